Context: an optimization exercise on an open-source flow, tuned for small area, a short achievable clock period and few clock cycles per item. The choices shown serve that exercise and are no tape-out recipe. RTL that was checked went through simulation tests only; none was proved equivalent to the original. The runs stand in the order in which they began. Some may have run side by side, so a run need not build on the results above it, and the first need not be the original design. Some runs may be left out. An edit can pass the tests and still lose a function that they never use. Function not checked in runs 5 to 7, 10 to 12, 14 to 16, 19 and 24: the RTL went through the layout flow alone.

==> design.v <==
`timescale 1ns/1ns
package blob_pkg;
  localparam int COL_W     = 11;
  localparam int ROW_W     = 11;
  localparam int MASS_W    = 21;
  localparam int MAX_OBJS  = 16;
  localparam int LABEL_W   = 4;
  localparam int MAX_RUNS  = 16;
  localparam int RUN_IDX_W = 4;
  localparam int MIN_MASS  = 8;   
  localparam int IN_DEPTH    = 4;
  localparam int IN_PTR_W    = 2;
  localparam int OUT_CREDITS = 4;
  localparam int CREDIT_W    = 3;
  localparam int TOKEN_W       = 23;
  localparam int TOK_EVENT_BIT = 22;
  localparam int TOK_FRAME_BIT = 0;
  localparam int TOK_START_LSB = 11;
  localparam int WORD_W = 32;
  typedef enum logic [1:0] {
    idle,
    search,
    stall_full,   
    frame_wait
  } label_state_t;
endpackage
`timescale 1ns/1ns
import blob_pkg::*;
module run_intake (
  input  logic               clk,
  input  logic               rst,
  input  logic               in_valid,
  input  logic [TOKEN_W-1:0] in_token,
  output logic               in_credit,
  output logic               tok_valid,
  output logic [TOKEN_W-1:0] tok_data,
  input  logic               tok_pop
);
  logic [TOKEN_W-1:0]  mem [IN_DEPTH];
  logic [IN_PTR_W-1:0] wr_ptr;
  logic [IN_PTR_W-1:0] rd_ptr;
  logic [IN_PTR_W:0]   fill;
  logic                pop;
  assign pop       = tok_pop && tok_valid;
  assign tok_valid = (fill != '0);
  assign tok_data  = mem[rd_ptr];
  always_ff @(posedge clk) begin
    if (rst) begin
      wr_ptr    <= '0;
      rd_ptr    <= '0;
      fill      <= '0;
      in_credit <= 1'b0;
    end else begin
      if (in_valid)
        wr_ptr <= wr_ptr + 1'b1;
      if (pop)
        rd_ptr <= rd_ptr + 1'b1;
      fill      <= fill + (IN_PTR_W+1)'(in_valid) - (IN_PTR_W+1)'(pop);
      in_credit <= pop;   
    end
  end
  always_ff @(posedge clk) begin
    if (in_valid)
      mem[wr_ptr] <= in_token;
  end
endmodule
`timescale 1ns/1ns
import blob_pkg::*;
module run_labeler (
  input  logic               clk,
  input  logic               rst,
  input  logic               tok_valid,
  input  logic [TOKEN_W-1:0] tok_data,
  output logic               tok_pop,
  output logic               upd_valid,
  output logic               upd_new,
  output logic [LABEL_W-1:0] upd_label,
  output logic [COL_W-1:0]   upd_start,
  output logic [COL_W-1:0]   upd_end,
  output logic [ROW_W-1:0]   upd_row,
  output logic               frame_end,
  input  logic               scan_done
);
  logic [COL_W-1:0]   start_mem [2*MAX_RUNS];
  logic [COL_W-1:0]   end_mem   [2*MAX_RUNS];
  logic [LABEL_W-1:0] label_mem [2*MAX_RUNS];
  blob_pkg::label_state_t state;
  logic               bank;        
  logic               flip_pend;
  logic [ROW_W-1:0]   row;
  logic [RUN_IDX_W:0] cur_cnt;
  logic [RUN_IDX_W:0] prev_cnt;
  logic [RUN_IDX_W:0] idx;
  logic [LABEL_W:0]   next_label;
  logic [COL_W-1:0]   run_start;
  logic [COL_W-1:0]   run_end;
  logic               hit;
  logic [LABEL_W-1:0] hit_label;
  logic               take;
  logic               is_event;
  logic               is_frame;
  logic               walk_done;
  logic               overlap;
  logic               store;
  logic [RUN_IDX_W:0] rd_addr;
  logic [RUN_IDX_W:0] wr_addr;
  logic [COL_W:0]     prev_start;
  logic [COL_W:0]     prev_end_p1;
  logic [COL_W:0]     cur_end_p1;
  assign is_event = tok_data[TOK_EVENT_BIT];
  assign is_frame = tok_data[TOK_FRAME_BIT];
  assign take     = tok_valid && !flip_pend && (state == idle || state == stall_full);
  assign tok_pop  = take;
  assign rd_addr = {~bank, idx[RUN_IDX_W-1:0]};
  assign wr_addr = {bank, cur_cnt[RUN_IDX_W-1:0]};
  assign prev_start  = {1'b0, start_mem[rd_addr]};
  assign prev_end_p1 = {1'b0, end_mem[rd_addr]} + 1'b1;
  assign cur_end_p1  = {1'b0, run_end} + 1'b1;
  assign overlap     = (prev_start <= cur_end_p1) && (prev_end_p1 >= {1'b0, run_start});
  assign walk_done = hit || (idx == prev_cnt);
  assign store     = (state == search) && walk_done && (hit || !next_label[LABEL_W]);
  always_ff @(posedge clk) begin
    if (rst) begin
      state      <= idle;
      bank       <= 1'b0;
      flip_pend  <= 1'b0;
      row        <= '0;
      cur_cnt    <= '0;
      prev_cnt   <= '0;
      next_label <= '0;
      idx        <= '0;
      hit        <= 1'b0;
      upd_valid  <= 1'b0;
      frame_end  <= 1'b0;
    end else begin
      upd_valid <= 1'b0;
      frame_end <= 1'b0;
      if (flip_pend) begin   
        bank      <= ~bank;
        prev_cnt  <= cur_cnt;
        cur_cnt   <= '0;
        row       <= row + 1'b1;
        flip_pend <= 1'b0;
      end
      case (state)
        idle, stall_full: begin
          if (take) begin
            if (is_event) begin
              state <= is_frame ? frame_wait : idle;
              frame_end <= is_frame;
              flip_pend <= !is_frame;
            end else if (state == idle) begin
              idx   <= '0;
              hit   <= 1'b0;
              state <= search;
            end
          end
        end
        search: begin
          if (walk_done) begin
            state <= idle;
            if (store) begin
              upd_valid <= 1'b1;
              cur_cnt   <= cur_cnt + 1'b1;
              if (!hit)
                next_label <= next_label + 1'b1;
              if (cur_cnt == (RUN_IDX_W+1)'(MAX_RUNS - 1))
                state <= stall_full;
            end
          end else begin
            if (overlap)
              hit <= 1'b1;   
            idx <= idx + 1'b1;
          end
        end
        frame_wait: begin
          if (scan_done) begin
            next_label <= '0;
            row        <= '0;
            cur_cnt    <= '0;
            prev_cnt   <= '0;
            state      <= idle;
          end
        end
        default: state <= idle;
      endcase
    end
  end
  always_ff @(posedge clk) begin
    if (take && !is_event && state == idle) begin
      run_start <= tok_data[TOK_START_LSB +: COL_W];
      run_end   <= tok_data[COL_W-1:0];
    end
    if (state == search && !walk_done && overlap)
      hit_label <= label_mem[rd_addr];
    if (store) begin
      upd_new            <= !hit;
      upd_label          <= hit ? hit_label : next_label[LABEL_W-1:0];
      upd_start          <= run_start;
      upd_end            <= run_end;
      upd_row            <= row;
      start_mem[wr_addr] <= run_start;
      end_mem[wr_addr]   <= run_end;
      label_mem[wr_addr] <= hit ? hit_label : next_label[LABEL_W-1:0];
    end
  end
endmodule
`timescale 1ns/1ns
import blob_pkg::*;
module object_table (
  input  logic               clk,
  input  logic               rst,
  input  logic               upd_valid,
  input  logic               upd_new,
  input  logic [LABEL_W-1:0] upd_label,
  input  logic [COL_W-1:0]   upd_start,
  input  logic [COL_W-1:0]   upd_end,
  input  logic [ROW_W-1:0]   upd_row,
  input  logic               frame_end,
  output logic               scan_done,
  input  logic               rec_ready,
  output logic               rec_valid,
  output logic [MASS_W-1:0]  rec_mass,
  output logic [COL_W-1:0]   rec_min_x,
  output logic [COL_W-1:0]   rec_max_x,
  output logic [ROW_W-1:0]   rec_min_y,
  output logic [ROW_W-1:0]   rec_max_y,
  output logic               count_valid,
  output logic [LABEL_W:0]   count
);
  logic [MASS_W-1:0]   mass_mem  [MAX_OBJS];
  logic [COL_W-1:0]    min_x_mem [MAX_OBJS];
  logic [COL_W-1:0]    max_x_mem [MAX_OBJS];
  logic [ROW_W-1:0]    min_y_mem [MAX_OBJS];
  logic [ROW_W-1:0]    max_y_mem [MAX_OBJS];
  logic [MAX_OBJS-1:0] used;
  logic               scanning;
  logic [LABEL_W:0]   scan_idx;
  logic [LABEL_W:0]   obj_cnt;
  logic [LABEL_W-1:0] sel;
  logic [MASS_W-1:0]  run_len;
  logic               scan_end;
  logic               reportable;
  logic               can_emit;
  logic               emit_rec;
  logic               emit_count;
  assign run_len = MASS_W'(upd_end) - MASS_W'(upd_start) + MASS_W'(1);
  assign sel        = scan_idx[LABEL_W-1:0];
  assign scan_end   = scan_idx[LABEL_W];
  assign reportable = used[sel] && (mass_mem[sel] > MASS_W'(MIN_MASS));
  assign can_emit   = rec_ready && !rec_valid && !count_valid;
  assign emit_rec   = scanning && !scan_end && reportable && can_emit;
  assign emit_count = scanning && scan_end && can_emit;
  always_ff @(posedge clk) begin
    if (upd_valid) begin
      if (upd_new) begin
        mass_mem[upd_label]  <= run_len;
        min_x_mem[upd_label] <= upd_start;
        max_x_mem[upd_label] <= upd_end;
        min_y_mem[upd_label] <= upd_row;   
      end else begin
        mass_mem[upd_label] <= mass_mem[upd_label] + run_len;
        if (upd_start < min_x_mem[upd_label])
          min_x_mem[upd_label] <= upd_start;
        if (upd_end > max_x_mem[upd_label])
          max_x_mem[upd_label] <= upd_end;
      end
      max_y_mem[upd_label] <= upd_row;
    end
  end
  always_ff @(posedge clk) begin
    if (rst) begin
      used        <= '0;
      scanning    <= 1'b0;
      scan_idx    <= '0;
      obj_cnt     <= '0;
      rec_valid   <= 1'b0;
      count_valid <= 1'b0;
      scan_done   <= 1'b0;
    end else begin
      rec_valid   <= emit_rec;
      count_valid <= emit_count;
      scan_done   <= emit_count;
      if (upd_valid)
        used[upd_label] <= 1'b1;
      if (frame_end) begin
        scanning <= 1'b1;
        scan_idx <= '0;
        obj_cnt  <= '0;
      end else if (scanning) begin
        if (emit_count) begin
          scanning <= 1'b0;
          used     <= '0;   
        end else if (!scan_end && !reportable) begin
          scan_idx <= scan_idx + 1'b1;
        end else if (emit_rec) begin
          scan_idx <= scan_idx + 1'b1;
          obj_cnt  <= obj_cnt + 1'b1;
        end
      end
    end
  end
  always_ff @(posedge clk) begin
    if (emit_rec) begin
      rec_mass  <= mass_mem[sel];
      rec_min_x <= min_x_mem[sel];
      rec_max_x <= max_x_mem[sel];
      rec_min_y <= min_y_mem[sel];
      rec_max_y <= max_y_mem[sel];
    end
    if (emit_count)
      count <= obj_cnt;
  end
endmodule
`timescale 1ns/1ns
import blob_pkg::*;
module report_writer (
  input  logic              clk,
  input  logic              rst,
  input  logic              rec_valid,
  input  logic [MASS_W-1:0] rec_mass,
  input  logic [COL_W-1:0]  rec_min_x,
  input  logic [COL_W-1:0]  rec_max_x,
  input  logic [ROW_W-1:0]  rec_min_y,
  input  logic [ROW_W-1:0]  rec_max_y,
  input  logic              count_valid,
  input  logic [LABEL_W:0]  count,
  output logic              rec_ready,
  output logic              out_valid,
  output logic [WORD_W-1:0] out_data,
  output logic              out_last,
  input  logic              out_credit
);
  logic [WORD_W-1:0]   words [3];   
  logic [1:0]          rem;
  logic                is_count;
  logic [CREDIT_W-1:0] credits;
  assign rec_ready = (rem == 2'd0);
  assign out_valid = (rem != 2'd0) && (credits != '0);
  assign out_data  = words[0];
  assign out_last  = out_valid && is_count;
  always_ff @(posedge clk) begin
    if (rst) begin
      rem      <= 2'd0;
      is_count <= 1'b0;
      credits  <= CREDIT_W'(OUT_CREDITS);
    end else begin
      credits <= credits - CREDIT_W'(out_valid) + CREDIT_W'(out_credit);
      if (rec_ready) begin
        if (rec_valid) begin
          rem      <= 2'd3;
          is_count <= 1'b0;
        end else if (count_valid) begin
          rem      <= 2'd1;
          is_count <= 1'b1;
        end
      end else if (out_valid) begin
        rem <= rem - 1'b1;
      end
    end
  end
  always_ff @(posedge clk) begin
    if (rec_ready && rec_valid) begin
      words[0] <= WORD_W'(rec_mass);
      words[1] <= {{(WORD_W/2-COL_W){1'b0}}, rec_max_x, {(WORD_W/2-COL_W){1'b0}}, rec_min_x};
      words[2] <= {{(WORD_W/2-ROW_W){1'b0}}, rec_max_y, {(WORD_W/2-ROW_W){1'b0}}, rec_min_y};
    end else if (rec_ready && count_valid) begin
      words[0] <= WORD_W'(count);
    end else if (out_valid) begin   
      words[0] <= words[1];
      words[1] <= words[2];
    end
  end
endmodule
`timescale 1ns/1ns
import blob_pkg::*;
module blob_detector (
  input  logic               clk,
  input  logic               rst,
  input  logic               in_valid,
  input  logic [TOKEN_W-1:0] in_token,
  output logic               in_credit,
  output logic               out_valid,
  output logic [WORD_W-1:0]  out_data,
  output logic               out_last,
  input  logic               out_credit
);
  logic               tok_valid;
  logic [TOKEN_W-1:0] tok_data;
  logic               tok_pop;
  logic               upd_valid;
  logic               upd_new;
  logic [LABEL_W-1:0] upd_label;
  logic [COL_W-1:0]   upd_start;
  logic [COL_W-1:0]   upd_end;
  logic [ROW_W-1:0]   upd_row;
  logic               frame_end;
  logic               scan_done;
  logic               rec_ready;
  logic               rec_valid;
  logic [MASS_W-1:0]  rec_mass;
  logic [COL_W-1:0]   rec_min_x;
  logic [COL_W-1:0]   rec_max_x;
  logic [ROW_W-1:0]   rec_min_y;
  logic [ROW_W-1:0]   rec_max_y;
  logic               count_valid;
  logic [LABEL_W:0]   count;
  run_intake u_intake (
    .clk(clk), .rst(rst), .in_valid(in_valid), .in_token(in_token),
    .in_credit(in_credit), .tok_valid(tok_valid), .tok_data(tok_data), .tok_pop(tok_pop)
  );
  run_labeler u_labeler (
    .clk(clk), .rst(rst), .tok_valid(tok_valid), .tok_data(tok_data), .tok_pop(tok_pop),
    .upd_valid(upd_valid), .upd_new(upd_new), .upd_label(upd_label),
    .upd_start(upd_start), .upd_end(upd_end), .upd_row(upd_row),
    .frame_end(frame_end), .scan_done(scan_done)
  );
  object_table u_table (
    .clk(clk), .rst(rst), .upd_valid(upd_valid), .upd_new(upd_new), .upd_label(upd_label),
    .upd_start(upd_start), .upd_end(upd_end), .upd_row(upd_row),
    .frame_end(frame_end), .scan_done(scan_done), .rec_ready(rec_ready),
    .rec_valid(rec_valid), .rec_mass(rec_mass), .rec_min_x(rec_min_x),
    .rec_max_x(rec_max_x), .rec_min_y(rec_min_y), .rec_max_y(rec_max_y),
    .count_valid(count_valid), .count(count)
  );
  report_writer u_writer (
    .clk(clk), .rst(rst), .rec_valid(rec_valid), .rec_mass(rec_mass),
    .rec_min_x(rec_min_x), .rec_max_x(rec_max_x), .rec_min_y(rec_min_y),
    .rec_max_y(rec_max_y), .count_valid(count_valid), .count(count),
    .rec_ready(rec_ready), .out_valid(out_valid), .out_data(out_data),
    .out_last(out_last), .out_credit(out_credit)
  );
endmodule
==> run.sh <==
#!/bin/bash
# synth_recipe.tcl (not shown) runs the flow's synth.tcl, then flattens the netlist and writes it again
# the make line also repeats each setting of config.mk as NAME=value (left out here)
make -C /OpenROAD-flow-scripts/flow DESIGN_CONFIG=/design/flow/config.mk WORK_HOME=/design/flow/orfs CLKGATE_MAP_FILE= SYNTH_SCRIPT=/design/flow/synth_recipe.tcl finish
==> config.mk <==
export PLATFORM = sky130hd
export DESIGN_NAME = blob_detector
export DESIGN_NICKNAME = blob_detector
export VERILOG_FILES = /design/flow/design.v
export SDC_FILE = /design/flow/constraint.sdc
export NUM_CORES = 4
export LEC_CHECK = 0
export CAP_MARGIN = 20
export CORE_MARGIN = 2
export CORE_UTILIZATION = 40
export SLEW_MARGIN = 20
==> constraint.sdc <==
create_clock -name core_clock -period 10.0 [get_ports {clk}]
set_input_delay 2.0000 -clock core_clock [delete_from_list [all_inputs] [get_ports {clk}]]
set_output_delay 2.0000 -clock core_clock [all_outputs]
set_load 0.01 [all_outputs]
==> flow_summary.json, run 1 <==
{
  "avgSynthCellArea_um2": 20.7,
  "grt_pass1_vias": 47700,
  "synth_edf_count": 2163,
  "grt_usage_pct": 20.5,
  "firstDrtPassIters": 6,
  "ys_warn_count": 5,
  "start_util_pct": 40.3,
  "routedLengthMet1_mm": 102,
  "grt_pass1_wl_mm": 348,
  "gp_congestion": 0.826,
  "cp_num_buf_inv": 1,
  "synth_area_leaders": "edfxtp_1 (69%), mux4_2 (19%), dfxtp_1 (2.1%), ha_1 (1.4%), nor2_1 (0.86%)",
  "hpwl_mm": 143,
  "hold_path.class": "flop to flop",
  "place_area_um2": 98900,
  "drive_gt1_share_pct": 28.8,
  "wl_met3_mm": 17.3,
  "cts_buffer_depth": 3,
  "clock_sinks": 2260,
  "synth_top_cell_by_area": "edfxtp_1",
  "die_area_um2": 238000,
  "max_stage_delay_ns": 0.76,
  "antenna_found_initial": 10,
  "path_max_fanout": 18,
  "grt_overflow": 0,
  "pre_cts_ws_ns": 3.56,
  "fin_ws_ns": 3.44,
  "htreeDepth": 4,
  "critPathCaptureType": "flop",
  "grt_max_degree": 129,
  "max_freq_mhz": 153,
  "synth_top_area_share_pct": 69.2,
  "highest_layer": "met5",
  "drt-initial-drc-count": 5671,
  "syn_area_um2": 93800,
  "path_clk_slew_ns": 0.06,
  "fin_worst_skew_ns": 0.0555,
  "post_cts_buffers": 0,
  "fp.dieH_um": 488,
  "finalHoldViolCount": 0,
  "slew_headroom_pct": 26.4,
  "cts_buffers": 223,
  "design.core.area_um2": 233000,
  "port_buffers": 56,
  "die_w_um": 488,
  "finalSetupViolCount": 0,
  "ys_types": 80,
  "vias": 47100,
  "period_share_pct": 65.6,
  "route.met2.wl_mm": 119,
  "tns_ns": 0,
  "ys_seq_area_share_pct": 71.3,
  "clkLatencyLatePin_ns": 0.88,
  "crit_family": "compound AO/OA/AOI/OAI gates",
  "post_cts_resized": 0,
  "critical_path_class": "flop to flop",
  "maxSlewViolCount": 0,
  "period_minus_slack_ns": 6.56,
  "wl_mm": 245,
  "syn2layout_area_growth_pct": 13.3,
  "postLayoutCellArea_um2": 106000,
  "final_antenna_net_count": 0,
  "final_util_pct": 45.6,
  "startpoint_type": "flop",
  "status": "finished clean",
  "cp.arrival_ns": 7.09,
  "cts_root_buf": "clkbuf_16",
  "rsz0062_at_grt": "false",
  "async_flop_share_pct": 0,
  "drc": 0,
  "vias_per_cell": 5.84,
  "yosys_most_used_dff": "edfxtp_1",
  "row_count": 177,
  "synth_cells": 4533,
  "io_pins": 62,
  "ys_ff_latch": 2260,
  "ctsHoldBuffers": 0,
  "cts_tree": "done",
  "worstPathRequired_ns": 10.53,
  "tightestPinTransition_ns": 1.10,
  "num-nets-final": 4861,
  "crit_chain": "ha_1, inv_1, fa_1, a21o_1, a22o_1, nor2_1, xor2_1, nor4bb_1, xor2_1, ha_1, a21o_1, a2111oi_0, nor2_1, a41oi_1, o211ai_1, a2111oi_0, nor3_1, a21boi_0, or4b_1",
  "wl_per_cell_um": 30.4,
  "slowest_stage": "or4b_1",
  "cap_violations": 0
}
## registers in the layout, indices dropped and copies added, names as in the netlist, 11 cells and up, named ones only
register / count
u_intake.mem: 92
u_labeler.end_mem: 352
u_labeler.label_mem: 128
u_labeler.row: 11
u_labeler.run_end: 11
u_labeler.run_start: 11
u_labeler.start_mem: 352
u_labeler.upd_end: 11
u_labeler.upd_row: 11
u_labeler.upd_start: 11
u_table.mass_mem: 336
u_table.max_x_mem: 176
u_table.max_y_mem: 176
u_table.min_x_mem: 176
u_table.min_y_mem: 176
u_table.rec_mass: 21
u_table.rec_max_x: 11
u_table.rec_max_y: 11
u_table.rec_min_x: 11
u_table.rec_min_y: 11
u_table.used: 16
u_writer.words: 71
## path summary, 6_finish.rpt
path | from | end | slack, ns | cells after the start
setup / recovery | u_labeler.upd_start[0] | u_table.mass_mem[7][20] | 3.44 | 19
hold / removal | u_table.rec_min_y[1] | u_writer.words[2][1] | 0.40 | 0
setup reg to reg | u_labeler.upd_start[0] | u_table.mass_mem[7][20] | 3.44 | 19
hold reg to reg | u_table.rec_min_y[1] | u_writer.words[2][1] | 0.40 | 0
## layout make-up
type | instances | area, um^2
diodes | 10 | 25.0
inverters | 82 | 308
clock buffers | 300 | 6040
well taps | 3132 | 3920
repair buffers | 210 | 1800
clock inverters | 115 | 1180
fillers | 19500 | 127000
multi-input cells | 1949 | 26000
flip-flops and latches | 2260 | 66900
## metal layers
layer	vias up	global-route usage (%)
li1	19300	-
met1	25600	29.0
met2	1780	33.1
met3	378	3.51
met4	6	5.30
met5	-	0
## cells by family after synthesis
| kind of cell | count (synthesis) | share of synthesized area [%] |
|---|---|---|
| multiplexers | 875 | 20.0 |
| adder cells (fa/ha/maj) | 108 | 1.47 |
| XOR/XNOR | 80 | 0.747 |
| AND/OR/NAND/NOR | 601 | 3.00 |
| AO/OA/AOI/OAI | 280 | 2.04 |
| flip-flops | 2260 | 71.3 |
| buffers and inverters | 328 | 1.44 |
| other | 1 | 0.00400 |
## cells in the mapped netlist (19+ instances only)
cell type	instances
xnor2_1	34
xor2_1	46
buf_2	21
ha_1	104
and2_1	32
inv_1	81
nor3_1	27
nor2b_1	26
mux4_2	795
clkbuf_1	149
nand2_1	160
a21oi_1	73
mux2i_1	54
mux2_2	26
a22oi_1	23
nor2_1	214
o21ai_0	53
nand4_1	19
nand3_1	31
dfxtp_1	97
buf_1	59
and3_1	29
edfxtp_1	2163
## through the flow
| stage | instances | hold slack (ns) |
|---|---|---|
| 5_1_grt | 8050 | 0.426 |
| 4_1_cts | 8044 | 0.398 |
| 3_5_place_dp | 7629 | 0.405 |
| 6_report | 8058 | 0.395 |
| 2_1_floorplan | 4537 | 0.400 |
| 3_3_place_gp | 7629 | 0.404 |
## layout by cell type, fill, tap and decap left out, types with 34 or more instances in the layout
cell and n:
nand2_1 160, a21oi_1 69, clkinv_2 42, clkdlybuf4s50_1 55
mux4_2 795, dfxtp_1 81, nor2_4 48, clkbuf_16 223
buf_4 145, clkbuf_1 60, nor2_1 145, xor2_1 46
edfxtp_1 2163, mux2i_1 54, o21ai_0 49, xnor2_1 34
inv_1 80, ha_1 104
Testbench counts, summed over its fixed seeds: cycles 39,198, tokens 11,777.
Power of run 1 is not shown: the default activity estimate is doubtful for this run.
==> run 2: changes to the inputs <==
==> design.v (replaced) <==
`timescale 1ns/1ns
package blob_pkg;
  localparam int COL_W     = 11;
  localparam int ROW_W     = 11;
  localparam int MASS_W    = 21;
  localparam int MAX_OBJS  = 16;
  localparam int LABEL_W   = 4;
  localparam int MAX_RUNS  = 16;
  localparam int RUN_IDX_W = 4;
  localparam int MIN_MASS  = 8;   
  localparam int IN_DEPTH    = 4;
  localparam int IN_PTR_W    = 2;
  localparam int OUT_CREDITS = 4;
  localparam int CREDIT_W    = 3;
  localparam int TOKEN_W       = 23;
  localparam int TOK_EVENT_BIT = 22;
  localparam int TOK_FRAME_BIT = 0;
  localparam int TOK_START_LSB = 11;
  localparam int WORD_W = 32;
  typedef enum logic [1:0] {
    idle,
    search,
    stall_full,   
    frame_wait
  } label_state_t;
endpackage
`timescale 1ns/1ns
import blob_pkg::*;
module run_intake (
  input  logic               clk,
  input  logic               rst,
  input  logic               in_valid,
  input  logic [TOKEN_W-1:0] in_token,
  output logic               in_credit,
  output logic               tok_valid,
  output logic [TOKEN_W-1:0] tok_data,
  input  logic               tok_pop
);
  logic [TOKEN_W-1:0]  mem [IN_DEPTH];
  logic [IN_PTR_W-1:0] wr_ptr;
  logic [IN_PTR_W-1:0] rd_ptr;
  logic [IN_PTR_W:0]   fill;
  logic                pop;
  assign pop       = tok_pop && tok_valid;
  assign tok_valid = (fill != '0);
  assign tok_data  = mem[rd_ptr];
  always_ff @(posedge clk) begin
    if (rst) begin
      wr_ptr    <= '0;
      rd_ptr    <= '0;
      fill      <= '0;
      in_credit <= 1'b0;
    end else begin
      if (in_valid)
        wr_ptr <= wr_ptr + 1'b1;
      if (pop)
        rd_ptr <= rd_ptr + 1'b1;
      fill      <= fill + (IN_PTR_W+1)'(in_valid) - (IN_PTR_W+1)'(pop);
      in_credit <= pop;   
    end
  end
  always_ff @(posedge clk) begin
    if (in_valid)
      mem[wr_ptr] <= in_token;
  end
endmodule
`timescale 1ns/1ns
import blob_pkg::*;
module run_labeler (
  input  logic               clk,
  input  logic               rst,
  input  logic               tok_valid,
  input  logic [TOKEN_W-1:0] tok_data,
  output logic               tok_pop,
  output logic               upd_valid,
  output logic               upd_new,
  output logic [LABEL_W-1:0] upd_label,
  output logic [COL_W-1:0]   upd_start,
  output logic [COL_W-1:0]   upd_end,
  output logic [ROW_W-1:0]   row,
  output logic               frame_end,
  output logic [LABEL_W:0]   n_labels,
  input  logic               scan_done
);
  logic [COL_W-1:0]   start_mem [2*MAX_RUNS];
  logic [COL_W-1:0]   end_mem   [2*MAX_RUNS];
  logic [LABEL_W-1:0] label_mem [2*MAX_RUNS];
  logic               hold;        
  logic               bank;        
  logic [RUN_IDX_W:0] cur_cnt;
  logic [RUN_IDX_W:0] prev_cnt;
  logic [LABEL_W:0]   next_label;
  logic               take;
  logic               is_event;
  logic               is_frame;
  logic [COL_W-1:0]   run_start;
  logic [COL_W-1:0]   run_end;
  logic [COL_W:0]     cur_end_p1;
  logic [MAX_RUNS-1:0] touch;
  logic [MAX_RUNS-1:0] first;
  logic               hit;
  logic [LABEL_W-1:0] hit_label;
  logic               store;
  logic [LABEL_W-1:0] new_label;
  assign is_event  = tok_data[TOK_EVENT_BIT];
  assign is_frame  = tok_data[TOK_FRAME_BIT];
  assign run_start = tok_data[TOK_START_LSB +: COL_W];
  assign run_end   = tok_data[COL_W-1:0];
  assign take      = tok_valid && (!hold || scan_done);
  assign tok_pop   = take;
  assign cur_end_p1 = {1'b0, run_end} + 1'b1;
  always_comb begin
    for (int i = 0; i < MAX_RUNS; i++) begin
      touch[i] = (RUN_IDX_W+1)'(i) < prev_cnt &&
                 {1'b0, start_mem[{~bank, 4'(i)}]} <= cur_end_p1 &&
                 ({1'b0, end_mem[{~bank, 4'(i)}]} + 1'b1) >= {1'b0, run_start};
    end
  end
  assign first = touch & (~touch + 1'b1);
  assign hit   = |touch;
  always_comb begin
    hit_label = '0;
    for (int i = 0; i < MAX_RUNS; i++)
      hit_label |= first[i] ? label_mem[{~bank, 4'(i)}] : '0;
  end
  assign new_label = hit ? hit_label : next_label[LABEL_W-1:0];
  assign store     = take && !is_event && !cur_cnt[RUN_IDX_W] && (hit || !next_label[LABEL_W]);
  always_ff @(posedge clk) begin
    if (rst) begin
      hold       <= 1'b0;
      bank       <= 1'b0;
      row        <= '0;
      cur_cnt    <= '0;
      prev_cnt   <= '0;
      next_label <= '0;
      upd_valid  <= 1'b0;
      frame_end  <= 1'b0;
    end else begin
      upd_valid <= store;
      frame_end <= 1'b0;
      if (scan_done)
        hold <= 1'b0;
      if (take && is_event) begin
        if (is_frame) begin
          hold       <= 1'b1;
          frame_end  <= 1'b1;
          n_labels   <= next_label;
          next_label <= '0;
          row        <= '0;
          cur_cnt    <= '0;
          prev_cnt   <= '0;
        end else begin
          bank     <= ~bank;
          prev_cnt <= cur_cnt;
          cur_cnt  <= '0;
          row      <= row + 1'b1;
        end
      end
      if (store) begin
        cur_cnt <= cur_cnt + 1'b1;
        if (!hit)
          next_label <= next_label + 1'b1;
      end
    end
  end
  always_ff @(posedge clk) begin
    if (store) begin
      upd_new                                <= !hit;
      upd_label                              <= new_label;
      upd_start                              <= run_start;
      upd_end                                <= run_end;
      start_mem[{bank, cur_cnt[RUN_IDX_W-1:0]}] <= run_start;
      end_mem[{bank, cur_cnt[RUN_IDX_W-1:0]}]   <= run_end;
      label_mem[{bank, cur_cnt[RUN_IDX_W-1:0]}] <= new_label;
    end
  end
endmodule
`timescale 1ns/1ns
import blob_pkg::*;
module object_table (
  input  logic               clk,
  input  logic               rst,
  input  logic               upd_valid,
  input  logic               upd_new,
  input  logic [LABEL_W-1:0] upd_label,
  input  logic [COL_W-1:0]   upd_start,
  input  logic [COL_W-1:0]   upd_end,
  input  logic [ROW_W-1:0]   upd_row,
  input  logic               frame_end,
  input  logic [LABEL_W:0]   n_labels,
  output logic               scan_done,
  input  logic               wr_ready,
  output logic               wr_valid,
  output logic [26:0]        wr_data,
  output logic               wr_last
);
  logic [MASS_W-1:0]   mass_mem  [MAX_OBJS];
  logic [COL_W-1:0]    min_x_mem [MAX_OBJS];
  logic [COL_W-1:0]    max_x_mem [MAX_OBJS];
  logic [ROW_W-1:0]    min_y_mem [MAX_OBJS];
  logic [ROW_W-1:0]    max_y_mem [MAX_OBJS];
  logic [MASS_W-1:0]   run_len;
  logic [MASS_W-1:0]   cur_mass;
  logic [COL_W-1:0]    cur_min_x;
  logic [COL_W-1:0]    cur_max_x;
  assign run_len   = MASS_W'(upd_end) - MASS_W'(upd_start) + MASS_W'(1);
  assign cur_mass  = mass_mem[upd_label];
  assign cur_min_x = min_x_mem[upd_label];
  assign cur_max_x = max_x_mem[upd_label];
  always_ff @(posedge clk) begin
    if (upd_valid) begin
      if (upd_new) begin
        mass_mem[upd_label]  <= run_len;
        min_x_mem[upd_label] <= upd_start;
        max_x_mem[upd_label] <= upd_end;
        min_y_mem[upd_label] <= upd_row;
      end else begin
        mass_mem[upd_label] <= cur_mass + run_len;
        if (upd_start < cur_min_x)
          min_x_mem[upd_label] <= upd_start;
        if (upd_end > cur_max_x)
          max_x_mem[upd_label] <= upd_end;
      end
      max_y_mem[upd_label] <= upd_row;
    end
  end
  logic                rep_on;
  logic [MAX_OBJS-1:0] rep_pend;
  logic [1:0]          phase;
  logic [LABEL_W:0]    rep_cnt;
  logic                on;
  logic [MAX_OBJS-1:0] pend;
  logic [MAX_OBJS-1:0] sel;
  logic [MAX_OBJS-1:0] big;
  logic                any;
  logic [MASS_W-1:0]   s_mass;
  logic [COL_W-1:0]    s_min_x;
  logic [COL_W-1:0]    s_max_x;
  logic [ROW_W-1:0]    s_min_y;
  logic [ROW_W-1:0]    s_max_y;
  always_comb begin
    for (int i = 0; i < MAX_OBJS; i++)
      big[i] = (LABEL_W+1)'(i) < n_labels && mass_mem[i] > MASS_W'(MIN_MASS);
  end
  assign on   = frame_end || rep_on;
  assign pend = frame_end ? big : rep_pend;
  assign sel  = pend & (~pend + 1'b1);
  assign any  = |pend;
  always_comb begin
    s_mass  = '0;
    s_min_x = '0;
    s_max_x = '0;
    s_min_y = '0;
    s_max_y = '0;
    for (int i = 0; i < MAX_OBJS; i++) begin
      s_mass  |= sel[i] ? mass_mem[i]  : '0;
      s_min_x |= sel[i] ? min_x_mem[i] : '0;
      s_max_x |= sel[i] ? max_x_mem[i] : '0;
      s_min_y |= sel[i] ? min_y_mem[i] : '0;
      s_max_y |= sel[i] ? max_y_mem[i] : '0;
    end
  end
  assign wr_valid  = on && wr_ready;
  assign wr_last   = !any;
  assign scan_done = on && wr_ready && !any;
  always_comb begin
    if (!any)
      wr_data = frame_end ? 27'(0) : 27'(rep_cnt);
    else if (phase == 2'd0)
      wr_data = 27'(s_mass);
    else if (phase == 2'd1)
      wr_data = {s_max_x, 5'b0, s_min_x};
    else
      wr_data = {s_max_y, 5'b0, s_min_y};
  end
  always_ff @(posedge clk) begin
    if (rst) begin
      rep_on   <= 1'b0;
      rep_pend <= '0;
      phase    <= '0;
      rep_cnt  <= '0;
    end else begin
      if (frame_end) begin
        rep_on   <= 1'b1;
        rep_pend <= big;
        phase    <= '0;
        rep_cnt  <= '0;
      end
      if (on && wr_ready) begin
        if (!any) begin
          rep_on <= 1'b0;
        end else if (phase == 2'd2) begin
          phase    <= '0;
          rep_pend <= pend & ~sel;
          rep_cnt  <= (frame_end ? '0 : rep_cnt) + 1'b1;
        end else begin
          phase <= phase + 1'b1;
        end
      end
    end
  end
endmodule
`timescale 1ns/1ns
import blob_pkg::*;
module report_writer (
  input  logic              clk,
  input  logic              rst,
  input  logic              wr_valid,
  input  logic [26:0]       wr_data,
  input  logic              wr_last,
  output logic              wr_ready,
  output logic              out_valid,
  output logic [WORD_W-1:0] out_data,
  output logic              out_last,
  input  logic              out_credit
);
  logic [CREDIT_W-1:0] credits;
  logic [26:0]         data_q;
  assign wr_ready = (credits > CREDIT_W'(out_valid));
  assign out_data = {5'b0, data_q};
  always_ff @(posedge clk) begin
    if (rst) begin
      out_valid <= 1'b0;
      out_last  <= 1'b0;
      credits   <= CREDIT_W'(OUT_CREDITS);
    end else begin
      out_valid <= wr_valid;
      out_last  <= wr_valid && wr_last;
      credits   <= credits - CREDIT_W'(out_valid) + CREDIT_W'(out_credit);
    end
  end
  always_ff @(posedge clk) begin
    if (wr_valid)
      data_q <= wr_data;
  end
endmodule
`timescale 1ns/1ns
import blob_pkg::*;
module blob_detector (
  input  logic               clk,
  input  logic               rst,
  input  logic               in_valid,
  input  logic [TOKEN_W-1:0] in_token,
  output logic               in_credit,
  output logic               out_valid,
  output logic [WORD_W-1:0]  out_data,
  output logic               out_last,
  input  logic               out_credit
);
  logic               tok_valid;
  logic [TOKEN_W-1:0] tok_data;
  logic               tok_pop;
  logic               upd_valid;
  logic               upd_new;
  logic [LABEL_W-1:0] upd_label;
  logic [COL_W-1:0]   upd_start;
  logic [COL_W-1:0]   upd_end;
  logic [ROW_W-1:0]   upd_row;
  logic               frame_end;
  logic [LABEL_W:0]   n_labels;
  logic               scan_done;
  logic               wr_ready;
  logic               wr_valid;
  logic [26:0]        wr_data;
  logic               wr_last;
  run_intake u_intake (
    .clk(clk), .rst(rst), .in_valid(in_valid), .in_token(in_token),
    .in_credit(in_credit), .tok_valid(tok_valid), .tok_data(tok_data), .tok_pop(tok_pop)
  );
  run_labeler u_labeler (
    .clk(clk), .rst(rst), .tok_valid(tok_valid), .tok_data(tok_data), .tok_pop(tok_pop),
    .upd_valid(upd_valid), .upd_new(upd_new), .upd_label(upd_label),
    .upd_start(upd_start), .upd_end(upd_end), .row(upd_row),
    .frame_end(frame_end), .n_labels(n_labels), .scan_done(scan_done)
  );
  object_table u_table (
    .clk(clk), .rst(rst), .upd_valid(upd_valid), .upd_new(upd_new), .upd_label(upd_label),
    .upd_start(upd_start), .upd_end(upd_end), .upd_row(upd_row),
    .frame_end(frame_end), .n_labels(n_labels), .scan_done(scan_done),
    .wr_ready(wr_ready), .wr_valid(wr_valid), .wr_data(wr_data), .wr_last(wr_last)
  );
  report_writer u_writer (
    .clk(clk), .rst(rst), .wr_valid(wr_valid), .wr_data(wr_data), .wr_last(wr_last),
    .wr_ready(wr_ready), .out_valid(out_valid), .out_data(out_data),
    .out_last(out_last), .out_credit(out_credit)
  );
endmodule
==> flow_summary.json, run 2 <==
{
  "status": "finished clean",
  "final_cell_mix": "edfxtp_1 (2023), ha_1 (408), nand2_1 (250), mux4_2 (237), buf_4 (236)",
  "antenna_found_initial": 12,
  "slew_headroom_pct": 19.2,
  "slowest_stage": "dfxtp_2",
  "ys_ff_latch": 2096,
  "synth_top_cell_by_area": "edfxtp_1",
  "period_minus_slack_ns": 8.13,
  "yosys_most_used_dff": "edfxtp_1",
  "fp.dieH_um": 496,
  "start_util_pct": 40.2,
  "grt_overflow": 0,
  "r2r-end": "u_labeler.start_mem[10][4]",
  "num-fill-cells": 20800,
  "hold_path.class": "flop to flop",
  "drc": 0,
  "ys_types": 112,
  "critical_path_class": "flop to flop",
  "cpMostUsedCell": "buf_4",
  "holdCritStartpoint": "u_labeler.cur_cnt[4]",
  "cts_buffer_depth": 3,
  "yosysMostFrequentCell": "edfxtp_1",
  "hpwl_mm": 189,
  "gp_congestion": 0.944,
  "post_cts_buffers": 0,
  "fin_worst_skew_ns": 0.0511,
  "cap_violations": 0,
  "routedLengthMet1_mm": 118,
  "finalHoldViolCount": 0,
  "post_cts_resized": 0,
  "synth_edf_count": 2023,
  "synth_cells": 6277,
  "period_share_pct": 81.3,
  "final_common_cell": "edfxtp_1",
  "area.sequential_um2": 62200,
  "crit_chain": "buf_4, mux4_2, and3_4, a21oi_2, or2_1, inv_2, ha_1, nand4_1, or3b_1, a2111oi_2, nor4_1, nor4_4, or3_1, nor3_4, nand4_4, o21a_4, nand2_1, nor2_2, buf_4",
  "max_stage_delay_ns": 0.72,
  "cp_num_buf_inv": 3,
  "drive_gt1_share_pct": 17.5,
  "syn2layout_area_growth_pct": 13.3,
  "startpoint_type": "flop",
  "multi_input_area_um2": 33400,
  "highest_layer": "met5",
  "die_area_um2": 246000,
  "num-nets-final": 6920,
  "cts_root_buf": "clkbuf_16",
  "tightestPinTransition_ns": 1.18,
  "reg2reg_slack_ns": 1.87,
  "port_buffers": 56,
  "wl_met3_mm": 24.0,
  "r2r_cells": 19,
  "cts_buffers": 213,
  "tns_ns": 0,
  "grt_usage_pct": 23.5,
  "htreeDepth": 4,
  "async_flop_share_pct": 0,
  "io_pins": 62,
  "maxSlewViolCount": 0,
  "synth_top_area_share_pct": 62.8,
  "finalSetupViolCount": 0,
  "synth_area_leaders": "edfxtp_1 (63%), mux4_2 (5.5%), ha_1 (5.3%), mux2_2 (2.3%), a221o_1 (1.8%)",
  "cp.arrival_ns": 8.67,
  "rsz0062_at_grt": "false",
  "crit_family": "simple AND/OR/NAND/NOR gates",
  "die_w_um": 496,
  "wl_mm": 294,
  "path_clk_slew_ns": 0.06,
  "final_antenna_net_count": 0,
  "vias_per_cell": 6.18,
  "cts_tree": "done",
  "ctsHoldBuffers": 0,
  "worstPathRequired_ns": 10.54,
  "clock_sinks": 2096,
  "holdPathEnd": "u_labeler.cur_cnt[4]",
  "grt_pass1_vias": 60100,
  "firstDrtPassIters": 10,
  "ys_warn_count": 4,
  "critPathCaptureType": "flop",
  "syn_area_um2": 96700,
  "vias": 60900,
  "hold_depth": 2,
  "grt_pass1_wl_mm": 422,
  "avgSynthCellArea_um2": 15.4,
  "ys_seq_area_share_pct": 64.3,
  "route.met2.wl_mm": 140,
  "max_freq_mhz": 123,
  "clkLatencyLatePin_ns": 0.88,
  "synth_common_cells": "edfxtp_1 (2023), ha_1 (408), nor2_1 (276), nand2_1 (250), mux4_2 (238)",
  "path_max_fanout": 40,
  "grt_max_degree": 125,
  "drt-initial-drc-count": 8077,
  "row_count": 180,
  "wl_per_cell_um": 29.8,
  "design.core.area_um2": 241000
}
## run 2: cell count changes in the layout (fill, tap and decap cells not counted), moves of 94 or more
| cell | delta |
|---|---|
| a21oi_1 | +139 |
| a221o_1 | +172 |
| a221oi_1 | +112 |
| a222oi_1 | +133 |
| edfxtp_1 | -140 |
| ha_1 | +304 |
| mux2_2 | +170 |
| mux2i_1 | +94 |
| mux4_2 | -558 |
| nand3_1 | +128 |
| nor2b_1 | +99 |
| xnor2_1 | +100 |
## run 2: area by class of cell
type | instances | share of cell area [%]
Antenna cell | 4 | 0.00913
Tap cell | 3185 | 3.64
Clock inverter | 144 | 1.45
Clock buffer | 260 | 5.06
Multi-Input combinational cell | 3771 | 30.5
Sequential cell | 2096 | 56.8
Timing Repair Buffer | 299 | 2.22
Inverter | 100 | 0.343
## run 2: worst max path at each step
stage	endpoint	from	cells after the start
after floorplan	u_labeler.end_mem[12][0]	u_labeler.bank	31
after global placement	u_labeler.label_mem[12][0]	flop	18
final	u_labeler.start_mem[10][4]	flop	19
after CTS	u_labeler.label_mem[12][1]	flop	19
after detailed placement	u_labeler.label_mem[12][0]	flop	19
after global routing	u_labeler.start_mem[10][4]	flop	19
## run 2: logic make-up after synthesis
| logic type | Yosys count | synth area share (%) |
|---|---|---|
| adder cells (fa/ha/maj) | 423 | 5.48 |
| AO/OA/AOI/OAI | 1252 | 10.1 |
| AND/OR/NAND/NOR | 1264 | 6.72 |
| multiplexers | 589 | 9.44 |
| flip-flops | 2096 | 64.3 |
| buffers and inverters | 414 | 1.76 |
| XOR/XNOR | 238 | 2.22 |
| other | 1 | 0.00388 |
## run 2: per-stage QoR
stage | instances | cell area, um^2 | setup WS (ns) | hold WS (ns) | utilization (%)
after floorplan | 6281 | 96700 | 0.820 | 0.453 | -
after global placement | 9448 | 102000 | 1.74 | 0.479 | 42.6
after detailed placement | 9451 | 102000 | 1.67 | 0.482 | 42.6
after CTS | 9855 | 110000 | 1.65 | 0.490 | 45.5
after global routing | 9857 | 110000 | 1.43 | 0.524 | 45.6
final | 9859 | 110000 | 1.87 | 0.492 | 45.6
## run 2: per-layer routing
layer | vias to the layer above | track usage (%)
li1 | 26100 | -
met2 | 3212 | 38.6
met5 | - | 0
met3 | 564 | 3.89
met1 | 31000 | 31.3
met4 | 4 | 9.02
## run 2: worst register-to-register path, cell delays in order, from the launching register on
cell	delay [ns]
dfxtp_2	0.72
buf_4	0.32
mux4_2	0.71
and3_4	0.31
a21oi_2	0.26
or2_1	0.50
inv_2	0.19
ha_1	0.34
nand4_1	0.09
or3b_1	0.43
a2111oi_2	0.30
nor4_1	0.14
nor4_4	0.55
or3_1	0.38
nor3_4	0.14
nand4_4	0.14
o21a_4	0.54
nand2_1	0.65
nor2_2	0.71
buf_4	0.38
Testbench counts for the RTL of run 2, summed over its fixed seeds: cycles 13,286, tokens 11,777.
Power of run 2 is not shown: the default activity estimate is doubtful for this run.
==> run 3: changes to the inputs <==
==> design.v (replaced) <==
`timescale 1ns/1ns
package blob_pkg;
  localparam int COL_W     = 11;
  localparam int ROW_W     = 11;
  localparam int MASS_W    = 21;
  localparam int MAX_OBJS  = 16;
  localparam int LABEL_W   = 4;
  localparam int MAX_RUNS  = 16;
  localparam int RUN_IDX_W = 4;
  localparam int MIN_MASS  = 8;   
  localparam int IN_DEPTH    = 4;
  localparam int IN_PTR_W    = 2;
  localparam int OUT_CREDITS = 4;
  localparam int CREDIT_W    = 3;
  localparam int TOKEN_W       = 23;
  localparam int TOK_EVENT_BIT = 22;
  localparam int TOK_FRAME_BIT = 0;
  localparam int TOK_START_LSB = 11;
  localparam int WORD_W = 32;
  typedef enum logic [1:0] {
    idle,
    search,
    stall_full,   
    frame_wait
  } label_state_t;
endpackage
`timescale 1ns/1ns
import blob_pkg::*;
module run_intake (
  input  logic               clk,
  input  logic               rst,
  input  logic               in_valid,
  input  logic [TOKEN_W-1:0] in_token,
  output logic               in_credit,
  output logic               tok_valid,
  output logic [TOKEN_W-1:0] tok_data,
  input  logic               tok_pop
);
  logic [TOKEN_W-1:0]  mem [IN_DEPTH];
  logic [IN_PTR_W-1:0] wr_ptr;
  logic [IN_PTR_W-1:0] rd_ptr;
  logic [IN_PTR_W:0]   fill;
  logic                pop;
  assign pop       = tok_pop && tok_valid;
  assign tok_valid = (fill != '0);
  assign tok_data  = mem[rd_ptr];
  always_ff @(posedge clk) begin
    if (rst) begin
      wr_ptr    <= '0;
      rd_ptr    <= '0;
      fill      <= '0;
      in_credit <= 1'b0;
    end else begin
      if (in_valid)
        wr_ptr <= wr_ptr + 1'b1;
      if (pop)
        rd_ptr <= rd_ptr + 1'b1;
      fill      <= fill + (IN_PTR_W+1)'(in_valid) - (IN_PTR_W+1)'(pop);
      in_credit <= pop;   
    end
  end
  always_ff @(posedge clk) begin
    if (in_valid)
      mem[wr_ptr] <= in_token;
  end
endmodule
`timescale 1ns/1ns
import blob_pkg::*;
module run_labeler (
  input  logic                clk,
  input  logic                rst,
  input  logic                tok_valid,
  input  logic [TOKEN_W-1:0]  tok_data,
  output logic                tok_pop,
  output logic                a_valid,
  output logic                a_new,
  output logic [LABEL_W-1:0]  a_slot,
  output logic [COL_W-1:0]    a_start,
  output logic [COL_W-1:0]    a_end,
  output logic [COL_W:0]      a_len,
  output logic                a_row_end,
  output logic                a_frame_end,
  output logic                fe_take,
  output logic [MAX_OBJS-1:0] fe_used,
  output logic [LABEL_W-1:0]  fe_base,
  output logic [LABEL_W:0]    fe_count,
  input  logic                rep_busy,
  input  logic [MAX_OBJS-1:0] rep_pend
);
  logic [COL_W-1:0]   prev_sm1 [MAX_RUNS];
  logic [COL_W-1:0]   prev_ep1 [MAX_RUNS];
  logic [LABEL_W-1:0] prev_lab [MAX_RUNS];
  logic [COL_W-1:0]   cur_sm1  [MAX_RUNS];
  logic [COL_W-1:0]   cur_ep1  [MAX_RUNS];
  logic [LABEL_W-1:0] cur_lab  [MAX_RUNS];
  logic [RUN_IDX_W:0]  cur_cnt;
  logic [RUN_IDX_W:0]  prev_cnt;
  logic [LABEL_W:0]    next_label;    
  logic [LABEL_W-1:0]  next_slot;
  logic [LABEL_W-1:0]  frame_base;    
  logic [MAX_OBJS-1:0] used;
  logic               take;
  logic               is_event;
  logic               is_frame;
  logic               row_end;
  logic [COL_W-1:0]   run_start;
  logic [COL_W-1:0]   run_end;
  logic [COL_W-1:0]   run_sm1;
  logic [COL_W-1:0]   run_ep1;
  logic [MAX_RUNS-1:0] touch;
  logic [MAX_RUNS-1:0] first;
  logic               hit;
  logic [LABEL_W-1:0] hit_slot;
  logic               store;
  logic [LABEL_W-1:0] new_slot;
  assign is_event  = tok_data[TOK_EVENT_BIT];
  assign is_frame  = tok_data[TOK_FRAME_BIT];
  assign run_start = tok_data[TOK_START_LSB +: COL_W];
  assign run_end   = tok_data[COL_W-1:0];
  assign take      = tok_valid && (is_event ? !(is_frame && rep_busy) : !rep_pend[next_slot]);
  assign tok_pop   = take;
  assign row_end   = take && is_event && !is_frame;
  assign fe_take   = take && is_event && is_frame;
  assign fe_used   = used;
  assign fe_base   = frame_base;
  assign fe_count  = next_label;
  assign run_sm1 = (run_start == '0) ? '0 : run_start - 1'b1;
  assign run_ep1 = (&run_end) ? run_end : run_end + 1'b1;
  always_comb begin
    for (int i = 0; i < MAX_RUNS; i++)
      touch[i] = (RUN_IDX_W+1)'(i) < prev_cnt && prev_sm1[i] <= run_end && prev_ep1[i] >= run_start;
  end
  assign first = touch & (~touch + 1'b1);
  assign hit   = |touch;
  always_comb begin
    hit_slot = '0;
    for (int i = 0; i < MAX_RUNS; i++)
      hit_slot |= first[i] ? prev_lab[i] : '0;
  end
  assign new_slot = hit ? hit_slot : next_slot;
  assign store    = take && !is_event && !cur_cnt[RUN_IDX_W] && (hit || !next_label[LABEL_W]);
  always_ff @(posedge clk) begin
    if (rst) begin
      cur_cnt     <= '0;
      prev_cnt    <= '0;
      next_label  <= '0;
      next_slot   <= '0;
      frame_base  <= '0;
      used        <= '0;
      a_valid     <= 1'b0;
      a_row_end   <= 1'b0;
      a_frame_end <= 1'b0;
    end else begin
      a_valid     <= store;
      a_row_end   <= row_end;
      a_frame_end <= fe_take;
      if (fe_take) begin
        next_label <= '0;
        frame_base <= next_slot;
        used       <= '0;
        cur_cnt    <= '0;
        prev_cnt   <= '0;
      end
      if (row_end) begin
        prev_cnt <= cur_cnt;
        cur_cnt  <= '0;
      end
      if (store) begin
        cur_cnt <= cur_cnt + 1'b1;
        if (!hit) begin
          next_label      <= next_label + 1'b1;
          next_slot       <= next_slot + 1'b1;
          used[next_slot] <= 1'b1;
        end
      end
    end
  end
  always_ff @(posedge clk) begin
    a_new   <= !hit;
    a_slot  <= new_slot;
    a_start <= run_start;
    a_end   <= run_end;
    a_len   <= {1'b0, run_end} - {1'b0, run_start} + 1'b1;
    if (store) begin
      cur_sm1[cur_cnt[RUN_IDX_W-1:0]] <= run_sm1;
      cur_ep1[cur_cnt[RUN_IDX_W-1:0]] <= run_ep1;
      cur_lab[cur_cnt[RUN_IDX_W-1:0]] <= new_slot;
    end
    if (row_end) begin
      for (int i = 0; i < MAX_RUNS; i++) begin
        prev_sm1[i] <= cur_sm1[i];
        prev_ep1[i] <= cur_ep1[i];
        prev_lab[i] <= cur_lab[i];
      end
    end
  end
endmodule
`timescale 1ns/1ns
import blob_pkg::*;
module object_table (
  input  logic                clk,
  input  logic                rst,
  input  logic                a_valid,
  input  logic                a_new,
  input  logic [LABEL_W-1:0]  a_slot,
  input  logic [COL_W-1:0]    a_start,
  input  logic [COL_W-1:0]    a_end,
  input  logic [COL_W:0]      a_len,
  input  logic                a_row_end,
  input  logic                a_frame_end,
  input  logic                fe_take,
  input  logic [MAX_OBJS-1:0] fe_used,
  input  logic [LABEL_W-1:0]  fe_base,
  input  logic [LABEL_W:0]    fe_count,
  output logic                rep_busy,
  output logic [MAX_OBJS-1:0] rep_pend,
  input  logic                wr_ready,
  output logic                wr_valid,
  output logic [26:0]         wr_data,
  output logic                wr_last
);
  logic [MASS_W-1:0]   mass_mem  [MAX_OBJS];
  logic [COL_W-1:0]    min_x_mem [MAX_OBJS];
  logic [COL_W-1:0]    max_x_mem [MAX_OBJS];
  logic [ROW_W-1:0]    min_y_mem [MAX_OBJS];
  logic [ROW_W-1:0]    max_y_mem [MAX_OBJS];
  logic                b_valid;
  logic                b_new;
  logic [LABEL_W-1:0]  b_slot;
  logic [COL_W-1:0]    b_start;
  logic [COL_W-1:0]    b_end;
  logic [COL_W:0]      b_len;
  logic [ROW_W-1:0]    b_row;
  logic [MASS_W-1:0]   b_mass;
  logic [COL_W-1:0]    b_min_x;
  logic [COL_W-1:0]    b_max_x;
  logic [MASS_W-1:0]   mass_d;
  logic [COL_W-1:0]    min_x_d;
  logic [COL_W-1:0]    max_x_d;
  logic                a_read;
  logic [LABEL_W-1:0]  rd_addr;
  logic [MASS_W-1:0]   rd_mass;
  logic [COL_W-1:0]    rd_min_x;
  logic [COL_W-1:0]    rd_max_x;
  logic [ROW_W-1:0]    rd_min_y;
  logic [ROW_W-1:0]    rd_max_y;
  logic                fwd;
  logic                rep_on;
  logic                rep_wait;
  logic [LABEL_W-1:0]  rep_slot;
  logic [LABEL_W:0]    rep_left;
  logic [1:0]          phase;
  logic [LABEL_W:0]    rep_cnt;
  logic                rep_go;
  logic                big;
  assign a_read   = a_valid && !a_new;
  assign rd_addr  = a_read ? a_slot : rep_slot;
  assign rd_mass  = mass_mem[rd_addr];
  assign rd_min_x = min_x_mem[rd_addr];
  assign rd_max_x = max_x_mem[rd_addr];
  assign rd_min_y = min_y_mem[rd_addr];
  assign rd_max_y = max_y_mem[rd_addr];
  assign fwd      = b_valid && b_slot == a_slot;
  assign mass_d  = b_new ? MASS_W'(b_len) : b_mass + MASS_W'(b_len);
  assign min_x_d = (b_new || b_start < b_min_x) ? b_start : b_min_x;
  assign max_x_d = (b_new || b_end > b_max_x) ? b_end : b_max_x;
  always_ff @(posedge clk) begin
    if (rst) begin
      b_valid <= 1'b0;
      b_row   <= '0;
    end else begin
      b_valid <= a_valid;
      if (a_frame_end)
        b_row <= '0;
      else if (a_row_end)
        b_row <= b_row + 1'b1;
    end
  end
  always_ff @(posedge clk) begin
    b_new   <= a_new;
    b_slot  <= a_slot;
    b_start <= a_start;
    b_end   <= a_end;
    b_len   <= a_len;
    b_mass  <= fwd ? mass_d  : rd_mass;
    b_min_x <= fwd ? min_x_d : rd_min_x;
    b_max_x <= fwd ? max_x_d : rd_max_x;
  end
  always_ff @(posedge clk) begin
    for (int i = 0; i < MAX_OBJS; i++) begin
      if (b_valid && b_slot == LABEL_W'(i)) begin
        mass_mem[i]  <= mass_d;
        min_x_mem[i] <= min_x_d;
        max_x_mem[i] <= max_x_d;
        max_y_mem[i] <= b_row;
        if (b_new)
          min_y_mem[i] <= b_row;
      end
    end
  end
  assign rep_busy = rep_on;
  assign big      = rd_mass > MASS_W'(MIN_MASS);
  assign rep_go   = rep_on && !rep_wait && !a_read && wr_ready;
  assign wr_valid = rep_go && (rep_left == '0 || phase != 2'd0 || big);
  assign wr_last  = rep_left == '0;
  always_comb begin
    if (rep_left == '0)
      wr_data = 27'(rep_cnt);
    else if (phase == 2'd0)
      wr_data = 27'(rd_mass);
    else if (phase == 2'd1)
      wr_data = {rd_max_x, 5'b0, rd_min_x};
    else
      wr_data = {rd_max_y, 5'b0, rd_min_y};
  end
  always_ff @(posedge clk) begin
    if (rst) begin
      rep_on   <= 1'b0;
      rep_wait <= 1'b0;
      rep_pend <= '0;
      phase    <= '0;
      rep_cnt  <= '0;
      rep_left <= '0;
      rep_slot <= '0;
    end else begin
      rep_wait <= 1'b0;
      if (fe_take) begin
        rep_on   <= 1'b1;
        rep_wait <= 1'b1;   
        rep_pend <= fe_used;
        rep_slot <= fe_base;
        rep_left <= fe_count;
        rep_cnt  <= '0;
        phase    <= '0;
      end else if (rep_go) begin
        if (rep_left == '0) begin
          rep_on <= 1'b0;
        end else if (phase == 2'd0 && !big) begin
          rep_pend[rep_slot] <= 1'b0;
          rep_slot           <= rep_slot + 1'b1;
          rep_left           <= rep_left - 1'b1;
        end else if (phase == 2'd2) begin
          phase              <= '0;
          rep_pend[rep_slot] <= 1'b0;
          rep_slot           <= rep_slot + 1'b1;
          rep_left           <= rep_left - 1'b1;
          rep_cnt            <= rep_cnt + 1'b1;
        end else begin
          phase <= phase + 1'b1;
        end
      end
    end
  end
endmodule
`timescale 1ns/1ns
import blob_pkg::*;
module report_writer (
  input  logic              clk,
  input  logic              rst,
  input  logic              wr_valid,
  input  logic [26:0]       wr_data,
  input  logic              wr_last,
  output logic              wr_ready,
  output logic              out_valid,
  output logic [WORD_W-1:0] out_data,
  output logic              out_last,
  input  logic              out_credit
);
  logic [CREDIT_W-1:0] credits;
  logic [26:0]         data_q;
  assign wr_ready = (credits > CREDIT_W'(out_valid));
  assign out_data = {5'b0, data_q};
  always_ff @(posedge clk) begin
    if (rst) begin
      out_valid <= 1'b0;
      out_last  <= 1'b0;
      credits   <= CREDIT_W'(OUT_CREDITS);
    end else begin
      out_valid <= wr_valid;
      out_last  <= wr_valid && wr_last;
      credits   <= credits - CREDIT_W'(out_valid) + CREDIT_W'(out_credit);
    end
  end
  always_ff @(posedge clk) begin
    if (wr_valid)
      data_q <= wr_data;
  end
endmodule
`timescale 1ns/1ns
import blob_pkg::*;
module blob_detector (
  input  logic               clk,
  input  logic               rst,
  input  logic               in_valid,
  input  logic [TOKEN_W-1:0] in_token,
  output logic               in_credit,
  output logic               out_valid,
  output logic [WORD_W-1:0]  out_data,
  output logic               out_last,
  input  logic               out_credit
);
  logic                tok_valid;
  logic [TOKEN_W-1:0]  tok_data;
  logic                tok_pop;
  logic                a_valid;
  logic                a_new;
  logic [LABEL_W-1:0]  a_slot;
  logic [COL_W-1:0]    a_start;
  logic [COL_W-1:0]    a_end;
  logic [COL_W:0]      a_len;
  logic                a_row_end;
  logic                a_frame_end;
  logic                fe_take;
  logic [MAX_OBJS-1:0] fe_used;
  logic [LABEL_W-1:0]  fe_base;
  logic [LABEL_W:0]    fe_count;
  logic                rep_busy;
  logic [MAX_OBJS-1:0] rep_pend;
  logic                wr_ready;
  logic                wr_valid;
  logic [26:0]         wr_data;
  logic                wr_last;
  run_intake u_intake (
    .clk(clk), .rst(rst), .in_valid(in_valid), .in_token(in_token),
    .in_credit(in_credit), .tok_valid(tok_valid), .tok_data(tok_data), .tok_pop(tok_pop)
  );
  run_labeler u_labeler (
    .clk(clk), .rst(rst), .tok_valid(tok_valid), .tok_data(tok_data), .tok_pop(tok_pop),
    .a_valid(a_valid), .a_new(a_new), .a_slot(a_slot), .a_start(a_start), .a_end(a_end),
    .a_len(a_len), .a_row_end(a_row_end), .a_frame_end(a_frame_end),
    .fe_take(fe_take), .fe_used(fe_used), .fe_base(fe_base), .fe_count(fe_count),
    .rep_busy(rep_busy), .rep_pend(rep_pend)
  );
  object_table u_table (
    .clk(clk), .rst(rst), .a_valid(a_valid), .a_new(a_new), .a_slot(a_slot),
    .a_start(a_start), .a_end(a_end), .a_len(a_len), .a_row_end(a_row_end),
    .a_frame_end(a_frame_end), .fe_take(fe_take), .fe_used(fe_used), .fe_base(fe_base),
    .fe_count(fe_count), .rep_busy(rep_busy), .rep_pend(rep_pend),
    .wr_ready(wr_ready), .wr_valid(wr_valid), .wr_data(wr_data), .wr_last(wr_last)
  );
  report_writer u_writer (
    .clk(clk), .rst(rst), .wr_valid(wr_valid), .wr_data(wr_data), .wr_last(wr_last),
    .wr_ready(wr_ready), .out_valid(out_valid), .out_data(out_data),
    .out_last(out_last), .out_credit(out_credit)
  );
endmodule
==> flow_summary.json, run 3 <==
{
  "async_flop_share_pct": 0,
  "grt_pass1_vias": 48800,
  "rsz0062_at_grt": "false",
  "largest_reg_flops": 336,
  "ys_types": 86,
  "grt_usage_pct": 21.4,
  "hpwl_mm": 142,
  "maxSlewViolCount": 0,
  "hold_depth": 0,
  "vias": 49800,
  "firstDrtPassIters": 9,
  "period_minus_slack_ns": 7.44,
  "ys_ff_latch": 2214,
  "fin_worst_skew_ns": 0.0394,
  "cts_root_buf": "clkbuf_16",
  "syn_area_um2": 86500,
  "die_w_um": 469,
  "num-nets-final": 6001,
  "drive_gt1_share_pct": 12.2,
  "path_max_fanout": 23,
  "worstPathRequired_ns": 10.52,
  "io_pins": 62,
  "vias_per_cell": 5.82,
  "final_common_cell": "edfxtp_1",
  "hold_slack_ns": 0.319,
  "finalHoldViolCount": 0,
  "grt_pass1_wl_mm": 343,
  "syn2layout_area_growth_pct": 14.1,
  "grt_overflow": 0,
  "start_util_pct": 40.3,
  "grt_max_degree": 156,
  "critPathCaptureType": "flop",
  "design.core.area_um2": 215000,
  "path_clk_slew_ns": 0.06,
  "reg2reg_slack_ns": 2.56,
  "tns_ns": 0,
  "htreeDepth": 4,
  "clock_sinks": 2214,
  "wl_mm": 240,
  "finalSetupViolCount": 0,
  "synth_edf_count": 1991,
  "holdCritStartpoint": "u_labeler.a_len[6]",
  "post_cts_buffers": 0,
  "clkLatencyLatePin_ns": 0.87,
  "startpoint_type": "flop",
  "synth_cells": 5293,
  "yosysMostFrequentCell": "edfxtp_1",
  "cts_buffers": 216,
  "ys_seq_area_share_pct": 74.3,
  "holdPathEnd": "u_table.b_len[6]",
  "antenna_found_initial": 17,
  "max_freq_mhz": 134,
  "post_cts_resized": 0,
  "drc": 0,
  "cts_buffer_depth": 3,
  "final_cell_mix": "edfxtp_1 (1991), ha_1 (435), a22oi_1 (252), nand2_1 (223), clkbuf_16 (220)",
  "place_area_um2": 91600,
  "wl_per_cell_um": 28.0,
  "avgSynthCellArea_um2": 16.3,
  "tightestPinTransition_ns": 1.16,
  "die_area_um2": 220000,
  "slew_headroom_pct": 22.6,
  "drt-initial-drc-count": 6500,
  "top_register": "u_table.mass_mem",
  "row_count": 170,
  "status": "finished clean",
  "postLayoutCellArea_um2": 98700,
  "port_buffers": 56,
  "synth_top_cell_by_area": "edfxtp_1",
  "cap_violations": 0,
  "critical_path_class": "flop to flop",
  "yosys_most_used_dff": "edfxtp_1",
  "ys_warn_count": 12,
  "fp.dieH_um": 469,
  "gp_congestion": 0.855,
  "num-fill-cells": 18400,
  "hold_path.class": "flop to flop",
  "period_share_pct": 74.4,
  "synth_common_cells": "edfxtp_1 (1991), ha_1 (435), a22oi_1 (252), nor2_1 (227), nand2_1 (225)",
  "ctsHoldBuffers": 0,
  "cp.arrival_ns": 7.96,
  "synth_area_leaders": "edfxtp_1 (69%), ha_1 (6.3%), dfxtp_1 (5.2%), a22oi_1 (2.2%), a21oi_1 (1.1%)",
  "r2r_cells": 16,
  "cts_tree": "done",
  "synth_top_area_share_pct": 69.1,
  "r2r-end": "u_labeler.cur_ep1[4][2]",
  "final_antenna_net_count": 0
}
[run 3: worst max-delay path: stages (launching register included)]
cell and delay, ns:
dfxtp_2 0.91, mux4_2 0.66, inv_1 0.62, buf_4 0.33
ha_1 0.27, nor2b_1 0.14, o21ai_0 0.15, a21oi_1 0.09
a211oi_1 0.19, o21ai_0 0.12, a211oi_1 0.87, a211oi_1 0.26
and4b_1 0.36, a31oi_1 0.67, nand2_1 0.33, nor3b_4 0.75
buf_4 0.36
[run 3: logic make-up (layout without fill, tap and decap cells)]
group,Yosys count,after routing,synth area share [%]
flops,2214,2214,74.3
compound gates,1212,1212,10.2
simple gates,898,898,5.14
fa+ha+maj,439,439,6.38
buf+inv,358,781,1.61
mux,107,107,1.78
xor+xnor,64,64,0.648
other cells,1,6,0.00433
[run 3: how the worst max path moves through the flow]
stage                     slack [ns]                  endpoint
after floorplan                 1.25  u_labeler.prev_ep1[0][0]
after global placement          2.44   u_labeler.cur_ep1[4][0]
after detailed placement        2.54   u_labeler.cur_ep1[4][0]
after CTS                       2.54   u_labeler.cur_ep1[4][9]
after global routing            2.08   u_labeler.cur_ep1[4][9]
final                           2.56   u_labeler.cur_ep1[4][2]
[run 3: through the flow]
stage / std cells / utilization, % / setup WS [ns]
final: 8559 / 46.0 / 2.56
after global routing: 8559 / 46.0 / 2.08
after global placement: 8154 / 42.6 / 2.44
after detailed placement: 8154 / 42.6 / 2.54
after floorplan: 5297 / - / 1.25
after CTS: 8557 / 45.9 / 2.54
[run 3: routing by layer]
layer | part of all wire [%] | track usage (%) | vias to the layer above
li1 | - | - | 21700
met1 | 41 | 28.7 | 25500
met2 | 48 | 35.6 | 2219
met3 | 7.7 | 3.61 | 435
met4 | 3.1 | 6.81 | 2
met5 | 0.0042 | 0 | -
[run 3: area by class of cell]
class	count	area (um^2)	area share, %
multi-input combinational	2725	21400	21.7
sequential	2214	64300	65.1
clock inverter	127	1300	1.32
timing repair buffer	225	1860	1.88
antenna	1	2.50	0.00253
tap	2838	3550	3.60
clock buffer	276	5780	5.85
inverter	153	574	0.582
Testbench counts for the RTL of run 3, summed over its fixed seeds: cycles 12,160, tokens 11,777.
Power of run 3 is not shown: the default activity estimate is doubtful for this run.
==> run 4: changes to the inputs <==
--- a/config.mk
+++ b/config.mk
@@ -8,4 +8,5 @@
 export CAP_MARGIN = 20
 export CORE_MARGIN = 2
 export CORE_UTILIZATION = 40
+export SETUP_SLACK_MARGIN = 5
 export SLEW_MARGIN = 20
==> flow_summary.json, run 4 <==
{
  "slowest_stage": "mux4_2",
  "max_freq_mhz": 200,
  "grt_pass1_wl_mm": 344,
  "cts_root_buf": "clkbuf_16",
  "final_antenna_net_count": 0,
  "tns_ns": 0,
  "syn2layout_area_growth_pct": 17.1,
  "tightestPinTransition_ns": 1.15,
  "synth_cells": 5293,
  "port_buffers": 56,
  "hold_path.class": "flop to flop",
  "io_pins": 62,
  "firstDrtPassIters": 6,
  "cap_violations": 0,
  "path_max_fanout": 10,
  "critPathCaptureType": "flop",
  "avgSynthCellArea_um2": 16.3,
  "grt_max_degree": 192,
  "hpwl_mm": 139,
  "wl_per_cell_um": 27.9,
  "syn_area_um2": 86500,
  "async_flop_share_pct": 0,
  "startpoint_type": "flop",
  "max_stage_delay_ns": 0.60,
  "die_area_um2": 220000,
  "synth_top_area_share_pct": 69.1,
  "num-fill-cells": 18100,
  "design.core.area_um2": 215000,
  "final_util_pct": 47.1,
  "synth_area_leaders": "edfxtp_1 (69%), ha_1 (6.3%), dfxtp_1 (5.2%), a22oi_1 (2.2%), a21oi_1 (1.1%)",
  "yosysMostFrequentCell": "edfxtp_1",
  "area.sequential_um2": 64300,
  "wl_mm": 243,
  "grt_pass1_vias": 49100,
  "status": "finished clean",
  "synth_edf_count": 1991,
  "start_util_pct": 40.3,
  "die_w_um": 469,
  "period_share_pct": 49.9,
  "drc": 0,
  "rsz0062_at_grt": "true",
  "ys_types": 86,
  "row_count": 170,
  "worstPathRequired_ns": 10.60,
  "cpMostUsedCell": "a21o_1",
  "final_common_cell": "edfxtp_1",
  "final_cell_mix": "edfxtp_1 (1991), ha_1 (432), a22oi_1 (252), clkbuf_16 (224), buf_4 (221)",
  "gp_congestion": 0.867,
  "grt_overflow": 0,
  "vias": 50200,
  "num-nets-final": 6137,
  "crit_chain": "buf_12, buf_8, mux4_2, clkinvlp_4, buf_12, ha_1, a21o_1, a21o_1, a21o_1, o21ai_0, o21ai_2, and3_4, a211oi_4, and4b_2, a31oi_4, buf_6, buf_4, nand4_1, buf_4, clkinvlp_4, clkbuf_16",
  "path_clk_slew_ns": 0.07,
  "vias_per_cell": 5.76,
  "top_register": "u_table.mass_mem",
  "multi_input_area_um2": 22000,
  "grt_usage_pct": 21.6,
  "slew_headroom_pct": 23.4,
  "ys_ff_latch": 2214,
  "maxSlewViolCount": 0,
  "antenna_found_initial": 23,
  "fin_worst_skew_ns": 0.0485,
  "ys_seq_area_share_pct": 74.3,
  "htreeDepth": 4,
  "period_minus_slack_ns": 4.99,
  "clock_sinks": 2214,
  "drt-initial-drc-count": 6363,
  "cts_buffer_depth": 3,
  "largest_reg_flops": 336,
  "fp.dieH_um": 469,
  "drive_gt1_share_pct": 15.8,
  "synth_top_cell_by_area": "edfxtp_1",
  "cts_tree": "done",
  "finalSetupViolCount": 0,
  "cts_buffers": 214,
  "ys_warn_count": 12,
  "yosys_most_used_dff": "edfxtp_1",
  "holdCritStartpoint": "u_labeler.a_start[4]",
  "synth_common_cells": "edfxtp_1 (1991), ha_1 (435), a22oi_1 (252), nor2_1 (227), nand2_1 (225)",
  "ctsHoldBuffers": 0,
  "clkLatencyLatePin_ns": 0.85,
  "critical_path_class": "flop to flop",
  "cp.arrival_ns": 5.59,
  "finalHoldViolCount": 0
}
==> run 4: cell counts after synthesis <==
No cell type changed its count.
==> run 4: routing by layer <==
layer  vias to the layer above  global-route usage [%]  part of all wire, %
li1                      21900                       -                    -
met1                     25600                    29.0                   41
met2                      2160                    35.8                   49
met3                       418                    3.44                  7.7
met4                         6                    6.93                  3.1
met5                         -                       0                0.014
==> run 4: repair_timing <==
action / CTS / global route
cloned: 8 / 4
setup buffers: 80 / 53
endpoints found under the setup margin: 573 / 400
pin swaps: 26 / 30
resized for setup: 145 / 92
==> run 4: worst max-delay path, delay by kind of cell, from the launching register on <==
family / cells / cell delay [ns]
and+or+nand+nor: 3 / 0.68
buffers and inverters: 9 / 1.44
muxes: 1 / 0.60
adders and majority gates: 1 / 0.26
AOI/OAI and AO/OA: 7 / 1.31
DFF: 1 / 0.41
==> run 4: cells by family after synthesis <==
kind of cell,synth area share (%)
xor+xnor,0.648
buf+inv,1.61
other cells,0.00433
fa+ha+maj,6.38
flops,74.3
simple gates,5.14
compound gates,10.2
mux,1.78
==> run 4: area by class of cell <==
cell class	count	share of cell area, %
well taps	2838	3.51
repair buffers	356	3.57
inverters	153	0.604
clock buffers	279	5.78
clock inverters	123	1.31
diodes	9	0.0222
repair inverters	1	0.00741
flip-flops and latches	2214	63.5
multi-input cells	2731	21.7
==> run 4: worst paths after layout <==
| path | endpoint | slack [ns] | cells after the start |
|---|---|---|---|
| min | u_table.b_start[4] | 0.32 | 0 |
| max reg2reg | u_labeler.cur_ep1[15][10] | 5.01 | 21 |
| max | u_labeler.cur_ep1[15][10] | 5.01 | 21 |
| min reg2reg | u_table.b_start[4] | 0.32 | 0 |
==> run 4: metrics by stage <==
step	setup slack [ns]	hold WS [ns]	instance area [um^2]	std cells
final	5.01	0.317	101000	8704
after global routing	4.93	0.330	101000	8698
after CTS	5.02	0.316	100000	8636
after detailed placement	2.93	0.314	91600	8146
after global placement	3.02	0.313	91600	8145
after floorplan	1.91	0.310	86600	5297
Power of run 4 is not shown: the default activity estimate is doubtful for this run.
==> run 5: changes to the inputs <==
--- a/design.v
+++ b/design.v
@@ -37,31 +37,34 @@
   input  logic               tok_pop
 );
   logic [TOKEN_W-1:0]  mem [IN_DEPTH];
-  logic [IN_PTR_W-1:0] wr_ptr;
-  logic [IN_PTR_W-1:0] rd_ptr;
-  logic [IN_PTR_W:0]   fill;
+  logic [IN_DEPTH-1:0] full;    
   logic                pop;
-  assign pop       = tok_pop && tok_valid;
-  assign tok_valid = (fill != '0);
-  assign tok_data  = mem[rd_ptr];
+  assign pop       = tok_pop && full[0];
+  assign tok_valid = full[0];
+  assign tok_data  = mem[0];
   always_ff @(posedge clk) begin
     if (rst) begin
-      wr_ptr    <= '0;
-      rd_ptr    <= '0;
-      fill      <= '0;
+      full      <= '0;
       in_credit <= 1'b0;
     end else begin
-      if (in_valid)
-        wr_ptr <= wr_ptr + 1'b1;
       if (pop)
-        rd_ptr <= rd_ptr + 1'b1;
-      fill      <= fill + (IN_PTR_W+1)'(in_valid) - (IN_PTR_W+1)'(pop);
+        full <= in_valid ? full : {1'b0, full[IN_DEPTH-1:1]};
+      else if (in_valid)
+        full <= {full[IN_DEPTH-2:0], 1'b1};
       in_credit <= pop;   
     end
   end
   always_ff @(posedge clk) begin
-    if (in_valid)
-      mem[wr_ptr] <= in_token;
+    for (int i = 0; i < IN_DEPTH; i++) begin
+      if (pop) begin
+        if (in_valid && (i == IN_DEPTH - 1 || !full[i + 1]) && full[i])
+          mem[i] <= in_token;
+        else if (i < IN_DEPTH - 1)
+          mem[i] <= mem[(i + 1) % IN_DEPTH];
+      end else if (in_valid && !full[i] && (i == 0 || full[(i + IN_DEPTH - 1) % IN_DEPTH])) begin
+        mem[i] <= in_token;
+      end
+    end
   end
 endmodule
 `timescale 1ns/1ns
@@ -112,6 +115,7 @@
   logic               hit;
   logic [LABEL_W-1:0] hit_slot;
   logic               store;
+  logic               run_in;
   logic [LABEL_W-1:0] new_slot;
   assign is_event  = tok_data[TOK_EVENT_BIT];
   assign is_frame  = tok_data[TOK_FRAME_BIT];
@@ -130,7 +134,14 @@
     for (int i = 0; i < MAX_RUNS; i++)
       touch[i] = (RUN_IDX_W+1)'(i) < prev_cnt && prev_sm1[i] <= run_end && prev_ep1[i] >= run_start;
   end
-  assign first = touch & (~touch + 1'b1);
+  always_comb begin
+    logic seen;
+    seen = 1'b0;
+    for (int i = 0; i < MAX_RUNS; i++) begin
+      first[i] = touch[i] && !seen;
+      seen     = seen || touch[i];
+    end
+  end
   assign hit   = |touch;
   always_comb begin
     hit_slot = '0;
@@ -138,7 +149,8 @@
       hit_slot |= first[i] ? prev_lab[i] : '0;
   end
   assign new_slot = hit ? hit_slot : next_slot;
-  assign store    = take && !is_event && !cur_cnt[RUN_IDX_W] && (hit || !next_label[LABEL_W]);
+  assign run_in   = take && !is_event && !cur_cnt[RUN_IDX_W];
+  assign store    = run_in && (hit || !next_label[LABEL_W]);
   always_ff @(posedge clk) begin
     if (rst) begin
       cur_cnt     <= '0;
@@ -181,7 +193,7 @@
     a_start <= run_start;
     a_end   <= run_end;
     a_len   <= {1'b0, run_end} - {1'b0, run_start} + 1'b1;
-    if (store) begin
+    if (run_in) begin
       cur_sm1[cur_cnt[RUN_IDX_W-1:0]] <= run_sm1;
       cur_ep1[cur_cnt[RUN_IDX_W-1:0]] <= run_ep1;
       cur_lab[cur_cnt[RUN_IDX_W-1:0]] <= new_slot;
==> flow_summary.json, run 5 <==
{
  "max_freq_mhz": 204,
  "async_flop_share_pct": 0,
  "drc": 0,
  "row_count": 170,
  "yosys_most_used_dff": "edfxtp_1",
  "clkLatencyLatePin_ns": 0.86,
  "synth_cells": 5518,
  "grt_pass1_wl_mm": 343,
  "hold_path.class": "flop to flop",
  "htreeDepth": 4,
  "ys_seq_area_share_pct": 73.5,
  "ys_types": 86,
  "synth_top_area_share_pct": 67.4,
  "final_cell_mix": "edfxtp_1 (1945), ha_1 (429), a22oi_1 (350), nor2_1 (300), dfxtp_1 (262)",
  "tightestPinTransition_ns": 1.17,
  "drive_gt1_share_pct": 12.3,
  "top_register": "u_table.mass_mem",
  "tns_ns": 0,
  "vias": 50600,
  "cts_buffers": 214,
  "final_common_cell": "edfxtp_1",
  "firstDrtPassIters": 6,
  "path_max_fanout": 38,
  "yosysMostFrequentCell": "edfxtp_1",
  "startpoint_type": "flop",
  "critPathCaptureType": "flop",
  "hold_depth": 0,
  "vias_per_cell": 5.78,
  "design.core.area_um2": 215000,
  "final_antenna_net_count": 0,
  "antenna_found_initial": 11,
  "syn2layout_area_growth_pct": 14.2,
  "gp_congestion": 0.853,
  "worstPathRequired_ns": 10.67,
  "period_minus_slack_ns": 4.90,
  "synth_edf_count": 1945,
  "cts_buffer_depth": 3,
  "synth_area_leaders": "edfxtp_1 (67%), ha_1 (6.2%), dfxtp_1 (6.1%), a22oi_1 (3.0%), nor2_1 (1.6%)",
  "avgSynthCellArea_um2": 15.7,
  "finalHoldViolCount": 0,
  "grt_pass1_vias": 49700,
  "wl_mm": 237,
  "wl_per_cell_um": 27.0,
  "drt-initial-drc-count": 5772,
  "finalSetupViolCount": 0,
  "synth_top_cell_by_area": "edfxtp_1",
  "grt_usage_pct": 21.0,
  "clock_sinks": 2209,
  "largest_reg_flops": 336,
  "status": "finished clean",
  "grt_max_degree": 182,
  "path_clk_slew_ns": 0.06,
  "hpwl_mm": 139,
  "io_pins": 62,
  "ctsHoldBuffers": 0,
  "num-nets-final": 6200,
  "synth_common_cells": "edfxtp_1 (1945), ha_1 (429), nor2_1 (363), a22oi_1 (350), dfxtp_1 (264)",
  "maxSlewViolCount": 0,
  "cts_root_buf": "clkbuf_16",
  "max_stage_delay_ns": 0.72,
  "slowest_stage": "nor4bb_1",
  "start_util_pct": 40.3,
  "crit_chain": "nor4bb_1, a21oi_2, buf_4, nor2_4, buf_4, a22oi_1, nand4_1, nor2_1, nand3_1, o21ai_0, o21ai_0, mux2i_1, a21oi_1",
  "cap_violations": 0,
  "fin_worst_skew_ns": 0.0413,
  "port_buffers": 56,
  "die_w_um": 469,
  "period_share_pct": 49.0,
  "ys_warn_count": 14,
  "die_area_um2": 220000,
  "syn_area_um2": 86600,
  "slew_headroom_pct": 22.0,
  "rsz0062_at_grt": "true",
  "cts_tree": "done",
  "ys_ff_latch": 2209,
  "fp.dieH_um": 469,
  "critical_path_class": "flop to flop",
  "grt_overflow": 0,
  "r2r_cells": 13,
  "cp.arrival_ns": 5.58
}
==> run 5: routing by layer <==
layer | vias up | GRT usage [%] | share of wire [%]
met5 | - | 0 | 0
met4 | 0 | 7.92 | 3.8
met3 | 425 | 3.27 | 7.9
met2 | 2202 | 35.0 | 48
met1 | 25700 | 27.9 | 40
li1 | 22300 | - | -
==> run 5: repair_timing <==
item	CTS	global route
resized for setup	7	16
gates cloned	1	0
setup buffers	5	4
pin swaps	2	2
endpoints found under the hold margin	0	0
endpoints found under the setup margin	107	157
==> run 5: path summary, 6_finish.rpt <==
kind | from | endpoint | slack (ns)
worst min register to register | u_labeler.a_end[0] | u_table.b_end[0] | 0.32
worst max register to register | u_labeler.a_slot[1] | u_writer.data_q[0] | 5.10
worst min-delay path | u_labeler.a_end[0] | u_table.b_end[0] | 0.32
worst max-delay path | u_labeler.a_slot[1] | u_writer.data_q[0] | 5.10
==> run 5: metrics by stage <==
step	instance area [um^2]	worst slack [ns]	hold slack (ns)	util (%)	instances
after floorplan	86700	2.22	0.310	-	5522
after global placement	91600	4.48	0.312	42.6	8350
after global routing	98900	5.00	0.327	46.0	8766
after detailed placement	91600	4.43	0.312	42.7	8351
final	98900	5.10	0.317	46.0	8767
after CTS	98700	4.88	0.317	46.0	8756
==> run 5: cell families (layout without fill, tap and decap cells) <==
logic type,after synthesis,after routing,share of synthesized area [%]
simple gates,1079,1079,5.90
fa+ha+maj,432,432,6.27
xor+xnor,65,65,0.657
flops,2209,2209,73.5
other cells,1,10,0.00433
compound gates,1243,1244,10.3
buf+inv,363,764,1.66
mux,126,126,1.69
==> run 5: layout make-up <==
cell class	instances	area [um^2]
multi-input cells	2951	22200
flip-flops and latches	2209	63700
clock inverters	123	1170
repair buffers	224	1890
fillers	18500	116000
clock buffers	276	5790
diodes	5	12.5
inverters	141	529
well taps	2838	3550
==> run 5: critical path: cells and delay by family, from the launching register on <==
| kind | cells | cell delay, ns |
|---|---|---|
| AOI/OAI and AO/OA | 5 | 1.32 |
| buffers and inverters | 2 | 0.94 |
| DFF | 1 | 0.46 |
| muxes | 1 | 0.36 |
| and+or+nand+nor | 5 | 1.59 |
Power of run 5 is not shown: the default activity estimate is doubtful for this run.
==> run 6: changes to the inputs <==
==> flow/run.sh (new file) <==
#!/bin/bash
# Standard layout; repair_timing aims for 6 ns of setup slack instead of 5.
bash standard.sh SETUP_SLACK_MARGIN=6 finish > standard.log 2>&1
==> standard.sh (new file) <==
#!/bin/bash
# synth_recipe.tcl (not shown) runs the flow's synth.tcl, then flattens the netlist and writes it again
# the make line also repeats each setting of config.mk as NAME=value (left out here)
make -C /OpenROAD-flow-scripts/flow DESIGN_CONFIG=/design/flow/config.mk WORK_HOME=/design/flow/orfs CLKGATE_MAP_FILE= SYNTH_SCRIPT=/design/flow/synth_recipe.tcl "${@:-finish}"
removed: run.sh
==> flow_summary.json, run 6 <==
{
  "rsz0062_at_grt": "true",
  "synth_top_area_share_pct": 67.4,
  "ctsHoldBuffers": 0,
  "avgSynthCellArea_um2": 15.7,
  "path_max_fanout": 22,
  "synth_edf_count": 1945,
  "design.core.area_um2": 215000,
  "drt-initial-drc-count": 6435,
  "hold_path.class": "flop to flop",
  "gp_congestion": 0.870,
  "cts_buffers": 216,
  "path_clk_slew_ns": 0.06,
  "htreeDepth": 4,
  "wl_mm": 247,
  "cp.arrival_ns": 4.86,
  "vias_per_cell": 5.80,
  "drive_gt1_share_pct": 16.3,
  "ys_types": 86,
  "ys_ff_latch": 2209,
  "synth_top_cell_by_area": "edfxtp_1",
  "synth_area_leaders": "edfxtp_1 (67%), ha_1 (6.2%), dfxtp_1 (6.1%), a22oi_1 (3.0%), nor2_1 (1.6%)",
  "tightestPinTransition_ns": 1.15,
  "reg2reg_slack_ns": 5.89,
  "drc": 0,
  "grt_pass1_vias": 50600,
  "async_flop_share_pct": 0,
  "status": "finished clean",
  "wl_per_cell_um": 27.7,
  "start_util_pct": 40.3,
  "grt_pass1_wl_mm": 354,
  "firstDrtPassIters": 9,
  "cts_buffer_depth": 3,
  "cts_root_buf": "clkbuf_16",
  "max_freq_mhz": 244,
  "fin_worst_skew_ns": 0.0696,
  "ys_warn_count": 14,
  "synth_cells": 5518,
  "antenna_found_initial": 13,
  "finalSetupViolCount": 0,
  "final_antenna_net_count": 0,
  "synth_common_cells": "edfxtp_1 (1945), ha_1 (429), nor2_1 (363), a22oi_1 (350), dfxtp_1 (264)",
  "grt_overflow": 0,
  "period_minus_slack_ns": 4.11,
  "startpoint_type": "flop",
  "max_stage_delay_ns": 0.46,
  "slowest_stage": "o32ai_2",
  "grt_max_degree": 183,
  "largest_reg_flops": 336,
  "cp_num_buf_inv": 6,
  "crit_family": "compound AO/OA/AOI/OAI gates",
  "fp.dieH_um": 469,
  "maxSlewViolCount": 0,
  "tns_ns": 0,
  "top_register": "u_table.mass_mem",
  "hpwl_mm": 141,
  "worstPathRequired_ns": 10.75,
  "final_cell_mix": "edfxtp_1 (1945), ha_1 (429), a22oi_1 (348), nor2_1 (294), dfxtp_1 (248)",
  "syn_area_um2": 86600,
  "cpMostUsedCell": "buf_12",
  "die_area_um2": 220000,
  "die_w_um": 469,
  "grt_usage_pct": 21.8,
  "vias": 51600,
  "yosysMostFrequentCell": "edfxtp_1",
  "finalHoldViolCount": 0,
  "cts_tree": "done",
  "io_pins": 62,
  "syn2layout_area_growth_pct": 17.4,
  "ys_seq_area_share_pct": 73.5,
  "critPathCaptureType": "flop",
  "port_buffers": 56,
  "slew_headroom_pct": 23.5,
  "crit_chain": "nand2b_4, buf_12, buf_8, mux2_8, buf_12, nand2_8, buf_16, o21ai_0, a211o_1, o32ai_2, nand4b_1, o31ai_4, buf_6, buf_12, nand4_1, a32o_1",
  "period_share_pct": 41.1,
  "critical_path_class": "flop to flop",
  "final_common_cell": "edfxtp_1",
  "clkLatencyLatePin_ns": 0.88,
  "yosys_most_used_dff": "edfxtp_1",
  "clock_sinks": 2209,
  "cap_violations": 0,
  "num-nets-final": 6336,
  "row_count": 170
}
==> run 6: cell counts after synthesis <==
No cell type changed its count.
==> run 6: final cells by class <==
cell class	count	area (um^2)
clock inverter	126	1360
timing repair buffer	347	3490
sequential	2209	63700
tap	2838	3550
inverter	141	539
fill	18100	113000
antenna	2	5.00
multi-input combinational	2962	23200
clock buffer	283	5790
==> run 6: path summary, 6_finish.rpt <==
kind,start,end,cells after the start
max,u_labeler.a_new,u_table.rep_pend[0],16
max reg2reg,u_labeler.a_new,u_table.rep_pend[0],16
min,u_labeler.a_start[10],u_table.b_start[10],0
min reg2reg,u_labeler.a_start[10],u_table.b_start[10],0
==> run 6: kinds of logic after synthesis <==
family / Yosys count / share of synthesized area [%]
DFF: 2209 / 73.5
AOI/OAI and AO/OA: 1243 / 10.3
and+or+nand+nor: 1079 / 5.90
adders and majority gates: 432 / 6.27
buffers and inverters: 363 / 1.66
muxes: 126 / 1.69
xor gates and xnor gates: 65 / 0.657
other: 1 / 0.00433
==> run 6: routing by layer <==
| layer | wire length [um] | vias up | global-route usage [%] | part of all wire [%] |
|---|---|---|---|---|
| met5 | 12 | - | 0 | 0.0049 |
| li1 | - | 22600 | - | - |
| met4 | 9750 | 2 | 8.19 | 3.9 |
| met2 | 117000 | 2354 | 35.8 | 48 |
| met3 | 19700 | 464 | 3.42 | 8.0 |
| met1 | 100000 | 26200 | 29.2 | 41 |
==> run 6: repair_timing <==
item | 4_1_cts | 5_1_grt
resized for setup | 199 | 125
setup endpoints to repair | 688 | 249
pin swaps | 43 | 45
setup buffers | 90 | 29
cloned | 18 | 3
==> run 6: worst register-to-register path: stages, from the launching register on <==
cell and delay, ns:
dfxtp_4 0.38, nand2b_4 0.16, buf_12 0.14, buf_8 0.17
mux2_8 0.43, buf_12 0.16, nand2_8 0.09, buf_16 0.19
o21ai_0 0.12, a211o_1 0.25, o32ai_2 0.46, nand4b_1 0.37
o31ai_4 0.32, buf_6 0.19, buf_12 0.14, nand4_1 0.14
a32o_1 0.30
==> run 6: metrics by stage <==
step	std cells	hold slack [ns]	setup slack (ns)	instance area, um^2	util, %
3_5_place_dp	8356	0.313	4.56	91700	42.7
5_1_grt	8907	0.325	5.83	102000	47.3
3_3_place_gp	8354	0.314	4.67	91600	42.6
2_1_floorplan	5522	0.310	2.22	86800	-
6_report	8908	0.320	5.89	102000	47.3
4_1_cts	8873	0.313	5.99	101000	46.9
Power of run 6 is not shown: the default activity estimate is doubtful for this run.
==> run 7: changes to the inputs <==
==> flow/run.sh (replaced) <==
#!/bin/bash
# Standard layout; repair_timing aims for 7 ns of setup slack instead of 5.
bash standard.sh SETUP_SLACK_MARGIN=7 finish > standard.log 2>&1
==> flow_summary.json, run 7 <==
{
  "status": "finished clean",
  "drt-initial-drc-count": 8027,
  "num-fill-cells": 16800,
  "cts_tree": "done",
  "grt_overflow": 0,
  "final_common_cell": "edfxtp_1",
  "largest_reg_flops": 336,
  "postLayoutCellArea_um2": 113000,
  "hold_path.class": "flop to flop",
  "design.core.area_um2": 215000,
  "syn_area_um2": 86600,
  "tightestPinTransition_ns": 1.22,
  "ys_types": 86,
  "slowest_stage": "or4_4",
  "wl_per_cell_um": 30.0,
  "place_area_um2": 91800,
  "path_clk_slew_ns": 0.06,
  "slew_headroom_pct": 18.5,
  "synth_area_leaders": "edfxtp_1 (67%), ha_1 (6.2%), dfxtp_1 (6.1%), a22oi_1 (3.0%), nor2_1 (1.6%)",
  "yosysMostFrequentCell": "edfxtp_1",
  "synth_edf_count": 1945,
  "critical_path_class": "flop to flop",
  "cpMostUsedCell": "buf_12",
  "rsz0062_at_grt": "true",
  "row_count": 170,
  "synth_top_area_share_pct": 67.4,
  "grt_max_degree": 178,
  "grt_pass1_vias": 54500,
  "syn2layout_area_growth_pct": 30.7,
  "cts_root_buf": "clkbuf_16",
  "fin_worst_skew_ns": 0.0493,
  "synth_top_cell_by_area": "edfxtp_1",
  "io_pins": 62,
  "ys_ff_latch": 2209,
  "wl_mm": 284,
  "start_util_pct": 40.3,
  "grt_usage_pct": 24.3,
  "final_util_pct": 52.7,
  "num-nets-final": 6901,
  "final_antenna_net_count": 0,
  "startpoint_type": "flop",
  "max_stage_delay_ns": 0.58,
  "gp_congestion": 0.867,
  "cts_buffers": 214,
  "avgSynthCellArea_um2": 15.7,
  "ys_seq_area_share_pct": 73.5,
  "async_flop_share_pct": 0,
  "die_area_um2": 220000,
  "period_minus_slack_ns": 4.00,
  "maxSlewViolCount": 0,
  "cts_buffer_depth": 3,
  "drc": 0,
  "port_buffers": 56,
  "cap_violations": 0,
  "ctsHoldBuffers": 0,
  "ys_warn_count": 14,
  "vias_per_cell": 5.96,
  "finalHoldViolCount": 0,
  "final_cell_mix": "edfxtp_1 (1945), ha_1 (406), buf_4 (398), a22oi_1 (316), nor2_1 (243)",
  "hpwl_mm": 138,
  "worstPathRequired_ns": 10.61,
  "tns_ns": 0,
  "period_share_pct": 40.0,
  "fp.dieH_um": 469,
  "antenna_found_initial": 10,
  "clkLatencyLatePin_ns": 0.86,
  "fin_ws_ns": 6.00,
  "cp.arrival_ns": 4.62,
  "synth_cells": 5518,
  "max_freq_mhz": 250,
  "critPathCaptureType": "flop",
  "path_max_fanout": 7,
  "yosys_most_used_dff": "edfxtp_1",
  "crit_chain": "nand2b_4, buf_12, mux2i_4, buf_12, nor2_4, buf_12, a222oi_1, o21ai_1, o32a_1, or4_4, nor3_4, and3_4, nor2_4, buf_12, clkbuf_16",
  "die_w_um": 469,
  "synth_common_cells": "edfxtp_1 (1945), ha_1 (429), nor2_1 (363), a22oi_1 (350), dfxtp_1 (264)",
  "top_register": "u_table.mass_mem",
  "firstDrtPassIters": 6,
  "clock_sinks": 2209,
  "pre_cts_ws_ns": 4.31,
  "vias": 56500,
  "finalSetupViolCount": 0,
  "grt_pass1_wl_mm": 390,
  "htreeDepth": 4,
  "drive_gt1_share_pct": 29.8
}
## run 7: final cells by class
type	instances	area [um^2]	share of cell area [%]
Tap cell	2838	3550	3.14
Inverter	141	548	0.484
Antenna cell	4	10.0	0.00885
Clock buffer	264	5660	5.00
Timing Repair Buffer	898	11500	10.1
Multi-Input combinational cell	2978	26600	23.5
Clock inverter	135	1560	1.38
Sequential cell	2209	63700	56.3
## run 7: final timing paths
kind	cells past startpoint	start	slack, ns	to
max	15	u_labeler.a_new	6.00	u_writer.data_q[14]
min	0	u_labeler.a_start[0]	0.29	u_table.b_start[0]
max reg2reg	15	u_labeler.a_new	6.00	u_writer.data_q[14]
min reg2reg	0	u_labeler.a_start[0]	0.29	u_table.b_start[0]
## run 7: per-stage QoR
stage          cells  hold WS (ns)
3_3_place_gp    8365         0.311
5_1_grt         9466         0.311
3_5_place_dp    8368         0.312
4_1_cts         9275         0.284
6_report        9467         0.295
2_1_floorplan   5522         0.310
## run 7: cells by family after synthesis
group	synth area share, %
AO/OA/AOI/OAI	10.3
XOR/XNOR	0.657
adder cells (fa/ha/maj)	6.27
buffers and inverters	1.66
flip-flops	73.5
multiplexers	1.69
other	0.00433
AND/OR/NAND/NOR	5.90
## run 7: routing by layer
metal / part of all wire, % / track usage [%] / vias to the layer above
met5: 0 / 0 / -
met3: 9.9 / 4.67 / 714
met4: 5.6 / 11.4 / 0
met1: 37 / 31.7 / 28600
li1: - / - / 23800
met2: 47 / 39.3 / 3320
## run 7: worst max-delay path, delay by kind of cell, from the launching register on
kind | cells | cell delay (ns)
compound gates | 3 | 0.99
buf+inv | 5 | 0.77
flops | 1 | 0.36
mux | 1 | 0.28
simple gates | 6 | 1.33
## run 7: timing repair
action,in CTS,in global routing
setup buffers,413,154
cloned,95,32
endpoints found under the setup margin,2296,1627
gates resized for setup,1116,480
pin swaps,259,227
Power of run 7 is not shown: the default activity estimate is doubtful for this run.
==> run 8: changes to the inputs <==
--- a/design.v
+++ b/design.v
@@ -265,6 +265,7 @@
   logic [LABEL_W:0]    rep_cnt;
   logic                rep_go;
   logic                big;
+  logic [MAX_OBJS-1:0] slot_big;
   assign a_read   = a_valid && !a_new;
   assign rd_addr  = a_read ? a_slot : rep_slot;
   assign rd_mass  = mass_mem[rd_addr];
@@ -311,7 +312,11 @@
     end
   end
   assign rep_busy = rep_on;
-  assign big      = rd_mass > MASS_W'(MIN_MASS);
+  always_comb begin
+    for (int i = 0; i < MAX_OBJS; i++)
+      slot_big[i] = mass_mem[i] > MASS_W'(MIN_MASS);
+  end
+  assign big      = slot_big[rep_slot];
   assign rep_go   = rep_on && !rep_wait && !a_read && wr_ready;
   assign wr_valid = rep_go && (rep_left == '0 || phase != 2'd0 || big);
   assign wr_last  = rep_left == '0;
@@ -393,10 +398,8 @@
       credits   <= credits - CREDIT_W'(out_valid) + CREDIT_W'(out_credit);
     end
   end
-  always_ff @(posedge clk) begin
-    if (wr_valid)
-      data_q <= wr_data;
-  end
+  always_ff @(posedge clk)
+    data_q <= wr_data;
 endmodule
 `timescale 1ns/1ns
 import blob_pkg::*;
==> flow/run.sh (replaced) <==
#!/bin/bash
# Standard layout; repair_timing aims for 6 ns of setup slack instead of 5.
bash standard.sh SETUP_SLACK_MARGIN=6 finish > standard.log 2>&1
==> flow_summary.json, run 8 <==
{
  "cts_buffer_depth": 3,
  "path_max_fanout": 27,
  "worstPathRequired_ns": 10.69,
  "drc": 0,
  "met2_usage_pct": 36.7,
  "vias": 52000,
  "gp_congestion": 0.909,
  "io_pins": 62,
  "period_share_pct": 40.4,
  "path_clk_slew_ns": 0.06,
  "ys_types": 84,
  "largest_reg_flops": 336,
  "syn2layout_area_growth_pct": 16.2,
  "cts_tree": "done",
  "ys_warn_count": 14,
  "row_count": 170,
  "syn_area_um2": 86400,
  "die_w_um": 469,
  "vias_per_cell": 5.91,
  "critical_path_class": "flop to flop",
  "final_common_cell": "edfxtp_1",
  "grt_pass1_wl_mm": 358,
  "slew_headroom_pct": 21.5,
  "synth_top_cell_by_area": "edfxtp_1",
  "grt_overflow": 0,
  "synth_top_area_share_pct": 66.7,
  "period_minus_slack_ns": 4.04,
  "cts_root_buf": "clkbuf_16",
  "tns_ns": 0,
  "yosysMostFrequentCell": "edfxtp_1",
  "synth_area_leaders": "edfxtp_1 (67%), dfxtp_1 (6.7%), ha_1 (6.2%), a22oi_1 (2.8%), mux2_2 (1.4%)",
  "yosys_most_used_dff": "edfxtp_1",
  "async_flop_share_pct": 0,
  "num-nets-final": 6216,
  "ctsHoldBuffers": 0,
  "tightestPinTransition_ns": 1.18,
  "synth_cells": 5462,
  "synth_edf_count": 1918,
  "met3_usage_pct": 3.88,
  "finalHoldViolCount": 0,
  "final_antenna_net_count": 0,
  "drive_gt1_share_pct": 14.6,
  "finalSetupViolCount": 0,
  "clock_sinks": 2209,
  "num-fill-cells": 18200,
  "wl_per_cell_um": 28.9,
  "ys_ff_latch": 2209,
  "fin_worst_skew_ns": 0.0502,
  "wl_mm": 254,
  "status": "finished clean",
  "max_freq_mhz": 248,
  "maxSlewViolCount": 0,
  "critPathCaptureType": "flop",
  "rsz0062_at_grt": "true",
  "grt_pass1_vias": 50600,
  "start_util_pct": 40.3,
  "htreeDepth": 4,
  "ys_seq_area_share_pct": 73.4,
  "top_register": "u_table.mass_mem",
  "antenna_found_initial": 19,
  "drt-initial-drc-count": 6617,
  "avgSynthCellArea_um2": 15.8,
  "synth_common_cells": "edfxtp_1 (1918), ha_1 (429), a22oi_1 (320), nor2_1 (317), dfxtp_1 (291)",
  "cts_buffers": 218,
  "die_area_um2": 220000,
  "final_cell_mix": "edfxtp_1 (1918), ha_1 (429), a22oi_1 (318), dfxtp_1 (277), nor2_1 (274)",
  "startpoint_type": "flop",
  "grt_max_degree": 150,
  "firstDrtPassIters": 6,
  "grt_usage_pct": 22.6,
  "design.core.area_um2": 215000,
  "hold_path.class": "flop to flop",
  "top_usage_layer": "met2",
  "multi_input_area_um2": 22800,
  "area.sequential_um2": 63400,
  "fp.dieH_um": 469,
  "grt_util_met1_pct": 30.0,
  "cap_violations": 0,
  "port_buffers": 56,
  "cp.arrival_ns": 4.73,
  "hpwl_mm": 147,
  "clkLatencyLatePin_ns": 0.88
}
[run 8: cell count changes after synthesis, moves of 34 or more]
cell      previous run  this run
nand2_1            247       155
o22a_1               4        45
nand4_1             94       128
nor2_1             363       317
o21a_1              53        19
a221oi_1            21        75
a22o_1              47        91
nor4_1              25        63
and3_1              47        12
nand3_1             92       164
[run 8: cell type report]
class / count / area share (%)
clock inverters: 130 / 1.69
flip-flops and latches: 2209 / 63.2
diodes: 4 / 0.00997
repair buffers: 269 / 2.49
well taps: 2838 / 3.54
multi-input cells: 2928 / 22.7
clock buffers: 280 / 5.85
inverters: 131 / 0.502
[run 8: timing repair]
action                                 CTS  global route
resized for setup                      130            48
setup endpoints to repair              698           472
setup buffers                           45            26
gates cloned                            10             1
pin swaps                               36            12
endpoints found under the hold margin    0             0
[run 8: per-layer routing]
layer | up-vias | routed length (um)
met1 | 26400 | 101000
met4 | 6 | 10800
met3 | 559 | 21800
li1 | 22400 | -
met5 | - | 46
met2 | 2583 | 120000
[run 8: per-stage QoR]
stage               utilization, %  hold WS, ns  instances  instance area, um^2  setup slack [ns]
floorplan                        -        0.310       5466                86500              2.57
global placement              42.5        0.313       8292                91300              4.37
detailed placement            42.5        0.313       8292                91300              4.16
CTS                           46.5        0.299       8757                99900              6.00
global route                  46.8        0.306       8788               100000              5.90
finish                        46.8        0.291       8789               100000              5.96
[run 8: worst max-delay path, cell delays in order, from the launching register on]
cell and delay (ns):
dfxtp_1 0.54, nor4bb_1 0.39, a31o_2 0.36, and2_4 0.41, buf_6 0.32, buf_6 0.40, a22o_1 0.21, a221oi_1 0.05
nand3_1 0.18, o221ai_1 0.24, a31o_2 0.32, a21oi_2 0.39
[run 8: worst paths after layout]
check                       endpoint  slack, ns                 start  depth (start not counted)
setup / recovery  u_writer.data_q[2]       5.96   u_labeler.a_slot[3]                         11
hold / removal    u_table.b_start[2]       0.29  u_labeler.a_start[2]                          0
setup reg to reg  u_writer.data_q[2]       5.96   u_labeler.a_slot[3]                         11
hold reg to reg   u_table.b_start[2]       0.29  u_labeler.a_start[2]                          0
[run 8: cells by family after synthesis]
family	count (synthesis)	share of synthesized area (%)
flip-flops	2209	73.4
AO/OA/AOI/OAI	1188	9.86
AND/OR/NAND/NOR	1089	6.39
adder cells (fa/ha/maj)	432	6.28
buffers and inverters	340	1.51
multiplexers	132	1.83
XOR/XNOR	71	0.720
other	1	0.00434
Testbench counts for the RTL of run 8, summed over its fixed seeds: cycles 12,160, tokens 11,777.
Power of run 8 is not shown: the default activity estimate is doubtful for this run.
==> run 9: changes to the inputs <==
==> flow/run.sh (replaced) <==
#!/bin/bash
# Standard layout; repair_timing aims for 7 ns of setup slack instead of 5.
bash standard.sh SETUP_SLACK_MARGIN=7 finish > standard.log 2>&1
==> flow_summary.json, run 9 <==
{
  "hold_path.class": "flop to flop",
  "port_buffers": 56,
  "synth_area_leaders": "edfxtp_1 (67%), dfxtp_1 (6.7%), ha_1 (6.2%), a22oi_1 (2.8%), mux2_2 (1.4%)",
  "hold_depth": 0,
  "status": "finished clean",
  "fin_worst_skew_ns": 0.0624,
  "final_antenna_net_count": 0,
  "grt_pass1_vias": 53300,
  "critical_path_class": "flop to flop",
  "htreeDepth": 4,
  "rsz0062_at_grt": "true",
  "slew_headroom_pct": 24.0,
  "cp.arrival_ns": 4.82,
  "drt-initial-drc-count": 7616,
  "firstDrtPassIters": 11,
  "yosys_most_used_dff": "edfxtp_1",
  "wl_per_cell_um": 30.8,
  "max_freq_mhz": 246,
  "cts_root_buf": "clkbuf_16",
  "tightestPinTransition_ns": 1.14,
  "startpoint_type": "flop",
  "finalSetupViolCount": 0,
  "io_pins": 62,
  "num-nets-final": 6653,
  "cts_buffers": 214,
  "wl_mm": 284,
  "synth_top_cell_by_area": "edfxtp_1",
  "design.core.area_um2": 215000,
  "drive_gt1_share_pct": 27.0,
  "row_count": 170,
  "grt_usage_pct": 24.7,
  "ys_ff_latch": 2209,
  "synth_cells": 5462,
  "worstPathRequired_ns": 10.75,
  "cap_violations": 0,
  "critPathCaptureType": "flop",
  "period_share_pct": 40.7,
  "vias_per_cell": 6.00,
  "tns_ns": 0,
  "synth_edf_count": 1918,
  "grt_max_degree": 159,
  "finalHoldViolCount": 0,
  "syn_area_um2": 86400,
  "maxSlewViolCount": 0,
  "ys_types": 84,
  "die_w_um": 469,
  "ctsHoldBuffers": 0,
  "vias": 55300,
  "grt_overflow": 0,
  "clock_sinks": 2209,
  "synth_top_area_share_pct": 66.7,
  "ys_warn_count": 14,
  "final_common_cell": "edfxtp_1",
  "period_minus_slack_ns": 4.07,
  "cts_buffer_depth": 3,
  "clkLatencyLatePin_ns": 0.89,
  "gp_congestion": 0.884,
  "grt_pass1_wl_mm": 388,
  "async_flop_share_pct": 0,
  "start_util_pct": 40.3,
  "path_clk_slew_ns": 0.07,
  "drc": 0,
  "die_area_um2": 220000,
  "ys_seq_area_share_pct": 73.4,
  "antenna_found_initial": 21,
  "top_register": "u_table.mass_mem",
  "yosysMostFrequentCell": "edfxtp_1",
  "path_max_fanout": 18,
  "syn2layout_area_growth_pct": 27.2,
  "final_cell_mix": "edfxtp_1 (1918), ha_1 (391), a22oi_1 (314), buf_4 (305), dfxtp_1 (250)",
  "largest_reg_flops": 336,
  "synth_common_cells": "edfxtp_1 (1918), ha_1 (429), a22oi_1 (320), nor2_1 (317), dfxtp_1 (291)",
  "fp.dieH_um": 469,
  "r2r_cells": 15,
  "hpwl_mm": 146,
  "cts_tree": "done",
  "avgSynthCellArea_um2": 15.8
}
[run 9: cell counts after synthesis]
Identical to the previous run, type by type.
[run 9: cells by family (layout without fill, tap and decap cells)]
| logic type | after synthesis | after routing | share of synthesized area [%] |
|---|---|---|---|
| flip-flops | 2209 | 2209 | 73.4 |
| AO/OA/AOI/OAI | 1188 | 1191 | 9.86 |
| AND/OR/NAND/NOR | 1089 | 1122 | 6.39 |
| adder cells (fa/ha/maj) | 432 | 432 | 6.28 |
| buffers and inverters | 340 | 1218 | 1.51 |
| multiplexers | 132 | 132 | 1.83 |
| XOR/XNOR | 71 | 71 | 0.720 |
| other | 1 | 12 | 0.00434 |
[run 9: through the flow]
step / std cells / hold slack, ns / area (um^2) / worst slack (ns) / util (%)
after floorplan: 5466 / 0.310 / 86900 / 2.57 / -
after global placement: 8286 / 0.311 / 91600 / 4.60 / 42.7
after global routing: 9224 / 0.322 / 110000 / 5.85 / 51.2
after detailed placement: 8291 / 0.312 / 91700 / 4.50 / 42.7
final: 9225 / 0.305 / 110000 / 5.93 / 51.2
after CTS: 9076 / 0.306 / 106000 / 6.20 / 49.3
[run 9: final timing paths]
path	from	end	slack, ns
hold / removal	u_labeler.a_start[7]	u_table.b_start[7]	0.31
hold reg to reg	u_labeler.a_start[7]	u_table.b_start[7]	0.31
setup / recovery	u_intake.mem[0][18]	u_labeler.cur_lab[11][3]	5.93
setup reg to reg	u_intake.mem[0][18]	u_labeler.cur_lab[11][3]	5.93
[run 9: per-layer routing]
layer  routed length, um  vias up  global-route usage (%)
li1                    -    23400                       -
met1              107000    28000                    31.9
met2              133000     3219                    39.7
met3               27600      761                    4.69
met4               17000        6                    12.6
met5                  46        -                       0
[run 9: critical path, stage by stage, from the launching register on]
cell and delay (ns):
edfxtp_1 0.47, inv_1 0.11, clkbuf_8 0.32, ha_1 0.29, nor3_1 0.22, o21bai_1 0.13, a21oi_2 0.24, nor4_4 0.09
a22oi_2 0.28, nand3b_1 0.23, buf_4 0.21, or3_4 0.43, a2111oi_4 0.35, nor4bb_4 0.10, a31oi_4 0.28, clkbuf_16 0.21
[run 9: area by class of cell]
class	instances	area, um^2
Sequential cell	2209	63500
Clock buffer	292	5930
Tap cell	2838	3550
Clock inverter	110	1380
Multi-Input combinational cell	2953	26300
Timing Repair Buffer	685	8700
Inverter	131	548
Antenna cell	7	17.5
Fill cell	17200	105000
[run 9: repair_timing]
action	CTS	global route
gates cloned	72	29
setup buffers	311	113
pin swaps	160	175
gates resized for setup	792	444
endpoints found under the setup margin	1598	1150
Power of run 9 is not shown: the default activity estimate is doubtful for this run.
==> run 10: changes to the inputs <==
--- a/design.v
+++ b/design.v
@@ -8,8 +8,7 @@
   localparam int MAX_RUNS  = 16;
   localparam int RUN_IDX_W = 4;
   localparam int MIN_MASS  = 8;   
-  localparam int IN_DEPTH    = 4;
-  localparam int IN_PTR_W    = 2;
+  localparam int IN_DEPTH    = 3;   
   localparam int OUT_CREDITS = 4;
   localparam int CREDIT_W    = 3;
   localparam int TOKEN_W       = 23;
@@ -34,7 +33,8 @@
   output logic               in_credit,
   output logic               tok_valid,
   output logic [TOKEN_W-1:0] tok_data,
-  input  logic               tok_pop
+  input  logic               tok_pop,
+  input  logic               tok_done
 );
   logic [TOKEN_W-1:0]  mem [IN_DEPTH];
   logic [IN_DEPTH-1:0] full;    
@@ -51,7 +51,7 @@
         full <= in_valid ? full : {1'b0, full[IN_DEPTH-1:1]};
       else if (in_valid)
         full <= {full[IN_DEPTH-2:0], 1'b1};
-      in_credit <= pop;   
+      in_credit <= tok_done;   
     end
   end
   always_ff @(posedge clk) begin
@@ -75,12 +75,12 @@
   input  logic                tok_valid,
   input  logic [TOKEN_W-1:0]  tok_data,
   output logic                tok_pop,
+  output logic                tok_done,
   output logic                a_valid,
   output logic                a_new,
   output logic [LABEL_W-1:0]  a_slot,
   output logic [COL_W-1:0]    a_start,
   output logic [COL_W-1:0]    a_end,
-  output logic [COL_W:0]      a_len,
   output logic                a_row_end,
   output logic                a_frame_end,
   output logic                fe_take,
@@ -110,19 +110,61 @@
   logic [COL_W-1:0]   run_end;
   logic [COL_W-1:0]   run_sm1;
   logic [COL_W-1:0]   run_ep1;
-  logic [MAX_RUNS-1:0] touch;
-  logic [MAX_RUNS-1:0] first;
   logic               hit;
   logic [LABEL_W-1:0] hit_slot;
   logic               store;
   logic               run_in;
   logic [LABEL_W-1:0] new_slot;
-  assign is_event  = tok_data[TOK_EVENT_BIT];
-  assign is_frame  = tok_data[TOK_FRAME_BIT];
-  assign run_start = tok_data[TOK_START_LSB +: COL_W];
-  assign run_end   = tok_data[COL_W-1:0];
-  assign take      = tok_valid && (is_event ? !(is_frame && rep_busy) : !rep_pend[next_slot]);
-  assign tok_pop   = take;
+  logic [COL_W-1:0]    h_start;
+  logic [COL_W-1:0]    h_end;
+  logic [MAX_RUNS-1:0] h_after_prev;
+  logic [MAX_RUNS-1:0] h_after_cur;
+  logic [MAX_RUNS-1:0] h_after;
+  logic [RUN_IDX_W:0]  h_cnt;
+  logic [MAX_RUNS-1:0] h_first;
+  logic                s1_valid;
+  logic [TOKEN_W-1:0]  s1_tok;
+  logic [MAX_RUNS-1:0] s1_first;
+  logic                s1_row_end;
+  logic                s1_frame_end;
+  logic                load;
+  logic [COL_W-1:0]    first_sm1;
+  logic [LABEL_W-1:0]  first_lab;
+  assign h_start = tok_data[TOK_START_LSB +: COL_W];
+  assign h_end   = tok_data[COL_W-1:0];
+  assign s1_row_end   = s1_valid && s1_tok[TOK_EVENT_BIT] && !s1_tok[TOK_FRAME_BIT];
+  assign s1_frame_end = s1_valid && s1_tok[TOK_EVENT_BIT] && s1_tok[TOK_FRAME_BIT];
+  assign h_cnt = s1_frame_end ? '0 : s1_row_end ? cur_cnt : prev_cnt;
+  always_comb begin
+    for (int i = 0; i < MAX_RUNS; i++) begin
+      h_after_prev[i] = prev_ep1[i] >= h_start;
+      h_after_cur[i]  = cur_ep1[i] >= h_start;
+      h_after[i]      = (s1_row_end ? h_after_cur[i] : h_after_prev[i]) &&
+                        (RUN_IDX_W+1)'(i) < h_cnt;
+    end
+    for (int i = 0; i < MAX_RUNS; i++)
+      h_first[i] = h_after[i] && (i == 0 || !h_after[(i + MAX_RUNS - 1) % MAX_RUNS]);
+  end
+  assign load       = tok_valid && (!s1_valid || take);
+  assign tok_pop    = load;
+  assign tok_done   = take;
+  always_ff @(posedge clk) begin
+    if (rst)
+      s1_valid <= 1'b0;
+    else if (load || take)
+      s1_valid <= load;
+  end
+  always_ff @(posedge clk) begin
+    if (load) begin
+      s1_tok   <= tok_data;
+      s1_first <= h_first;
+    end
+  end
+  assign is_event  = s1_tok[TOK_EVENT_BIT];
+  assign is_frame  = s1_tok[TOK_FRAME_BIT];
+  assign run_start = s1_tok[TOK_START_LSB +: COL_W];
+  assign run_end   = s1_tok[COL_W-1:0];
+  assign take      = s1_valid && (is_event ? !(is_frame && rep_busy) : !rep_pend[next_slot]);
   assign row_end   = take && is_event && !is_frame;
   assign fe_take   = take && is_event && is_frame;
   assign fe_used   = used;
@@ -131,23 +173,15 @@
   assign run_sm1 = (run_start == '0) ? '0 : run_start - 1'b1;
   assign run_ep1 = (&run_end) ? run_end : run_end + 1'b1;
   always_comb begin
-    for (int i = 0; i < MAX_RUNS; i++)
-      touch[i] = (RUN_IDX_W+1)'(i) < prev_cnt && prev_sm1[i] <= run_end && prev_ep1[i] >= run_start;
-  end
-  always_comb begin
-    logic seen;
-    seen = 1'b0;
+    first_sm1 = '0;
+    first_lab = '0;
     for (int i = 0; i < MAX_RUNS; i++) begin
-      first[i] = touch[i] && !seen;
-      seen     = seen || touch[i];
+      first_sm1 |= s1_first[i] ? prev_sm1[i] : '0;
+      first_lab |= s1_first[i] ? prev_lab[i] : '0;
     end
   end
-  assign hit   = |touch;
-  always_comb begin
-    hit_slot = '0;
-    for (int i = 0; i < MAX_RUNS; i++)
-      hit_slot |= first[i] ? prev_lab[i] : '0;
-  end
+  assign hit      = (|s1_first) && first_sm1 <= run_end;
+  assign hit_slot = first_lab;
   assign new_slot = hit ? hit_slot : next_slot;
   assign run_in   = take && !is_event && !cur_cnt[RUN_IDX_W];
   assign store    = run_in && (hit || !next_label[LABEL_W]);
@@ -192,7 +226,6 @@
     a_slot  <= new_slot;
     a_start <= run_start;
     a_end   <= run_end;
-    a_len   <= {1'b0, run_end} - {1'b0, run_start} + 1'b1;
     if (run_in) begin
       cur_sm1[cur_cnt[RUN_IDX_W-1:0]] <= run_sm1;
       cur_ep1[cur_cnt[RUN_IDX_W-1:0]] <= run_ep1;
@@ -217,7 +250,6 @@
   input  logic [LABEL_W-1:0]  a_slot,
   input  logic [COL_W-1:0]    a_start,
   input  logic [COL_W-1:0]    a_end,
-  input  logic [COL_W:0]      a_len,
   input  logic                a_row_end,
   input  logic                a_frame_end,
   input  logic                fe_take,
@@ -294,7 +326,7 @@
     b_slot  <= a_slot;
     b_start <= a_start;
     b_end   <= a_end;
-    b_len   <= a_len;
+    b_len   <= {1'b0, a_end} - {1'b0, a_start} + 1'b1;
     b_mass  <= fwd ? mass_d  : rd_mass;
     b_min_x <= fwd ? min_x_d : rd_min_x;
     b_max_x <= fwd ? max_x_d : rd_max_x;
@@ -417,12 +449,12 @@
   logic                tok_valid;
   logic [TOKEN_W-1:0]  tok_data;
   logic                tok_pop;
+  logic                tok_done;
   logic                a_valid;
   logic                a_new;
   logic [LABEL_W-1:0]  a_slot;
   logic [COL_W-1:0]    a_start;
   logic [COL_W-1:0]    a_end;
-  logic [COL_W:0]      a_len;
   logic                a_row_end;
   logic                a_frame_end;
   logic                fe_take;
@@ -437,18 +469,19 @@
   logic                wr_last;
   run_intake u_intake (
     .clk(clk), .rst(rst), .in_valid(in_valid), .in_token(in_token),
-    .in_credit(in_credit), .tok_valid(tok_valid), .tok_data(tok_data), .tok_pop(tok_pop)
+    .in_credit(in_credit), .tok_valid(tok_valid), .tok_data(tok_data), .tok_pop(tok_pop),
+    .tok_done(tok_done)
   );
   run_labeler u_labeler (
     .clk(clk), .rst(rst), .tok_valid(tok_valid), .tok_data(tok_data), .tok_pop(tok_pop),
-    .a_valid(a_valid), .a_new(a_new), .a_slot(a_slot), .a_start(a_start), .a_end(a_end),
-    .a_len(a_len), .a_row_end(a_row_end), .a_frame_end(a_frame_end),
+    .tok_done(tok_done), .a_valid(a_valid), .a_new(a_new), .a_slot(a_slot), .a_start(a_start), .a_end(a_end),
+    .a_row_end(a_row_end), .a_frame_end(a_frame_end),
     .fe_take(fe_take), .fe_used(fe_used), .fe_base(fe_base), .fe_count(fe_count),
     .rep_busy(rep_busy), .rep_pend(rep_pend)
   );
   object_table u_table (
     .clk(clk), .rst(rst), .a_valid(a_valid), .a_new(a_new), .a_slot(a_slot),
-    .a_start(a_start), .a_end(a_end), .a_len(a_len), .a_row_end(a_row_end),
+    .a_start(a_start), .a_end(a_end), .a_row_end(a_row_end),
     .a_frame_end(a_frame_end), .fe_take(fe_take), .fe_used(fe_used), .fe_base(fe_base),
     .fe_count(fe_count), .rep_busy(rep_busy), .rep_pend(rep_pend),
     .wr_ready(wr_ready), .wr_valid(wr_valid), .wr_data(wr_data), .wr_last(wr_last)
==> flow_summary.json, run 10 <==
{
  "routedLengthMet1_mm": 114,
  "period_share_pct": 36.3,
  "grt_usage_pct": 25.7,
  "drc": 0,
  "tightestPinTransition_ns": 1.39,
  "final_util_pct": 50.8,
  "status": "finished clean",
  "route.met2.wl_mm": 140,
  "cts_buffer_depth": 3,
  "tns_ns": 0,
  "vias_per_cell": 6.26,
  "syn2layout_area_growth_pct": 26.6,
  "grt_max_degree": 79,
  "wl_per_cell_um": 32.9,
  "finalSetupViolCount": 0,
  "avgSynthCellArea_um2": 15.7,
  "antenna_found_initial": 11,
  "die_w_um": 473,
  "slew_headroom_pct": 6.84,
  "path_max_fanout": 8,
  "gp_congestion": 0.915,
  "die_area_um2": 224000,
  "hold_path.class": "flop to flop",
  "highest_layer": "met5",
  "cp.arrival_ns": 4.22,
  "slowest_stage": "mux4_2",
  "rsz0062_at_grt": "true",
  "cpMostUsedCell": "buf_12",
  "place_area_um2": 93200,
  "clkLatencyLatePin_ns": 0.90,
  "synth_common_cells": "edfxtp_1 (1957), ha_1 (440), a22oi_1 (351), nor2_1 (287), dfxtp_1 (256)",
  "cts_tree": "done",
  "cts_root_buf": "clkbuf_16",
  "final_cell_mix": "edfxtp_1 (1957), ha_1 (433), a22oi_1 (302), buf_4 (260), clkbuf_16 (251)",
  "fp.dieH_um": 473,
  "port_buffers": 56,
  "area.sequential_um2": 64000,
  "synth_edf_count": 1957,
  "fin_ws_ns": 6.37,
  "final_common_cell": "edfxtp_1",
  "grt_pass1_vias": 55900,
  "synth_top_area_share_pct": 66.8,
  "max_stage_delay_ns": 0.58,
  "wl_mm": 308,
  "row_count": 172,
  "htreeDepth": 4,
  "cp_num_buf_inv": 5,
  "fin_worst_skew_ns": 0.0460,
  "design.core.area_um2": 219000,
  "cap_violations": 0,
  "synth_top_cell_by_area": "edfxtp_1",
  "async_flop_share_pct": 0,
  "r2r_cells": 12,
  "yosysMostFrequentCell": "edfxtp_1",
  "final_antenna_net_count": 0,
  "postLayoutCellArea_um2": 111000,
  "worstPathRequired_ns": 10.59,
  "syn_area_um2": 88000,
  "critical_path_class": "flop to flop",
  "grt_overflow": 0,
  "crit_chain": "mux4_2, mux4_2, mux2_4, or2_4, nor3_4, buf_6, buf_12, nor3b_4, buf_12, buf_6, and2_4, buf_12",
  "ys_warn_count": 14,
  "top_register": "u_table.mass_mem",
  "pre_cts_ws_ns": 5.37,
  "ys_types": 85,
  "vias": 58700,
  "wl_met3_mm": 35.7,
  "path_clk_slew_ns": 0.07,
  "io_pins": 62,
  "num-fill-cells": 17500,
  "finalHoldViolCount": 0,
  "period_minus_slack_ns": 3.63,
  "firstDrtPassIters": 10,
  "ys_seq_area_share_pct": 72.6,
  "hpwl_mm": 160,
  "maxSlewViolCount": 0,
  "num-nets-final": 6784,
  "multi_input_area_um2": 26700,
  "critPathCaptureType": "flop",
  "grt_pass1_wl_mm": 413,
  "largest_reg_flops": 336,
  "startpoint_type": "flop",
  "synth_cells": 5605,
  "cts_buffers": 217,
  "yosys_most_used_dff": "edfxtp_1",
  "ys_ff_latch": 2213,
  "start_util_pct": 40.2,
  "crit_family": "multiplexers",
  "drt-initial-drc-count": 10000,
  "max_freq_mhz": 275,
  "hold_depth": 0,
  "synth_area_leaders": "edfxtp_1 (67%), ha_1 (6.3%), dfxtp_1 (5.8%), a22oi_1 (3.0%), mux2_2 (1.4%)",
  "worstSetupPathDepth": 12,
  "clock_sinks": 2213,
  "drive_gt1_share_pct": 26.3
}
==> run 10: cell count changes in the layout (fill, tap and decap cells not counted), moves of 39 or more <==
cell and change:
nand3_1 -54, edfxtp_1 +39, ha_1 +42, a22oi_2 +43
nor4_1 +44, nand4_1 -58, a222oi_1 +76, dfxtp_1 -43
a21oi_1 -72, nand2_1 +72, buf_4 -45, o21a_1 +67
==> run 10: layer usage <==
layer | global-route usage, % | vias up
met3 | 5.36 | 924
met5 | 0 | -
met4 | 12.7 | 10
met1 | 33.8 | 29500
li1 | - | 24100
met2 | 40.6 | 4164
==> run 10: cell families after synthesis <==
family	Yosys count	share of synthesized area, %
buffers and inverters	365	1.61
multiplexers	142	1.85
AO/OA/AOI/OAI	1300	10.9
AND/OR/NAND/NOR	1080	6.12
XOR/XNOR	61	0.607
adder cells (fa/ha/maj)	443	6.33
flip-flops	2213	72.6
other	1	0.00426
==> run 10: final cells by class <==
cell class                      count  area share [%]
Sequential cell                  2213            57.5
Multi-Input combinational cell   3062            24.0
Timing Repair Buffer              687            8.21
Clock buffer                      292            5.49
Tap cell                         2871            3.23
Clock inverter                    115            1.11
Inverter                          132           0.475
Antenna cell                        5          0.0112
Timing Repair inverter              1         0.00786
==> run 10: worst paths after layout <==
check	to	slack, ns	startpoint
min	u_table.b_start[2]	0.34	u_labeler.a_start[2]
min reg2reg	u_table.b_start[2]	0.34	u_labeler.a_start[2]
max	u_labeler.cur_sm1[1][6]	6.37	u_labeler.next_slot[0]
max reg2reg	u_labeler.cur_sm1[1][6]	6.37	u_labeler.next_slot[0]
==> run 10: what timing repair did <==
item,CTS,global route
setup buffers,272,147
pin swaps,191,221
hold buffers,0,0
resized for setup,827,436
endpoints found under the setup margin,1794,1311
gates cloned,58,31
==> run 10: metrics by stage <==
| step | hold slack, ns | std cells |
|---|---|---|
| 3_3_place_gp | 0.340 | 8451 |
| 3_5_place_dp | 0.339 | 8457 |
| 2_1_floorplan | 0.331 | 5609 |
| 6_report | 0.341 | 9378 |
| 4_1_cts | 0.352 | 9194 |
| 5_1_grt | 0.358 | 9375 |
Power of run 10 is not shown: the default activity estimate is doubtful for this run.
==> run 11: changes to the inputs <==
==> flow/run.sh (replaced) <==
#!/bin/bash
# Standard layout; repair_timing aims for 6 ns of setup slack instead of 5.
bash standard.sh SETUP_SLACK_MARGIN=6 finish > standard.log 2>&1
==> flow_summary.json, run 11 <==
{
  "cts_buffers": 223,
  "cts_buffer_depth": 3,
  "num-fill-cells": 18800,
  "final_antenna_net_count": 0,
  "io_pins": 62,
  "fin_worst_skew_ns": 0.0578,
  "reg2reg_slack_ns": 6.00,
  "ys_types": 85,
  "cp_num_buf_inv": 2,
  "hold_path.class": "flop to flop",
  "status": "finished clean",
  "grt_pass1_vias": 53200,
  "ys_ff_latch": 2213,
  "hpwl_mm": 164,
  "largest_reg_flops": 336,
  "maxSlewViolCount": 0,
  "max_freq_mhz": 250,
  "slew_headroom_pct": 20.0,
  "hold_depth": 0,
  "holdPathEnd": "u_table.b_start[0]",
  "crit_chain": "buf_8, a22o_1, a221oi_1, nand4_1, ha_1, nor2b_1, o21a_1, o21ai_0, a21o_1, a21oi_1, o21bai_4, nand2_4, nor3_1, a21oi_2, buf_6",
  "top_register": "u_table.mass_mem",
  "rsz0062_at_grt": "true",
  "vias": 54500,
  "firstDrtPassIters": 9,
  "ys_warn_count": 14,
  "fp.dieH_um": 473,
  "final_util_pct": 46.3,
  "cts_root_buf": "clkbuf_16",
  "grt_usage_pct": 24.1,
  "syn2layout_area_growth_pct": 15.2,
  "critical_path_class": "flop to flop",
  "synth_common_cells": "edfxtp_1 (1957), ha_1 (440), a22oi_1 (351), nor2_1 (287), dfxtp_1 (256)",
  "max_stage_delay_ns": 0.42,
  "clkLatencyLatePin_ns": 0.91,
  "ys_seq_area_share_pct": 72.6,
  "final_common_cell": "edfxtp_1",
  "design.core.area_um2": 219000,
  "r2r-end": "u_labeler.cur_lab[2][2]",
  "avgSynthCellArea_um2": 15.7,
  "die_w_um": 473,
  "cts_tree": "done",
  "synth_cells": 5605,
  "synth_area_leaders": "edfxtp_1 (67%), ha_1 (6.3%), dfxtp_1 (5.8%), a22oi_1 (3.0%), mux2_2 (1.4%)",
  "synth_top_cell_by_area": "edfxtp_1",
  "finalHoldViolCount": 0,
  "place_area_um2": 93200,
  "die_area_um2": 224000,
  "num-nets-final": 6362,
  "period_minus_slack_ns": 4.00,
  "drt-initial-drc-count": 8426,
  "drive_gt1_share_pct": 13.7,
  "pre_cts_ws_ns": 4.81,
  "vias_per_cell": 6.09,
  "path_clk_slew_ns": 0.06,
  "period_share_pct": 40.0,
  "wl_mm": 276,
  "htreeDepth": 4,
  "r2r_start": "u_labeler.s1_first[7]",
  "tightestPinTransition_ns": 1.20,
  "critPathCaptureType": "flop",
  "holdCritStartpoint": "u_labeler.a_start[0]",
  "yosys_most_used_dff": "edfxtp_1",
  "antenna_found_initial": 22,
  "path_max_fanout": 16,
  "multi_input_area_um2": 23500,
  "drc": 0,
  "async_flop_share_pct": 0,
  "port_buffers": 56,
  "start_util_pct": 40.2,
  "grt_pass1_wl_mm": 389,
  "gp_congestion": 0.925,
  "cap_violations": 0,
  "final_cell_mix": "edfxtp_1 (1957), ha_1 (440), a22oi_1 (351), nor2_1 (246), dfxtp_1 (238)",
  "clock_sinks": 2213,
  "startpoint_type": "flop",
  "cp.arrival_ns": 4.61,
  "grt_max_degree": 134,
  "crit_family": "compound AO/OA/AOI/OAI gates",
  "tns_ns": 0,
  "worstPathRequired_ns": 10.61,
  "area.sequential_um2": 63900,
  "wl_per_cell_um": 30.8,
  "finalSetupViolCount": 0,
  "synth_top_area_share_pct": 66.8,
  "slowest_stage": "a221oi_1",
  "r2r_cells": 15,
  "syn_area_um2": 88000,
  "yosysMostFrequentCell": "edfxtp_1",
  "grt_overflow": 0,
  "row_count": 172,
  "synth_edf_count": 1957,
  "fin_ws_ns": 6.00,
  "postLayoutCellArea_um2": 101000
}
[run 11: repair_timing]
item | 4_1_cts | 5_1_grt
hold buffers | 0 | 0
hold endpoints to repair | 0 | 0
setup endpoints to repair | 722 | 234
setup buffers | 51 | 11
gates resized for setup | 70 | 29
pin swaps | 14 | 6
gates cloned | 8 | 2
[run 11: final cells by class]
type,count,share of cell area [%]
antenna,3,0.00740
clock buffer,291,5.89
clock inverter,127,1.22
inverter,132,0.523
multi-input combinational,3039,23.2
sequential,2213,63.0
tap,2871,3.54
timing repair buffer,281,2.58
timing repair inverter,2,0.0123
[run 11: cells by family after synthesis]
logic type / count (synthesis) / synth area share (%)
adder cells (fa/ha/maj): 443 / 6.33
AND/OR/NAND/NOR: 1080 / 6.12
multiplexers: 142 / 1.85
other: 1 / 0.00426
AO/OA/AOI/OAI: 1300 / 10.9
flip-flops: 2213 / 72.6
XOR/XNOR: 61 / 0.607
buffers and inverters: 365 / 1.61
[run 11: worst max path at each step]
stage / slack, ns / end / startpoint / cells after the start
4_1_cts: 6.00 / out_valid / u_writer.out_valid / 1
6_report: 6.00 / u_labeler.cur_lab[2][2] / u_labeler.s1_first[7] / 15
5_1_grt: 5.94 / u_intake.mem[2][11] / u_labeler.next_slot[0] / 8
3_3_place_gp: 4.54 / u_labeler.cur_lab[3][2] / u_labeler.s1_first[8] / 9
3_5_place_dp: 4.81 / u_labeler.cur_lab[14][0] / u_labeler.s1_first[11] / 12
2_1_floorplan: 6.10 / u_labeler.s1_first[12] / u_labeler.s1_tok[22] / 9
[run 11: stage by stage]
step | hold slack (ns) | cells
5_1_grt | 0.338 | 8957
6_report | 0.329 | 8959
3_5_place_dp | 0.346 | 8465
4_1_cts | 0.324 | 8942
2_1_floorplan | 0.331 | 5609
3_3_place_gp | 0.342 | 8449
[run 11: layer usage]
layer / vias up / share of wire [%] / GRT usage, %
li1: 23200 / - / -
met1: 27600 / 39 / 32.2
met2: 3200 / 47 / 38.8
met3: 600 / 9.6 / 4.45
met4: 10 / 4.4 / 9.84
met5: - / 0.026 / 0
Power of run 11 is not shown: the default activity estimate is doubtful for this run.
==> run 12: changes to the inputs <==
--- a/design.v
+++ b/design.v
@@ -84,11 +84,11 @@
   output logic                a_row_end,
   output logic                a_frame_end,
   output logic                fe_take,
-  output logic [MAX_OBJS-1:0] fe_used,
   output logic [LABEL_W-1:0]  fe_base,
   output logic [LABEL_W:0]    fe_count,
   input  logic                rep_busy,
-  input  logic [MAX_OBJS-1:0] rep_pend
+  input  logic                rep_slot_busy,
+  output logic [LABEL_W-1:0]  next_slot        
 );
   logic [COL_W-1:0]   prev_sm1 [MAX_RUNS];
   logic [COL_W-1:0]   prev_ep1 [MAX_RUNS];
@@ -99,9 +99,7 @@
   logic [RUN_IDX_W:0]  cur_cnt;
   logic [RUN_IDX_W:0]  prev_cnt;
   logic [LABEL_W:0]    next_label;    
-  logic [LABEL_W-1:0]  next_slot;
   logic [LABEL_W-1:0]  frame_base;    
-  logic [MAX_OBJS-1:0] used;
   logic               take;
   logic               is_event;
   logic               is_frame;
@@ -164,10 +162,9 @@
   assign is_frame  = s1_tok[TOK_FRAME_BIT];
   assign run_start = s1_tok[TOK_START_LSB +: COL_W];
   assign run_end   = s1_tok[COL_W-1:0];
-  assign take      = s1_valid && (is_event ? !(is_frame && rep_busy) : !rep_pend[next_slot]);
+  assign take      = s1_valid && (is_event ? !(is_frame && rep_busy) : !rep_slot_busy);
   assign row_end   = take && is_event && !is_frame;
   assign fe_take   = take && is_event && is_frame;
-  assign fe_used   = used;
   assign fe_base   = frame_base;
   assign fe_count  = next_label;
   assign run_sm1 = (run_start == '0) ? '0 : run_start - 1'b1;
@@ -192,7 +189,6 @@
       next_label  <= '0;
       next_slot   <= '0;
       frame_base  <= '0;
-      used        <= '0;
       a_valid     <= 1'b0;
       a_row_end   <= 1'b0;
       a_frame_end <= 1'b0;
@@ -203,7 +199,6 @@
       if (fe_take) begin
         next_label <= '0;
         frame_base <= next_slot;
-        used       <= '0;
         cur_cnt    <= '0;
         prev_cnt   <= '0;
       end
@@ -216,7 +211,6 @@
         if (!hit) begin
           next_label      <= next_label + 1'b1;
           next_slot       <= next_slot + 1'b1;
-          used[next_slot] <= 1'b1;
         end
       end
     end
@@ -253,11 +247,11 @@
   input  logic                a_row_end,
   input  logic                a_frame_end,
   input  logic                fe_take,
-  input  logic [MAX_OBJS-1:0] fe_used,
   input  logic [LABEL_W-1:0]  fe_base,
   input  logic [LABEL_W:0]    fe_count,
   output logic                rep_busy,
-  output logic [MAX_OBJS-1:0] rep_pend,
+  input  logic [LABEL_W-1:0]  next_slot,
+  output logic                rep_slot_busy,
   input  logic                wr_ready,
   output logic                wr_valid,
   output logic [26:0]         wr_data,
@@ -300,11 +294,22 @@
   logic [MAX_OBJS-1:0] slot_big;
   assign a_read   = a_valid && !a_new;
   assign rd_addr  = a_read ? a_slot : rep_slot;
-  assign rd_mass  = mass_mem[rd_addr];
-  assign rd_min_x = min_x_mem[rd_addr];
-  assign rd_max_x = max_x_mem[rd_addr];
-  assign rd_min_y = min_y_mem[rd_addr];
-  assign rd_max_y = max_y_mem[rd_addr];
+  always_comb begin
+    rd_mass  = '0;
+    rd_min_x = '0;
+    rd_max_x = '0;
+    rd_min_y = '0;
+    rd_max_y = '0;
+    for (int i = 0; i < MAX_OBJS; i++) begin
+      if (rd_addr == LABEL_W'(i)) begin
+        rd_mass  |= mass_mem[i];
+        rd_min_x |= min_x_mem[i];
+        rd_max_x |= max_x_mem[i];
+        rd_min_y |= min_y_mem[i];
+        rd_max_y |= max_y_mem[i];
+      end
+    end
+  end
   assign fwd      = b_valid && b_slot == a_slot;
   assign mass_d  = b_new ? MASS_W'(b_len) : b_mass + MASS_W'(b_len);
   assign min_x_d = (b_new || b_start < b_min_x) ? b_start : b_min_x;
@@ -344,6 +349,7 @@
     end
   end
   assign rep_busy = rep_on;
+  assign rep_slot_busy = rep_left != '0 && next_slot == rep_slot;
   always_comb begin
     for (int i = 0; i < MAX_OBJS; i++)
       slot_big[i] = mass_mem[i] > MASS_W'(MIN_MASS);
@@ -366,7 +372,6 @@
     if (rst) begin
       rep_on   <= 1'b0;
       rep_wait <= 1'b0;
-      rep_pend <= '0;
       phase    <= '0;
       rep_cnt  <= '0;
       rep_left <= '0;
@@ -376,7 +381,6 @@
       if (fe_take) begin
         rep_on   <= 1'b1;
         rep_wait <= 1'b1;   
-        rep_pend <= fe_used;
         rep_slot <= fe_base;
         rep_left <= fe_count;
         rep_cnt  <= '0;
@@ -385,12 +389,10 @@
         if (rep_left == '0) begin
           rep_on <= 1'b0;
         end else if (phase == 2'd0 && !big) begin
-          rep_pend[rep_slot] <= 1'b0;
           rep_slot           <= rep_slot + 1'b1;
           rep_left           <= rep_left - 1'b1;
         end else if (phase == 2'd2) begin
           phase              <= '0;
-          rep_pend[rep_slot] <= 1'b0;
           rep_slot           <= rep_slot + 1'b1;
           rep_left           <= rep_left - 1'b1;
           rep_cnt            <= rep_cnt + 1'b1;
@@ -458,11 +460,11 @@
   logic                a_row_end;
   logic                a_frame_end;
   logic                fe_take;
-  logic [MAX_OBJS-1:0] fe_used;
   logic [LABEL_W-1:0]  fe_base;
   logic [LABEL_W:0]    fe_count;
   logic                rep_busy;
-  logic [MAX_OBJS-1:0] rep_pend;
+  logic                rep_slot_busy;
+  logic [LABEL_W-1:0]  next_slot;
   logic                wr_ready;
   logic                wr_valid;
   logic [26:0]         wr_data;
@@ -476,14 +478,15 @@
     .clk(clk), .rst(rst), .tok_valid(tok_valid), .tok_data(tok_data), .tok_pop(tok_pop),
     .tok_done(tok_done), .a_valid(a_valid), .a_new(a_new), .a_slot(a_slot), .a_start(a_start), .a_end(a_end),
     .a_row_end(a_row_end), .a_frame_end(a_frame_end),
-    .fe_take(fe_take), .fe_used(fe_used), .fe_base(fe_base), .fe_count(fe_count),
-    .rep_busy(rep_busy), .rep_pend(rep_pend)
+    .fe_take(fe_take), .fe_base(fe_base), .fe_count(fe_count),
+    .rep_busy(rep_busy), .rep_slot_busy(rep_slot_busy), .next_slot(next_slot)
   );
   object_table u_table (
     .clk(clk), .rst(rst), .a_valid(a_valid), .a_new(a_new), .a_slot(a_slot),
     .a_start(a_start), .a_end(a_end), .a_row_end(a_row_end),
-    .a_frame_end(a_frame_end), .fe_take(fe_take), .fe_used(fe_used), .fe_base(fe_base),
-    .fe_count(fe_count), .rep_busy(rep_busy), .rep_pend(rep_pend),
+    .a_frame_end(a_frame_end), .fe_take(fe_take), .fe_base(fe_base),
+    .fe_count(fe_count), .rep_busy(rep_busy), .next_slot(next_slot),
+    .rep_slot_busy(rep_slot_busy),
     .wr_ready(wr_ready), .wr_valid(wr_valid), .wr_data(wr_data), .wr_last(wr_last)
   );
   report_writer u_writer (
==> flow/run.sh (replaced) <==
#!/bin/bash
# Standard layout; repair_timing aims for 7 ns of setup slack (a period of 3 ns).
bash standard.sh SETUP_SLACK_MARGIN=7 finish > standard.log 2>&1
==> flow_summary.json, run 12 <==
{
  "holdCritStartpoint": "u_labeler.a_end[9]",
  "tightestPinTransition_ns": 1.37,
  "yosys_most_used_dff": "edfxtp_1",
  "startpoint_type": "flop",
  "top_register": "u_table.mass_mem",
  "final_antenna_net_count": 0,
  "num-fill-cells": 17700,
  "ys_ff_latch": 2181,
  "ctsHoldBuffers": 0,
  "max_stage_delay_ns": 0.42,
  "crit_family": "buffers and inverters",
  "die_w_um": 468,
  "cp_num_buf_inv": 8,
  "worstSetupPathDepth": 19,
  "cap_violations": 0,
  "cts_buffers": 213,
  "synth_edf_count": 1957,
  "r2r_cells": 19,
  "cts_buffer_depth": 3,
  "hpwl_mm": 148,
  "reg2reg_slack_ns": 6.52,
  "period_share_pct": 34.8,
  "vias_per_cell": 5.99,
  "slowest_stage": "edfxtp_1",
  "cp.arrival_ns": 4.08,
  "cts_tree": "done",
  "synth_top_area_share_pct": 68.1,
  "ys_seq_area_share_pct": 73.3,
  "gp_congestion": 0.871,
  "worstPathRequired_ns": 10.60,
  "design.core.area_um2": 214000,
  "crit_chain": "buf_12, buf_8, buf_4, buf_4, a221oi_2, nand4_1, ha_1, nor2b_1, o21a_1, o21ai_1, a21oi_2, o21ai_4, buf_12, buf_8, nand2_8, nand2_4, o21ai_4, buf_6, buf_16",
  "ys_warn_count": 14,
  "grt_usage_pct": 23.2,
  "io_pins": 62,
  "num-nets-final": 6362,
  "finalSetupViolCount": 0,
  "grt_max_degree": 188,
  "fp.dieH_um": 468,
  "fin_worst_skew_ns": 0.0275,
  "max_freq_mhz": 287,
  "async_flop_share_pct": 0,
  "largest_reg_flops": 336,
  "clock_sinks": 2181,
  "synth_cells": 5400,
  "yosysMostFrequentCell": "edfxtp_1",
  "firstDrtPassIters": 10,
  "r2r-end": "u_labeler.cur_lab[4][2]",
  "synth_common_cells": "edfxtp_1 (1957), ha_1 (432), a22oi_1 (408), nor2_1 (284), dfxtp_1 (224)",
  "hold_depth": 0,
  "slew_headroom_pct": 8.42,
  "antenna_found_initial": 22,
  "cts_root_buf": "clkbuf_16",
  "grt_pass1_vias": 51700,
  "tns_ns": 0,
  "r2r_start": "u_labeler.s1_first[7]",
  "period_minus_slack_ns": 3.48,
  "syn_area_um2": 86300,
  "final_common_cell": "edfxtp_1",
  "drive_gt1_share_pct": 21.1,
  "synth_area_leaders": "edfxtp_1 (68%), ha_1 (6.3%), dfxtp_1 (5.2%), a22oi_1 (3.6%), nor2_1 (1.2%)",
  "holdPathEnd": "u_table.b_end[9]",
  "hold_path.class": "flop to flop",
  "status": "finished clean",
  "start_util_pct": 40.2,
  "die_area_um2": 219000,
  "htreeDepth": 4,
  "drc": 0,
  "syn2layout_area_growth_pct": 21.4,
  "drt-initial-drc-count": 7697,
  "critPathCaptureType": "flop",
  "row_count": 170,
  "wl_mm": 265,
  "critical_path_class": "flop to flop",
  "final_cell_mix": "edfxtp_1 (1957), a22oi_1 (407), ha_1 (404), buf_4 (232), clkbuf_16 (229)",
  "path_max_fanout": 5,
  "port_buffers": 56,
  "synth_top_cell_by_area": "edfxtp_1",
  "rsz0062_at_grt": "true",
  "wl_per_cell_um": 29.7,
  "vias": 53500,
  "clkLatencyLatePin_ns": 0.86,
  "grt_overflow": 0,
  "finalHoldViolCount": 0,
  "grt_pass1_wl_mm": 368,
  "ys_types": 82,
  "path_clk_slew_ns": 0.06,
  "avgSynthCellArea_um2": 16.0,
  "maxSlewViolCount": 0
}
==> run 12: cell count changes after synthesis, moves of 19 or more <==
cell	delta
dfxtp_1	-32
mux2_2	-35
o21a_1	+27
a22oi_1	+57
o22ai_1	-20
nand4_1	+19
nand3_1	+34
nor4_1	-19
clkbuf_1	-77
buf_2	+62
nand2_1	-64
==> run 12: area by class of cell <==
| cell class | instances | area, um^2 | share of cell area (%) |
|---|---|---|---|
| Sequential cell | 2181 | 63300 | 60.5 |
| Multi-Input combinational cell | 2884 | 24000 | 22.9 |
| Timing Repair Buffer | 483 | 5890 | 5.63 |
| Clock buffer | 266 | 5770 | 5.51 |
| Tap cell | 2838 | 3550 | 3.39 |
| Clock inverter | 137 | 1550 | 1.48 |
| Inverter | 135 | 542 | 0.518 |
| Timing Repair inverter | 2 | 17.5 | 0.0167 |
| Antenna cell | 1 | 2.50 | 0.00239 |
==> run 12: how the worst max path moves through the flow <==
stage                      startpoint                       to  slack [ns]
5_1_grt         u_labeler.s1_first[7]     u_labeler.cur_cnt[3]        6.43
6_report        u_labeler.s1_first[7]  u_labeler.cur_lab[4][2]        6.52
4_1_cts            u_writer.data_q[3]              out_data[3]        6.54
3_5_place_dp   u_labeler.s1_first[10]     u_labeler.cur_cnt[2]        5.28
2_1_floorplan         u_table.b_valid   u_table.mass_mem[4][0]        6.26
3_3_place_gp                 in_valid      u_intake.mem[2][12]        5.30
==> run 12: cells by family (layout without fill, tap and decap cells) <==
family / count (synthesis) / count (layout) / share of synthesized area, %
multiplexers: 105 / 107 / 1.36
XOR/XNOR: 65 / 65 / 0.660
AO/OA/AOI/OAI: 1252 / 1252 / 10.8
flip-flops: 2181 / 2181 / 73.3
adder cells (fa/ha/maj): 435 / 435 / 6.34
buffers and inverters: 353 / 1023 / 1.74
AND/OR/NAND/NOR: 1008 / 1020 / 5.81
other: 1 / 6 / 0.00435
==> run 12: metal layers <==
layer  track usage [%]  vias to the layer above  wire length (um)
li1                  -                    22800                 -
met1              31.5                    27000            105000
met2              37.2                     3052            123000
met3              3.80                      649             25500
met4              9.12                        6             12700
met5                 0                        -                42
==> run 12: stage by stage <==
stage               std cells  instance area, um^2  worst slack (ns)  hold slack, ns  util [%]
floorplan                5404                86500              6.26           0.331         -
global placement         8220                91000              5.30           0.355      42.4
detailed placement       8224                91100              5.28           0.358      42.5
CTS                      8824               102000              6.54           0.366      47.7
global route             8927               105000              6.43           0.371      48.8
finish                   8927               105000              6.52           0.363      48.8
==> run 12: timing repair <==
| action | CTS | global route |
|---|---|---|
| setup buffers | 162 | 86 |
| resized for setup | 567 | 274 |
| endpoints found under the setup margin | 1785 | 1017 |
| gates cloned | 35 | 16 |
| pin swaps | 110 | 157 |
==> run 12: worst register-to-register path, delay by kind of cell, from the launching register on <==
family,cells,cell delay [ns]
buf+inv,8,1.08
compound gates,6,0.86
simple gates,4,0.53
flops,1,0.42
fa+ha+maj,1,0.35
Power of run 12 is not shown: the default activity estimate is doubtful for this run.
==> run 13: changes to the inputs <==
--- a/design.v
+++ b/design.v
@@ -115,8 +115,7 @@
   logic [LABEL_W-1:0] new_slot;
   logic [COL_W-1:0]    h_start;
   logic [COL_W-1:0]    h_end;
-  logic [MAX_RUNS-1:0] h_after_prev;
-  logic [MAX_RUNS-1:0] h_after_cur;
+  logic [COL_W-1:0]    h_ep1 [MAX_RUNS];
   logic [MAX_RUNS-1:0] h_after;
   logic [RUN_IDX_W:0]  h_cnt;
   logic [MAX_RUNS-1:0] h_first;
@@ -135,10 +134,8 @@
   assign h_cnt = s1_frame_end ? '0 : s1_row_end ? cur_cnt : prev_cnt;
   always_comb begin
     for (int i = 0; i < MAX_RUNS; i++) begin
-      h_after_prev[i] = prev_ep1[i] >= h_start;
-      h_after_cur[i]  = cur_ep1[i] >= h_start;
-      h_after[i]      = (s1_row_end ? h_after_cur[i] : h_after_prev[i]) &&
-                        (RUN_IDX_W+1)'(i) < h_cnt;
+      h_ep1[i]   = s1_row_end ? cur_ep1[i] : prev_ep1[i];
+      h_after[i] = h_ep1[i] >= h_start && (RUN_IDX_W+1)'(i) < h_cnt;
     end
     for (int i = 0; i < MAX_RUNS; i++)
       h_first[i] = h_after[i] && (i == 0 || !h_after[(i + MAX_RUNS - 1) % MAX_RUNS]);
--- a/config.mk
+++ b/config.mk
@@ -8,5 +8,7 @@
 export CAP_MARGIN = 20
 export CORE_MARGIN = 2
 export CORE_UTILIZATION = 40
+export CTS_CLUSTER_DIAMETER = 100
+export CTS_CLUSTER_SIZE = 30
 export SETUP_SLACK_MARGIN = 5
 export SLEW_MARGIN = 20
==> flow_summary.json, run 13 <==
{
  "top_register": "u_table.mass_mem",
  "tns_ns": 0,
  "period_minus_slack_ns": 3.62,
  "slew_headroom_pct": 16.0,
  "wl_mm": 250,
  "dp.cells": 7896,
  "maxSlewViolCount": 0,
  "finalSetupViolCount": 0,
  "wl_per_cell_um": 30.0,
  "synth_cells": 5117,
  "synth_common_cells": "edfxtp_1 (1957), a22oi_1 (413), ha_1 (256), nor2_1 (237), mux2_2 (233)",
  "synth_comb_area_leader": "compound AO/OA/AOI/OAI gates",
  "gp_congestion": 0.877,
  "synth.area.mux_share_pct": 3.47,
  "slowest_stage": "edfxtp_1",
  "design.core.area_um2": 210000,
  "status": "finished clean",
  "die_area_um2": 214000,
  "worstPathRequired_ns": 10.52,
  "holdPathEnd": "u_table.b_start[10]",
  "finalHoldViolCount": 0,
  "r2r_start": "u_labeler.s1_first[2]",
  "worstSetupPathDepth": 17,
  "routedLengthMet1_mm": 101,
  "ctsHoldBuffers": 0,
  "syn_area_um2": 84300,
  "path_clk_slew_ns": 0.11,
  "clock_sinks": 2181,
  "syn2layout_area_growth_pct": 15.5,
  "ys_warn_count": 15,
  "io_pins": 62,
  "async_flop_share_pct": 0,
  "avgSynthCellArea_um2": 16.5,
  "critPathCaptureType": "flop",
  "holdCritStartpoint": "u_labeler.a_start[10]",
  "ys_ff_latch": 2181,
  "largest_reg_flops": 336,
  "hold_depth": 0,
  "route.met2.wl_mm": 118,
  "grt_max_degree": 175,
  "synthXorXnorAreaFrac_pct": 0.655,
  "yosysMostFrequentCell": "edfxtp_1",
  "crit_family": "compound AO/OA/AOI/OAI gates",
  "tightestPinTransition_ns": 1.26,
  "cap_violations": 0,
  "synth-compound-area-share_pct": 9.86,
  "cts_buffer_depth": 3,
  "synth_area_leaders": "edfxtp_1 (70%), dfxtp_1 (5.3%), ha_1 (3.8%), a22oi_1 (3.7%), mux2_2 (3.1%)",
  "crit_chain": "buf_12, a22o_1, a221oi_2, nand4_1, ha_1, nor2b_1, o21a_1, o21a_1, o21ai_2, a211oi_4, buf_6, buf_6, nor2_4, buf_6, buf_6, a41oi_4, buf_6",
  "final_antenna_net_count": 0,
  "final_common_cell": "edfxtp_1",
  "hold_path.class": "flop to flop",
  "drt-initial-drc-count": 7256,
  "grt_usage_pct": 22.3,
  "wl_met3_mm": 21.4,
  "ys_types": 84,
  "yosys_most_used_dff": "edfxtp_1",
  "final_cell_mix": "edfxtp_1 (1957), a22oi_1 (406), ha_1 (228), buf_4 (221), mux2_2 (215)",
  "path_max_fanout": 6,
  "grt_overflow": 0,
  "synth_edf_count": 1957,
  "fp.dieH_um": 463,
  "period_share_pct": 36.2,
  "r2r_cells": 17,
  "cpMostUsedCell": "buf_6",
  "max_freq_mhz": 276,
  "vias": 49600,
  "vias_per_cell": 5.96,
  "drc": 0,
  "highest_layer": "met5",
  "start_util_pct": 40.2,
  "startpoint_type": "flop",
  "synth_top_cell_by_area": "edfxtp_1",
  "die_w_um": 463,
  "firstDrtPassIters": 7,
  "antenna_found_initial": 14,
  "ys_seq_area_share_pct": 75.1,
  "cts_root_buf": "clkbuf_16",
  "max_stage_delay_ns": 0.49,
  "hpwl_mm": 143,
  "yosys.area_share.simple_pct": 5.49,
  "synth_top_area_share_pct": 69.7,
  "drive_gt1_share_pct": 20.6,
  "grt_pass1_wl_mm": 349,
  "cts_buffers": 87,
  "reg2reg_slack_ns": 6.38,
  "hold_slack_ns": 0.363,
  "cts_tree": "done",
  "fin_worst_skew_ns": 0.0778,
  "rsz0062_at_grt": "true",
  "final_cells": 8317,
  "grt_pass1_vias": 47600,
  "clkLatencyLatePin_ns": 0.80,
  "synthAdderAreaFrac_pct": 3.87,
  "num-nets-final": 5720,
  "row_count": 168,
  "r2r-end": "u_labeler.cur_lab[1][2]",
  "critical_path_class": "flop to flop",
  "port_buffers": 56,
  "cp.arrival_ns": 4.14,
  "htreeDepth": 3,
  "cp_num_buf_inv": 6
}
==> run 13: cell types whose count changed in the layout (fill, tap and decap cells not counted), sizes merged, moves of 31 or more <==
| cell | previous run | this run |
|---|---|---|
| ha | 432 | 256 |
| mux2 | 82 | 233 |
| clkbuf | 282 | 146 |
| clkinv | 90 | 9 |
| nor2 | 301 | 242 |
| inv | 143 | 99 |
| nand3 | 143 | 104 |
| buf | 433 | 398 |
| o21ai | 139 | 108 |
==> run 13: metrics by stage <==
step | area (um^2) | worst slack, ns | util (%)
finish | 97300 | 6.38 | 46.4
global route | 97300 | 6.30 | 46.4
CTS | 96100 | 6.40 | 45.9
detailed placement | 89100 | 5.18 | 42.5
global placement | 89000 | 5.03 | 42.5
floorplan | 84500 | 5.93 | -
==> run 13: worst register-to-register path, delay by kind of cell (launching register included) <==
family / cells / cell delay (ns)
AO/OA/AOI/OAI: 7 / 1.22
adder cells (fa/ha/maj): 1 / 0.31
buffers and inverters: 6 / 0.88
flip-flops: 1 / 0.49
AND/OR/NAND/NOR: 3 / 0.43
==> run 13: cell families after synthesis <==
logic type / after synthesis
DFF: 2181
other: 1
buffers and inverters: 323
adders and majority gates: 259
xor gates and xnor gates: 63
and+or+nand+nor: 904
muxes: 263
AOI/OAI and AO/OA: 1123
==> run 13: area by class of cell <==
| cell class | count | area, um^2 |
|---|---|---|
| tap | 2805 | 3510 |
| antenna | 8 | 20.0 |
| clock buffer | 136 | 2420 |
| fill | 17800 | 112000 |
| clock inverter | 23 | 357 |
| sequential | 2181 | 63400 |
| timing repair buffer | 442 | 5210 |
| inverter | 91 | 357 |
| multi-input combinational | 2631 | 22000 |
==> run 13: how the worst max path moves through the flow <==
stage / start / to / slack, ns
floorplan: u_labeler.s1_tok[22] / u_labeler.s1_first[15] / 5.93
global placement: u_table.rep_left[0] / u_intake.mem[1][14] / 5.03
detailed placement: u_labeler.s1_tok[22] / u_labeler.s1_first[13] / 5.18
CTS: u_labeler.s1_first[2] / u_labeler.cur_lab[12][1] / 6.40
global route: u_labeler.s1_first[2] / u_labeler.cur_cnt[3] / 6.30
finish: u_labeler.s1_first[2] / u_labeler.cur_lab[1][2] / 6.38
==> run 13: timing repair <==
action,CTS,global route
setup buffers,162,44
gates cloned,38,10
endpoints found under the setup margin,1694,790
pin swaps,128,62
gates resized for setup,619,117
==> run 13: per-layer routing <==
metal	vias to the layer above	track usage (%)
li1	21100	-
met1	25700	30.5
met2	2344	36.5
met3	414	3.29
met4	4	7.58
met5	-	0
Testbench counts for the RTL of run 13, summed over its fixed seeds: cycles 12,168, tokens 11,777.
Power of run 13 is not shown: the default activity estimate is doubtful for this run.
==> run 14: changes to the inputs <==
--- a/design.v
+++ b/design.v
@@ -121,12 +121,16 @@
   logic [MAX_RUNS-1:0] h_first;
   logic                s1_valid;
   logic [TOKEN_W-1:0]  s1_tok;
-  logic [MAX_RUNS-1:0] s1_first;
+  logic                s1_any;
+  logic [COL_W-1:0]    s1_sm1;
+  logic [LABEL_W-1:0]  s1_lab;
+  logic [COL_W-1:0]    h_sm1_prev;
+  logic [COL_W-1:0]    h_sm1_cur;
+  logic [LABEL_W-1:0]  h_lab_prev;
+  logic [LABEL_W-1:0]  h_lab_cur;
   logic                s1_row_end;
   logic                s1_frame_end;
   logic                load;
-  logic [COL_W-1:0]    first_sm1;
-  logic [LABEL_W-1:0]  first_lab;
   assign h_start = tok_data[TOK_START_LSB +: COL_W];
   assign h_end   = tok_data[COL_W-1:0];
   assign s1_row_end   = s1_valid && s1_tok[TOK_EVENT_BIT] && !s1_tok[TOK_FRAME_BIT];
@@ -140,6 +144,18 @@
     for (int i = 0; i < MAX_RUNS; i++)
       h_first[i] = h_after[i] && (i == 0 || !h_after[(i + MAX_RUNS - 1) % MAX_RUNS]);
   end
+  always_comb begin
+    h_sm1_prev = '0;
+    h_sm1_cur  = '0;
+    h_lab_prev = '0;
+    h_lab_cur  = '0;
+    for (int i = 0; i < MAX_RUNS; i++) begin
+      h_sm1_prev |= h_first[i] ? prev_sm1[i] : '0;
+      h_sm1_cur  |= h_first[i] ? cur_sm1[i]  : '0;
+      h_lab_prev |= h_first[i] ? prev_lab[i] : '0;
+      h_lab_cur  |= h_first[i] ? cur_lab[i]  : '0;
+    end
+  end
   assign load       = tok_valid && (!s1_valid || take);
   assign tok_pop    = load;
   assign tok_done   = take;
@@ -152,7 +168,9 @@
   always_ff @(posedge clk) begin
     if (load) begin
       s1_tok   <= tok_data;
-      s1_first <= h_first;
+      s1_any   <= |h_first;
+      s1_sm1   <= s1_row_end ? h_sm1_cur : h_sm1_prev;
+      s1_lab   <= s1_row_end ? h_lab_cur : h_lab_prev;
     end
   end
   assign is_event  = s1_tok[TOK_EVENT_BIT];
@@ -166,16 +184,8 @@
   assign fe_count  = next_label;
   assign run_sm1 = (run_start == '0) ? '0 : run_start - 1'b1;
   assign run_ep1 = (&run_end) ? run_end : run_end + 1'b1;
-  always_comb begin
-    first_sm1 = '0;
-    first_lab = '0;
-    for (int i = 0; i < MAX_RUNS; i++) begin
-      first_sm1 |= s1_first[i] ? prev_sm1[i] : '0;
-      first_lab |= s1_first[i] ? prev_lab[i] : '0;
-    end
-  end
-  assign hit      = (|s1_first) && first_sm1 <= run_end;
-  assign hit_slot = first_lab;
+  assign hit      = s1_any && s1_sm1 <= run_end;
+  assign hit_slot = s1_lab;
   assign new_slot = hit ? hit_slot : next_slot;
   assign run_in   = take && !is_event && !cur_cnt[RUN_IDX_W];
   assign store    = run_in && (hit || !next_label[LABEL_W]);
--- a/config.mk
+++ b/config.mk
@@ -8,7 +8,7 @@
 export CAP_MARGIN = 20
 export CORE_MARGIN = 2
 export CORE_UTILIZATION = 40
-export CTS_CLUSTER_DIAMETER = 100
-export CTS_CLUSTER_SIZE = 30
+export CTS_CLUSTER_DIAMETER = 120
+export CTS_CLUSTER_SIZE = 25
 export SETUP_SLACK_MARGIN = 5
 export SLEW_MARGIN = 20
==> flow_summary.json, run 14 <==
{
  "ys_seq_area_share_pct": 73.6,
  "hpwl_mm": 148,
  "fp.dieH_um": 467,
  "final_cell_mix": "edfxtp_1 (1957), nand2_1 (907), a22oi_1 (500), buf_4 (287), ha_1 (244)",
  "row_count": 170,
  "finalSetupViolCount": 0,
  "largest_reg_flops": 336,
  "cp_num_buf_inv": 5,
  "die_area_um2": 218000,
  "synth_area_leaders": "edfxtp_1 (68%), dfxtp_1 (5.2%), a22oi_1 (4.8%), nand2_1 (4.1%), ha_1 (3.7%)",
  "synth_top_area_share_pct": 68.4,
  "yosysMostFrequentCell": "edfxtp_1",
  "synth_top_cell_by_area": "edfxtp_1",
  "vias_per_cell": 6.06,
  "synth_cells": 5870,
  "max_freq_mhz": 238,
  "ys_warn_count": 15,
  "r2r_start": "u_labeler.s1_tok[0]",
  "fin_worst_skew_ns": 0.0970,
  "num-nets-final": 6574,
  "grt_pass1_vias": 52200,
  "status": "finished clean",
  "num-fill-cells": 18200,
  "crit_chain": "buf_6, or2_4, buf_4, inv_16, nand2_1, nand2_1, ha_1, a2111o_1, a211oi_2, nor3_4, nor3b_4, buf_12, buf_4, a222oi_1, nand3_1, a2111oi_2, a32oi_1",
  "path_max_fanout": 30,
  "top_register": "u_table.mass_mem",
  "ys_ff_latch": 2181,
  "hold_path.class": "flop to flop",
  "syn_area_um2": 85900,
  "yosys_most_used_dff": "edfxtp_1",
  "grt_usage_pct": 24.4,
  "hold_depth": 0,
  "drive_gt1_share_pct": 19.1,
  "cts_tree": "done",
  "slew_headroom_pct": 22.4,
  "synth_edf_count": 1957,
  "vias": 55800,
  "grt_overflow": 0,
  "holdCritStartpoint": "u_labeler.a_end[5]",
  "crit_family": "compound AO/OA/AOI/OAI gates",
  "final_antenna_net_count": 0,
  "final_common_cell": "edfxtp_1",
  "design.core.area_um2": 214000,
  "ctsHoldBuffers": 0,
  "r2r_cells": 17,
  "critical_path_class": "flop to flop",
  "path_clk_slew_ns": 0.10,
  "period_minus_slack_ns": 4.20,
  "antenna_found_initial": 8,
  "tns_ns": 0,
  "cts_buffers": 98,
  "grt_max_degree": 175,
  "rsz0062_at_grt": "true",
  "r2r-end": "u_labeler.s1_sm1[5]",
  "grt_pass1_wl_mm": 384,
  "io_pins": 62,
  "wl_mm": 278,
  "cts_buffer_depth": 3,
  "htreeDepth": 3,
  "start_util_pct": 40.1,
  "port_buffers": 56,
  "drt-initial-drc-count": 8225,
  "startpoint": "u_labeler.s1_tok[0]",
  "worstPathRequired_ns": 10.53,
  "finalHoldViolCount": 0,
  "slowest_stage": "a2111o_1",
  "gp_congestion": 0.881,
  "die_w_um": 467,
  "tightestPinTransition_ns": 1.16,
  "syn2layout_area_growth_pct": 18.6,
  "cts_root_buf": "clkbuf_16",
  "wl_per_cell_um": 30.2,
  "async_flop_share_pct": 0,
  "drc": 0,
  "synth_common_cells": "edfxtp_1 (1957), nand2_1 (949), a22oi_1 (548), ha_1 (256), nor2_1 (226)",
  "startpoint_type": "flop",
  "critPathCaptureType": "flop",
  "clock_sinks": 2181,
  "cp.arrival_ns": 4.73,
  "reg2reg_slack_ns": 5.80,
  "period_share_pct": 42.0,
  "avgSynthCellArea_um2": 14.6,
  "cap_violations": 0,
  "firstDrtPassIters": 8,
  "clkLatencyLatePin_ns": 0.82,
  "holdPathEnd": "u_table.b_end[5]",
  "ys_types": 84,
  "maxSlewViolCount": 0,
  "max_stage_delay_ns": 0.43
}
run 14: changes by cell type in the layout (fill, tap and decap cells not counted), moves of 31 or more:
cell	delta
nand2_1	+766
mux2_2	-143
a22oi_1	+94
a22o_1	-86
buf_4	+66
a22oi_2	+42
buf_12	+33
inv_1	+33
o21a_1	-31
run 14: timing repair:
action,in CTS,in global routing
cloned,53,11
pin swaps,132,163
resized for setup,639,251
setup endpoints to repair,1430,1013
setup buffers,196,115
run 14: metrics by stage:
step	std cells	util, %	hold WS, ns	cell area, um^2	worst slack [ns]
3_3_place_gp	8649	42.5	0.348	91000	4.27
6_report	9208	47.6	0.367	102000	5.80
2_1_floorplan	5874	-	0.331	86400	5.36
4_1_cts	9076	46.4	0.365	99400	5.88
3_5_place_dp	8651	42.5	0.349	91000	4.13
5_1_grt	9204	47.6	0.383	102000	5.70
run 14: logic make-up after synthesis:
family                   synth area share, %
adder cells (fa/ha/maj)                 3.80
multiplexers                            1.35
AO/OA/AOI/OAI                           10.1
XOR/XNOR                               0.714
AND/OR/NAND/NOR                         8.65
buffers and inverters                   1.76
other                                0.00437
flip-flops                              73.6
run 14: worst register-to-register path: cells and delay by family (launching register included):
kind / cells / cell delay (ns)
compound gates: 5 / 1.47
simple gates: 6 / 0.99
buf+inv: 5 / 0.84
flops: 1 / 0.39
fa+ha+maj: 1 / 0.25
run 14: layout make-up:
type                    instances  area (um^2)  area share, %
clock buffers                 168         2760           2.71
inverters                     125          503          0.494
flip-flops and latches       2181        63300           62.1
multi-input cells            3312        24500           24.1
clock inverters                 8          188          0.184
diodes                          6         15.0         0.0147
well taps                    2838         3550           3.49
repair buffers                565         6970           6.84
repair inverters                5         78.8         0.0774
run 14: layer usage:
| metal | global-route usage [%] | up-vias | routed length (um) |
|---|---|---|---|
| li1 | - | 23600 | - |
| met1 | 34.0 | 28300 | 110000 |
| met2 | 38.2 | 3439 | 126000 |
| met3 | 4.54 | 522 | 29600 |
| met4 | 8.50 | 2 | 12100 |
| met5 | 0 | - | 13 |
run 14: worst max path at each step:
stage                           endpoint  cells after the start
floorplan            u_labeler.s1_sm1[3]                     20
global placement     u_labeler.s1_sm1[4]                     16
detailed placement   u_labeler.s1_sm1[9]                     16
CTS                 u_labeler.s1_sm1[10]                     18
global route         u_labeler.s1_sm1[7]                     19
finish               u_labeler.s1_sm1[5]                     17
Power of run 14 is not shown: the default activity estimate is doubtful for this run.
==> run 15: changes to the inputs <==
==> flow/run.sh (replaced) <==
#!/bin/bash
# Standard layout; repair_timing aims for 7.5 ns of setup slack (a period of 2.5 ns).
bash standard.sh SETUP_SLACK_MARGIN=7.5 finish > standard.log 2>&1
==> flow_summary.json, run 15 <==
{
  "status": "finished clean",
  "max_freq_mhz": 233,
  "synth_top_cell_by_area": "edfxtp_1",
  "wl_mm": 316,
  "met3_usage_pct": 5.41,
  "synth_top_area_share_pct": 68.4,
  "syn2layout_area_growth_pct": 29.6,
  "ys_warn_count": 15,
  "critical_path_class": "flop to flop",
  "num-nets-final": 7011,
  "slew_headroom_pct": 14.6,
  "final_antenna_net_count": 0,
  "rsz0062_at_grt": "true",
  "period_minus_slack_ns": 4.29,
  "r2r_start": "u_labeler.s1_tok[0]",
  "vias_per_cell": 6.25,
  "grt_usage_pct": 26.6,
  "ys_ff_latch": 2181,
  "maxSlewViolCount": 0,
  "hold_slack_ns": 0.359,
  "cts_root_buf": "clkbuf_16",
  "hold_path.class": "flop to flop",
  "final_util_pct": 52.0,
  "r2r_cells": 12,
  "grt_overflow": 0,
  "slowest_stage": "a2111oi_4",
  "die_area_um2": 218000,
  "startpoint": "u_labeler.s1_tok[0]",
  "vias": 60300,
  "synth_cells": 5870,
  "max_stage_delay_ns": 0.69,
  "ys_seq_area_share_pct": 73.6,
  "synth_edf_count": 1957,
  "top_usage_layer": "met2",
  "endpoint": "u_labeler.s1_sm1[5]",
  "tightestPinTransition_ns": 1.28,
  "synth_area_leaders": "edfxtp_1 (68%), dfxtp_1 (5.2%), a22oi_1 (4.8%), nand2_1 (4.1%), ha_1 (3.7%)",
  "crit_chain": "buf_12, buf_12, buf_4, and4b_1, a2111oi_4, nand3_1, nor3_4, nor2_2, a221o_1, a221o_1, a2111oi_4, a32oi_1",
  "clkLatencyLatePin_ns": 0.84,
  "die_w_um": 467,
  "critPathCaptureType": "flop",
  "period_share_pct": 42.9,
  "clock_sinks": 2181,
  "tns_ns": 0,
  "path_max_fanout": 10,
  "synth_common_cells": "edfxtp_1 (1957), nand2_1 (949), a22oi_1 (548), ha_1 (256), nor2_1 (226)",
  "port_buffers": 56,
  "wl_per_cell_um": 32.8,
  "cts_tree": "done",
  "async_flop_share_pct": 0,
  "grt_pass1_wl_mm": 416,
  "dp.cells": 8654,
  "fp.dieH_um": 467,
  "startpoint_type": "flop",
  "io_pins": 62,
  "start_util_pct": 40.1,
  "finalSetupViolCount": 0,
  "htreeDepth": 3,
  "worstPathRequired_ns": 10.54,
  "grt_max_degree": 94,
  "design.core.area_um2": 214000,
  "drc": 0,
  "cts_buffer_depth": 3,
  "grt_pass1_vias": 55700,
  "avgSynthCellArea_um2": 14.6,
  "ys_types": 84,
  "antenna_found_initial": 7,
  "syn_area_um2": 85900,
  "row_count": 170,
  "r2r-end": "u_labeler.s1_sm1[5]",
  "yosys_most_used_dff": "edfxtp_1",
  "yosysMostFrequentCell": "edfxtp_1",
  "cts_buffers": 99,
  "final_common_cell": "edfxtp_1",
  "grt_util_met1_pct": 35.8,
  "firstDrtPassIters": 8,
  "drive_gt1_share_pct": 30.5,
  "top_register": "u_table.mass_mem",
  "drt-initial-drc-count": 9673,
  "largest_reg_flops": 336,
  "finalHoldViolCount": 0,
  "cap_violations": 0,
  "hpwl_mm": 149,
  "final_cells": 9641,
  "gp_congestion": 0.860,
  "path_clk_slew_ns": 0.11,
  "met2_usage_pct": 41.1,
  "fin_worst_skew_ns": 0.0874,
  "reg2reg_slack_ns": 5.71,
  "cp.arrival_ns": 4.83,
  "final_cell_mix": "edfxtp_1 (1957), nand2_1 (816), a22oi_1 (391), buf_4 (364), ha_1 (227)"
}
[run 15: area by class of cell]
cell class	instances	area (um^2)
Fill cell	17000	103000
Sequential cell	2181	63400
Multi-Input combinational cell	3343	27600
Timing Repair Buffer	968	13300
Tap cell	2838	3550
Clock buffer	164	2720
Inverter	125	523
Clock inverter	10	211
Timing Repair inverter	7	95.1
Antenna cell	5	12.5
[run 15: worst min-delay path by stage]
stage	start	endpoint	slack, ns	cells after the start
final	u_labeler.a_start[10]	u_table.b_start[10]	0.36	0
after global routing	u_labeler.a_end[5]	u_table.b_end[5]	0.37	0
after CTS	u_labeler.a_start[10]	u_table.b_start[10]	0.36	0
after detailed placement	u_labeler.a_start[10]	u_table.b_start[10]	0.34	0
after global placement	u_labeler.a_end[7]	u_table.b_end[7]	0.34	0
after floorplan	u_labeler.a_end[1]	u_table.b_end[1]	0.33	0
[run 15: kinds of logic (layout without fill, tap and decap cells)]
kind of cell,after synthesis,after routing,synth area share [%]
buffers and inverters,392,1274,1.76
DFF,2181,2181,73.6
adders and majority gates,259,259,3.80
other,1,10,0.00437
muxes,107,127,1.35
xor gates and xnor gates,70,70,0.714
AOI/OAI and AO/OA,1195,1201,10.1
and+or+nand+nor,1665,1681,8.65
[run 15: stage by stage]
step	setup WS, ns	cell area [um^2]
after floorplan	5.36	86400
after global placement	3.90	91000
after detailed placement	3.84	91100
after CTS	5.78	106000
after global routing	5.60	111000
final	5.71	111000
[run 15: repair_timing]
action                     4_1_cts  5_1_grt
hold buffers                     0        0
setup endpoints to repair     2583     1597
gates resized for setup       1326      630
cloned                         123       65
setup buffers                  445      175
pin swaps                      331      351
[run 15: critical path, delay by kind of cell (launching register included)]
| family | cells | cell delay [ns] |
|---|---|---|
| flops | 1 | 0.39 |
| compound gates | 5 | 1.87 |
| buf+inv | 3 | 0.36 |
| simple gates | 4 | 1.38 |
[run 15: routing by layer]
| metal | up-vias | part of all wire [%] |
|---|---|---|
| met4 | 2 | 6.6 |
| met5 | - | 0.0041 |
| li1 | 24500 | - |
| met3 | 916 | 13 |
| met1 | 30300 | 36 |
| met2 | 4517 | 44 |
Power of run 15 is not shown: the default activity estimate is doubtful for this run.
==> run 16: changes to the inputs <==
--- a/design.v
+++ b/design.v
@@ -133,8 +133,6 @@
   logic                load;
   assign h_start = tok_data[TOK_START_LSB +: COL_W];
   assign h_end   = tok_data[COL_W-1:0];
-  assign s1_row_end   = s1_valid && s1_tok[TOK_EVENT_BIT] && !s1_tok[TOK_FRAME_BIT];
-  assign s1_frame_end = s1_valid && s1_tok[TOK_EVENT_BIT] && s1_tok[TOK_FRAME_BIT];
   assign h_cnt = s1_frame_end ? '0 : s1_row_end ? cur_cnt : prev_cnt;
   always_comb begin
     for (int i = 0; i < MAX_RUNS; i++) begin
@@ -160,10 +158,15 @@
   assign tok_pop    = load;
   assign tok_done   = take;
   always_ff @(posedge clk) begin
-    if (rst)
-      s1_valid <= 1'b0;
-    else if (load || take)
-      s1_valid <= load;
+    if (rst) begin
+      s1_valid     <= 1'b0;
+      s1_row_end   <= 1'b0;
+      s1_frame_end <= 1'b0;
+    end else if (load || take) begin
+      s1_valid     <= load;
+      s1_row_end   <= load && tok_data[TOK_EVENT_BIT] && !tok_data[TOK_FRAME_BIT];
+      s1_frame_end <= load && tok_data[TOK_EVENT_BIT] && tok_data[TOK_FRAME_BIT];
+    end
   end
   always_ff @(posedge clk) begin
     if (load) begin
==> flow/run.sh (replaced) <==
#!/bin/bash
# Standard layout; repair_timing aims for 7 ns of setup slack (a period of 3 ns).
bash standard.sh SETUP_SLACK_MARGIN=7 finish > standard.log 2>&1
==> flow_summary.json, run 16 <==
{
  "clkLatencyLatePin_ns": 0.81,
  "wl_mm": 269,
  "avgSynthCellArea_um2": 15.7,
  "firstDrtPassIters": 6,
  "die_w_um": 468,
  "synth_top_cell_by_area": "edfxtp_1",
  "final_cell_mix": "edfxtp_1 (1957), a22oi_1 (458), nand2_1 (338), ha_1 (248), mux2_2 (228)",
  "critPathCaptureType": "flop",
  "cap_violations": 0,
  "synth_top_area_share_pct": 68.3,
  "finalSetupViolCount": 0,
  "ys_seq_area_share_pct": 73.6,
  "grt_usage_pct": 23.3,
  "clock_sinks": 2183,
  "die_area_um2": 219000,
  "ys_warn_count": 15,
  "status": "finished clean",
  "r2r_cells": 14,
  "grt_pass1_wl_mm": 369,
  "cts_root_buf": "clkbuf_16",
  "port_buffers": 56,
  "synth_cells": 5485,
  "crit_family": "compound AO/OA/AOI/OAI gates",
  "num-fill-cells": 18100,
  "synthXorXnorAreaFrac_pct": 0.672,
  "synth-compound-area-share_pct": 10.5,
  "ctsHoldBuffers": 0,
  "rsz0062_at_grt": "true",
  "slew_headroom_pct": 25.1,
  "path_clk_slew_ns": 0.11,
  "ys_types": 92,
  "vias": 52900,
  "synthAdderAreaFrac_pct": 3.79,
  "cts_buffers": 97,
  "slowest_stage": "a31oi_4",
  "cts_tree": "done",
  "hold_path.class": "flop to flop",
  "io_pins": 62,
  "drive_gt1_share_pct": 20.4,
  "tns_ns": 0,
  "ys_ff_latch": 2183,
  "gp_congestion": 0.879,
  "synth.area.mux_share_pct": 3.53,
  "htreeDepth": 3,
  "max_stage_delay_ns": 0.49,
  "startpoint_type": "flop",
  "drt-initial-drc-count": 7494,
  "maxSlewViolCount": 0,
  "synth_comb_area_leader": "compound AO/OA/AOI/OAI gates",
  "worstPathRequired_ns": 10.55,
  "yosysMostFrequentCell": "edfxtp_1",
  "path_max_fanout": 31,
  "synth_area_leaders": "edfxtp_1 (68%), dfxtp_1 (5.3%), a22oi_1 (4.2%), ha_1 (3.7%), mux2_2 (3.1%)",
  "hpwl_mm": 150,
  "max_freq_mhz": 269,
  "fp.dieH_um": 468,
  "synth_edf_count": 1957,
  "grt_overflow": 0,
  "final_antenna_net_count": 0,
  "worstSetupPathDepth": 14,
  "yosys.area_share.simple_pct": 6.18,
  "cts_buffer_depth": 3,
  "grt_max_degree": 184,
  "multi_input_area_um2": 23900,
  "wl_per_cell_um": 30.8,
  "fin_worst_skew_ns": 0.0400,
  "cp_num_buf_inv": 3,
  "tightestPinTransition_ns": 1.12,
  "syn2layout_area_growth_pct": 16.2,
  "cp.arrival_ns": 4.27,
  "yosys_most_used_dff": "edfxtp_1",
  "top_register": "u_table.mass_mem",
  "period_share_pct": 37.2,
  "period_minus_slack_ns": 3.72,
  "final_common_cell": "edfxtp_1",
  "antenna_found_initial": 9,
  "row_count": 170,
  "hold_depth": 0,
  "syn_area_um2": 86000,
  "vias_per_cell": 6.07,
  "synth_common_cells": "edfxtp_1 (1957), a22oi_1 (482), nand2_1 (356), nor2_1 (287), ha_1 (256)",
  "finalHoldViolCount": 0,
  "async_flop_share_pct": 0,
  "start_util_pct": 40.2,
  "drc": 0,
  "design.core.area_um2": 214000,
  "num-nets-final": 6081,
  "crit_chain": "buf_12, buf_16, mux2_2, ha_1, nand2_1, o21ai_4, a41oi_2, a31oi_4, nor3_4, buf_8, a22o_1, a221oi_2, nor3b_2, a31oi_1",
  "largest_reg_flops": 336,
  "grt_pass1_vias": 50700,
  "critical_path_class": "flop to flop",
  "area.sequential_um2": 63400
}
[run 16: path summary, 6_finish.rpt]
kind | from | slack (ns) | end
max | u_labeler.s1_row_end | 6.28 | u_labeler.s1_lab[2]
min | u_labeler.a_end[5] | 0.34 | u_table.b_end[5]
max reg2reg | u_labeler.s1_row_end | 6.28 | u_labeler.s1_lab[2]
min reg2reg | u_labeler.a_end[5] | 0.34 | u_table.b_end[5]
[run 16: stage by stage]
stage / hold WS (ns) / setup WS, ns / util (%) / cell area (um^2) / cells
global placement: 0.344 / 5.04 / 42.5 / 91100 / 8282
detailed placement: 0.343 / 4.94 / 42.6 / 91200 / 8283
CTS: 0.343 / 6.31 / 45.8 / 98100 / 8631
floorplan: 0.331 / 2.52 / - / 86700 / 5489
global route: 0.359 / 6.17 / 46.7 / 100000 / 8711
finish: 0.342 / 6.28 / 46.7 / 100000 / 8713
[run 16: worst reg2reg max path, stage by stage (launching register included)]
cell and delay [ns]:
dfxtp_4 0.43, buf_12 0.18, buf_16 0.18, mux2_2 0.35, ha_1 0.31, nand2_1 0.09
o21ai_4 0.20, a41oi_2 0.19, a31oi_4 0.49, nor3_4 0.09, buf_8 0.20, a22o_1 0.30
a221oi_2 0.19, nor3b_2 0.21, a31oi_1 0.06
[run 16: cells by family after synthesis]
group           count (synthesis)
xor+xnor                       66
mux                           274
buf+inv                       384
compound gates               1209
flops                        2183
other cells                     1
simple gates                 1109
fa+ha+maj                     259
[run 16: what timing repair did]
item	in CTS	in global routing
pin swaps	86	57
setup endpoints to repair	1647	1004
resized for setup	595	175
cloned	30	21
setup buffers	143	57
[run 16: layout make-up]
cell class / count / area share [%]
Tap cell: 2838 / 3.55
Sequential cell: 2183 / 63.4
Clock inverter: 9 / 0.154
Timing Repair Buffer: 451 / 5.81
Inverter: 133 / 0.514
Multi-Input combinational cell: 2929 / 23.9
Antenna cell: 4 / 0.0100
Clock buffer: 166 / 2.69
[run 16: layer usage]
layer / GRT usage [%] / up-vias / routed length, um
met4: 8.72 / 2 / 10900
met3: 3.67 / 444 / 24900
li1: - / 22400 / -
met5: 0 / - / 13
met1: 31.9 / 27000 / 107000
met2: 37.6 / 2998 / 126000
Power of run 16 is not shown: the default activity estimate is doubtful for this run.
==> run 17: changes to the inputs <==
==> design.v: back to that of run 13 <==
==> flow_summary.json, run 17 <==
{
  "path_clk_slew_ns": 0.11,
  "cts_tree": "done",
  "clock_sinks": 2181,
  "ys_types": 84,
  "cts_buffers": 98,
  "design.core.area_um2": 210000,
  "tns_ns": 0,
  "yosys_most_used_dff": "edfxtp_1",
  "slowest_stage": "edfxtp_1",
  "synth_top_area_share_pct": 69.7,
  "port_buffers": 56,
  "rsz0062_at_grt": "true",
  "start_util_pct": 40.2,
  "num-fill-cells": 17800,
  "htreeDepth": 3,
  "antenna_found_initial": 10,
  "cts_root_buf": "clkbuf_16",
  "grt_max_degree": 175,
  "drt-initial-drc-count": 7320,
  "worstPathRequired_ns": 10.53,
  "path_max_fanout": 12,
  "final_util_pct": 46.6,
  "startpoint_type": "flop",
  "vias": 49700,
  "fin_worst_skew_ns": 0.0478,
  "cp.arrival_ns": 4.05,
  "syn2layout_area_growth_pct": 15.8,
  "max_stage_delay_ns": 0.46,
  "synth_edf_count": 1957,
  "largest_reg_flops": 336,
  "ys_warn_count": 15,
  "crit_chain": "buf_12, a22o_1, a221oi_2, nand4_1, ha_1, nor2b_1, o21a_1, o21a_1, o21ai_2, a211oi_4, buf_6, buf_12, nor2_4, buf_6, a41oi_4, buf_6",
  "drive_gt1_share_pct": 21.0,
  "crit_family": "compound AO/OA/AOI/OAI gates",
  "syn_area_um2": 84300,
  "synth_top_cell_by_area": "edfxtp_1",
  "avgSynthCellArea_um2": 16.5,
  "period_minus_slack_ns": 3.52,
  "synth_common_cells": "edfxtp_1 (1957), a22oi_1 (413), ha_1 (256), nor2_1 (237), mux2_2 (233)",
  "final_antenna_net_count": 0,
  "top_register": "u_table.mass_mem",
  "status": "finished clean",
  "cp_num_buf_inv": 5,
  "wl_met3_mm": 22.9,
  "cap_violations": 0,
  "die_w_um": 463,
  "wl_per_cell_um": 30.1,
  "num-nets-final": 5731,
  "gp_congestion": 0.877,
  "row_count": 168,
  "yosysMostFrequentCell": "edfxtp_1",
  "clkLatencyLatePin_ns": 0.81,
  "hold_path.class": "flop to flop",
  "ys_ff_latch": 2181,
  "critical_path_class": "flop to flop",
  "vias_per_cell": 5.96,
  "synth_area_leaders": "edfxtp_1 (70%), dfxtp_1 (5.3%), ha_1 (3.8%), a22oi_1 (3.7%), mux2_2 (3.1%)",
  "maxSlewViolCount": 0,
  "final_cell_mix": "edfxtp_1 (1957), a22oi_1 (404), buf_4 (225), ha_1 (217), mux2_2 (214)",
  "final_common_cell": "edfxtp_1",
  "async_flop_share_pct": 0,
  "grt_pass1_vias": 47600,
  "routedLengthMet1_mm": 101,
  "slew_headroom_pct": 22.4,
  "ctsHoldBuffers": 0,
  "grt_pass1_wl_mm": 349,
  "finalHoldViolCount": 0,
  "die_area_um2": 214000,
  "postLayoutCellArea_um2": 97600,
  "ys_seq_area_share_pct": 75.1,
  "critPathCaptureType": "flop",
  "cpMostUsedCell": "buf_6",
  "io_pins": 62,
  "wl_mm": 251,
  "hpwl_mm": 143,
  "multi_input_area_um2": 22200,
  "fp.dieH_um": 463,
  "grt_overflow": 0,
  "place_area_um2": 89100,
  "period_share_pct": 35.2,
  "grt_usage_pct": 22.4,
  "firstDrtPassIters": 7,
  "route.met2.wl_mm": 119,
  "synth_cells": 5117,
  "drc": 0,
  "tightestPinTransition_ns": 1.16,
  "finalSetupViolCount": 0,
  "max_freq_mhz": 284,
  "highest_layer": "met4",
  "cts_buffer_depth": 3,
  "area.sequential_um2": 63400
}
-- run 17: cell types whose count changed after synthesis, sizes merged, moves of 37 or more --
cell   previous run  this run
inv             132        91
o21a             48        85
a22o             57       113
nor2            287       237
nand2           356       159
a22oi           482       413
-- run 17: worst paths after layout --
path,slack [ns],cells past startpoint,endpoint,start
min reg2reg,0.35,0,u_table.b_start[10],u_labeler.a_start[10]
min,0.35,0,u_table.b_start[10],u_labeler.a_start[10]
max reg2reg,6.48,16,u_labeler.cur_lab[13][2],u_labeler.s1_first[2]
max,6.48,16,u_labeler.cur_lab[13][2],u_labeler.s1_first[2]
-- run 17: area by class of cell --
class | instances | area share, %
flip-flops and latches | 2181 | 64.9
multi-input cells | 2629 | 22.7
repair buffers | 444 | 5.37
well taps | 2805 | 3.60
clock buffers | 176 | 2.82
inverters | 91 | 0.365
clock inverters | 9 | 0.178
diodes | 6 | 0.0154
-- run 17: cell families (layout without fill, tap and decap cells) --
| family | Yosys count | count (layout) | synth area share [%] |
|---|---|---|---|
| flops | 2181 | 2181 | 75.1 |
| compound gates | 1123 | 1124 | 9.86 |
| simple gates | 904 | 915 | 5.49 |
| buf+inv | 323 | 720 | 1.59 |
| mux | 263 | 263 | 3.47 |
| fa+ha+maj | 259 | 259 | 3.87 |
| xor+xnor | 63 | 63 | 0.655 |
| other cells | 1 | 11 | 0.00445 |
-- run 17: what timing repair did --
action | in CTS | in global routing
hold endpoints to repair | 0 | 0
gates resized for setup | 606 | 161
pin swaps | 132 | 92
cloned | 34 | 12
endpoints found under the setup margin | 1652 | 938
setup buffers | 150 | 58
-- run 17: routing by layer --
metal | GRT usage, % | vias up
met5 | 0 | -
met4 | 6.87 | 0
met3 | 3.45 | 404
met2 | 36.6 | 2512
met1 | 30.7 | 25600
li1 | - | 21200
-- run 17: stage by stage --
step           hold WS, ns  cells  worst slack (ns)
3_3_place_gp         0.354   7894              5.03
2_1_floorplan        0.331   5121              5.93
5_1_grt              0.364   8340              6.41
3_5_place_dp         0.343   7896              5.18
6_report             0.353   8341              6.48
4_1_cts              0.360   8265              6.51
-- run 17: worst register-to-register path, stage by stage (launching register included) --
cell and delay, ns:
edfxtp_1 0.46, buf_12 0.19, a22o_1 0.23, a221oi_2 0.24, nand4_1 0.14, ha_1 0.34
nor2b_1 0.13, o21a_1 0.16, o21a_1 0.17, o21ai_2 0.18, a211oi_4 0.09, buf_6 0.15
buf_12 0.12, nor2_4 0.19, buf_6 0.13, a41oi_4 0.13, buf_6 0.20
Testbench counts for the RTL of run 17, summed over its fixed seeds: cycles 12,168, tokens 11,777.
Power of run 17 is not shown: the default activity estimate is doubtful for this run.
==> run 18: changes to the inputs <==
--- a/config.mk
+++ b/config.mk
@@ -7,8 +7,9 @@
 export LEC_CHECK = 0
 export CAP_MARGIN = 20
 export CORE_MARGIN = 2
-export CORE_UTILIZATION = 40
+export CORE_UTILIZATION = 55
 export CTS_CLUSTER_DIAMETER = 120
 export CTS_CLUSTER_SIZE = 25
+export PLACE_DENSITY = 0.7
 export SETUP_SLACK_MARGIN = 5
 export SLEW_MARGIN = 20
==> flow_summary.json, run 18 <==
{
  "vias": 50300,
  "worstPathRequired_ns": 10.69,
  "finalSetupViolCount": 0,
  "r2r_cells": 15,
  "path_max_fanout": 12,
  "start_util_pct": 55.4,
  "critical_path_class": "flop to flop",
  "vias_per_cell": 6.66,
  "grt_max_degree": 83,
  "yosys_most_used_dff": "edfxtp_1",
  "wl_per_cell_um": 32.2,
  "num-nets-final": 5741,
  "drc": 0,
  "tns_ns": 0,
  "crit_chain": "buf_12, buf_6, a22o_1, a221oi_2, nand4_1, ha_1, nand4_1, o21bai_4, a211oi_4, buf_4, buf_6, buf_6, o21ai_4, or3_4, a21oi_2",
  "slowest_stage": "edfxtp_1",
  "hpwl_mm": 134,
  "max_freq_mhz": 270,
  "row_count": 143,
  "finalHoldViolCount": 0,
  "ys_warn_count": 15,
  "synth_common_cells": "edfxtp_1 (1957), a22oi_1 (413), ha_1 (256), nor2_1 (237), mux2_2 (233)",
  "synth_top_cell_by_area": "edfxtp_1",
  "status": "finished clean",
  "die_area_um2": 156000,
  "rsz0062_at_grt": "true",
  "grt_usage_pct": 29.7,
  "cts_buffers": 97,
  "syn2layout_area_growth_pct": 14.6,
  "maxSlewViolCount": 0,
  "worstSetupPathDepth": 15,
  "period_share_pct": 37.0,
  "antenna_found_initial": 6,
  "io_pins": 62,
  "grt_overflow": 0,
  "clock_sinks": 2181,
  "cts_root_buf": "clkbuf_16",
  "design.core.area_um2": 152000,
  "firstDrtPassIters": 9,
  "hold_depth": 0,
  "ys_ff_latch": 2181,
  "path_clk_slew_ns": 0.11,
  "critPathCaptureType": "flop",
  "async_flop_share_pct": 0,
  "final_common_cell": "edfxtp_1",
  "synth_top_area_share_pct": 69.7,
  "cpMostUsedCell": "buf_6",
  "reg2reg_slack_ns": 6.30,
  "drive_gt1_share_pct": 20.6,
  "ys_seq_area_share_pct": 75.1,
  "tightestPinTransition_ns": 1.16,
  "period_minus_slack_ns": 3.70,
  "cap_violations": 0,
  "startpoint_type": "flop",
  "synth_edf_count": 1957,
  "gp_congestion": 0.932,
  "ys_types": 84,
  "grt_pass1_vias": 48300,
  "cts_buffer_depth": 3,
  "hold_path.class": "flop to flop",
  "crit_family": "compound AO/OA/AOI/OAI gates",
  "synth_cells": 5117,
  "port_buffers": 56,
  "largest_reg_flops": 336,
  "wl_mm": 243,
  "cp_num_buf_inv": 5,
  "clkLatencyLatePin_ns": 0.76,
  "slew_headroom_pct": 22.8,
  "synth_area_leaders": "edfxtp_1 (70%), dfxtp_1 (5.3%), ha_1 (3.8%), a22oi_1 (3.7%), mux2_2 (3.1%)",
  "final_util_pct": 63.5,
  "top_register": "u_table.mass_mem",
  "cts_tree": "done",
  "avgSynthCellArea_um2": 16.5,
  "fin_worst_skew_ns": 0.0382,
  "final_antenna_net_count": 0,
  "grt_pass1_wl_mm": 336,
  "final_cell_mix": "edfxtp_1 (1957), a22oi_1 (408), buf_4 (237), ha_1 (231), mux2_2 (212)",
  "yosysMostFrequentCell": "edfxtp_1",
  "max_stage_delay_ns": 0.43,
  "drt-initial-drc-count": 7727,
  "die_w_um": 395,
  "fp.dieH_um": 395,
  "htreeDepth": 3,
  "cp.arrival_ns": 4.39,
  "syn_area_um2": 84300
}
## run 18: cell counts after synthesis
Identical to the previous run, type by type.
## run 18: path summary, 6_finish.rpt
kind	startpoint	end
hold reg to reg	u_labeler.a_start[9]	u_table.b_start[9]
setup reg to reg	u_labeler.s1_first[2]	u_labeler.next_slot[3]
setup / recovery	u_labeler.s1_first[2]	u_labeler.next_slot[3]
hold / removal	u_labeler.a_start[9]	u_table.b_start[9]
## run 18: timing repair
action	in CTS	in global routing
hold buffers	0	0
resized for setup	599	180
cloned	38	12
setup endpoints to repair	1492	1028
setup buffers	158	54
pin swaps	125	86
## run 18: kinds of logic after synthesis
kind of cell,after synthesis,share of synthesized area [%]
other cells,1,0.00445
flops,2181,75.1
buf+inv,323,1.59
fa+ha+maj,259,3.87
simple gates,904,5.49
mux,263,3.47
compound gates,1123,9.86
xor+xnor,63,0.655
## run 18: cell type report
class,instances,area (um^2)
Tap cell,2030,2540
Antenna cell,3,7.51
Clock inverter,6,92.6
Multi-Input combinational cell,2633,22100
Fill cell,10600,55500
Timing Repair Buffer,451,5390
Inverter,91,352
Sequential cell,2181,63400
Clock buffer,165,2730
## run 18: layer usage
metal | vias up | track usage, % | wire [um] | part of all wire, %
met4 | 6 | 12.6 | 12400 | 5.1
met5 | - | 0 | 37 | 0.015
met1 | 25400 | 39.4 | 88900 | 37
met3 | 590 | 6.28 | 27400 | 11
li1 | 21200 | - | - | -
met2 | 3127 | 47.9 | 114000 | 47
## run 18: through the flow
step / hold slack (ns) / setup WS (ns) / instance area [um^2] / std cells
final: 0.344 / 6.30 / 96600 / 7560
after global routing: 0.355 / 6.24 / 96600 / 7557
after CTS: 0.345 / 6.57 / 95000 / 7490
after detailed placement: 0.340 / 5.30 / 88100 / 7123
after global placement: 0.339 / 5.32 / 88000 / 7119
after floorplan: 0.331 / 5.93 / 84500 / 5121
## run 18: worst register-to-register path: stages (launching register included)
cell      delay (ns)
edfxtp_1        0.43
buf_12          0.17
buf_6           0.18
a22o_1          0.27
a221oi_2        0.29
nand4_1         0.27
ha_1            0.35
nand4_1         0.20
o21bai_4        0.26
a211oi_4        0.27
buf_4           0.16
buf_6           0.08
buf_6           0.10
o21ai_4         0.07
or3_4           0.41
a21oi_2         0.13
Power of run 18 is not shown: the default activity estimate is doubtful for this run.
==> run 19: changes to the inputs <==
--- a/design.v
+++ b/design.v
@@ -125,7 +125,7 @@
   logic                s1_row_end;
   logic                s1_frame_end;
   logic                load;
-  logic [COL_W-1:0]    first_sm1;
+  logic [MAX_RUNS-1:0] starts_in;
   logic [LABEL_W-1:0]  first_lab;
   assign h_start = tok_data[TOK_START_LSB +: COL_W];
   assign h_end   = tok_data[COL_W-1:0];
@@ -167,14 +167,13 @@
   assign run_sm1 = (run_start == '0) ? '0 : run_start - 1'b1;
   assign run_ep1 = (&run_end) ? run_end : run_end + 1'b1;
   always_comb begin
-    first_sm1 = '0;
     first_lab = '0;
     for (int i = 0; i < MAX_RUNS; i++) begin
-      first_sm1 |= s1_first[i] ? prev_sm1[i] : '0;
-      first_lab |= s1_first[i] ? prev_lab[i] : '0;
+      starts_in[i] = prev_sm1[i] <= run_end;
+      first_lab   |= s1_first[i] ? prev_lab[i] : '0;
     end
   end
-  assign hit      = (|s1_first) && first_sm1 <= run_end;
+  assign hit      = |(s1_first & starts_in);
   assign hit_slot = first_lab;
   assign new_slot = hit ? hit_slot : next_slot;
   assign run_in   = take && !is_event && !cur_cnt[RUN_IDX_W];
--- a/config.mk
+++ b/config.mk
@@ -7,9 +7,8 @@
 export LEC_CHECK = 0
 export CAP_MARGIN = 20
 export CORE_MARGIN = 2
-export CORE_UTILIZATION = 55
+export CORE_UTILIZATION = 40
 export CTS_CLUSTER_DIAMETER = 120
 export CTS_CLUSTER_SIZE = 25
-export PLACE_DENSITY = 0.7
 export SETUP_SLACK_MARGIN = 5
 export SLEW_MARGIN = 20
==> flow_summary.json, run 19 <==
{
  "drc": 0,
  "gp_congestion": 0.911,
  "critical_path_class": "flop to flop",
  "design.core.area_um2": 217000,
  "port_buffers": 56,
  "syn2layout_area_growth_pct": 17.0,
  "async_flop_share_pct": 0,
  "cp_num_buf_inv": 6,
  "vias_per_cell": 5.99,
  "io_pins": 62,
  "largest_reg_flops": 336,
  "row_count": 171,
  "crit_chain": "clkinvlp_4, buf_8, buf_6, ha_4, nand4_1, or3_1, a21boi_1, a32o_2, a2111oi_4, buf_6, nor2b_4, buf_12, nor3_4, a21oi_4, buf_6",
  "path_max_fanout": 8,
  "synth_top_cell_by_area": "edfxtp_1",
  "clock_sinks": 2181,
  "synth_edf_count": 1957,
  "final_antenna_net_count": 0,
  "max_freq_mhz": 282,
  "crit_family": "buffers and inverters",
  "synth_common_cells": "edfxtp_1 (1957), ha_1 (421), a22oi_1 (419), nand2_1 (293), nor2_1 (234)",
  "ys_seq_area_share_pct": 72.6,
  "period_share_pct": 35.4,
  "grt_pass1_vias": 51700,
  "path_clk_slew_ns": 0.11,
  "ys_warn_count": 15,
  "max_stage_delay_ns": 0.43,
  "reg2reg_slack_ns": 6.46,
  "tns_ns": 0,
  "fp.dieH_um": 471,
  "grt_max_degree": 168,
  "wl_per_cell_um": 29.9,
  "firstDrtPassIters": 7,
  "grt_pass1_wl_mm": 371,
  "final_cell_mix": "edfxtp_1 (1957), a22oi_1 (419), ha_1 (367), buf_4 (283), nand2_1 (279)",
  "worstPathRequired_ns": 10.52,
  "clkLatencyLatePin_ns": 0.80,
  "die_area_um2": 222000,
  "period_minus_slack_ns": 3.54,
  "finalHoldViolCount": 0,
  "slowest_stage": "or3_1",
  "slew_headroom_pct": 21.2,
  "vias": 53200,
  "synth_cells": 5490,
  "critPathCaptureType": "flop",
  "synth_area_leaders": "edfxtp_1 (67%), ha_1 (6.0%), dfxtp_1 (5.1%), a22oi_1 (3.6%), mux2_2 (2.6%)",
  "multi_input_area_um2": 25700,
  "avgSynthCellArea_um2": 15.9,
  "wl_mm": 265,
  "area.sequential_um2": 63300,
  "status": "finished clean",
  "tightestPinTransition_ns": 1.18,
  "syn_area_um2": 87100,
  "ys_types": 91,
  "ctsHoldBuffers": 0,
  "hpwl_mm": 149,
  "top_register": "u_table.mass_mem",
  "cts_tree": "done",
  "drt-initial-drc-count": 7683,
  "ys_ff_latch": 2181,
  "cpMostUsedCell": "buf_6",
  "cts_root_buf": "clkbuf_16",
  "yosysMostFrequentCell": "edfxtp_1",
  "startpoint_type": "flop",
  "cap_violations": 0,
  "num-nets-final": 6379,
  "final_common_cell": "edfxtp_1",
  "htreeDepth": 3,
  "cts_buffer_depth": 3,
  "hold_path.class": "flop to flop",
  "start_util_pct": 40.2,
  "grt_overflow": 0,
  "die_w_um": 471,
  "antenna_found_initial": 11,
  "cts_buffers": 98,
  "fin_worst_skew_ns": 0.0659,
  "num-fill-cells": 18300,
  "yosys_most_used_dff": "edfxtp_1",
  "maxSlewViolCount": 0,
  "rsz0062_at_grt": "true",
  "synth_top_area_share_pct": 67.5,
  "grt_usage_pct": 23.0,
  "finalSetupViolCount": 0,
  "drive_gt1_share_pct": 21.2,
  "cp.arrival_ns": 4.06
}
run 19: changes by cell type after synthesis, sizes merged, moves of 20 or more:
cell / previous run / this run
ha: 256 / 421
nand2: 159 / 293
a22o: 113 / 59
a21oi: 116 / 162
a221oi: 57 / 26
inv: 91 / 118
nor3: 61 / 86
clkbuf: 137 / 117
run 19: layout make-up:
cell class              instances  area share [%]
inverters                     119           0.505
flip-flops and latches       2181            62.2
well taps                    2854            3.51
diodes                          4         0.00983
clock inverters                 7           0.118
clock buffers                 177            2.72
repair buffers                504            5.74
multi-input cells            3024            25.2
run 19: worst register-to-register path, stage by stage (launching register included):
cell	delay, ns
edfxtp_1	0.41
clkinvlp_4	0.24
buf_8	0.23
buf_6	0.12
ha_4	0.26
nand4_1	0.26
or3_1	0.43
a21boi_1	0.14
a32o_2	0.19
a2111oi_4	0.07
buf_6	0.18
nor2b_4	0.14
buf_12	0.17
nor3_4	0.24
a21oi_4	0.07
buf_6	0.14
run 19: logic make-up after synthesis:
kind of cell | count (synthesis) | share of synthesized area, %
other | 1 | 0.00431
XOR/XNOR | 67 | 0.674
adder cells (fa/ha/maj) | 424 | 6.12
AO/OA/AOI/OAI | 1120 | 9.19
AND/OR/NAND/NOR | 1102 | 6.40
flip-flops | 2181 | 72.6
multiplexers | 271 | 3.45
buffers and inverters | 324 | 1.55
run 19: stage by stage:
step	setup slack, ns	hold slack [ns]	cell area [um^2]	std cells	util [%]
after CTS	6.55	0.401	100000	8772	46.1
after global placement	4.95	0.378	92100	8314	42.5
final	6.46	0.375	102000	8870	47.0
after detailed placement	4.92	0.380	92200	8316	42.5
after floorplan	5.66	0.331	87800	5494	-
after global routing	6.44	0.395	102000	8867	47.0
run 19: final timing paths:
check,startpoint,end,cells past startpoint
max reg2reg,u_labeler.s1_tok[10],u_labeler.cur_lab[15][3],15
min,u_labeler.a_start[0],u_table.b_start[0],0
min reg2reg,u_labeler.a_start[0],u_table.b_start[0],0
max,u_labeler.s1_tok[10],u_labeler.cur_lab[15][3],15
run 19: what timing repair did:
action,in CTS,in global routing
endpoints found under the setup margin,1534,1002
endpoints found under the hold margin,0,0
pin swaps,150,130
setup buffers,218,87
cloned,54,7
gates resized for setup,584,180
run 19: routing by layer:
metal  global-route usage (%)  wire (um)  share of wire [%]  vias up
met5                        0          9             0.0034        -
met4                     8.20       9460                3.6        2
met1                     31.6     107000                 40    27300
met2                     37.1     125000                 47     2702
met3                     3.54      24400                9.2      462
li1                         -          -                  -    22700
Power of run 19 is not shown: the default activity estimate is doubtful for this run.
==> run 20: changes to the inputs <==
--- a/design.v
+++ b/design.v
@@ -125,7 +125,7 @@
   logic                s1_row_end;
   logic                s1_frame_end;
   logic                load;
-  logic [MAX_RUNS-1:0] starts_in;
+  logic [COL_W-1:0]    first_sm1;
   logic [LABEL_W-1:0]  first_lab;
   assign h_start = tok_data[TOK_START_LSB +: COL_W];
   assign h_end   = tok_data[COL_W-1:0];
@@ -167,13 +167,14 @@
   assign run_sm1 = (run_start == '0) ? '0 : run_start - 1'b1;
   assign run_ep1 = (&run_end) ? run_end : run_end + 1'b1;
   always_comb begin
+    first_sm1 = '0;
     first_lab = '0;
     for (int i = 0; i < MAX_RUNS; i++) begin
-      starts_in[i] = prev_sm1[i] <= run_end;
-      first_lab   |= s1_first[i] ? prev_lab[i] : '0;
+      first_sm1 |= s1_first[i] ? prev_sm1[i] : '0;
+      first_lab |= s1_first[i] ? prev_lab[i] : '0;
     end
   end
-  assign hit      = |(s1_first & starts_in);
+  assign hit      = (|s1_first) && first_sm1 <= run_end;
   assign hit_slot = first_lab;
   assign new_slot = hit ? hit_slot : next_slot;
   assign run_in   = take && !is_event && !cur_cnt[RUN_IDX_W];
==> flow/run.sh (replaced) <==
#!/bin/bash
# Standard layout; repair_timing aims for 6.8 ns of setup slack (a period of 3.2 ns).
bash standard.sh SETUP_SLACK_MARGIN=6.8 finish > standard.log 2>&1
==> flow_summary.json, run 20 <==
{
  "status": "finished clean",
  "cts_root_buf": "clkbuf_16",
  "final_cell_mix": "edfxtp_1 (1957), a22oi_1 (408), buf_4 (231), ha_1 (219), mux2_2 (210)",
  "grt_pass1_wl_mm": 348,
  "slew_headroom_pct": 20.1,
  "startpoint_type": "flop",
  "cp_num_buf_inv": 6,
  "row_count": 168,
  "vias_per_cell": 5.96,
  "synth_area_leaders": "edfxtp_1 (70%), dfxtp_1 (5.3%), ha_1 (3.8%), a22oi_1 (3.7%), mux2_2 (3.1%)",
  "finalSetupViolCount": 0,
  "path_clk_slew_ns": 0.10,
  "place_area_um2": 89000,
  "slowest_stage": "edfxtp_1",
  "max_freq_mhz": 291,
  "design.core.area_um2": 210000,
  "worstPathRequired_ns": 10.52,
  "clock_sinks": 2181,
  "period_minus_slack_ns": 3.43,
  "num-fill-cells": 17900,
  "vias": 49400,
  "largest_reg_flops": 336,
  "tightestPinTransition_ns": 1.20,
  "synth_cells": 5117,
  "cp.arrival_ns": 3.95,
  "period_share_pct": 34.3,
  "r2r_start": "u_labeler.s1_first[2]",
  "max_stage_delay_ns": 0.44,
  "hpwl_mm": 145,
  "num-nets-final": 5687,
  "synth_edf_count": 1957,
  "holdCritStartpoint": "u_labeler.a_end[7]",
  "postLayoutCellArea_um2": 96600,
  "top_register": "u_table.mass_mem",
  "yosys_most_used_dff": "edfxtp_1",
  "grt_max_degree": 79,
  "syn_area_um2": 84300,
  "grt_pass1_vias": 47500,
  "wl_mm": 247,
  "grt_overflow": 0,
  "crit_chain": "buf_12, buf_4, a22o_1, a221oi_2, nand4_1, ha_1, a21o_1, a21o_1, a21oi_2, o21ai_2, nor2_4, buf_12, buf_4, buf_4, a41oi_4, buf_6",
  "syn2layout_area_growth_pct": 14.6,
  "drc": 0,
  "cpMostUsedCell": "buf_4",
  "cts_tree": "done",
  "multi_input_area_um2": 22000,
  "wl_per_cell_um": 29.7,
  "area.sequential_um2": 63300,
  "cts_buffers": 98,
  "hold_path.class": "flop to flop",
  "clkLatencyLatePin_ns": 0.78,
  "drt-initial-drc-count": 6965,
  "io_pins": 62,
  "async_flop_share_pct": 0,
  "synth_top_area_share_pct": 69.7,
  "ys_types": 84,
  "final_antenna_net_count": 0,
  "firstDrtPassIters": 9,
  "startpoint": "u_labeler.s1_first[2]",
  "grt_usage_pct": 22.2,
  "cts_buffer_depth": 3,
  "drive_gt1_share_pct": 19.8,
  "fin_worst_skew_ns": 0.0455,
  "path_max_fanout": 9,
  "synth_common_cells": "edfxtp_1 (1957), a22oi_1 (413), ha_1 (256), nor2_1 (237), mux2_2 (233)",
  "port_buffers": 56,
  "htreeDepth": 3,
  "ys_ff_latch": 2181,
  "yosysMostFrequentCell": "edfxtp_1",
  "cap_violations": 0,
  "maxSlewViolCount": 0,
  "fp.dieH_um": 463,
  "final_common_cell": "edfxtp_1",
  "critical_path_class": "flop to flop",
  "avgSynthCellArea_um2": 16.5,
  "die_area_um2": 214000,
  "start_util_pct": 40.2,
  "ys_warn_count": 15,
  "rsz0062_at_grt": "true",
  "gp_congestion": 0.890,
  "critPathCaptureType": "flop",
  "synth_top_cell_by_area": "edfxtp_1",
  "die_w_um": 463,
  "ys_seq_area_share_pct": 75.1,
  "antenna_found_initial": 8,
  "tns_ns": 0,
  "finalHoldViolCount": 0,
  "crit_family": "compound AO/OA/AOI/OAI gates"
}
## run 20: cell types whose count changed after synthesis, moves of 24 or more
| cell | before | now |
|---|---|---|
| mux2_2 | 200 | 233 |
| a22o_1 | 59 | 112 |
| ha_1 | 421 | 256 |
| a21oi_1 | 162 | 116 |
| nand2_1 | 293 | 159 |
| inv_1 | 115 | 91 |
| a221oi_1 | 26 | 55 |
| nor3_1 | 84 | 59 |
| mux2_1 | 34 | 0 |
## run 20: cells by family after synthesis
kind of cell             after synthesis  share of synthesized area (%)
AND/OR/NAND/NOR                      904                           5.49
adder cells (fa/ha/maj)              259                           3.87
other                                  1                        0.00445
XOR/XNOR                              63                          0.655
AO/OA/AOI/OAI                       1123                           9.86
multiplexers                         263                           3.47
flip-flops                          2181                           75.1
buffers and inverters                323                           1.59
## run 20: what timing repair did
item / CTS / global route
endpoints found under the setup margin: 1100 / 885
pin swaps: 101 / 76
cloned: 22 / 5
resized for setup: 560 / 127
hold buffers: 0 / 0
setup buffers: 139 / 45
## run 20: area by class of cell
cell class / instances / area share [%]
Antenna cell: 3 / 0.00777
Clock buffer: 177 / 2.91
Clock inverter: 7 / 0.0739
Inverter: 91 / 0.367
Multi-Input combinational cell: 2625 / 22.8
Sequential cell: 2181 / 65.6
Tap cell: 2805 / 3.63
Timing Repair Buffer: 402 / 4.63
Timing Repair inverter: 2 / 0.0130
## run 20: metal layers
layer	GRT usage, %	share of wire (%)	up-vias
met5	0	0.0053	-
met2	35.8	47	2554
li1	-	-	21100
met4	6.88	3.5	2
met1	31.0	41	25400
met3	3.56	8.7	402
## run 20: metrics by stage
stage / utilization, % / std cells / worst slack, ns / hold slack [ns]
after global routing: 46.1 / 8291 / 6.48 / 0.359
after global placement: 42.4 / 7890 / 5.26 / 0.342
after floorplan: - / 5121 / 5.93 / 0.331
after detailed placement: 42.5 / 7893 / 5.20 / 0.344
after CTS: 45.5 / 8238 / 6.59 / 0.349
final: 46.1 / 8293 / 6.57 / 0.346
## run 20: path summary, 6_finish.rpt
kind | to | slack [ns] | cells after the start
setup / recovery | u_labeler.cur_lab[9][2] | 6.57 | 16
hold / removal | u_table.b_end[7] | 0.35 | 0
setup reg to reg | u_labeler.cur_lab[9][2] | 6.57 | 16
hold reg to reg | u_table.b_end[7] | 0.35 | 0
Testbench counts for the RTL of run 20, summed over its fixed seeds: cycles 12,168, tokens 11,777.
Power of run 20 is not shown: the default activity estimate is doubtful for this run.
==> run 21: changes to the inputs <==
==> flow/run.sh (replaced) <==
#!/bin/bash
# Standard layout; repair_timing aims for 6.6 ns of setup slack (a period of 3.4000000000000004 ns).
bash standard.sh SETUP_SLACK_MARGIN=6.6 finish > standard.log 2>&1
==> flow_summary.json, run 21 <==
{
  "status": "finished clean",
  "grt_usage_pct": 21.8,
  "r2r_cells": 17,
  "grt_overflow": 0,
  "start_util_pct": 40.2,
  "wl_mm": 242,
  "yosys_most_used_dff": "edfxtp_1",
  "top_register": "u_table.mass_mem",
  "final_common_cell": "edfxtp_1",
  "slowest_stage": "edfxtp_1",
  "synth_common_cells": "edfxtp_1 (1957), a22oi_1 (413), ha_1 (256), nor2_1 (237), mux2_2 (233)",
  "vias": 49000,
  "final_antenna_net_count": 0,
  "cts_root_buf": "clkbuf_16",
  "holdPathEnd": "u_table.b_end[5]",
  "cp.arrival_ns": 4.26,
  "hpwl_mm": 141,
  "port_buffers": 56,
  "synth_top_cell_by_area": "edfxtp_1",
  "clkLatencyLatePin_ns": 0.80,
  "drc": 0,
  "grt_max_degree": 85,
  "die_w_um": 463,
  "area.sequential_um2": 63300,
  "fp.dieH_um": 463,
  "synth_edf_count": 1957,
  "syn_area_um2": 84300,
  "clock_sinks": 2181,
  "multi_input_area_um2": 21600,
  "async_flop_share_pct": 0,
  "grt_pass1_vias": 47300,
  "path_max_fanout": 8,
  "yosysMostFrequentCell": "edfxtp_1",
  "num-fill-cells": 18100,
  "tightestPinTransition_ns": 1.18,
  "finalHoldViolCount": 0,
  "avgSynthCellArea_um2": 16.5,
  "drive_gt1_share_pct": 18.3,
  "ys_warn_count": 15,
  "slew_headroom_pct": 21.0,
  "rsz0062_at_grt": "true",
  "path_clk_slew_ns": 0.10,
  "design.core.area_um2": 210000,
  "ys_seq_area_share_pct": 75.1,
  "startpoint_type": "flop",
  "hold_depth": 0,
  "largest_reg_flops": 336,
  "worstPathRequired_ns": 10.63,
  "hold_path.class": "flop to flop",
  "final_cell_mix": "edfxtp_1 (1957), a22oi_1 (412), ha_1 (223), mux2_2 (214), buf_4 (209)",
  "r2r_start": "u_labeler.s1_first[0]",
  "startpoint": "u_labeler.s1_first[0]",
  "holdCritStartpoint": "u_labeler.a_end[5]",
  "ys_ff_latch": 2181,
  "htreeDepth": 3,
  "synth_cells": 5117,
  "period_minus_slack_ns": 3.63,
  "max_stage_delay_ns": 0.44,
  "synth_top_area_share_pct": 69.7,
  "period_share_pct": 36.3,
  "tns_ns": 0,
  "reg2reg_slack_ns": 6.37,
  "cts_tree": "done",
  "crit_chain": "buf_12, buf_6, a22o_1, a221oi_2, nand4_1, ha_1, nand4_1, buf_4, nor3_4, a211oi_2, buf_4, nor2_4, buf_6, buf_8, nor2_4, a41oi_4, clkbuf_16",
  "num-nets-final": 5660,
  "cap_violations": 0,
  "die_area_um2": 214000,
  "critPathCaptureType": "flop",
  "vias_per_cell": 5.93,
  "max_freq_mhz": 276,
  "critical_path_class": "flop to flop",
  "finalSetupViolCount": 0,
  "antenna_found_initial": 11,
  "cts_buffers": 98,
  "row_count": 168,
  "drt-initial-drc-count": 6618,
  "gp_congestion": 0.875,
  "io_pins": 62,
  "fin_worst_skew_ns": 0.0510,
  "syn2layout_area_growth_pct": 13.7,
  "r2r-end": "u_labeler.cur_lab[11][2]",
  "cts_buffer_depth": 3,
  "firstDrtPassIters": 9,
  "grt_pass1_wl_mm": 342,
  "maxSlewViolCount": 0,
  "synth_area_leaders": "edfxtp_1 (70%), dfxtp_1 (5.3%), ha_1 (3.8%), a22oi_1 (3.7%), mux2_2 (3.1%)",
  "ys_types": 84,
  "wl_per_cell_um": 29.3
}
run 21: cell count changes in the layout (fill, tap and decap cells not counted), moves of 7 or more:
| cell | change |
|---|---|
| o21ai_0 | +9 |
| o21ai_1 | -8 |
| buf_4 | -22 |
| buf_6 | -12 |
| dfxtp_1 | +9 |
| nor4_1 | +10 |
| buf_12 | -7 |
| buf_2 | +11 |
| nor4_2 | -7 |
| dfxtp_2 | -7 |
run 21: worst max-delay path: cells and delay by family (launching register included):
| family | cells | cell delay [ns] |
|---|---|---|
| fa+ha+maj | 1 | 0.38 |
| buf+inv | 7 | 1.10 |
| flops | 1 | 0.44 |
| simple gates | 5 | 0.76 |
| compound gates | 4 | 0.78 |
run 21: how the worst max path moves through the flow:
| stage | end | slack, ns | cells past startpoint |
|---|---|---|---|
| global route | u_labeler.cur_lab[2][2] | 6.26 | 17 |
| floorplan | u_labeler.s1_first[15] | 5.92 | 17 |
| finish | u_labeler.cur_lab[11][2] | 6.37 | 17 |
| CTS | u_labeler.cur_lab[2][1] | 6.48 | 16 |
| detailed placement | u_labeler.s1_first[15] | 5.22 | 15 |
| global placement | u_intake.mem[0][19] | 5.06 | 11 |
run 21: cell families after synthesis:
group           Yosys count  share of synthesized area [%]
flops                  2181                           75.1
buf+inv                 323                           1.59
mux                     263                           3.47
compound gates         1123                           9.86
other cells               1                        0.00445
simple gates            904                           5.49
fa+ha+maj               259                           3.87
xor+xnor                 63                          0.655
run 21: metrics by stage:
| step | instances | worst slack (ns) | utilization [%] | instance area, um^2 | hold WS, ns |
|---|---|---|---|---|---|
| floorplan | 5121 | 5.92 | - | 84500 | 0.331 |
| global placement | 7896 | 5.06 | 42.5 | 89000 | 0.346 |
| detailed placement | 7899 | 5.22 | 42.5 | 89100 | 0.345 |
| CTS | 8206 | 6.48 | 45.0 | 94300 | 0.327 |
| global route | 8264 | 6.26 | 45.7 | 95800 | 0.347 |
| finish | 8266 | 6.37 | 45.7 | 95800 | 0.341 |
run 21: timing repair:
action                                  4_1_cts  5_1_grt
hold buffers                                  0        0
endpoints found under the setup margin      755      383
pin swaps                                    59       76
resized for setup                           358      176
setup buffers                                98       52
gates cloned                                 25        5
run 21: routing by layer:
layer	part of all wire [%]	vias up	GRT usage [%]
met2	47	2462	35.5
met3	8.6	416	3.23
met1	41	25100	30.1
li1	-	21000	-
met4	3.6	0	6.85
met5	0	-	0
run 21: final cells by class:
type	count	area share [%]
flip-flops and latches	2181	66.1
multi-input cells	2628	22.6
repair buffers	374	4.24
well taps	2805	3.66
clock buffers	176	2.93
inverters	91	0.372
clock inverters	8	0.128
diodes	3	0.00784
Power of run 21 is not shown: the default activity estimate is doubtful for this run.
==> run 22: changes to the inputs <==
==> flow/run.sh (replaced) <==
#!/bin/bash
# Standard layout; repair_timing aims for 6.8 ns of setup slack (a period of 3.2 ns).
bash standard.sh SETUP_SLACK_MARGIN=6.8 finish > standard.log 2>&1
--- a/config.mk
+++ b/config.mk
@@ -12,3 +12,4 @@
 export CTS_CLUSTER_SIZE = 25
 export SETUP_SLACK_MARGIN = 5
 export SLEW_MARGIN = 20
+export TNS_END_PERCENT = 10
==> flow_summary.json, run 22 <==
{
  "drive_gt1_share_pct": 16.6,
  "synth_edf_count": 1957,
  "cts_tree": "done",
  "grt_pass1_vias": 46900,
  "vias_per_cell": 5.96,
  "hpwl_mm": 142,
  "die_w_um": 463,
  "rsz0062_at_grt": "true",
  "wl_mm": 245,
  "pre_cts_ws_ns": 5.00,
  "finalHoldViolCount": 0,
  "cts_buffers": 98,
  "num-nets-final": 5654,
  "final_common_cell": "edfxtp_1",
  "synth_top_cell_by_area": "edfxtp_1",
  "async_flop_share_pct": 0,
  "cts_buffer_depth": 3,
  "final_antenna_net_count": 0,
  "period_minus_slack_ns": 3.66,
  "syn_area_um2": 84300,
  "cp_num_buf_inv": 2,
  "slew_headroom_pct": 20.7,
  "critPathCaptureType": "flop",
  "status": "finished clean",
  "grt_pass1_wl_mm": 341,
  "final_cell_mix": "edfxtp_1 (1957), a22oi_1 (412), ha_1 (244), mux2_2 (228), buf_4 (223)",
  "cp.arrival_ns": 4.19,
  "syn2layout_area_growth_pct": 12.7,
  "startpoint_type": "input pin",
  "io_pins": 62,
  "vias": 49200,
  "firstDrtPassIters": 8,
  "synth_area_leaders": "edfxtp_1 (70%), dfxtp_1 (5.3%), ha_1 (3.8%), a22oi_1 (3.7%), mux2_2 (3.1%)",
  "path_max_fanout": 23,
  "grt_max_degree": 85,
  "antenna_found_initial": 11,
  "ys_types": 84,
  "cts_root_buf": "clkbuf_16",
  "design.core.area_um2": 210000,
  "tns_ns": 0,
  "fin_ws_ns": 6.34,
  "hold_depth": 0,
  "worstPathRequired_ns": 10.53,
  "r2r_cells": 17,
  "htreeDepth": 3,
  "ys_seq_area_share_pct": 75.1,
  "drt-initial-drc-count": 6647,
  "fp.dieH_um": 463,
  "clkLatencyLatePin_ns": 0.81,
  "synth_top_area_share_pct": 69.7,
  "maxSlewViolCount": 0,
  "cap_violations": 0,
  "tightestPinTransition_ns": 1.19,
  "drc": 0,
  "synth_common_cells": "edfxtp_1 (1957), a22oi_1 (413), ha_1 (256), nor2_1 (237), mux2_2 (233)",
  "ys_warn_count": 15,
  "largest_reg_flops": 336,
  "row_count": 168,
  "clock_sinks": 2181,
  "yosys_most_used_dff": "edfxtp_1",
  "crit_chain": "clkdlybuf4s50_1, clkinvlp_4, or2_2, nand2_2, mux2_2",
  "crit_family": "buffers and inverters",
  "ys_ff_latch": 2181,
  "grt_overflow": 0,
  "die_area_um2": 214000,
  "worstSetupPathDepth": 5,
  "gp_congestion": 0.874,
  "path_clk_slew_ns": 0.10,
  "wl_per_cell_um": 29.6,
  "critical_path_class": "input pin to flop",
  "period_share_pct": 36.6,
  "max_freq_mhz": 274,
  "synth_cells": 5117,
  "finalSetupViolCount": 0,
  "slowest_stage": "clkdlybuf4s50_1",
  "grt_usage_pct": 21.8,
  "hold_path.class": "flop to flop",
  "port_buffers": 56,
  "start_util_pct": 40.2,
  "fin_worst_skew_ns": 0.0491,
  "max_stage_delay_ns": 0.67,
  "yosysMostFrequentCell": "edfxtp_1",
  "avgSynthCellArea_um2": 16.5,
  "top_register": "u_table.mass_mem"
}
[run 22: worst paths after layout]
| path | startpoint | to | slack, ns |
|---|---|---|---|
| worst min register to register | u_labeler.a_end[1] | u_table.b_end[1] | 0.35 |
| worst max register to register | u_labeler.s1_first[0] | u_labeler.cur_lab[4][1] | 6.35 |
| worst max-delay path | in_valid | u_intake.mem[2][7] | 6.34 |
| worst min-delay path | u_labeler.a_end[1] | u_table.b_end[1] | 0.35 |
[run 22: what timing repair did]
item                                    CTS  global route
endpoints found under the setup margin  956           943
setup buffers                            94            53
pin swaps                                56            22
hold buffers                              0             0
cloned                                   22             6
resized for setup                       276            62
[run 22: cell type report]
class | instances | area (um^2)
fill | 18100 | 115000
sequential | 2181 | 63300
multi-input combinational | 2627 | 21000
timing repair buffer | 369 | 3880
tap | 2805 | 3510
clock buffer | 175 | 2760
inverter | 91 | 358
clock inverter | 9 | 120
antenna | 5 | 12.5
[run 22: metrics by stage]
stage	hold slack, ns	cell area, um^2	std cells	utilization, %
after detailed placement	0.339	89000	7896	42.5
after CTS	0.358	94100	8196	44.9
final	0.353	95000	8262	45.3
after floorplan	0.331	84400	5121	-
after global routing	0.367	95000	8259	45.3
after global placement	0.345	88900	7893	42.4
[run 22: kinds of logic after synthesis]
group	after synthesis	synth area share, %
compound gates	1123	9.86
flops	2181	75.1
xor+xnor	63	0.655
fa+ha+maj	259	3.87
simple gates	904	5.49
mux	263	3.47
buf+inv	323	1.59
other cells	1	0.00445
[run 22: worst register-to-register path, stage by stage, from the launching register on]
cell      delay (ns)
edfxtp_1        0.54
buf_4           0.20
a22o_1          0.20
a221oi_1        0.34
nand4_1         0.15
ha_1            0.31
nor2b_1         0.14
o21a_1          0.18
o21a_1          0.18
o21ai_2         0.17
a211oi_4        0.08
buf_6           0.15
nor2_4          0.15
buf_6           0.14
buf_6           0.09
nor2_4          0.03
a41oi_4         0.27
buf_6           0.18
[run 22: routing by layer]
layer	GRT usage [%]	part of all wire, %
met1	30.2	41
met3	3.24	8.3
met4	6.70	3.5
met5	0	0.017
met2	35.6	47
Power of run 22 is not shown: the default activity estimate is doubtful for this run.
==> run 23: changes to the inputs <==
--- a/config.mk
+++ b/config.mk
@@ -5,11 +5,10 @@
 export SDC_FILE = /design/flow/constraint.sdc
 export NUM_CORES = 4
 export LEC_CHECK = 0
-export CAP_MARGIN = 20
+export CAP_MARGIN = 10
 export CORE_MARGIN = 2
 export CORE_UTILIZATION = 40
 export CTS_CLUSTER_DIAMETER = 120
 export CTS_CLUSTER_SIZE = 25
 export SETUP_SLACK_MARGIN = 5
-export SLEW_MARGIN = 20
-export TNS_END_PERCENT = 10
+export SLEW_MARGIN = 10
==> flow_summary.json, run 23 <==
{
  "status": "finished clean",
  "holdPathEnd": "u_table.b_end[1]",
  "avgSynthCellArea_um2": 16.5,
  "synth_edf_count": 1957,
  "final_cell_mix": "edfxtp_1 (1957), a22oi_1 (410), buf_4 (224), ha_1 (221), mux2_2 (210)",
  "holdCritStartpoint": "u_labeler.a_end[1]",
  "antenna_found_initial": 9,
  "path_clk_slew_ns": 0.11,
  "clock_sinks": 2181,
  "grt_usage_pct": 22.3,
  "hpwl_mm": 146,
  "path_max_fanout": 8,
  "fin_worst_skew_ns": 0.0505,
  "maxSlewViolCount": 0,
  "async_flop_share_pct": 0,
  "critical_path_class": "flop to flop",
  "startpoint_type": "flop",
  "grt_max_degree": 79,
  "synth_top_area_share_pct": 69.7,
  "num-nets-final": 5697,
  "syn_area_um2": 84300,
  "cts_buffers": 99,
  "die_w_um": 463,
  "vias_per_cell": 5.99,
  "die_area_um2": 214000,
  "port_buffers": 56,
  "period_share_pct": 34.2,
  "design.core.area_um2": 210000,
  "syn2layout_area_growth_pct": 15.2,
  "worstPathRequired_ns": 10.55,
  "final_antenna_net_count": 0,
  "gp_congestion": 0.890,
  "slew_headroom_pct": 10.9,
  "wl_mm": 251,
  "ys_ff_latch": 2181,
  "tns_ns": 0,
  "grt_overflow": 0,
  "cp.arrival_ns": 3.97,
  "hold_slack_ns": 0.360,
  "max_freq_mhz": 292,
  "r2r-end": "u_labeler.cur_lab[3][3]",
  "cap_violations": 0,
  "largest_reg_flops": 336,
  "cts_tree": "done",
  "row_count": 168,
  "finalSetupViolCount": 0,
  "wl_per_cell_um": 30.2,
  "clkLatencyLatePin_ns": 0.80,
  "hold_depth": 0,
  "rsz0062_at_grt": "true",
  "ys_warn_count": 15,
  "htreeDepth": 3,
  "finalHoldViolCount": 0,
  "synth_common_cells": "edfxtp_1 (1957), a22oi_1 (413), ha_1 (256), nor2_1 (237), mux2_2 (233)",
  "fp.dieH_um": 463,
  "drive_gt1_share_pct": 20.0,
  "critPathCaptureType": "flop",
  "firstDrtPassIters": 9,
  "synth_top_cell_by_area": "edfxtp_1",
  "tightestPinTransition_ns": 1.34,
  "cts_root_buf": "clkbuf_16",
  "period_minus_slack_ns": 3.42,
  "grt_pass1_vias": 47500,
  "io_pins": 62,
  "final_common_cell": "edfxtp_1",
  "synth_area_leaders": "edfxtp_1 (70%), dfxtp_1 (5.3%), ha_1 (3.8%), a22oi_1 (3.7%), mux2_2 (3.1%)",
  "grt_pass1_wl_mm": 349,
  "synth_cells": 5117,
  "drc": 0,
  "yosys_most_used_dff": "edfxtp_1",
  "ys_types": 84,
  "vias": 49800,
  "drt-initial-drc-count": 6601,
  "cts_buffer_depth": 3,
  "start_util_pct": 40.2,
  "ys_seq_area_share_pct": 75.1,
  "r2r_start": "u_labeler.s1_first[4]",
  "top_register": "u_table.mass_mem",
  "reg2reg_slack_ns": 6.58,
  "hold_path.class": "flop to flop",
  "r2r_cells": 15,
  "yosysMostFrequentCell": "edfxtp_1"
}
-- run 23: cell counts after synthesis --
No cell type changed its count.
-- run 23: routing by layer --
layer | GRT usage [%] | vias to the layer above | part of all wire (%) | routed length (um)
met5 | 0 | - | 0 | 0
met4 | 8.07 | 0 | 3.9 | 9740
met3 | 3.61 | 407 | 8.7 | 21800
met2 | 35.6 | 2665 | 47 | 118000
met1 | 31.0 | 25600 | 41 | 102000
li1 | - | 21100 | - | -
-- run 23: worst max path at each step --
stage / from / end / slack [ns]
2_1_floorplan: u_labeler.s1_tok[22] / u_labeler.s1_first[15] / 5.93
3_3_place_gp: u_table.rep_left[0] / u_intake.mem[1][7] / 5.26
3_5_place_dp: u_table.rep_left[0] / u_intake.mem[1][18] / 5.16
4_1_cts: u_writer.data_q[10] / out_data[10] / 6.58
5_1_grt: u_labeler.s1_first[4] / u_labeler.cur_lab[4][3] / 6.49
6_report: u_labeler.s1_first[4] / u_labeler.cur_lab[3][3] / 6.58
-- run 23: kinds of logic (layout without fill, tap and decap cells) --
family / after synthesis / count (layout) / share of synthesized area (%)
buf+inv: 323 / 692 / 1.59
flops: 2181 / 2181 / 75.1
mux: 263 / 263 / 3.47
other cells: 1 / 11 / 0.00445
fa+ha+maj: 259 / 259 / 3.87
simple gates: 904 / 912 / 5.49
compound gates: 1123 / 1123 / 9.86
xor+xnor: 63 / 63 / 0.655
-- run 23: critical path, stage by stage, from the launching register on --
cell and delay [ns]:
edfxtp_1 0.43, buf_12 0.16, buf_6 0.11, a22o_1 0.21, a221oi_2 0.20, nand4_1 0.22
ha_1 0.36, nand4_1 0.17, nor3_4 0.36, o21ai_4 0.13, nor2_4 0.12, buf_12 0.14
buf_6 0.10, buf_6 0.09, a41oi_4 0.13, clkbuf_16 0.22
-- run 23: area by class of cell --
type	instances	area [um^2]
inverter	91	358
fill	17900	113000
sequential	2181	63300
timing repair buffer	411	4770
clock inverter	10	146
timing repair inverter	2	12.5
clock buffer	178	2820
antenna	6	15.0
tap	2805	3510
multi-input combinational	2625	22100
-- run 23: what timing repair did --
item	CTS	global route
resized for setup	515	189
gates cloned	27	12
hold buffers	0	0
pin swaps	102	82
setup buffers	138	46
endpoints found under the setup margin	1098	961
hold endpoints to repair	0	0
-- run 23: metrics by stage --
stage               std cells  area, um^2  setup WS (ns)  utilization (%)
finish                   8309       97000           6.58             46.3
floorplan                5121       84500           5.93                -
global placement         7890       89000           5.26             42.4
CTS                      8244       95400           6.58             45.5
global route             8305       97000           6.49             46.3
detailed placement       7891       89000           5.16             42.5
Power of run 23 is not shown: the default activity estimate is doubtful for this run.
==> run 24: changes to the inputs <==
--- a/design.v
+++ b/design.v
@@ -129,8 +129,6 @@
   logic [LABEL_W-1:0]  first_lab;
   assign h_start = tok_data[TOK_START_LSB +: COL_W];
   assign h_end   = tok_data[COL_W-1:0];
-  assign s1_row_end   = s1_valid && s1_tok[TOK_EVENT_BIT] && !s1_tok[TOK_FRAME_BIT];
-  assign s1_frame_end = s1_valid && s1_tok[TOK_EVENT_BIT] && s1_tok[TOK_FRAME_BIT];
   assign h_cnt = s1_frame_end ? '0 : s1_row_end ? cur_cnt : prev_cnt;
   always_comb begin
     for (int i = 0; i < MAX_RUNS; i++) begin
@@ -144,10 +142,15 @@
   assign tok_pop    = load;
   assign tok_done   = take;
   always_ff @(posedge clk) begin
-    if (rst)
-      s1_valid <= 1'b0;
-    else if (load || take)
-      s1_valid <= load;
+    if (rst) begin
+      s1_valid     <= 1'b0;
+      s1_row_end   <= 1'b0;
+      s1_frame_end <= 1'b0;
+    end else if (load || take) begin
+      s1_valid     <= load;
+      s1_row_end   <= load && tok_data[TOK_EVENT_BIT] && !tok_data[TOK_FRAME_BIT];
+      s1_frame_end <= load && tok_data[TOK_EVENT_BIT] && tok_data[TOK_FRAME_BIT];
+    end
   end
   always_ff @(posedge clk) begin
     if (load) begin
--- a/config.mk
+++ b/config.mk
@@ -5,10 +5,10 @@
 export SDC_FILE = /design/flow/constraint.sdc
 export NUM_CORES = 4
 export LEC_CHECK = 0
-export CAP_MARGIN = 10
+export CAP_MARGIN = 20
 export CORE_MARGIN = 2
 export CORE_UTILIZATION = 40
 export CTS_CLUSTER_DIAMETER = 120
 export CTS_CLUSTER_SIZE = 25
 export SETUP_SLACK_MARGIN = 5
-export SLEW_MARGIN = 10
+export SLEW_MARGIN = 20
==> flow_summary.json, run 24 <==
{
  "status": "finished clean",
  "max_stage_delay_ns": 0.46,
  "clkLatencyLatePin_ns": 0.80,
  "clock_sinks": 2183,
  "startpoint_type": "flop",
  "ys_warn_count": 15,
  "r2r_start": "u_labeler.s1_first[1]",
  "grt_pass1_vias": 48200,
  "cts_buffer_depth": 3,
  "synth_top_area_share_pct": 69.5,
  "worstSetupPathDepth": 14,
  "async_flop_share_pct": 0,
  "finalHoldViolCount": 0,
  "synth_top_cell_by_area": "edfxtp_1",
  "syn2layout_area_growth_pct": 14.4,
  "synth_common_cells": "edfxtp_1 (1957), a22oi_1 (377), ha_1 (256), mux2_2 (232), nor2_1 (232)",
  "critical_path_class": "flop to flop",
  "drt-initial-drc-count": 7337,
  "holdCritStartpoint": "u_labeler.a_start[9]",
  "htreeDepth": 3,
  "design.core.area_um2": 210000,
  "antenna_found_initial": 16,
  "fin_worst_skew_ns": 0.0363,
  "startpoint": "u_labeler.s1_first[1]",
  "final_antenna_net_count": 0,
  "crit_chain": "buf_12, a22o_1, a221oi_2, nand4_1, ha_1, nand3_2, and2_1, o21bai_1, a21oi_2, a211oi_2, or2_4, buf_4, o21ai_4, buf_12",
  "r2r_cells": 14,
  "path_clk_slew_ns": 0.11,
  "dp.cells": 7969,
  "cp_num_buf_inv": 3,
  "tightestPinTransition_ns": 1.20,
  "final_common_cell": "edfxtp_1",
  "crit_family": "compound AO/OA/AOI/OAI gates",
  "die_area_um2": 215000,
  "r2r-end": "u_labeler.cur_lab[10][3]",
  "ys_ff_latch": 2183,
  "yosys_most_used_dff": "edfxtp_1",
  "largest_reg_flops": 336,
  "synth_edf_count": 1957,
  "final_cells": 8394,
  "synthXorXnorAreaFrac_pct": 0.673,
  "fp.dieH_um": 464,
  "synth.area.mux_share_pct": 3.57,
  "yosys.area_share.simple_pct": 5.76,
  "tns_ns": 0,
  "critPathCaptureType": "flop",
  "period_share_pct": 35.7,
  "cts_root_buf": "clkbuf_16",
  "gp_congestion": 0.896,
  "slew_headroom_pct": 20.0,
  "die_w_um": 464,
  "syn_area_um2": 84600,
  "hpwl_mm": 146,
  "final_cell_mix": "edfxtp_1 (1957), a22oi_1 (377), ha_1 (253), buf_4 (234), mux2_2 (231)",
  "hold_path.class": "flop to flop",
  "drc": 0,
  "cts_tree": "done",
  "grt_usage_pct": 22.8,
  "rsz0062_at_grt": "true",
  "wl_per_cell_um": 30.7,
  "synth_comb_area_leader": "compound AO/OA/AOI/OAI gates",
  "synthAdderAreaFrac_pct": 3.86,
  "holdPathEnd": "u_table.b_start[9]",
  "synth_area_leaders": "edfxtp_1 (69%), dfxtp_1 (5.3%), ha_1 (3.8%), a22oi_1 (3.3%), mux2_2 (3.1%)",
  "yosysMostFrequentCell": "edfxtp_1",
  "grt_pass1_wl_mm": 355,
  "period_minus_slack_ns": 3.57,
  "avgSynthCellArea_um2": 16.3,
  "hold_depth": 0,
  "vias_per_cell": 6.02,
  "max_freq_mhz": 280,
  "maxSlewViolCount": 0,
  "worstPathRequired_ns": 10.53,
  "synth-compound-area-share_pct": 9.72,
  "io_pins": 62,
  "cap_violations": 0,
  "port_buffers": 56,
  "vias": 50500,
  "finalSetupViolCount": 0,
  "top_register": "u_table.mass_mem",
  "num-nets-final": 5786,
  "reg2reg_slack_ns": 6.43,
  "ys_seq_area_share_pct": 74.8,
  "grt_max_degree": 194,
  "path_max_fanout": 16,
  "synth_cells": 5202,
  "ys_types": 82,
  "start_util_pct": 40.3,
  "firstDrtPassIters": 10,
  "slowest_stage": "ha_1",
  "ctsHoldBuffers": 0,
  "wl_mm": 258,
  "cts_buffers": 97,
  "cp.arrival_ns": 4.11,
  "drive_gt1_share_pct": 18.8,
  "cpMostUsedCell": "buf_12",
  "grt_overflow": 0,
  "row_count": 168
}
==> run 24: area by class of cell <==
cell class / count / area, um^2
fill: 17800 / 113000
sequential: 2183 / 63400
multi-input combinational: 2701 / 21800
timing repair buffer: 418 / 4850
tap: 2805 / 3510
clock buffer: 176 / 2780
inverter: 97 / 383
clock inverter: 7 / 90.1
timing repair inverter: 2 / 12.5
antenna: 5 / 12.5
==> run 24: timing repair <==
item,CTS,global route
setup endpoints to repair,1334,1385
pin swaps,70,65
resized for setup,478,143
setup buffers,124,71
gates cloned,21,20
==> run 24: cell families (layout without fill, tap and decap cells) <==
logic type,after synthesis,after routing
flops,2183,2183
compound gates,1102,1107
xor+xnor,65,65
mux,273,274
fa+ha+maj,259,259
simple gates,979,991
other cells,1,10
buf+inv,340,700
==> run 24: worst register-to-register path, delay by kind of cell (launching register included) <==
kind                     cells  cell delay (ns)
flip-flops                   1             0.45
AO/OA/AOI/OAI                6             1.04
adder cells (fa/ha/maj)      1             0.47
buffers and inverters        3             0.50
AND/OR/NAND/NOR              4             0.86
==> run 24: metal layers <==
metal | global-route usage (%) | up-vias | part of all wire (%) | wire [um]
li1 | - | 21300 | - | -
met1 | 31.1 | 25800 | 40 | 102000
met3 | 4.14 | 543 | 9.6 | 24700
met5 | 0 | - | 0.035 | 90
met2 | 36.2 | 2845 | 46 | 118000
met4 | 8.71 | 12 | 4.6 | 11900
==> run 24: metrics by stage <==
stage                     hold WS (ns)  utilization [%]  instance area, um^2  worst slack [ns]
after detailed placement         0.345             42.6                89500              4.95
after floorplan                  0.331                -                84800              2.51
after global routing             0.363             46.1                96800              6.33
after global placement           0.347             42.6                89400              5.14
after CTS                        0.363             45.3                95100              6.46
final                            0.364             46.1                96800              6.43
==> run 24: worst max path at each step <==
stage | slack (ns) | end
after floorplan | 2.51 | u_labeler.prev_ep1[0][0]
after global placement | 5.14 | u_writer.data_q[9]
after detailed placement | 4.95 | u_writer.data_q[9]
after CTS | 6.46 | u_labeler.cur_lab[10][1]
after global routing | 6.33 | u_labeler.cur_lab[10][3]
final | 6.43 | u_labeler.cur_lab[10][3]
Power of run 24 is not shown: the default activity estimate is doubtful for this run.
==> run 25: changes to the inputs <==
--- a/design.v
+++ b/design.v
@@ -129,6 +129,8 @@
   logic [LABEL_W-1:0]  first_lab;
   assign h_start = tok_data[TOK_START_LSB +: COL_W];
   assign h_end   = tok_data[COL_W-1:0];
+  assign s1_row_end   = s1_valid && s1_tok[TOK_EVENT_BIT] && !s1_tok[TOK_FRAME_BIT];
+  assign s1_frame_end = s1_valid && s1_tok[TOK_EVENT_BIT] && s1_tok[TOK_FRAME_BIT];
   assign h_cnt = s1_frame_end ? '0 : s1_row_end ? cur_cnt : prev_cnt;
   always_comb begin
     for (int i = 0; i < MAX_RUNS; i++) begin
@@ -142,15 +144,10 @@
   assign tok_pop    = load;
   assign tok_done   = take;
   always_ff @(posedge clk) begin
-    if (rst) begin
-      s1_valid     <= 1'b0;
-      s1_row_end   <= 1'b0;
-      s1_frame_end <= 1'b0;
-    end else if (load || take) begin
-      s1_valid     <= load;
-      s1_row_end   <= load && tok_data[TOK_EVENT_BIT] && !tok_data[TOK_FRAME_BIT];
-      s1_frame_end <= load && tok_data[TOK_EVENT_BIT] && tok_data[TOK_FRAME_BIT];
-    end
+    if (rst)
+      s1_valid <= 1'b0;
+    else if (load || take)
+      s1_valid <= load;
   end
   always_ff @(posedge clk) begin
     if (load) begin
==> run.sh (new file) <==
#!/bin/bash
# synth_recipe.tcl (not shown) runs the flow's synth.tcl, then flattens the netlist and writes it again
# the make line also repeats each setting of config.mk as NAME=value (left out here)
make -C /OpenROAD-flow-scripts/flow DESIGN_CONFIG=/design/flow/config.mk WORK_HOME=/design/flow/orfs CLKGATE_MAP_FILE= SYNTH_SCRIPT=/design/flow/synth_recipe.tcl finish
removed: flow/run.sh
removed: standard.sh
==> flow_summary.json, run 25 <==
{
  "antenna_found_initial": 16,
  "firstDrtPassIters": 10,
  "async_flop_share_pct": 0,
  "grt_pass1_vias": 46400,
  "vias": 47800,
  "htreeDepth": 3,
  "synth_area_leaders": "edfxtp_1 (70%), dfxtp_1 (5.3%), ha_1 (3.8%), a22oi_1 (3.7%), mux2_2 (3.1%)",
  "synth_common_cells": "edfxtp_1 (1957), a22oi_1 (413), ha_1 (256), nor2_1 (237), mux2_2 (233)",
  "io_pins": 62,
  "tns_ns": 0,
  "drt-initial-drc-count": 6048,
  "avgSynthCellArea_um2": 16.5,
  "row_count": 168,
  "cap_violations": 0,
  "ys_seq_area_share_pct": 75.1,
  "final_antenna_net_count": 0,
  "max_freq_mhz": 215,
  "largest_reg_flops": 336,
  "die_area_um2": 214000,
  "r2r_start": "u_labeler.s1_tok[22]",
  "postLayoutCellArea_um2": 92000,
  "critPathCaptureType": "flop",
  "path_max_fanout": 126,
  "fin_worst_skew_ns": 0.103,
  "startpoint": "u_labeler.s1_tok[22]",
  "grt_overflow": 0,
  "top_register": "u_table.mass_mem",
  "cp.arrival_ns": 5.19,
  "ys_ff_latch": 2181,
  "cts_tree": "done",
  "yosysMostFrequentCell": "edfxtp_1",
  "final_common_cell": "edfxtp_1",
  "fp.dieH_um": 463,
  "critical_path_class": "flop to flop",
  "dp.cells": 7902,
  "synth_top_area_share_pct": 69.7,
  "yosys_most_used_dff": "edfxtp_1",
  "ys_warn_count": 15,
  "finalHoldViolCount": 0,
  "rsz0062_at_grt": "false",
  "hold_path.class": "flop to flop",
  "endpoint": "u_labeler.s1_first[3]",
  "clkLatencyLatePin_ns": 0.83,
  "cts_buffers": 98,
  "grt_usage_pct": 21.2,
  "startpoint_type": "flop",
  "r2r-end": "u_labeler.s1_first[3]",
  "reg2reg_slack_ns": 5.35,
  "hold_slack_ns": 0.370,
  "hpwl_mm": 141,
  "drive_gt1_share_pct": 11.8,
  "worstPathRequired_ns": 10.54,
  "place_area_um2": 89000,
  "tightestPinTransition_ns": 1.16,
  "wl_mm": 234,
  "grt_pass1_wl_mm": 333,
  "vias_per_cell": 5.92,
  "period_minus_slack_ns": 4.65,
  "synth_top_cell_by_area": "edfxtp_1",
  "syn_area_um2": 84300,
  "maxSlewViolCount": 0,
  "num-nets-final": 5484,
  "ys_types": 84,
  "finalSetupViolCount": 0,
  "wl_per_cell_um": 28.9,
  "cts_root_buf": "clkbuf_16",
  "syn2layout_area_growth_pct": 9.20,
  "clock_sinks": 2181,
  "port_buffers": 56,
  "path_clk_slew_ns": 0.10,
  "synth_cells": 5117,
  "final_cells": 8084,
  "synth_edf_count": 1957,
  "design.core.area_um2": 210000,
  "grt_max_degree": 172,
  "slew_headroom_pct": 22.5,
  "r2r_cells": 15,
  "num-fill-cells": 18400,
  "die_w_um": 463,
  "gp_congestion": 0.871,
  "period_share_pct": 46.5,
  "start_util_pct": 40.2,
  "drc": 0,
  "cts_buffer_depth": 3,
  "status": "finished clean",
  "final_cell_mix": "edfxtp_1 (1957), a22oi_1 (413), ha_1 (256), mux2_2 (233), dfxtp_1 (216)"
}
[run 25: critical path: stages (launching register included)]
cell,delay (ns)
edfxtp_1,0.56
nand2_1,0.36
nor2_4,0.22
buf_12,0.54
buf_6,0.60
mux2_2,0.41
ha_1,0.28
nor2b_1,0.13
o21a_1,0.16
o21a_1,0.16
o21a_1,0.16
o21a_1,0.15
o21ai_0,0.16
a21oi_1,0.09
o22ai_1,0.27
nor3_1,0.07
[run 25: per-layer routing]
metal,up-vias,wire length [um],track usage [%]
li1,20600,-,-
met1,24700,97000,29.4
met2,2153,110000,34.4
met3,370,18600,3.04
met4,8,8060,6.89
met5,-,43,0
[run 25: what timing repair did]
item,in CTS,in global routing
resized for setup,0,3
hold endpoints to repair,0,0
setup buffers,0,0
endpoints found under the setup margin,0,61
hold buffers,0,0
[run 25: worst min path at each step]
stage / start / to / slack, ns / depth (start not counted)
final: u_labeler.a_end[7] / u_table.b_end[7] / 0.37 / 0
after CTS: u_labeler.a_end[7] / u_table.b_end[7] / 0.37 / 0
after global routing: u_labeler.a_end[7] / u_table.b_end[7] / 0.38 / 0
after detailed placement: u_labeler.a_end[7] / u_table.b_end[7] / 0.36 / 0
after floorplan: u_labeler.a_end[1] / u_table.b_end[1] / 0.33 / 0
after global placement: u_labeler.a_end[7] / u_table.b_end[7] / 0.35 / 0
[run 25: kinds of logic after synthesis]
family / share of synthesized area (%)
muxes: 3.47
buffers and inverters: 1.59
AOI/OAI and AO/OA: 9.86
xor gates and xnor gates: 0.655
DFF: 75.1
other: 0.00445
and+or+nand+nor: 5.49
adders and majority gates: 3.87
[run 25: cell type report]
type | instances | area (um^2) | area share [%]
diodes | 2 | 5.00 | 0.00544
clock buffers | 170 | 2740 | 2.98
clock inverters | 9 | 161 | 0.175
inverters | 91 | 342 | 0.371
multi-input cells | 2617 | 20200 | 21.9
flip-flops and latches | 2181 | 63300 | 68.8
well taps | 2805 | 3510 | 3.81
repair buffers | 209 | 1810 | 1.96
[run 25: metrics by stage]
| stage | util, % | setup slack, ns |
|---|---|---|
| after global routing | 43.9 | 5.02 |
| after CTS | 43.9 | 5.13 |
| after global placement | 42.4 | 4.78 |
| after detailed placement | 42.5 | 5.11 |
| final | 43.9 | 5.35 |
| after floorplan | - | 5.14 |
Testbench counts for the RTL of run 25, summed over its fixed seeds: cycles 12,168, tokens 11,777.
Power of run 25 is not shown: the default activity estimate is doubtful for this run.

[port drivers added, routing unchanged]
The results above use ideal ports. As a check the final layouts listed here were re-extracted and re-timed, cells and wires unchanged. Step 1 sets driving cells, clkbuf_16 on the clock port and buf_2 on the other inputs (assumed; they add their load-dependent delay and slew). Step 2 adds t to the input delays and takes it off the output delays; t is the mean of the earliest and latest rising clock arrival at the registers after step 1. Input paths then give back, and output paths get back, about the clock's delay inside the block. Slacks: no drivers / after step 1 / after step 2; pairs: no drivers / after step 1.
| run | t, ns | setup WS [ns] | pins driven straight from the clock port |
|---|---|---|---|
| run 1 | 0.939 | 3.443 / 3.443 / 3.443 | 1 |
| run 2 | 0.952 | 1.866 / 1.866 / 1.866 | 1 |
| run 3 | 0.934 | 2.561 / 2.561 / 2.561 | 1 |
| run 4 | 0.924 | 5.010 / 5.011 / 5.011 | 1 |
| run 5 | 0.923 | 5.097 / 5.097 / 5.097 | 1 |
| run 6 | 0.939 | 5.895 / 5.895 / 5.312 | 1 |
| run 7 | 0.939 | 5.998 / 5.998 / 5.751 | 1 |
| run 8 | 0.950 | 5.964 / 5.964 / 5.343 | 1 |
| run 9 | 0.948 | 5.929 / 5.929 / 5.782 | 1 |
| run 10 | 0.967 | 6.370 / 6.370 / 5.682 | 1 |
| run 11 | 0.966 | 5.996 / 5.955 / 5.437 | 1 |
| run 12 | 0.935 | 6.516 / 6.516 / 6.043 | 1 |
| run 13 | 0.853 | 6.382 / 6.382 / 6.181 | 1 |
| run 14 | 0.861 | 5.805 / 5.805 / 5.805 | 1 |
| run 15 | 0.889 | 5.707 / 5.707 / 5.707 | 1 |
| run 16 | 0.879 | 6.277 / 6.277 / 6.211 | 1 |
| run 17 | 0.875 | 6.480 / 6.480 / 6.143 | 1 |
| run 18 | 0.827 | 6.297 / 6.297 / 6.264 | 1 |
| run 19 | 0.857 | 6.459 / 6.459 / 6.141 | 1 |
| run 20 | 0.849 | 6.569 / 6.561 / 5.915 | 1 |
| run 21 | 0.864 | 6.370 / 6.370 / 5.739 | 1 |
| run 22 | 0.873 | 6.345 / 6.177 / 5.304 | 1 |
| run 23 | 0.867 | 6.580 / 6.529 / 5.920 | 1 |
| run 24 | 0.869 | 6.427 / 6.427 / 5.650 | 1 |
| run 25 | 0.861 | 5.352 / 5.352 / 5.352 | 1 |
After both steps every run listed still meets setup and hold. For run 22, which loses most, drivers alone change the setup slack by -0.168 ns; drivers and shift together by -1.041 ns.
